Source: an optimization exercise on an open RTL-to-GDS flow (aim: small area, a short achievable clock period and few clock cycles). Production flows keep margins and buffers that such runs may drop. Where RTL was checked, it was by simulation tests only, not by an equivalence proof against the original. Order is by start time. A run may have started before the one above it ended, and the first run may already hold edits. The series may have gaps, and a smaller design here may also do less where the tests do not look. No functional check of the RTL was part of runs 5 to 7, 11, 12, 14 and 18 to 20. Power figures rest on the tool's default switching activity, not on a simulated workload.

File: design/flow/run.sh
#!/bin/bash
# synth_recipe.tcl (not shown) runs the flow's synth.tcl, then flattens the netlist and writes it again
# the make line also repeats each setting of config.mk as NAME=value (left out here)
make -C /OpenROAD-flow-scripts/flow DESIGN_CONFIG=/design/flow/config.mk WORK_HOME=/design/flow/orfs CLKGATE_MAP_FILE= SYNTH_SCRIPT=/design/flow/synth_recipe.tcl finish
File: design/flow/config.mk
export PLATFORM = sky130hd
export DESIGN_NAME = servo_pwm_channel_generator
export DESIGN_NICKNAME = servo_pwm_channel_generator
export VERILOG_FILES = /design/flow/design.v
export SDC_FILE = /design/flow/constraint.sdc
export NUM_CORES = 4
export LEC_CHECK = 0
export CAP_MARGIN = 20
export CORE_MARGIN = 2
export CORE_UTILIZATION = 40
export PLACE_DENSITY = 0.6
export SLEW_MARGIN = 20
File: design/flow/constraint.sdc
create_clock -name core_clock -period 7.0 [get_ports {clk}]
set_input_delay 1.4000 -clock core_clock [delete_from_list [all_inputs] [get_ports {clk}]]
set_output_delay 1.4000 -clock core_clock [all_outputs]
set_load 0.01 [all_outputs]
File: design/flow/design.v
`timescale 1ns / 1ps
package spg_pkg;
    localparam int CHANNEL_COUNT    = 11;
    localparam int GROUP_COUNT      = 4;
    localparam int TICKS_PER_SECOND = 2000000;
    localparam int TICK_W     = $clog2(TICKS_PER_SECOND + 1);
    localparam int DIV_CNT_W  = $clog2(TICK_W + 1);
    localparam int ACTION_W   = 2;
    localparam int CH_W       = 4;
    localparam int PULSE_W    = 16;
    localparam int CLAMP_W    = 14;
    localparam int FREQ_W     = 15;
    localparam int TOP_W      = 16;
    localparam int CMP_W      = 16;
    localparam int PIN_W      = 11;
    localparam int REG_IDX_W  = 3;
    localparam int CFG_DATA_W = 16;
    localparam logic [CLAMP_W-1:0] RESET_MIN_PULSE = CLAMP_W'(900);
    localparam logic [CLAMP_W-1:0] RESET_MAX_PULSE = CLAMP_W'(2100);
    localparam logic [FREQ_W-1:0]  RESET_FREQ      = FREQ_W'(50);
    localparam logic [TOP_W-1:0]   RESET_TOP       = TOP_W'(TICKS_PER_SECOND / 50);
    localparam logic [PIN_W-1:0]   RESET_ENABLE    = PIN_W'(255);
    localparam logic [CMP_W-1:0]   RESET_COMPARE   = {CMP_W{1'b1}};
    typedef enum logic [ACTION_W-1:0] {
        ACT_WRITE = 2'd0,
        ACT_READ  = 2'd1,
        ACT_TICK  = 2'd2
    } action_t;
    typedef enum logic [REG_IDX_W-1:0] {
        REG_MIN_PULSE = 3'd0,
        REG_MAX_PULSE = 3'd1,
        REG_FREQ_A    = 3'd2,
        REG_FREQ_B    = 3'd3,
        REG_FREQ_D    = 3'd4,
        REG_TOP_C     = 3'd5,
        REG_ENABLE    = 3'd6
    } reg_index_t;
    typedef enum logic [1:0] {
        GRP_A = 2'd0,
        GRP_B = 2'd1,
        GRP_C = 2'd2,
        GRP_D = 2'd3
    } group_t;
    typedef struct packed {
        logic   valid;
        group_t grp;
    } chan_map_t;
    typedef struct packed {
        logic [CLAMP_W-1:0]                 min_pulse;
        logic [CLAMP_W-1:0]                 max_pulse;
        logic [GROUP_COUNT-1:0][TOP_W-1:0]  top;
        logic [GROUP_COUNT-1:0][FREQ_W-1:0] freq_rb;
        logic [PIN_W-1:0]                   pin_enable;
        logic                               busy;
    } cfg_state_t;
    typedef struct packed {
        logic [FREQ_W-1:0] readback_us;
        logic [FREQ_W-1:0] group_freq_hz;
        logic [PIN_W-1:0]  pin_levels;
        logic              channel_valid;
    } result_t;
    function automatic chan_map_t chan_map(input logic [CH_W-1:0] ch);
        chan_map_t m;
        m.valid = 1'b1;
        case (ch)
            4'd0, 4'd1, 4'd8:  m.grp = spg_pkg::GRP_A;
            4'd2, 4'd3, 4'd9:  m.grp = spg_pkg::GRP_B;
            4'd4, 4'd5:        m.grp = spg_pkg::GRP_C;
            4'd6, 4'd7, 4'd10: m.grp = spg_pkg::GRP_D;
            default:
            begin
                m.valid = 1'b0;
                m.grp   = spg_pkg::GRP_A;
            end
        endcase
        if (32'(ch) >= CHANNEL_COUNT)
        begin
            m.valid = 1'b0;
        end
        chan_map = m;
    endfunction
    function automatic logic [TOP_W-1:0] sat_top(input logic [TICK_W-1:0] q);
        sat_top = (q > TICK_W'({TOP_W{1'b1}})) ? {TOP_W{1'b1}} : q[TOP_W-1:0];
    endfunction
    function automatic logic [FREQ_W-1:0] sat_freq(input logic [TICK_W-1:0] q);
        sat_freq = (q > TICK_W'({FREQ_W{1'b1}})) ? {FREQ_W{1'b1}} : q[FREQ_W-1:0];
    endfunction
endpackage
`timescale 1ns / 1ps
module spg_divider
(
    input  logic                         clk,
    input  logic                         rst_n,
    input  logic                         start,
    input  logic [spg_pkg::TOP_W-1:0]    divisor,
    output logic                         done,
    output logic [spg_pkg::TICK_W-1:0]   quotient
);
    logic [spg_pkg::TOP_W-1:0]     div_reg;
    logic [spg_pkg::TOP_W-1:0]     rem_reg,  rem_next;
    logic [spg_pkg::TICK_W-1:0]    quo_reg,  quo_next;
    logic [spg_pkg::DIV_CNT_W-1:0] cnt_reg;
    logic                          busy_reg;
    logic                          done_reg;
    logic [spg_pkg::TOP_W:0]       shifted;
    logic [spg_pkg::TOP_W:0]       diff;
    logic                          ge;
    always_comb
    begin
        shifted  = {rem_reg, quo_reg[spg_pkg::TICK_W-1]};
        diff     = shifted - {1'b0, div_reg};
        ge       = shifted >= {1'b0, div_reg};
        rem_next = ge ? diff[spg_pkg::TOP_W-1:0] : shifted[spg_pkg::TOP_W-1:0];
        quo_next = {quo_reg[spg_pkg::TICK_W-2:0], ge};
    end
    always_ff @(posedge clk or negedge rst_n)
    begin
        if (!rst_n)
        begin
            busy_reg <= 1'b0;
            done_reg <= 1'b0;
            cnt_reg  <= '0;
        end
        else
        begin
            done_reg <= 1'b0;
            if (start)
            begin
                busy_reg <= 1'b1;
                cnt_reg  <= spg_pkg::DIV_CNT_W'(spg_pkg::TICK_W);
            end
            else if (busy_reg)
            begin
                cnt_reg <= cnt_reg - 1'b1;
                if (cnt_reg == spg_pkg::DIV_CNT_W'(1))
                begin
                    busy_reg <= 1'b0;
                    done_reg <= 1'b1;
                end
            end
        end
    end
    always_ff @(posedge clk)
    begin
        if (start)
        begin
            div_reg <= divisor;
            rem_reg <= '0;
            quo_reg <= spg_pkg::TICK_W'(spg_pkg::TICKS_PER_SECOND);
        end
        else if (busy_reg)
        begin
            rem_reg <= rem_next;
            quo_reg <= quo_next;
        end
    end
    assign done     = done_reg;
    assign quotient = quo_reg;
endmodule
`timescale 1ns / 1ps
module spg_config
(
    input  logic                 clk,
    input  logic                 rst_n,
    input  logic                             cfg_valid,
    output logic                             cfg_ready,
    input  logic [spg_pkg::REG_IDX_W-1:0]    cfg_index,
    input  logic [spg_pkg::CFG_DATA_W-1:0]   cfg_data,
    output spg_pkg::cfg_state_t  state_out
);
    typedef enum logic [1:0] {
        S_IDLE,
        S_TOP_DIV,
        S_FREQ_DIV
    } seq_state_t;
    seq_state_t                                          state_reg;
    spg_pkg::group_t                                     grp_reg;
    logic [spg_pkg::CLAMP_W-1:0]                         min_reg;
    logic [spg_pkg::CLAMP_W-1:0]                         max_reg;
    logic [spg_pkg::PIN_W-1:0]                           enable_reg;
    logic [spg_pkg::GROUP_COUNT-1:0][spg_pkg::TOP_W-1:0]  top_reg;
    logic [spg_pkg::GROUP_COUNT-1:0][spg_pkg::FREQ_W-1:0] freq_reg;
    logic                                                div_start_reg;
    logic [spg_pkg::TOP_W-1:0]                           divisor_reg;
    logic                                                div_done;
    logic [spg_pkg::TICK_W-1:0]                          quotient;
    logic                                                write;
    spg_divider u_divider
    (
        .clk      (clk),
        .rst_n    (rst_n),
        .start    (div_start_reg),
        .divisor  (divisor_reg),
        .done     (div_done),
        .quotient (quotient)
    );
    assign cfg_ready = (state_reg == S_IDLE);
    assign write     = cfg_valid && cfg_ready;
    always_ff @(posedge clk or negedge rst_n)
    begin
        if (!rst_n)
        begin
            state_reg     <= S_IDLE;
            grp_reg       <= spg_pkg::GRP_A;
            min_reg       <= spg_pkg::RESET_MIN_PULSE;
            max_reg       <= spg_pkg::RESET_MAX_PULSE;
            enable_reg    <= spg_pkg::RESET_ENABLE;
            top_reg       <= {spg_pkg::GROUP_COUNT{spg_pkg::RESET_TOP}};
            freq_reg      <= {spg_pkg::GROUP_COUNT{spg_pkg::RESET_FREQ}};
            div_start_reg <= 1'b0;
            divisor_reg   <= '0;
        end
        else
        begin
            div_start_reg <= 1'b0;
            unique case (state_reg)
                S_IDLE:
                begin
                    if (write)
                    begin
                        unique case (cfg_index)
                            spg_pkg::REG_MIN_PULSE: min_reg <= cfg_data[spg_pkg::CLAMP_W-1:0];
                            spg_pkg::REG_MAX_PULSE: max_reg <= cfg_data[spg_pkg::CLAMP_W-1:0];
                            spg_pkg::REG_ENABLE:    enable_reg <= cfg_data[spg_pkg::PIN_W-1:0];
                            spg_pkg::REG_FREQ_A, spg_pkg::REG_FREQ_B, spg_pkg::REG_FREQ_D:
                            begin
                                if (cfg_index == spg_pkg::REG_FREQ_A)
                                begin
                                    grp_reg <= spg_pkg::GRP_A;
                                end
                                else if (cfg_index == spg_pkg::REG_FREQ_B)
                                begin
                                    grp_reg <= spg_pkg::GRP_B;
                                end
                                else
                                begin
                                    grp_reg <= spg_pkg::GRP_D;
                                end
                                divisor_reg   <= {1'b0, cfg_data[spg_pkg::FREQ_W-1:0]};
                                div_start_reg <= 1'b1;
                                state_reg     <= S_TOP_DIV;
                            end
                            spg_pkg::REG_TOP_C:
                            begin
                                grp_reg                   <= spg_pkg::GRP_C;
                                top_reg[spg_pkg::GRP_C]   <= cfg_data[spg_pkg::TOP_W-1:0];
                                divisor_reg               <= cfg_data[spg_pkg::TOP_W-1:0];
                                div_start_reg             <= 1'b1;
                                state_reg                 <= S_FREQ_DIV;
                            end
                            default: ;
                        endcase
                    end
                end
                S_TOP_DIV:
                begin
                    if (div_done)
                    begin
                        top_reg[grp_reg] <= spg_pkg::sat_top(quotient);
                        divisor_reg      <= spg_pkg::sat_top(quotient);
                        div_start_reg    <= 1'b1;
                        state_reg        <= S_FREQ_DIV;
                    end
                end
                S_FREQ_DIV:
                begin
                    if (div_done)
                    begin
                        freq_reg[grp_reg] <= spg_pkg::sat_freq(quotient);
                        state_reg         <= S_IDLE;
                    end
                end
                default: state_reg <= S_IDLE;
            endcase
        end
    end
    always_comb
    begin
        state_out.min_pulse  = min_reg;
        state_out.max_pulse  = max_reg;
        state_out.top        = top_reg;
        state_out.freq_rb    = freq_reg;
        state_out.pin_enable = enable_reg;
        state_out.busy       = (state_reg != S_IDLE);
    end
endmodule
`timescale 1ns / 1ps
module spg_core
(
    input  logic                 clk,
    input  logic                 rst_n,
    input  logic                             req_valid,
    output logic                             req_ready,
    input  logic [spg_pkg::ACTION_W-1:0]     req_action,
    input  logic [spg_pkg::CH_W-1:0]         req_channel,
    input  logic [spg_pkg::PULSE_W-1:0]      req_pulse_us,
    output logic                             rsp_valid,
    input  logic                             rsp_ready,
    output logic [spg_pkg::FREQ_W-1:0]       rsp_readback_us,
    output logic [spg_pkg::FREQ_W-1:0]       rsp_group_freq_hz,
    output logic [spg_pkg::PIN_W-1:0]        rsp_pin_levels,
    output logic                             rsp_channel_valid,
    input  spg_pkg::cfg_state_t  cfg_state
);
    logic [spg_pkg::CHANNEL_COUNT-1:0][spg_pkg::CMP_W-1:0] cmp_reg;
    logic [spg_pkg::CHANNEL_COUNT-1:0][spg_pkg::CMP_W-1:0] cmp_next;
    logic [spg_pkg::GROUP_COUNT-1:0][spg_pkg::TOP_W-1:0]   cnt_reg;
    logic [spg_pkg::GROUP_COUNT-1:0][spg_pkg::TOP_W-1:0]   cnt_next;
    spg_pkg::result_t          out_reg;
    spg_pkg::result_t          skid_reg;
    spg_pkg::result_t          result;
    logic                      out_valid_reg;
    logic                      skid_valid_reg;
    logic                      accept;
    spg_pkg::chan_map_t        map;
    spg_pkg::chan_map_t        pin_map;
    logic [spg_pkg::CLAMP_W-1:0] clamped;
    assign req_ready = !cfg_state.busy && !skid_valid_reg;
    assign accept    = req_valid && req_ready;
    assign map       = spg_pkg::chan_map(req_channel);
    always_comb
    begin
        if (req_pulse_us > spg_pkg::PULSE_W'(cfg_state.max_pulse))
        begin
            clamped = cfg_state.max_pulse;
        end
        else if (req_pulse_us < spg_pkg::PULSE_W'(cfg_state.min_pulse))
        begin
            clamped = cfg_state.min_pulse;
        end
        else
        begin
            clamped = req_pulse_us[spg_pkg::CLAMP_W-1:0];
        end
    end
    always_comb
    begin
        cmp_next             = cmp_reg;
        cnt_next             = cnt_reg;
        result.readback_us   = '0;
        result.channel_valid = map.valid;
        result.group_freq_hz = map.valid ? cfg_state.freq_rb[map.grp] : '0;
        if (accept)
        begin
            unique case (req_action)
                spg_pkg::ACT_WRITE:
                begin
                    for (int i = 0; i < spg_pkg::CHANNEL_COUNT; i++)
                    begin
                        if (map.valid && (req_channel == spg_pkg::CH_W'(i)))
                        begin
                            cmp_next[i] = spg_pkg::CMP_W'({clamped, 1'b0});
                        end
                    end
                end
                spg_pkg::ACT_READ:
                begin
                    if (map.valid)
                    begin
                        result.readback_us = cmp_reg[req_channel][spg_pkg::CMP_W-1:1];
                    end
                end
                spg_pkg::ACT_TICK:
                begin
                    for (int g = 0; g < spg_pkg::GROUP_COUNT; g++)
                    begin
                        cnt_next[g] = (cnt_reg[g] >= cfg_state.top[g]) ? '0
                                                                       : cnt_reg[g] + 1'b1;
                    end
                end
                default: ;
            endcase
        end
        result.pin_levels = '0;
        for (int i = 0; i < spg_pkg::CHANNEL_COUNT; i++)
        begin
            pin_map = spg_pkg::chan_map(spg_pkg::CH_W'(i));
            result.pin_levels[i] = cfg_state.pin_enable[i]
                                   && (cnt_next[pin_map.grp] <= cmp_next[i]);
        end
    end
    always_ff @(posedge clk or negedge rst_n)
    begin
        if (!rst_n)
        begin
            for (int i = 0; i < spg_pkg::CHANNEL_COUNT; i++)
            begin
                cmp_reg[i] <= spg_pkg::RESET_COMPARE;
            end
            for (int g = 0; g < spg_pkg::GROUP_COUNT; g++)
            begin
                cnt_reg[g] <= '0;
            end
            out_valid_reg  <= 1'b0;
            skid_valid_reg <= 1'b0;
        end
        else
        begin
            cmp_reg <= cmp_next;
            cnt_reg <= cnt_next;
            if (accept)
            begin
                if (!out_valid_reg || rsp_ready)
                begin
                    out_valid_reg <= 1'b1;
                end
                else
                begin
                    skid_valid_reg <= 1'b1;
                end
            end
            else if (!out_valid_reg || rsp_ready)
            begin
                out_valid_reg  <= skid_valid_reg;
                skid_valid_reg <= 1'b0;
            end
        end
    end
    always_ff @(posedge clk)
    begin
        if (accept)
        begin
            if (!out_valid_reg || rsp_ready)
            begin
                out_reg <= result;
            end
            else
            begin
                skid_reg <= result;
            end
        end
        else if ((!out_valid_reg || rsp_ready) && skid_valid_reg)
        begin
            out_reg <= skid_reg;
        end
    end
    assign rsp_valid         = out_valid_reg;
    assign rsp_readback_us   = out_reg.readback_us;
    assign rsp_group_freq_hz = out_reg.group_freq_hz;
    assign rsp_pin_levels    = out_reg.pin_levels;
    assign rsp_channel_valid = out_reg.channel_valid;
endmodule
`timescale 1ns / 1ps
module servo_pwm_channel_generator
(
    input  logic                             clk,
    input  logic                             rst_n,
    input  logic                             req_valid,
    output logic                             req_ready,
    input  logic [spg_pkg::ACTION_W-1:0]     req_action,
    input  logic [spg_pkg::CH_W-1:0]         req_channel,
    input  logic [spg_pkg::PULSE_W-1:0]      req_pulse_us,
    output logic                             rsp_valid,
    input  logic                             rsp_ready,
    output logic [spg_pkg::FREQ_W-1:0]       rsp_readback_us,
    output logic [spg_pkg::FREQ_W-1:0]       rsp_group_freq_hz,
    output logic [spg_pkg::PIN_W-1:0]        rsp_pin_levels,
    output logic                             rsp_channel_valid,
    input  logic                             cfg_valid,
    output logic                             cfg_ready,
    input  logic [spg_pkg::REG_IDX_W-1:0]    cfg_index,
    input  logic [spg_pkg::CFG_DATA_W-1:0]   cfg_data
);
    spg_pkg::cfg_state_t cfg_state;
    spg_config u_config
    (
        .clk       (clk),
        .rst_n     (rst_n),
        .cfg_valid (cfg_valid),
        .cfg_ready (cfg_ready),
        .cfg_index (cfg_index),
        .cfg_data  (cfg_data),
        .state_out (cfg_state)
    );
    spg_core u_core
    (
        .clk               (clk),
        .rst_n             (rst_n),
        .req_valid         (req_valid),
        .req_ready         (req_ready),
        .req_action        (req_action),
        .req_channel       (req_channel),
        .req_pulse_us      (req_pulse_us),
        .rsp_valid         (rsp_valid),
        .rsp_ready         (rsp_ready),
        .rsp_readback_us   (rsp_readback_us),
        .rsp_group_freq_hz (rsp_group_freq_hz),
        .rsp_pin_levels    (rsp_pin_levels),
        .rsp_channel_valid (rsp_channel_valid),
        .cfg_state         (cfg_state)
    );
endmodule
==> notes.md, run 1 <==
status timing/DRC/antenna clean; Worst Path Arrival 6.45 ns; Post-DP HPWL 71900 um; Routed Antenna Nets 0; max-slew violations 0; mean routed wirelength per cell 22.9 um; register area 14900 sq um; most frequent cells in the layout ha_1, nand2_1, o21ai_0; Critical Path Start Type input port; max cap viols 0; Worst Setup End Kind flip-flop; Crit path required time 7.49 ns; Setup CP Type input port to flip-flop; worst-path fanout max 14; Synthesized Nets 3453; RSZ-0062 raised after global routing no; WHS Endpoint u_config.u_divider.div_reg[10]; total power 13.3 mW; CTS tree built; Routed WL 99000 um; max_slew headroom 22.6%; PwrDens 351 nW/um^2; Post-Syn Area 33300 sq um; GRT busiest layer met2; cell count of the worst reg-to-reg path 20; CTS buffer count 67; RePlAce Congestion 0.889; most common cell after layout, fill and taps aside ha_1; largest net degree at the start of global routing 137; Min Clock Period, post-route 5.96 ns; area share of the largest cell type after synthesis 17.7%; postcts setup bufs 0; Layout Cells excl Fill 4313; DRT iter0 DRCs 1776; # fillers 7697; post-synthesis cell count 3112; worst reg2reg setup slack 1.74 ns; Final TNS setup 0 ns; clock-pin slew on the worst setup and hold paths 0.06 ns; hold_sp u_config.divisor_reg[10]; multi-input logic area 17400 sq um; antenna violations before repair 6; Leakage 17.5 nW; Sink Count 570; area delta synth->final 13.8%; DR pass1 iterations 5; vias per cell 5.64; VDD IR max 0.166 mV; max FFs per register 176; grt total ovfl 0; synth top area cells dfstp_2, dfrtp_1, ha_1; die height 292 um; hold crit path type flip-flop to flip-flop; Reg2Reg Launch Point u_config.max_reg[5]; fin crit share 85.1%; die area 85500 sq um; cell taking the most area after synthesis dfstp_2; DRC errors left 0; fin area 37800 sq um; vias in the first global route 24.3k; fraction of layout cells with a size suffix above 1 22.1%; fin nets 3530; antenna cells 0; met2 Use GR 37.9%; core area 82200 sq um; Ys Warns 3; PortBufs 90; Hold Crit Depth 0; I/O pin cnt 91; commonest register cell after synthesis dfstp_2; Worst R2R End u_core.out_reg[1]; FF+latch count, synth 570; Post-synth EDFFs 100; DP Worst Slack 0.487 ns; DP Area 35600 sq um; clock root cell clkbuf_16; worst setup margin 1.04 ns; Worst Hold Slack 0.447 ns; register area share after synthesis 44.7%; hold_buf cts 0; post-cts resize count 0; Placed Cells 4190; GRT met1 Usage 31.6%; Final setup viols 0; CTS max path bufs 3; Final Hold Fails 0; routed vias 24.3k; site row count 105; first-pass GRT wire length 152000 um; # H-tree levels 3; final core occ 46.0%; FFs w/ async S/R, synth 76.0%; Clk Latency, worst-skew pair 0.63 ns; grt met3 use 3.25%; overall global routing resource usage 23.2%; Least-Margin Pin Slew 1.16 ns; Syn Area/Cell 10.7 sq um; Final Skew 0.0309 ns; Die Width 292 um; Netlist cell types 67; initial core utilization 40.4%; Max Freq 0.168 GHz
## cells in the mapped netlist, drive strengths merged (25+ instances only)
cell type and n:
ha 294, nand2 261, o21ai 246, mux2 234, dfstp 224, mux2i 212, dfrtp 209, nor2 208
inv 149, clkbuf 141, a21oi 139, edfxtp 100, a21o 56, nand3 53, nand4 49, nor3 46
mux4 45, and2 42, dfxtp 37, and3 34, nor2b 32, o22ai 32, xor2 30, a211oi 25
## critical path, cell delays in order
cell and delay, ns:
clkdlybuf4s50_1 0.47, ha_1 0.33, nand4_1 0.14, a21oi_1 0.18
a211oi_1 0.07, o21ai_0 0.16, a21oi_1 0.11, buf_4 0.19
or2_2 0.47, a31oi_2 0.88, mux2i_1 0.19, ha_1 0.36
a21o_1 0.19, a21o_1 0.17, a21oi_1 0.13, o21ai_0 0.15
a221o_1 0.34, o21ai_0 0.16, buf_4 0.18, mux2_2 0.15
## where the power goes
| part | total, mW | internal, mW | leakage [nW] | switching [mW] |
|---|---|---|---|---|
| clock | 3.51 | 2.04 | 1.07 | 1.47 |
| combinational | 4.82 | 1.96 | 10.1 | 2.86 |
| sequential | 4.93 | 4.34 | 6.34 | 0.596 |
## metal layers
metal | up-vias | share of wire [%]
met4 | 0 | 3.0
met3 | 138 | 5.0
met5 | - | 0
li1 | 11500 | -
met1 | 12100 | 45
met2 | 587 | 47
## layout make-up
type                    instances  area share, %
clock inverters                23          0.737
inverters                     149           1.48
flip-flops and latches        570           39.3
repair buffers                163           3.96
clock buffers                 100           5.08
multi-input cells            2238           45.9
well taps                    1070           3.54
## worst max-delay path by stage
| stage | end | start | slack [ns] | depth (start not counted) |
|---|---|---|---|---|
| finish | u_core.out_reg[1] | req_pulse_us[5] | 1.04 | 20 |
| global route | u_core.out_reg[3] | req_valid | 0.77 | 17 |
| CTS | u_core.out_reg[1] | req_pulse_us[5] | 1.13 | 20 |
| detailed placement | u_core.out_reg[1] | req_pulse_us[5] | 0.49 | 20 |
| global placement | u_core.out_reg[8] | req_pulse_us[3] | 0.55 | 20 |
| floorplan | u_core.out_reg[5] | req_channel[0] | 1.33 | 18 |
## logic make-up (layout without fill, tap and decap cells)
family / count (synthesis) / count (layout) / share of synthesized area, %
buffers and inverters: 304 / 435 / 3.46
adders and majority gates: 295 / 295 / 11.1
and+or+nand+nor: 790 / 790 / 11.1
muxes: 491 / 491 / 17.4
AOI/OAI and AO/OA: 615 / 615 / 11.1
DFF: 570 / 570 / 44.7
xor gates and xnor gates: 47 / 47 / 1.24
Testbench counts, summed over its fixed seeds: cycles 36,622.
==> run 2, diff against run 1 <==
==> design/flow/design.v (replaced) <==
`timescale 1ns / 1ps
package spg_pkg;
    localparam int CHANNEL_COUNT    = 11;
    localparam int GROUP_COUNT      = 4;
    localparam int TICKS_PER_SECOND = 2000000;
    localparam int ACTION_W   = 2;
    localparam int CH_W       = 4;
    localparam int PULSE_W    = 16;
    localparam int CLAMP_W    = 14;
    localparam int FREQ_W     = 15;
    localparam int TOP_W      = 16;
    localparam int CMP_W      = 16;
    localparam int PIN_W      = 11;
    localparam int REG_IDX_W  = 3;
    localparam int CFG_DATA_W = 16;
    localparam int DIV_BITS   = 2;
    localparam int DIV_STEPS  = TOP_W / DIV_BITS;
    localparam int DIV_CNT_W  = $clog2(DIV_STEPS);
    localparam logic [TOP_W-1:0]   DIV_REM_INIT    = TOP_W'(TICKS_PER_SECOND >> TOP_W);
    localparam logic [TOP_W-1:0]   DIV_LOW_INIT    = TOP_W'(TICKS_PER_SECOND);
    localparam logic [TOP_W-1:0]   DIV_MIN_DIVISOR = TOP_W'((TICKS_PER_SECOND >> TOP_W) + 1);
    localparam logic [CLAMP_W-1:0] RESET_MIN_PULSE = CLAMP_W'(900);
    localparam logic [CLAMP_W-1:0] RESET_MAX_PULSE = CLAMP_W'(2100);
    localparam logic [FREQ_W-1:0]  RESET_FREQ      = FREQ_W'(50);
    localparam logic [TOP_W-1:0]   RESET_TOP       = TOP_W'(TICKS_PER_SECOND / 50);
    localparam logic [PIN_W-1:0]   RESET_ENABLE    = PIN_W'(255);
    localparam logic [ACTION_W-1:0] ACT_WRITE = 2'd0;
    localparam logic [ACTION_W-1:0] ACT_READ  = 2'd1;
    localparam logic [ACTION_W-1:0] ACT_TICK  = 2'd2;
    localparam logic [REG_IDX_W-1:0] REG_MIN_PULSE = 3'd0;
    localparam logic [REG_IDX_W-1:0] REG_MAX_PULSE = 3'd1;
    localparam logic [REG_IDX_W-1:0] REG_FREQ_A    = 3'd2;
    localparam logic [REG_IDX_W-1:0] REG_FREQ_B    = 3'd3;
    localparam logic [REG_IDX_W-1:0] REG_FREQ_D    = 3'd4;
    localparam logic [REG_IDX_W-1:0] REG_TOP_C     = 3'd5;
    localparam logic [REG_IDX_W-1:0] REG_ENABLE    = 3'd6;
    localparam logic [1:0] GRP_A = 2'd0;
    localparam logic [1:0] GRP_B = 2'd1;
    localparam logic [1:0] GRP_C = 2'd2;
    localparam logic [1:0] GRP_D = 2'd3;
    function automatic logic [1:0] grp_of(input logic [CH_W-1:0] ch);
        case (ch)
            4'd2, 4'd3, 4'd9:  grp_of = GRP_B;
            4'd4, 4'd5:        grp_of = GRP_C;
            4'd6, 4'd7, 4'd10: grp_of = GRP_D;
            default:           grp_of = GRP_A;
        endcase
    endfunction
endpackage
`timescale 1ns / 1ps
module spg_divider
(
    input  logic                      clk,
    input  logic                      load,
    input  logic [spg_pkg::TOP_W-1:0] divisor,
    output logic [spg_pkg::TOP_W-1:0] quotient_next,
    output logic [spg_pkg::TOP_W-1:0] divisor_reg
);
    logic [spg_pkg::TOP_W-1:0] div_reg;
    logic [spg_pkg::TOP_W-1:0] rem_reg;
    logic [spg_pkg::TOP_W-1:0] quo_reg;
    logic [spg_pkg::TOP_W-1:0] rem_next;
    logic [spg_pkg::TOP_W-1:0] quo_next;
    always_comb
    begin
        logic [spg_pkg::TOP_W:0] shifted;
        logic                    ge;
        rem_next = rem_reg;
        quo_next = quo_reg;
        for (int b = 0; b < spg_pkg::DIV_BITS; b++)
        begin
            shifted  = {rem_next, quo_next[spg_pkg::TOP_W-1]};
            ge       = shifted >= {1'b0, div_reg};
            rem_next = ge ? spg_pkg::TOP_W'(shifted - {1'b0, div_reg})
                          : shifted[spg_pkg::TOP_W-1:0];
            quo_next = {quo_next[spg_pkg::TOP_W-2:0], ge};
        end
    end
    always_ff @(posedge clk)
    begin
        if (load)
        begin
            div_reg <= divisor;
            rem_reg <= spg_pkg::DIV_REM_INIT;
            quo_reg <= spg_pkg::DIV_LOW_INIT;
        end
        else
        begin
            rem_reg <= rem_next;
            quo_reg <= quo_next;
        end
    end
    assign quotient_next = quo_next;
    assign divisor_reg   = div_reg;
endmodule
`timescale 1ns / 1ps
module spg_config
(
    input  logic                                          clk,
    input  logic                                          rst_n,
    input  logic                                          cfg_fire,
    input  logic [spg_pkg::REG_IDX_W-1:0]                 cfg_index,
    input  logic [spg_pkg::CFG_DATA_W-1:0]                cfg_data,
    output logic [spg_pkg::CLAMP_W-1:0]                   min_pulse,
    output logic [spg_pkg::CLAMP_W-1:0]                   max_pulse,
    output logic [spg_pkg::PIN_W-1:0]                     pin_enable,
    output logic [spg_pkg::GROUP_COUNT-1:0][spg_pkg::TOP_W-1:0]  top,
    output logic [spg_pkg::GROUP_COUNT-1:0][spg_pkg::FREQ_W-1:0] freq_rb,
    output logic                                          idle,
    output logic                                          top_busy,
    output logic                                          freq_busy,
    output logic [1:0]                                    busy_grp
);
    logic [spg_pkg::CLAMP_W-1:0]                          min_reg;
    logic [spg_pkg::CLAMP_W-1:0]                          max_reg;
    logic [spg_pkg::PIN_W-1:0]                            enable_reg;
    logic [spg_pkg::GROUP_COUNT-1:0][spg_pkg::TOP_W-1:0]  top_reg;
    logic [spg_pkg::GROUP_COUNT-1:0][spg_pkg::FREQ_W-1:0] freq_reg;
    logic                                                 top_busy_reg;
    logic                                                 freq_busy_reg;
    logic [1:0]                                           grp_reg;
    logic [spg_pkg::DIV_CNT_W-1:0]                        step_reg;
    logic                                                 div_load;
    logic [spg_pkg::TOP_W-1:0]                            div_in;
    logic [spg_pkg::TOP_W-1:0]                            quotient;
    logic [spg_pkg::TOP_W-1:0]                            divisor;
    logic                                                 last_step;
    logic                                                 div_small;
    logic [spg_pkg::TOP_W-1:0]                            top_val;
    logic [spg_pkg::FREQ_W-1:0]                           freq_val;
    spg_divider u_divider
    (
        .clk           (clk),
        .load          (div_load),
        .divisor       (div_in),
        .quotient_next (quotient),
        .divisor_reg   (divisor)
    );
    assign last_step = (step_reg == spg_pkg::DIV_CNT_W'(spg_pkg::DIV_STEPS - 1));
    assign div_small     = (divisor < spg_pkg::DIV_MIN_DIVISOR);
    assign top_val   = div_small ? {spg_pkg::TOP_W{1'b1}} : quotient;
    assign freq_val  = (div_small || quotient[spg_pkg::TOP_W-1]) ? {spg_pkg::FREQ_W{1'b1}}
                                                             : quotient[spg_pkg::FREQ_W-1:0];
    always_comb
    begin
        div_load = 1'b0;
        div_in   = top_val;
        if (cfg_fire)
        begin
            div_in = (cfg_index == spg_pkg::REG_TOP_C) ? cfg_data
                                                       : {1'b0, cfg_data[spg_pkg::FREQ_W-1:0]};
            div_load = (cfg_index == spg_pkg::REG_FREQ_A) || (cfg_index == spg_pkg::REG_FREQ_B)
                    || (cfg_index == spg_pkg::REG_FREQ_D) || (cfg_index == spg_pkg::REG_TOP_C);
        end
        else if (top_busy_reg && last_step)
        begin
            div_load = 1'b1;
        end
    end
    always_ff @(posedge clk or negedge rst_n)
    begin
        if (!rst_n)
        begin
            min_reg       <= spg_pkg::RESET_MIN_PULSE;
            max_reg       <= spg_pkg::RESET_MAX_PULSE;
            enable_reg    <= spg_pkg::RESET_ENABLE;
            top_reg       <= {spg_pkg::GROUP_COUNT{spg_pkg::RESET_TOP}};
            freq_reg      <= {spg_pkg::GROUP_COUNT{spg_pkg::RESET_FREQ}};
            top_busy_reg  <= 1'b0;
            freq_busy_reg <= 1'b0;
            grp_reg       <= spg_pkg::GRP_A;
            step_reg      <= '0;
        end
        else
        begin
            step_reg <= step_reg + 1'b1;
            if (cfg_fire)
            begin
                step_reg <= '0;
                case (cfg_index)
                    spg_pkg::REG_MIN_PULSE: min_reg    <= cfg_data[spg_pkg::CLAMP_W-1:0];
                    spg_pkg::REG_MAX_PULSE: max_reg    <= cfg_data[spg_pkg::CLAMP_W-1:0];
                    spg_pkg::REG_ENABLE:    enable_reg <= cfg_data[spg_pkg::PIN_W-1:0];
                    spg_pkg::REG_FREQ_A:
                    begin
                        grp_reg      <= spg_pkg::GRP_A;
                        top_busy_reg <= 1'b1;
                    end
                    spg_pkg::REG_FREQ_B:
                    begin
                        grp_reg      <= spg_pkg::GRP_B;
                        top_busy_reg <= 1'b1;
                    end
                    spg_pkg::REG_FREQ_D:
                    begin
                        grp_reg      <= spg_pkg::GRP_D;
                        top_busy_reg <= 1'b1;
                    end
                    spg_pkg::REG_TOP_C:
                    begin
                        grp_reg                 <= spg_pkg::GRP_C;
                        top_reg[spg_pkg::GRP_C] <= cfg_data;
                        freq_busy_reg           <= 1'b1;
                    end
                    default: ;
                endcase
            end
            else if (top_busy_reg)
            begin
                if (last_step)
                begin
                    top_reg[grp_reg] <= top_val;
                    top_busy_reg     <= 1'b0;
                    freq_busy_reg    <= 1'b1;
                end
            end
            else if (freq_busy_reg)
            begin
                if (last_step)
                begin
                    freq_reg[grp_reg] <= freq_val;
                    freq_busy_reg     <= 1'b0;
                end
            end
        end
    end
    assign min_pulse  = min_reg;
    assign max_pulse  = max_reg;
    assign pin_enable = enable_reg;
    assign top        = top_reg;
    assign freq_rb    = freq_reg;
    assign idle       = !top_busy_reg && !freq_busy_reg;
    assign top_busy   = top_busy_reg;
    assign freq_busy  = freq_busy_reg;
    assign busy_grp   = grp_reg;
endmodule
`timescale 1ns / 1ps
module spg_core
(
    input  logic                                          clk,
    input  logic                                          rst_n,
    input  logic                                          accept,
    input  logic                                          rsp_take,
    input  logic [spg_pkg::ACTION_W-1:0]                  req_action,
    input  logic [spg_pkg::CH_W-1:0]                      req_channel,
    input  logic [spg_pkg::PULSE_W-1:0]                   req_pulse_us,
    input  logic [spg_pkg::CLAMP_W-1:0]                   min_pulse,
    input  logic [spg_pkg::CLAMP_W-1:0]                   max_pulse,
    input  logic [spg_pkg::PIN_W-1:0]                     pin_enable,
    input  logic [spg_pkg::GROUP_COUNT-1:0][spg_pkg::TOP_W-1:0]  top,
    input  logic [spg_pkg::GROUP_COUNT-1:0][spg_pkg::FREQ_W-1:0] freq_rb,
    output logic                                          out_valid,
    output logic                                          out_chan_valid,
    output logic [1:0]                                    out_grp,
    output logic [spg_pkg::FREQ_W-1:0]                    rsp_readback_us,
    output logic [spg_pkg::FREQ_W-1:0]                    rsp_group_freq_hz,
    output logic [spg_pkg::PIN_W-1:0]                     rsp_pin_levels,
    output logic                                          rsp_channel_valid
);
    logic [spg_pkg::CHANNEL_COUNT-1:0][spg_pkg::FREQ_W-1:0] cmp_reg;
    logic [spg_pkg::GROUP_COUNT-1:0][spg_pkg::TOP_W-1:0]    cnt_reg;
    logic                        out_valid_reg;
    logic                        out_read_reg;
    logic                        out_chan_valid_reg;
    logic [1:0]                  out_grp_reg;
    logic [spg_pkg::CH_W-1:0]    out_ch_reg;
    logic                        chan_valid;
    logic [spg_pkg::CLAMP_W-1:0] clamped;
    assign chan_valid = (req_channel < spg_pkg::CH_W'(spg_pkg::CHANNEL_COUNT));
    always_comb
    begin
        if (req_pulse_us > spg_pkg::PULSE_W'(max_pulse))
        begin
            clamped = max_pulse;
        end
        else if (req_pulse_us < spg_pkg::PULSE_W'(min_pulse))
        begin
            clamped = min_pulse;
        end
        else
        begin
            clamped = req_pulse_us[spg_pkg::CLAMP_W-1:0];
        end
    end
    always_ff @(posedge clk or negedge rst_n)
    begin
        if (!rst_n)
        begin
            cmp_reg       <= {spg_pkg::CHANNEL_COUNT{{spg_pkg::FREQ_W{1'b1}}}};
            cnt_reg       <= '0;
            out_valid_reg <= 1'b0;
        end
        else
        begin
            if (accept)
            begin
                out_valid_reg <= 1'b1;
                if (req_action == spg_pkg::ACT_WRITE)
                begin
                    for (int i = 0; i < spg_pkg::CHANNEL_COUNT; i++)
                    begin
                        if (req_channel == spg_pkg::CH_W'(i))
                        begin
                            cmp_reg[i] <= {1'b0, clamped};
                        end
                    end
                end
                if (req_action == spg_pkg::ACT_TICK)
                begin
                    for (int g = 0; g < spg_pkg::GROUP_COUNT; g++)
                    begin
                        cnt_reg[g] <= (cnt_reg[g] >= top[g]) ? '0 : cnt_reg[g] + 1'b1;
                    end
                end
            end
            else if (rsp_take)
            begin
                out_valid_reg <= 1'b0;
            end
        end
    end
    always_ff @(posedge clk)
    begin
        if (accept)
        begin
            out_ch_reg         <= req_channel;
            out_grp_reg        <= spg_pkg::grp_of(req_channel);
            out_chan_valid_reg <= chan_valid;
            out_read_reg       <= chan_valid && (req_action == spg_pkg::ACT_READ);
        end
    end
    always_comb
    begin
        rsp_readback_us = '0;
        for (int i = 0; i < spg_pkg::CHANNEL_COUNT; i++)
        begin
            if (out_read_reg && (out_ch_reg == spg_pkg::CH_W'(i)))
            begin
                rsp_readback_us = cmp_reg[i];
            end
        end
        rsp_group_freq_hz = out_chan_valid_reg ? freq_rb[out_grp_reg] : '0;
        for (int i = 0; i < spg_pkg::CHANNEL_COUNT; i++)
        begin
            rsp_pin_levels[i] = pin_enable[i]
                && (cnt_reg[spg_pkg::grp_of(spg_pkg::CH_W'(i))] <= {cmp_reg[i], cmp_reg[i][spg_pkg::FREQ_W-1]});
        end
    end
    assign rsp_channel_valid = out_chan_valid_reg;
    assign out_valid         = out_valid_reg;
    assign out_chan_valid    = out_chan_valid_reg;
    assign out_grp           = out_grp_reg;
endmodule
`timescale 1ns / 1ps
module servo_pwm_channel_generator
(
    input  logic                             clk,
    input  logic                             rst_n,
    input  logic                             req_valid,
    output logic                             req_ready,
    input  logic [spg_pkg::ACTION_W-1:0]     req_action,
    input  logic [spg_pkg::CH_W-1:0]         req_channel,
    input  logic [spg_pkg::PULSE_W-1:0]      req_pulse_us,
    output logic                             rsp_valid,
    input  logic                             rsp_ready,
    output logic [spg_pkg::FREQ_W-1:0]       rsp_readback_us,
    output logic [spg_pkg::FREQ_W-1:0]       rsp_group_freq_hz,
    output logic [spg_pkg::PIN_W-1:0]        rsp_pin_levels,
    output logic                             rsp_channel_valid,
    input  logic                             cfg_valid,
    output logic                             cfg_ready,
    input  logic [spg_pkg::REG_IDX_W-1:0]    cfg_index,
    input  logic [spg_pkg::CFG_DATA_W-1:0]   cfg_data
);
    logic [spg_pkg::CLAMP_W-1:0]                          min_pulse;
    logic [spg_pkg::CLAMP_W-1:0]                          max_pulse;
    logic [spg_pkg::PIN_W-1:0]                            pin_enable;
    logic [spg_pkg::GROUP_COUNT-1:0][spg_pkg::TOP_W-1:0]  top;
    logic [spg_pkg::GROUP_COUNT-1:0][spg_pkg::FREQ_W-1:0] freq_rb;
    logic                                                 cfg_idle;
    logic                                                 top_busy;
    logic                                                 freq_busy;
    logic [1:0]                                           busy_grp;
    logic                                                 out_valid;
    logic                                                 out_chan_valid;
    logic [1:0]                                           out_grp;
    logic                                                 slot_free;
    logic                                                 req_ok;
    logic                                                 cfg_ok;
    logic                                                 item_first_reg;
    logic                                                 accept;
    logic                                                 cfg_fire;
    spg_config u_config
    (
        .clk        (clk),
        .rst_n      (rst_n),
        .cfg_fire   (cfg_fire),
        .cfg_index  (cfg_index),
        .cfg_data   (cfg_data),
        .min_pulse  (min_pulse),
        .max_pulse  (max_pulse),
        .pin_enable (pin_enable),
        .top        (top),
        .freq_rb    (freq_rb),
        .idle       (cfg_idle),
        .top_busy   (top_busy),
        .freq_busy  (freq_busy),
        .busy_grp   (busy_grp)
    );
    spg_core u_core
    (
        .clk               (clk),
        .rst_n             (rst_n),
        .accept            (accept),
        .rsp_take          (rsp_valid && rsp_ready),
        .req_action        (req_action),
        .req_channel       (req_channel),
        .req_pulse_us      (req_pulse_us),
        .min_pulse         (min_pulse),
        .max_pulse         (max_pulse),
        .pin_enable        (pin_enable),
        .top               (top),
        .freq_rb           (freq_rb),
        .out_valid         (out_valid),
        .out_chan_valid    (out_chan_valid),
        .out_grp           (out_grp),
        .rsp_readback_us   (rsp_readback_us),
        .rsp_group_freq_hz (rsp_group_freq_hz),
        .rsp_pin_levels    (rsp_pin_levels),
        .rsp_channel_valid (rsp_channel_valid)
    );
    assign rsp_valid = out_valid && !(freq_busy && out_chan_valid && (out_grp == busy_grp));
    assign slot_free = !out_valid || (rsp_valid && rsp_ready);
    assign req_ok    = slot_free && !top_busy;
    assign cfg_ok    = slot_free && cfg_idle;
    assign req_ready = req_ok && !(cfg_valid && cfg_ok && !item_first_reg);
    assign cfg_ready = cfg_ok && !(req_valid && req_ok && item_first_reg);
    assign accept    = req_valid && req_ready;
    assign cfg_fire  = cfg_valid && cfg_ready;
    always_ff @(posedge clk or negedge rst_n)
    begin
        if (!rst_n)
        begin
            item_first_reg <= 1'b0;
        end
        else if (cfg_fire)
        begin
            item_first_reg <= 1'b1;
        end
        else if (accept)
        begin
            item_first_reg <= 1'b0;
        end
    end
endmodule
==> notes.md, run 2 <==
synth top area cells dfstp_2, dfrtp_1, ha_1; die height 276 um; post-synthesis cell count 3238; Post-synth EDFFs 24; Least-Margin Pin Slew 1.15 ns; most common cell after layout, fill and taps aside nand2_1; Reg2Reg Launch Point u_config.u_divider.div_reg[6]; # H-tree levels 2; DR pass1 iterations 16; fin nets 3626; Clk Latency, worst-skew pair 0.64 ns; commonest register cell after synthesis dfstp_2; fin crit share 80.3%; hold crit path type flip-flop to flip-flop; Leakage 14.2 nW; Final Hold Fails 0; FF+latch count, synth 457; FFs w/ async S/R, synth 87.7%; routed vias 24.4k; hold_sp u_config.step_reg[0]; Post-DP HPWL 73200 um; register area share after synthesis 39.4%; Ys Warns 4; VDD IR max 0.289 mV; CTS max path bufs 3; Post-Syn Area 29600 sq um; worst reg2reg setup slack 1.68 ns; antenna cells 0; initial core utilization 40.5%; WHS Endpoint u_config.step_reg[0]; Critical Path Start Type flip-flop; Hold Crit Depth 1; most frequent cells in the layout nand2_1, ha_1, inv_1; area delta synth->final 12.3%; DRC errors left 0; site row count 99; Worst Hold Slack 0.432 ns; Routed Antenna Nets 0; CTS buffer count 52; Final setup viols 0; status timing/DRC/antenna clean; RePlAce Congestion 0.924; Netlist cell types 84; antenna violations before repair 0; grt total ovfl 0; clock root cell clkbuf_16; area share of the largest cell type after synthesis 18.9%; first-pass GRT wire length 147000 um; fraction of layout cells with a size suffix above 1 13.7%; cell count of the worst reg-to-reg path 17; max_slew headroom 23.4%; Min Clock Period, post-route 5.62 ns; cell with the most instances after synthesis nand2_1; largest net degree at the start of global routing 103; max cap viols 0; worst-path fanout max 28; most frequent cells after synthesis nand2_1, ha_1, inv_1; core area 73100 sq um; Synthesized Nets 3599; Worst R2R End u_config.top_reg[32]; PwrDens 413 nW/um^2; mean routed wirelength per cell 22.8 um; Final TNS setup 0 ns; Sink Count 457; # fillers 7139; overall global routing resource usage 25.6%; Worst Setup End Kind output pin; clock-pin slew on the worst setup and hold paths 0.06 ns; Setup CP Type flip-flop to output pin; Final Skew 0.0402 ns; PortBufs 90; RSZ-0062 raised after global routing no; Crit path required time 5.60 ns; CTS tree built; hold_buf cts 0; DRT iter0 DRCs 2097; Worst Path Arrival 4.22 ns; Routed WL 97300 um; vias per cell 5.71; max-slew violations 0; die area 76200 sq um; max FFs per register 165; Die Width 276 um; postcts setup bufs 0; cell taking the most area after synthesis dfstp_2; I/O pin cnt 91; post-cts resize count 0; Syn Area/Cell 9.14 sq um; Max Freq 0.178 GHz; vias in the first global route 23.2k
[run 2: cell types whose count changed after synthesis, sizes merged, moves of 76 or more]
cell | previous run | this run
edfxtp | 100 | 24
mux2 | 234 | 27
inv | 149 | 307
nand2 | 261 | 451
mux2i | 212 | 21
o31ai | 11 | 169
[run 2: how the worst max path moves through the flow]
stage	slack [ns]	startpoint	cells past startpoint	endpoint
finish	1.38	u_core.out_ch_reg[1]	7	rsp_readback_us[2]
global route	1.28	u_config.u_divider.div_reg[5]	17	u_config.top_reg[32]
CTS	1.54	u_core.cnt_reg[9]	10	rsp_pin_levels[0]
detailed placement	1.75	u_config.u_divider.div_reg[6]	17	u_config.top_reg[32]
global placement	1.81	req_pulse_us[1]	9	u_core.cmp_reg[131]
floorplan	2.59	u_config.u_divider.div_reg[3]	20	u_config.u_divider.rem_reg[10]
[run 2: cell families after synthesis]
group | after synthesis | synth area share, %
xor+xnor | 58 | 1.77
fa+ha+maj | 315 | 13.4
buf+inv | 459 | 6.12
simple gates | 978 | 15.7
compound gates | 907 | 20.7
flops | 457 | 39.4
mux | 64 | 2.96
[run 2: final cells by class]
type                       instances  area (sq um)  share of cell area [%]
multi-input combinational       2322         16200                    48.6
sequential                       457         11700                    35.1
clock buffer                      75          1530                    4.61
timing repair buffer             125          1200                    3.62
tap                              959          1200                    3.61
inverter                         307          1150                    3.47
clock inverter                    23           313                   0.942
[run 2: layer usage]
layer	GRT usage, %	vias to the layer above	share of wire [%]
li1	-	11600	-
met1	35.6	11800	44
met2	40.2	811	46
met3	4.89	126	7.6
met4	7.82	0	2.8
met5	0	-	0
[run 2: power breakdown]
group          switching [mW]  total (mW)  internal (mW)  leakage [nW]
clock                    1.22        2.94           1.72         0.898
sequential              0.563        4.14           3.57          5.20
combinational            4.06        6.65           2.59          8.06
[run 2: through the flow]
step           cells  utilization (%)  total power [mW]  area (sq um)  setup slack, ns
2_1_floorplan   3238                -              8.67         29600             2.59
3_3_place_gp    4166             42.9              10.6         31300             1.81
3_5_place_dp    4166             42.9              10.7         31300             1.75
4_1_cts         4264             45.4              13.7         33200             1.54
5_1_grt         4268             45.5              14.6         33200             1.28
6_report        4268             45.5              13.7         33200             1.38
[run 2: worst max-delay path: stages (launching register included)]
cell and delay, ns:
edfxtp_1 0.63, buf_4 0.34, buf_4 0.27, nor3_2 0.61, a221oi_1 0.28, a21boi_0 0.18
o21ai_0 0.60, clkdlybuf4s50_1 0.69
Testbench counts for the RTL of run 2, summed over its fixed seeds: cycles 27,422.
==> run 3, diff against run 2 <==
--- a/design/flow/config.mk
+++ b/design/flow/config.mk
@@ -8,5 +8,6 @@
 export CAP_MARGIN = 20
 export CORE_MARGIN = 2
-export CORE_UTILIZATION = 40
-export PLACE_DENSITY = 0.6
+export CORE_UTILIZATION = 65
+export PLACE_DENSITY = 0.75
+export SETUP_SLACK_MARGIN = 2.0
 export SLEW_MARGIN = 20
==> notes.md, run 3 <==
status timing/DRC/antenna clean; register area 11700 sq um; # H-tree levels 2; site row count 78; Worst Path Arrival 3.56 ns; multi-input logic area 16300 sq um; Hold Crit Depth 1; die area 47200 sq um; Post-synth EDFFs 24; first-pass GRT wire length 149000 um; RePlAce Congestion 1.01; hold_sp u_config.step_reg[0]; max-slew violations 0; Crit path required time 5.60 ns; Final TNS setup 0 ns; DR pass1 iterations 6; Min Clock Period, post-route 4.96 ns; Crit. Startpoint u_core.out_ch_reg[3]; largest net degree at the start of global routing 193; Final Hold Fails 0; Setup CP Type flip-flop to output pin; DRC errors left 0; Worst Setup End Kind output pin; Post-DP HPWL 71900 um; grt total ovfl 0; clock root cell clkbuf_16; DRT iter0 DRCs 2920; routed vias 26.2k; cell with the most instances after synthesis nand2_1; Ys Warns 4; Final setup viols 0; vias per cell 6.69; cell taking the most area after synthesis dfstp_2; Post-Syn Area 29600 sq um; Synthesized Nets 3599; most frequent cells in the layout nand2_1, ha_1, inv_1; cell count of the worst reg-to-reg path 17; CTS max path bufs 3; area share of the largest cell type after synthesis 18.9%; worst setup margin 2.04 ns; Buffers & Inverters on Critical Path 1; I/O pin cnt 91; Max Freq 0.202 GHz; mean routed wirelength per cell 24.8 um; Final Skew 0.0322 ns; fin nets 3625; CP peak stage delay 0.61 ns; Leakage 14.2 nW; most frequent cells after synthesis nand2_1, ha_1, inv_1; Syn Area/Cell 9.14 sq um; worst-path fanout max 13; Sink Count 457; Critical Path Start Type flip-flop; FFs w/ async S/R, synth 87.7%; Die Width 217 um; initial core utilization 65.5%; Netlist cell types 84; PwrDens 430 nW/um^2; max_slew headroom 17.9%; vias in the first global route 25.5k; fraction of layout cells with a size suffix above 1 14.5%; Reg2Reg Launch Point u_config.u_divider.div_reg[6]; # fillers 3361; max cap viols 0; synth top area cells dfstp_2, dfrtp_1, ha_1; CP Cell Sequence and3b_1 > and3_1 > a22oi_1 > o21ai_0 > and2_1 > a31oi_1 > o211a_1 > clkdlybuf4s50_1; post-synthesis cell count 3238; PortBufs 90; Placed Cells 3801; VDD IR max 0.344 mV; clock-pin slew on the worst setup and hold paths 0.06 ns; slowest stage cell, crit path and3b_1; die height 217 um; Routed WL 97000 um; final core occ 73.1%; area delta synth->final 11.6%; Net Sw Power 6.09 mW; Least-Margin Pin Slew 1.23 ns; DP Worst Slack 1.74 ns; Logic pwr share 49.4%; sw frac 42.9%; antenna violations before repair 5; RSZ-0062 raised after global routing yes; Seq pwr share 29.3%; Power Internal 8.12 mW; Clk Latency, worst-skew pair 0.62 ns; total power 14.2 mW; most common cell after layout, fill and taps aside nand2_1; max FFs per register 165; CTS buffer count 50; Routed Antenna Nets 0; core area 45200 sq um; CTS tree built; hold crit path type flip-flop to flip-flop; Clock power frac 21.2%; Worst path top cell family by delay simple AND/OR/NAND/NOR gates; fin crit share 70.8%; commonest register cell after synthesis dfstp_2; Layout Cells excl Fill 3910; register area share after synthesis 39.4%; hold_buf cts 0; FF+latch count, synth 457; Crit path depth 8; overall global routing resource usage 41.0%
-- run 3: cell counts after synthesis --
Identical to the previous run, type by type.
-- run 3: final timing paths --
path | end | slack (ns)
worst min-delay path | u_config.step_reg[0] | 0.46
worst max register to register | u_config.u_divider.div_reg[0] | 2.15
min in group asynchronous | u_config.freq_reg[57] | 0.80
worst min register to register | u_config.step_reg[0] | 0.46
worst max-delay path | rsp_readback_us[12] | 2.04
max in group asynchronous | u_core.cmp_reg[57] | 4.56
-- run 3: area by class of cell --
type / instances / area share [%]
antenna: 4 / 0.0303
clock buffer: 66 / 4.32
clock inverter: 28 / 1.37
inverter: 307 / 3.49
multi-input combinational: 2323 / 49.5
sequential: 457 / 35.3
tap: 600 / 2.27
timing repair buffer: 125 / 3.69
-- run 3: timing repair --
item                                    in CTS  in global routing
endpoints found under the setup margin      38                 40
setup buffers                                7                  1
gates resized for setup                     13                 30
endpoints found under the hold margin        0                  0
pin swaps                                    1                  4
gates cloned                                 0                  1
-- run 3: kinds of logic (layout without fill, tap and decap cells) --
family / count (synthesis) / count (layout) / synth area share [%]
flops: 457 / 457 / 39.4
xor+xnor: 58 / 58 / 1.77
other cells: 0 / 4 / 0
compound gates: 907 / 907 / 20.7
mux: 64 / 64 / 2.96
simple gates: 978 / 979 / 15.7
buf+inv: 459 / 526 / 6.12
fa+ha+maj: 315 / 315 / 13.4
-- run 3: power groups by stage --
stage / registers [mW] / clock network (mW) / logic, mW
after floorplan: 3.91 / 0 / 4.76
after global placement: 4.15 / 0 / 6.34
after detailed placement: 4.18 / 0 / 6.51
after CTS: 4.13 / 3.02 / 6.63
after global routing: 4.21 / 3.13 / 7.63
final: 4.17 / 3.02 / 7.02
-- run 3: worst register-to-register path: cells and delay by family, from the launching register on --
family,cells,cell delay [ns]
simple gates,7,1.92
compound gates,6,1.11
fa+ha+maj,2,0.66
mux,1,0.40
flops,1,0.39
buf+inv,1,0.11
-- run 3: per-stage QoR --
step           hold slack (ns)  instance area (sq um)
6_report                 0.460                  33000
5_1_grt                  0.482                  33000
4_1_cts                  0.466                  32800
3_5_place_dp             0.458                  30800
3_3_place_gp             0.422                  30800
2_1_floorplan            0.410                  29600
-- run 3: per-layer routing --
| layer | wire length, um | global-route usage (%) | up-vias |
|---|---|---|---|
| met4 | 4600 | 18.2 | 4 |
| met3 | 9830 | 8.89 | 283 |
| met2 | 43500 | 64.2 | 1356 |
| li1 | - | - | 11600 |
| met5 | 19 | 0 | - |
| met1 | 39100 | 55.0 | 12900 |
==> run 4, diff against run 3 <==
--- a/design/flow/config.mk
+++ b/design/flow/config.mk
@@ -6,8 +6,9 @@
 export NUM_CORES = 4
 export LEC_CHECK = 0
+export ABC_CLOCK_PERIOD_IN_PS = 4000
 export CAP_MARGIN = 20
 export CORE_MARGIN = 2
 export CORE_UTILIZATION = 65
 export PLACE_DENSITY = 0.75
-export SETUP_SLACK_MARGIN = 2.0
+export SETUP_SLACK_MARGIN = 3.0
 export SLEW_MARGIN = 20
==> notes.md, run 4 <==
area share of the largest cell type after synthesis 18.9%; max-slew violations 0; Least-Margin Pin Slew 1.17 ns; Final Hold Fails 0; DRC errors left 0; commonest register cell after synthesis dfstp_2; vias in the first global route 27.1k; Die Width 217 um; Max Freq 0.215 GHz; clock-pin slew on the worst setup and hold paths 0.06 ns; # H-tree levels 2; status timing/DRC/antenna clean; CTS tree built; Min Clock Period, post-route 4.65 ns; Leakage 15.4 nW; Routed WL 108000 um; most frequent cells in the layout nand2_1, inv_1, ha_1; CTS max path bufs 3; Buffers & Inverters on Critical Path 6; Netlist cell types 84; CP Cell Sequence inv_2 > ha_4 > and4_1 > a21oi_2 > and3_4 > a211o_4 > nand3_4 > buf_6 > mux2_4 > ha_4 > a21o_4 > buf_6 > a31oi_4 > or2_4 > o2111ai_4 > buf_6 > buf_6 > nand3_4 > buf_4 > a31oi_4 > o21ai_1; Post-synth EDFFs 24; cell with the most instances after synthesis nand2_1; Crit path required time 7.45 ns; Synthesized Nets 3599; WHS Endpoint u_config.step_reg[0]; most common cell after layout, fill and taps aside nand2_1; Power Internal 9.43 mW; Final setup viols 0; hold crit path type flip-flop to flip-flop; max FFs per register 165; Post-Syn Area 29600 sq um; PwrDens 464 nW/um^2; fin crit share 66.4%; DP Area 31000 sq um; RSZ-0062 raised after global routing yes; fin area 36100 sq um; synth top area cells dfstp_2, dfrtp_1, ha_1; DRT iter0 DRCs 3886; slowest stage cell, crit path edfxtp_1; CP most frequent cell buf_6; fraction of layout cells with a size suffix above 1 25.9%; Seq pwr share 25.2%; DR pass1 iterations 7; fin nets 3793; Critical Path Start Type flip-flop; cell taking the most area after synthesis dfstp_2; Sink Count 457; CTS buffer count 51; routed vias 27.9k; core area 45200 sq um; FF+latch count, synth 457; Ys Warns 4; Clk Latency, worst-skew pair 0.61 ns; cell count of the worst reg-to-reg path 21; Worst Hold Slack 0.442 ns; area delta synth->final 21.9%; hold_buf cts 0; Worst R2R End u_config.u_divider.rem_reg[4]; Worst Path Arrival 5.10 ns; Final TNS setup 0 ns; Hold Crit Depth 1; total power 16.7 mW; Clock power frac 17.1%; hold_sp u_config.step_reg[0]; FFs w/ async S/R, synth 87.7%; Net Sw Power 7.29 mW; post-synthesis cell count 3238; RePlAce Congestion 0.975; worst reg2reg setup slack 2.35 ns; first-pass GRT wire length 160000 um; site row count 78; register area share after synthesis 39.4%; max cap viols 0; max_slew headroom 21.5%; largest net degree at the start of global routing 160; Final Skew 0.0159 ns; mean routed wirelength per cell 26.6 um; Worst path top cell family by delay compound AO/OA/AOI/OAI gates; Worst Setup End Kind flip-flop; worst-path fanout max 8; vias per cell 6.84; Post-DP HPWL 72000 um; overall global routing resource usage 44.5%; VDD IR max 0.435 mV; Reg2Reg Launch Point u_config.u_divider.div_reg[6]; initial core utilization 65.5%; sw frac 43.6%; die height 217 um; most frequent cells after synthesis nand2_1, ha_1, inv_1; grt total ovfl 0; PortBufs 90; Setup CP Type flip-flop to flip-flop; Logic pwr share 57.7%; clock root cell clkbuf_16; antenna violations before repair 5; Routed Antenna Nets 0; CP peak stage delay 0.41 ns; I/O pin cnt 91; Syn Area/Cell 9.14 sq um; die area 47200 sq um
[run 4: cell counts after synthesis]
Identical to the previous run, type by type.
[run 4: power groups by stage]
stage,sequential [mW],combinational (mW),clock (mW)
after floorplan,3.92,5.01,0
after global routing,4.26,10.2,2.95
after detailed placement,4.19,6.67,0
final,4.21,9.65,2.86
after CTS,4.16,8.30,2.84
after global placement,4.16,6.46,0
[run 4: cell type report]
type                       instances  area (sq um)
timing repair buffer             290          2860
timing repair inverter             1          7.51
inverter                         307          1160
tap                              600           751
antenna                            1          2.50
fill                            2868          9120
sequential                       457         11700
multi-input combinational       2324         17800
clock buffer                      73          1510
clock inverter                    20           238
[run 4: kinds of logic after synthesis]
group | synth area share, %
mux | 2.96
simple gates | 15.7
xor+xnor | 1.77
buf+inv | 6.12
fa+ha+maj | 13.4
flops | 39.4
compound gates | 20.7
[run 4: worst max path at each step]
stage | endpoint | slack (ns) | startpoint | cells after the start
3_3_place_gp | u_core.cmp_reg[122] | 1.90 | req_pulse_us[1] | 9
2_1_floorplan | u_config.u_divider.rem_reg[14] | 3.00 | u_config.u_divider.div_reg[6] | 18
3_5_place_dp | u_core.cmp_reg[32] | 1.78 | req_pulse_us[1] | 9
4_1_cts | rsp_pin_levels[3] | 2.61 | u_core.cmp_reg[53] | 11
5_1_grt | u_config.u_divider.rem_reg[4] | 2.29 | u_config.u_divider.div_reg[6] | 20
6_report | u_config.u_divider.rem_reg[4] | 2.35 | u_config.u_divider.div_reg[6] | 21
[run 4: through the flow]
stage	worst slack [ns]	util (%)	cells
floorplan	3.00	-	3238
global placement	1.90	68.6	3796
detailed placement	1.78	68.6	3796
CTS	2.61	77.8	4026
global route	2.29	79.8	4072
finish	2.35	79.8	4073
[run 4: what timing repair did]
item / 4_1_cts / 5_1_grt
gates cloned: 11 / 1
resized for setup: 403 / 132
pin swaps: 160 / 85
setup endpoints to repair: 257 / 229
hold endpoints to repair: 0 / 0
setup buffers: 126 / 45
[run 4: per-layer routing]
| metal | up-vias | global-route usage [%] | routed length (um) |
|---|---|---|---|
| li1 | 12000 | - | - |
| met1 | 13500 | 57.1 | 40000 |
| met2 | 1857 | 69.9 | 48600 |
| met3 | 501 | 10.4 | 12600 |
| met4 | 6 | 24.5 | 7150 |
| met5 | - | 0 | 32 |
==> run 5, diff against run 4 <==
--- a/design/flow/design.v
+++ b/design/flow/design.v
@@ -14,10 +14,11 @@
     localparam int REG_IDX_W  = 3;
     localparam int CFG_DATA_W = 16;
-    localparam int DIV_BITS   = 2;
-    localparam int DIV_STEPS  = TOP_W / DIV_BITS;
+    localparam int DIV_STEPS  = TOP_W / 2;
     localparam int DIV_CNT_W  = $clog2(DIV_STEPS);
     localparam logic [TOP_W-1:0]   DIV_REM_INIT    = TOP_W'(TICKS_PER_SECOND >> TOP_W);
     localparam logic [TOP_W-1:0]   DIV_LOW_INIT    = TOP_W'(TICKS_PER_SECOND);
     localparam logic [TOP_W-1:0]   DIV_MIN_DIVISOR = TOP_W'((TICKS_PER_SECOND >> TOP_W) + 1);
+    localparam logic [FREQ_W-1:0]  SAT_TOP_FREQ    = FREQ_W'(TICKS_PER_SECOND / 65535);
+    localparam logic [TOP_W-1:0]   EXACT_FREQ_MAX  = TOP_W'(1414);
     localparam logic [CLAMP_W-1:0] RESET_MIN_PULSE = CLAMP_W'(900);
     localparam logic [CLAMP_W-1:0] RESET_MAX_PULSE = CLAMP_W'(2100);
@@ -54,25 +55,43 @@
     input  logic                      load,
     input  logic [spg_pkg::TOP_W-1:0] divisor,
+    input  logic [spg_pkg::TOP_W+1:0] divisor3,
     output logic [spg_pkg::TOP_W-1:0] quotient_next,
     output logic [spg_pkg::TOP_W-1:0] divisor_reg
 );
     logic [spg_pkg::TOP_W-1:0] div_reg;
+    logic [spg_pkg::TOP_W+1:0] div3_reg;
     logic [spg_pkg::TOP_W-1:0] rem_reg;
     logic [spg_pkg::TOP_W-1:0] quo_reg;
     logic [spg_pkg::TOP_W-1:0] rem_next;
     logic [spg_pkg::TOP_W-1:0] quo_next;
+    logic [spg_pkg::TOP_W+1:0] shifted;
+    logic [spg_pkg::TOP_W+2:0] diff1;
+    logic [spg_pkg::TOP_W+2:0] diff2;
+    logic [spg_pkg::TOP_W+2:0] diff3;
     always_comb
     begin
-        logic [spg_pkg::TOP_W:0] shifted;
-        logic                    ge;
-        rem_next = rem_reg;
-        quo_next = quo_reg;
-        for (int b = 0; b < spg_pkg::DIV_BITS; b++)
-        begin
-            shifted  = {rem_next, quo_next[spg_pkg::TOP_W-1]};
-            ge       = shifted >= {1'b0, div_reg};
-            rem_next = ge ? spg_pkg::TOP_W'(shifted - {1'b0, div_reg})
-                          : shifted[spg_pkg::TOP_W-1:0];
-            quo_next = {quo_next[spg_pkg::TOP_W-2:0], ge};
+        shifted = {rem_reg, quo_reg[spg_pkg::TOP_W-1 -: 2]};
+        diff1   = {1'b0, shifted} - {3'b000, div_reg};
+        diff2   = {1'b0, shifted} - {2'b00, div_reg, 1'b0};
+        diff3   = {1'b0, shifted} - {1'b0, div3_reg};
+        if (!diff3[spg_pkg::TOP_W+2])
+        begin
+            rem_next = diff3[spg_pkg::TOP_W-1:0];
+            quo_next = {quo_reg[spg_pkg::TOP_W-3:0], 2'd3};
+        end
+        else if (!diff2[spg_pkg::TOP_W+2])
+        begin
+            rem_next = diff2[spg_pkg::TOP_W-1:0];
+            quo_next = {quo_reg[spg_pkg::TOP_W-3:0], 2'd2};
+        end
+        else if (!diff1[spg_pkg::TOP_W+2])
+        begin
+            rem_next = diff1[spg_pkg::TOP_W-1:0];
+            quo_next = {quo_reg[spg_pkg::TOP_W-3:0], 2'd1};
+        end
+        else
+        begin
+            rem_next = shifted[spg_pkg::TOP_W-1:0];
+            quo_next = {quo_reg[spg_pkg::TOP_W-3:0], 2'd0};
         end
     end
@@ -81,7 +100,8 @@
         if (load)
         begin
-            div_reg <= divisor;
-            rem_reg <= spg_pkg::DIV_REM_INIT;
-            quo_reg <= spg_pkg::DIV_LOW_INIT;
+            div_reg  <= divisor;
+            div3_reg <= divisor3;
+            rem_reg  <= spg_pkg::DIV_REM_INIT;
+            quo_reg  <= spg_pkg::DIV_LOW_INIT;
         end
         else
@@ -119,8 +139,13 @@
     logic                                                 top_busy_reg;
     logic                                                 freq_busy_reg;
+    logic                                                 need_freq_reg;
+    logic                                                 prep_reg;
     logic [1:0]                                           grp_reg;
     logic [spg_pkg::DIV_CNT_W-1:0]                        step_reg;
     logic                                                 div_load;
     logic [spg_pkg::TOP_W-1:0]                            div_in;
+    logic [spg_pkg::TOP_W-1:0]                            div3_base;
+    logic [spg_pkg::TOP_W+1:0]                            div3_in;
+    logic [spg_pkg::TOP_W-1:0]                            cfg_top;
     logic [spg_pkg::TOP_W-1:0]                            quotient;
     logic [spg_pkg::TOP_W-1:0]                            divisor;
@@ -129,4 +154,5 @@
     logic [spg_pkg::TOP_W-1:0]                            top_val;
     logic [spg_pkg::FREQ_W-1:0]                           freq_val;
+    logic [spg_pkg::FREQ_W-1:0]                           freq_direct;
     spg_divider u_divider
     (
@@ -134,4 +160,5 @@
         .load          (div_load),
         .divisor       (div_in),
+        .divisor3      (div3_in),
         .quotient_next (quotient),
         .divisor_reg   (divisor)
@@ -140,22 +167,13 @@
     assign div_small     = (divisor < spg_pkg::DIV_MIN_DIVISOR);
     assign top_val   = div_small ? {spg_pkg::TOP_W{1'b1}} : quotient;
+    assign freq_direct = div_small ? spg_pkg::SAT_TOP_FREQ : divisor[spg_pkg::FREQ_W-1:0];
     assign freq_val  = (div_small || quotient[spg_pkg::TOP_W-1]) ? {spg_pkg::FREQ_W{1'b1}}
                                                              : quotient[spg_pkg::FREQ_W-1:0];
-    always_comb
-    begin
-        div_load = 1'b0;
-        div_in   = top_val;
-        if (cfg_fire)
-        begin
-            div_in = (cfg_index == spg_pkg::REG_TOP_C) ? cfg_data
-                                                       : {1'b0, cfg_data[spg_pkg::FREQ_W-1:0]};
-            div_load = (cfg_index == spg_pkg::REG_FREQ_A) || (cfg_index == spg_pkg::REG_FREQ_B)
-                    || (cfg_index == spg_pkg::REG_FREQ_D) || (cfg_index == spg_pkg::REG_TOP_C);
-        end
-        else if (top_busy_reg && last_step)
-        begin
-            div_load = 1'b1;
-        end
-    end
+    assign cfg_top   = (cfg_index == spg_pkg::REG_TOP_C) ? cfg_data
+                                                         : {1'b0, cfg_data[spg_pkg::FREQ_W-1:0]};
+    assign div3_base = prep_reg ? divisor : cfg_top;
+    assign div3_in   = {2'b00, div3_base} + {1'b0, div3_base, 1'b0};
+    assign div_in    = prep_reg ? divisor : (top_busy_reg ? top_val : cfg_top);
+    assign div_load  = cfg_fire || (top_busy_reg && last_step) || prep_reg;
     always_ff @(posedge clk or negedge rst_n)
     begin
@@ -169,4 +187,6 @@
             top_busy_reg  <= 1'b0;
             freq_busy_reg <= 1'b0;
+            need_freq_reg <= 1'b0;
+            prep_reg      <= 1'b0;
             grp_reg       <= spg_pkg::GRP_A;
             step_reg      <= '0;
@@ -175,4 +195,5 @@
         begin
             step_reg <= step_reg + 1'b1;
+            prep_reg <= 1'b0;
             if (cfg_fire)
             begin
@@ -184,16 +205,19 @@
                     spg_pkg::REG_FREQ_A:
                     begin
-                        grp_reg      <= spg_pkg::GRP_A;
-                        top_busy_reg <= 1'b1;
+                        grp_reg       <= spg_pkg::GRP_A;
+                        top_busy_reg  <= 1'b1;
+                        need_freq_reg <= (cfg_data[spg_pkg::FREQ_W-1:0] > spg_pkg::EXACT_FREQ_MAX);
                     end
                     spg_pkg::REG_FREQ_B:
                     begin
-                        grp_reg      <= spg_pkg::GRP_B;
-                        top_busy_reg <= 1'b1;
+                        grp_reg       <= spg_pkg::GRP_B;
+                        top_busy_reg  <= 1'b1;
+                        need_freq_reg <= (cfg_data[spg_pkg::FREQ_W-1:0] > spg_pkg::EXACT_FREQ_MAX);
                     end
                     spg_pkg::REG_FREQ_D:
                     begin
-                        grp_reg      <= spg_pkg::GRP_D;
-                        top_busy_reg <= 1'b1;
+                        grp_reg       <= spg_pkg::GRP_D;
+                        top_busy_reg  <= 1'b1;
+                        need_freq_reg <= (cfg_data[spg_pkg::FREQ_W-1:0] > spg_pkg::EXACT_FREQ_MAX);
                     end
                     spg_pkg::REG_TOP_C:
@@ -212,7 +236,16 @@
                     top_reg[grp_reg] <= top_val;
                     top_busy_reg     <= 1'b0;
-                    freq_busy_reg    <= 1'b1;
+                    freq_busy_reg    <= need_freq_reg;
+                    prep_reg         <= need_freq_reg;
+                    if (!need_freq_reg)
+                    begin
+                        freq_reg[grp_reg] <= freq_direct;
+                    end
                 end
             end
+            else if (prep_reg)
+            begin
+                step_reg <= '0;
+            end
             else if (freq_busy_reg)
             begin
@@ -261,8 +294,8 @@
     logic [spg_pkg::GROUP_COUNT-1:0][spg_pkg::TOP_W-1:0]    cnt_reg;
     logic                        out_valid_reg;
-    logic                        out_read_reg;
+    logic [spg_pkg::FREQ_W-1:0]  out_readback_reg;
+    logic [spg_pkg::FREQ_W-1:0]  readback;
     logic                        out_chan_valid_reg;
     logic [1:0]                  out_grp_reg;
-    logic [spg_pkg::CH_W-1:0]    out_ch_reg;
     logic                        chan_valid;
     logic [spg_pkg::CLAMP_W-1:0] clamped;
@@ -324,20 +357,11 @@
         if (accept)
         begin
-            out_ch_reg         <= req_channel;
+            out_readback_reg   <= readback;
             out_grp_reg        <= spg_pkg::grp_of(req_channel);
             out_chan_valid_reg <= chan_valid;
-            out_read_reg       <= chan_valid && (req_action == spg_pkg::ACT_READ);
         end
     end
     always_comb
     begin
-        rsp_readback_us = '0;
-        for (int i = 0; i < spg_pkg::CHANNEL_COUNT; i++)
-        begin
-            if (out_read_reg && (out_ch_reg == spg_pkg::CH_W'(i)))
-            begin
-                rsp_readback_us = cmp_reg[i];
-            end
-        end
         rsp_group_freq_hz = out_chan_valid_reg ? freq_rb[out_grp_reg] : '0;
         for (int i = 0; i < spg_pkg::CHANNEL_COUNT; i++)
@@ -347,4 +371,16 @@
         end
     end
+    always_comb
+    begin
+        readback = '0;
+        for (int i = 0; i < spg_pkg::CHANNEL_COUNT; i++)
+        begin
+            if ((req_action == spg_pkg::ACT_READ) && (req_channel == spg_pkg::CH_W'(i)))
+            begin
+                readback = cmp_reg[i];
+            end
+        end
+    end
+    assign rsp_readback_us   = out_readback_reg;
     assign rsp_channel_valid = out_chan_valid_reg;
     assign out_valid         = out_valid_reg;
--- a/design/flow/config.mk
+++ b/design/flow/config.mk
@@ -6,9 +6,8 @@
 export NUM_CORES = 4
 export LEC_CHECK = 0
-export ABC_CLOCK_PERIOD_IN_PS = 4000
 export CAP_MARGIN = 20
 export CORE_MARGIN = 2
-export CORE_UTILIZATION = 65
-export PLACE_DENSITY = 0.75
-export SETUP_SLACK_MARGIN = 3.0
+export CORE_UTILIZATION = 60
+export PLACE_DENSITY = 0.72
+export SETUP_SLACK_MARGIN = 3.6
 export SLEW_MARGIN = 20
==> notes.md, run 5 <==
routed vias 30.0k; Final setup viols 0; hold crit path type flip-flop to flip-flop; Setup CP Type flip-flop to output pin; vias per cell 6.93; status timing/DRC/antenna clean; sw frac 43.0%; DP Worst Slack 1.68 ns; most common cell after layout, fill and taps aside ha_1; Post-synth EDFFs 52; post-synthesis cell count 3496; Sink Count 487; Worst Hold Slack 0.449 ns; Netlist cell types 82; Routed WL 119000 um; Ys Warns 4; Final Hold Fails 0; area share of the largest cell type after synthesis 17.5%; Logic pwr share 46.5%; CP Cell Sequence inv_2 > ha_4 > nor2b_1 > o21a_1 > o21a_1 > o21a_1 > o21a_1 > o21a_1 > o21a_1 > o31ai_4 > buf_6; die height 235 um; clock-pin slew on the worst setup and hold paths 0.06 ns; vias in the first global route 28.5k; synth top area cells dfstp_2, dfrtp_1, ha_1; RSZ-0062 raised after global routing yes; CTS buffer count 53; CP most frequent cell o21a_1; Power Internal 8.54 mW; total power 15.0 mW; worst setup margin 2.45 ns; site row count 84; hold_buf cts 0; Post-DP HPWL 84600 um; CTS max path bufs 3; clock root cell clkbuf_16; most frequent cells in the layout ha_1, inv_1, nand2_1; DRT iter0 DRCs 4333; Syn Area/Cell 9.13 sq um; Seq pwr share 34.0%; PwrDens 400 nW/um^2; largest net degree at the start of global routing 169; grt total ovfl 0; Die Width 235 um; Worst Path Arrival 3.15 ns; area delta synth->final 17.3%; Post-Syn Area 31900 sq um; RePlAce Congestion 1.04; Net Sw Power 6.45 mW; most frequent cells after synthesis ha_1, inv_1, nand2_1; die area 55100 sq um; initial core utilization 60.8%; Synthesized Nets 3894; Leakage 16.5 nW; max cap viols 0; max-slew violations 0; I/O pin cnt 91; Clock power frac 19.5%; worst-path fanout max 2; Critical Path Start Type flip-flop; Crit path required time 5.60 ns; fraction of layout cells with a size suffix above 1 21.6%; antenna violations before repair 6; PortBufs 90; register area share after synthesis 39.3%; Routed Antenna Nets 0; FFs w/ async S/R, synth 82.8%; CP peak stage delay 0.58 ns; max FFs per register 165; FF+latch count, synth 487; cell taking the most area after synthesis dfstp_2; slowest stage cell, crit path dfstp_2; Min Clock Period, post-route 4.55 ns; max_slew headroom 24.9%; Final Skew 0.0162 ns; overall global routing resource usage 41.0%; DR pass1 iterations 10; Worst Setup End Kind output pin; cell with the most instances after synthesis ha_1; final core occ 71.3%; Clk Latency, worst-skew pair 0.63 ns; mean routed wirelength per cell 27.4 um; core area 52600 sq um; commonest register cell after synthesis dfstp_2; fin nets 3992; DRC errors left 0; Final TNS setup 0 ns; # H-tree levels 2; CTS tree built; fin crit share 65.0%; first-pass GRT wire length 174000 um; Max Freq 0.220 GHz; Least-Margin Pin Slew 1.12 ns; VDD IR max 0.286 mV
-- run 5: changes by cell type after synthesis, moves of 26 or more --
cell | previous run | this run
a31oi_1 | 35 | 167
edfxtp_1 | 24 | 52
o22ai_1 | 7 | 167
nand2_1 | 446 | 274
o31ai_1 | 144 | 9
ha_1 | 313 | 348
nor3_1 | 47 | 98
nor2_1 | 155 | 219
clkbuf_1 | 106 | 132
-- run 5: critical path: cells and delay by family, from the launching register on --
kind                     cells  cell delay [ns]
buffers and inverters        2             0.23
AND/OR/NAND/NOR              1             0.12
adder cells (fa/ha/maj)      1             0.21
flip-flops                   1             0.58
AO/OA/AOI/OAI                7             1.38
-- run 5: power by group through the flow --
stage / Clock (mW) / Combinational (mW) / Sequential, mW
CTS: 2.92 / 6.52 / 4.98
floorplan: 0 / 4.54 / 4.38
global route: 3.03 / 7.56 / 5.12
global placement: 0 / 5.93 / 4.99
detailed placement: 0 / 6.16 / 5.00
finish: 2.92 / 6.97 / 5.10
-- run 5: cell type report --
type / instances / area [sq um]
clock buffers: 78 / 1560
repair buffers: 231 / 2200
multi-input cells: 2495 / 18800
diodes: 2 / 5.00
flip-flops and latches: 487 / 12600
clock inverters: 22 / 229
well taps: 688 / 861
fillers: 3974 / 15100
inverters: 326 / 1230
-- run 5: worst paths after layout --
check | end | from | depth (start not counted) | slack (ns)
max | rsp_pin_levels[2] | u_core.cmp_reg[30] | 11 | 2.45
min | u_config.step_reg[0] | u_config.step_reg[0] | 1 | 0.45
max reg2reg | u_config.u_divider.rem_reg[10] | u_config.u_divider.div_reg[0] | 10 | 3.70
min reg2reg | u_config.step_reg[0] | u_config.step_reg[0] | 1 | 0.45
max in group asynchronous | u_config.max_reg[12] | rst_n | 2 | 4.63
min in group asynchronous | u_config.freq_reg[10] | rst_n | 1 | 0.85
-- run 5: per-stage QoR --
step / cell area [sq um] / instances
global placement: 33300 / 4109
finish: 37500 / 4329
floorplan: 32100 / 3496
detailed placement: 33300 / 4110
CTS: 36600 / 4295
global route: 37500 / 4327
-- run 5: logic make-up after synthesis --
family	synth area share, %
AOI/OAI and AO/OA	22.0
xor gates and xnor gates	2.08
adders and majority gates	13.9
buffers and inverters	6.34
DFF	39.3
muxes	2.48
and+or+nand+nor	13.8
-- run 5: metal layers --
layer | vias to the layer above | part of all wire (%) | track usage, %
li1 | 13000 | - | -
met1 | 14500 | 39 | 56.2
met2 | 2037 | 42 | 59.9
met3 | 478 | 13 | 12.1
met4 | 2 | 5.9 | 18.9
met5 | - | 0.0076 | 0
-- run 5: what timing repair did --
item / CTS / global route
setup buffers: 84 / 29
setup endpoints to repair: 332 / 309
pin swaps: 81 / 81
resized for setup: 442 / 171
gates cloned: 1 / 3
==> run 6, diff against run 5 <==
--- a/design/flow/design.v
+++ b/design/flow/design.v
@@ -14,8 +14,8 @@
     localparam int REG_IDX_W  = 3;
     localparam int CFG_DATA_W = 16;
-    localparam int DIV_STEPS  = TOP_W / 2;
-    localparam int DIV_CNT_W  = $clog2(DIV_STEPS);
-    localparam logic [TOP_W-1:0]   DIV_REM_INIT    = TOP_W'(TICKS_PER_SECOND >> TOP_W);
-    localparam logic [TOP_W-1:0]   DIV_LOW_INIT    = TOP_W'(TICKS_PER_SECOND);
+    localparam int DIV_BITS   = 1;
+    localparam int DIV_CNT_W  = 4;
+    localparam int ZERO_W     = 4;
+    localparam int MAX_ZEROS  = 11;
     localparam logic [TOP_W-1:0]   DIV_MIN_DIVISOR = TOP_W'((TICKS_PER_SECOND >> TOP_W) + 1);
     localparam logic [FREQ_W-1:0]  SAT_TOP_FREQ    = FREQ_W'(TICKS_PER_SECOND / 65535);
@@ -48,51 +48,61 @@
         endcase
     endfunction
+    function automatic logic [ZERO_W-1:0] div_zeros(input logic [TOP_W-1:0] d);
+        div_zeros = '0;
+        for (int k = 1; k <= MAX_ZEROS; k++)
+        begin
+            if ((k % DIV_BITS) == 0 && 32'(d) > (TICKS_PER_SECOND >> (TOP_W - k)))
+            begin
+                div_zeros = ZERO_W'(k);
+            end
+        end
+    endfunction
+    function automatic logic [TOP_W-1:0] div_rem_init(input logic [ZERO_W-1:0] z);
+        div_rem_init = '0;
+        for (int k = 0; k <= MAX_ZEROS; k++)
+        begin
+            if (z == ZERO_W'(k))
+            begin
+                div_rem_init = TOP_W'(TICKS_PER_SECOND >> (TOP_W - k));
+            end
+        end
+    endfunction
+    function automatic logic [TOP_W-1:0] div_low_init(input logic [ZERO_W-1:0] z);
+        div_low_init = '0;
+        for (int k = 0; k <= MAX_ZEROS; k++)
+        begin
+            if (z == ZERO_W'(k))
+            begin
+                div_low_init = TOP_W'(TICKS_PER_SECOND << k);
+            end
+        end
+    endfunction
+    function automatic logic [DIV_CNT_W-1:0] div_last_step(input logic [ZERO_W-1:0] z);
+        div_last_step = DIV_CNT_W'((TOP_W - 32'(z)) / DIV_BITS - 1);
+    endfunction
 endpackage
 `timescale 1ns / 1ps
 module spg_divider
 (
-    input  logic                      clk,
-    input  logic                      load,
-    input  logic [spg_pkg::TOP_W-1:0] divisor,
-    input  logic [spg_pkg::TOP_W+1:0] divisor3,
-    output logic [spg_pkg::TOP_W-1:0] quotient_next,
-    output logic [spg_pkg::TOP_W-1:0] divisor_reg
+    input  logic                           clk,
+    input  logic                           load,
+    input  logic [spg_pkg::TOP_W-1:0]      divisor,
+    input  logic [spg_pkg::ZERO_W-1:0]     zeros,
+    output logic [spg_pkg::TOP_W-1:0]      quotient_next,
+    output logic [spg_pkg::TOP_W-1:0]      divisor_reg
 );
     logic [spg_pkg::TOP_W-1:0] div_reg;
-    logic [spg_pkg::TOP_W+1:0] div3_reg;
     logic [spg_pkg::TOP_W-1:0] rem_reg;
     logic [spg_pkg::TOP_W-1:0] quo_reg;
     logic [spg_pkg::TOP_W-1:0] rem_next;
     logic [spg_pkg::TOP_W-1:0] quo_next;
-    logic [spg_pkg::TOP_W+1:0] shifted;
-    logic [spg_pkg::TOP_W+2:0] diff1;
-    logic [spg_pkg::TOP_W+2:0] diff2;
-    logic [spg_pkg::TOP_W+2:0] diff3;
+    logic [spg_pkg::TOP_W:0]   shifted;
+    logic                      ge;
     always_comb
     begin
-        shifted = {rem_reg, quo_reg[spg_pkg::TOP_W-1 -: 2]};
-        diff1   = {1'b0, shifted} - {3'b000, div_reg};
-        diff2   = {1'b0, shifted} - {2'b00, div_reg, 1'b0};
-        diff3   = {1'b0, shifted} - {1'b0, div3_reg};
-        if (!diff3[spg_pkg::TOP_W+2])
-        begin
-            rem_next = diff3[spg_pkg::TOP_W-1:0];
-            quo_next = {quo_reg[spg_pkg::TOP_W-3:0], 2'd3};
-        end
-        else if (!diff2[spg_pkg::TOP_W+2])
-        begin
-            rem_next = diff2[spg_pkg::TOP_W-1:0];
-            quo_next = {quo_reg[spg_pkg::TOP_W-3:0], 2'd2};
-        end
-        else if (!diff1[spg_pkg::TOP_W+2])
-        begin
-            rem_next = diff1[spg_pkg::TOP_W-1:0];
-            quo_next = {quo_reg[spg_pkg::TOP_W-3:0], 2'd1};
-        end
-        else
-        begin
-            rem_next = shifted[spg_pkg::TOP_W-1:0];
-            quo_next = {quo_reg[spg_pkg::TOP_W-3:0], 2'd0};
-        end
+        shifted  = {rem_reg, quo_reg[spg_pkg::TOP_W-1]};
+        ge       = shifted >= {1'b0, div_reg};
+        rem_next = ge ? spg_pkg::TOP_W'(shifted - {1'b0, div_reg}) : shifted[spg_pkg::TOP_W-1:0];
+        quo_next = {quo_reg[spg_pkg::TOP_W-2:0], ge};
     end
     always_ff @(posedge clk)
@@ -100,8 +110,7 @@
         if (load)
         begin
-            div_reg  <= divisor;
-            div3_reg <= divisor3;
-            rem_reg  <= spg_pkg::DIV_REM_INIT;
-            quo_reg  <= spg_pkg::DIV_LOW_INIT;
+            div_reg <= divisor;
+            rem_reg <= spg_pkg::div_rem_init(zeros);
+            quo_reg <= spg_pkg::div_low_init(zeros);
         end
         else
@@ -138,14 +147,15 @@
     logic [spg_pkg::GROUP_COUNT-1:0][spg_pkg::FREQ_W-1:0] freq_reg;
     logic                                                 top_busy_reg;
-    logic                                                 freq_busy_reg;
     logic                                                 need_freq_reg;
     logic                                                 prep_reg;
+    logic                                                 freq_busy_reg;
     logic [1:0]                                           grp_reg;
     logic [spg_pkg::DIV_CNT_W-1:0]                        step_reg;
+    logic [spg_pkg::TOP_W-1:0]                            cfg_top;
+    logic [1:0]                                           cfg_grp;
     logic                                                 div_load;
     logic [spg_pkg::TOP_W-1:0]                            div_in;
-    logic [spg_pkg::TOP_W-1:0]                            div3_base;
-    logic [spg_pkg::TOP_W+1:0]                            div3_in;
-    logic [spg_pkg::TOP_W-1:0]                            cfg_top;
+    logic [spg_pkg::TOP_W-1:0]                            zeros_of;
+    logic [spg_pkg::ZERO_W-1:0]                           zeros;
     logic [spg_pkg::TOP_W-1:0]                            quotient;
     logic [spg_pkg::TOP_W-1:0]                            divisor;
@@ -160,20 +170,22 @@
         .load          (div_load),
         .divisor       (div_in),
-        .divisor3      (div3_in),
+        .zeros         (zeros),
         .quotient_next (quotient),
         .divisor_reg   (divisor)
     );
-    assign last_step = (step_reg == spg_pkg::DIV_CNT_W'(spg_pkg::DIV_STEPS - 1));
-    assign div_small     = (divisor < spg_pkg::DIV_MIN_DIVISOR);
-    assign top_val   = div_small ? {spg_pkg::TOP_W{1'b1}} : quotient;
+    assign cfg_top = (cfg_index == spg_pkg::REG_TOP_C) ? cfg_data
+                                                       : {1'b0, cfg_data[spg_pkg::FREQ_W-1:0]};
+    assign cfg_grp = (cfg_index == spg_pkg::REG_FREQ_A) ? spg_pkg::GRP_A :
+                     (cfg_index == spg_pkg::REG_FREQ_B) ? spg_pkg::GRP_B : spg_pkg::GRP_D;
+    assign div_in   = prep_reg ? divisor : (top_busy_reg ? top_val : cfg_top);
+    assign div_load = cfg_fire || (top_busy_reg && last_step) || prep_reg;
+    assign zeros_of = prep_reg ? divisor : cfg_top;
+    assign zeros    = spg_pkg::div_zeros(zeros_of);
+    assign last_step   = (step_reg == '0);
+    assign div_small   = (divisor < spg_pkg::DIV_MIN_DIVISOR);
+    assign top_val     = div_small ? {spg_pkg::TOP_W{1'b1}} : quotient;
+    assign freq_val    = (div_small || quotient[spg_pkg::TOP_W-1]) ? {spg_pkg::FREQ_W{1'b1}}
+                                                                   : quotient[spg_pkg::FREQ_W-1:0];
     assign freq_direct = div_small ? spg_pkg::SAT_TOP_FREQ : divisor[spg_pkg::FREQ_W-1:0];
-    assign freq_val  = (div_small || quotient[spg_pkg::TOP_W-1]) ? {spg_pkg::FREQ_W{1'b1}}
-                                                             : quotient[spg_pkg::FREQ_W-1:0];
-    assign cfg_top   = (cfg_index == spg_pkg::REG_TOP_C) ? cfg_data
-                                                         : {1'b0, cfg_data[spg_pkg::FREQ_W-1:0]};
-    assign div3_base = prep_reg ? divisor : cfg_top;
-    assign div3_in   = {2'b00, div3_base} + {1'b0, div3_base, 1'b0};
-    assign div_in    = prep_reg ? divisor : (top_busy_reg ? top_val : cfg_top);
-    assign div_load  = cfg_fire || (top_busy_reg && last_step) || prep_reg;
     always_ff @(posedge clk or negedge rst_n)
     begin
@@ -186,7 +198,7 @@
             freq_reg      <= {spg_pkg::GROUP_COUNT{spg_pkg::RESET_FREQ}};
             top_busy_reg  <= 1'b0;
-            freq_busy_reg <= 1'b0;
             need_freq_reg <= 1'b0;
             prep_reg      <= 1'b0;
+            freq_busy_reg <= 1'b0;
             grp_reg       <= spg_pkg::GRP_A;
             step_reg      <= '0;
@@ -194,30 +206,18 @@
         else
         begin
-            step_reg <= step_reg + 1'b1;
+            step_reg <= step_reg - 1'b1;
             prep_reg <= 1'b0;
             if (cfg_fire)
             begin
-                step_reg <= '0;
+                step_reg <= spg_pkg::div_last_step(zeros);
                 case (cfg_index)
                     spg_pkg::REG_MIN_PULSE: min_reg    <= cfg_data[spg_pkg::CLAMP_W-1:0];
                     spg_pkg::REG_MAX_PULSE: max_reg    <= cfg_data[spg_pkg::CLAMP_W-1:0];
                     spg_pkg::REG_ENABLE:    enable_reg <= cfg_data[spg_pkg::PIN_W-1:0];
-                    spg_pkg::REG_FREQ_A:
+                    spg_pkg::REG_FREQ_A, spg_pkg::REG_FREQ_B, spg_pkg::REG_FREQ_D:
                     begin
-                        grp_reg       <= spg_pkg::GRP_A;
+                        grp_reg       <= cfg_grp;
                         top_busy_reg  <= 1'b1;
-                        need_freq_reg <= (cfg_data[spg_pkg::FREQ_W-1:0] > spg_pkg::EXACT_FREQ_MAX);
-                    end
-                    spg_pkg::REG_FREQ_B:
-                    begin
-                        grp_reg       <= spg_pkg::GRP_B;
-                        top_busy_reg  <= 1'b1;
-                        need_freq_reg <= (cfg_data[spg_pkg::FREQ_W-1:0] > spg_pkg::EXACT_FREQ_MAX);
-                    end
-                    spg_pkg::REG_FREQ_D:
-                    begin
-                        grp_reg       <= spg_pkg::GRP_D;
-                        top_busy_reg  <= 1'b1;
-                        need_freq_reg <= (cfg_data[spg_pkg::FREQ_W-1:0] > spg_pkg::EXACT_FREQ_MAX);
+                        need_freq_reg <= (cfg_top > spg_pkg::EXACT_FREQ_MAX);
                     end
                     spg_pkg::REG_TOP_C:
@@ -236,6 +236,6 @@
                     top_reg[grp_reg] <= top_val;
                     top_busy_reg     <= 1'b0;
-                    freq_busy_reg    <= need_freq_reg;
                     prep_reg         <= need_freq_reg;
+                    freq_busy_reg    <= need_freq_reg;
                     if (!need_freq_reg)
                     begin
@@ -246,5 +246,5 @@
             else if (prep_reg)
             begin
-                step_reg <= '0;
+                step_reg <= spg_pkg::div_last_step(zeros);
             end
             else if (freq_busy_reg)
==> notes.md, run 6 <==
most common cell after layout, fill and taps aside nand2_1; DP Worst Slack 2.02 ns; Die Width 230 um; overall global routing resource usage 41.7%; Crit path depth 12; slowest stage cell, crit path dfstp_2; Routed WL 113000 um; CP most frequent cell o21a_1; Worst Path Arrival 3.08 ns; Final TNS setup 0 ns; # H-tree levels 2; cell count of the worst reg-to-reg path 16; area delta synth->final 20.7%; DRT iter0 DRCs 3942; max-slew violations 0; core area 50300 sq um; Worst Setup End Kind output pin; hold crit path type flip-flop to flip-flop; Synthesized Nets 3738; fin nets 3872; site row count 82; Post-synth EDFFs 34; Syn Area/Cell 9.03 sq um; die area 52900 sq um; Final setup viols 0; Leakage 15.2 nW; Max Freq 0.223 GHz; vias in the first global route 28.4k; Min Clock Period, post-route 4.48 ns; vias per cell 6.88; Sink Count 470; CP peak stage delay 0.55 ns; commonest register cell after synthesis dfstp_2; FFs w/ async S/R, synth 86.0%; synth top area cells dfstp_2, dfrtp_1, ha_1; Ys Warns 4; DR pass1 iterations 10; PortBufs 90; total power 13.3 mW; area share of the largest cell type after synthesis 18.3%; Post-Syn Area 30700 sq um; VDD IR max 0.338 mV; Critical Path Start Type flip-flop; CTS tree built; cell taking the most area after synthesis dfstp_2; Final Skew 0.0249 ns; FF+latch count, synth 470; Routed Antenna Nets 0; CP Cell Sequence inv_2 > ha_4 > nor2b_4 > o21a_1 > o21a_1 > o21a_1 > o21a_1 > o21ai_1 > nand2b_1 > a211o_1 > o211ai_1 > buf_2; most frequent cells after synthesis nand2_1, inv_1, ha_1; RePlAce Congestion 1.02; antenna violations before repair 3; Clk Latency, worst-skew pair 0.63 ns; I/O pin cnt 91; Netlist cell types 95; max_slew headroom 22.2%; max cap viols 0; RSZ-0062 raised after global routing yes; CTS max path bufs 3; Final Hold Fails 0; worst setup margin 2.52 ns; DRC errors left 0; Hold Crit Depth 2; mean routed wirelength per cell 26.7 um; Post-DP HPWL 77900 um; clock root cell clkbuf_16; # fillers 3648; Buffers & Inverters on Critical Path 2; most frequent cells in the layout nand2_1, inv_1, ha_1; grt total ovfl 0; Least-Margin Pin Slew 1.17 ns; routed vias 29.2k; PwrDens 360 nW/um^2; Setup CP Type flip-flop to output pin; CTS buffer count 53; worst-path fanout max 2; Crit path required time 5.60 ns; post-synthesis cell count 3394; Worst path top cell family by delay compound AO/OA/AOI/OAI gates; fraction of layout cells with a size suffix above 1 27.0%; first-pass GRT wire length 169000 um; die height 230 um; antenna cells 0; cell with the most instances after synthesis nand2_1; max FFs per register 165; fin crit share 63.9%; largest net degree at the start of global routing 99; initial core utilization 61.0%; register area share after synthesis 39.3%; clock-pin slew on the worst setup and hold paths 0.06 ns; status timing/DRC/antenna clean
run 6: cell count changes after synthesis, sizes merged, moves of 20 or more:
cell,before,now
ha,348,297
xnor2,42,19
o22ai,167,49
o21a,75,37
nor3,99,78
a31oi,167,24
a21o,80,41
o221ai,19,164
nand2,274,435
nor2,219,168
clkbuf,132,177
buf,57,37
run 6: metal layers:
layer | up-vias | global-route usage (%) | wire length [um]
li1 | 12600 | - | -
met1 | 14100 | 56.6 | 43800
met2 | 2057 | 63.0 | 49100
met3 | 423 | 10.6 | 14300
met4 | 2 | 18.5 | 6150
met5 | - | 0 | 11
run 6: worst register-to-register path, stage by stage (launching register included):
cell       delay, ns
edfxtp_1        0.50
clkbuf_16       0.21
buf_6           0.12
xor2_4          0.17
o31ai_4         0.12
a21oi_2         0.23
buf_4           0.14
buf_4           0.09
buf_4           0.09
buf_4           0.10
nand3_4         0.15
or3b_4          0.52
buf_4           0.19
nor3_1          0.30
nand4_1         0.16
xor2_1          0.17
nor2_1          0.05
run 6: where the power goes:
group | internal (mW) | switching [mW] | total [mW]
logic | 2.42 | 3.63 | 6.05
registers | 3.60 | 0.783 | 4.39
clock network | 1.67 | 1.21 | 2.87
run 6: final timing paths:
kind / from / to / slack, ns
setup / recovery: u_core.cmp_reg[135] / rsp_pin_levels[9] / 2.52
hold / removal: u_config.freq_reg[38] / u_config.freq_reg[38] / 0.48
min in group asynchronous: rst_n / u_config.freq_reg[24] / 0.83
max in group asynchronous: rst_n / u_core.cnt_reg[14] / 4.59
setup reg to reg: u_core.out_grp_reg[0] / u_core.cnt_reg[47] / 3.55
hold reg to reg: u_config.freq_reg[38] / u_config.freq_reg[38] / 0.48
run 6: kinds of logic after synthesis:
group / count (synthesis) / share of synthesized area, %
xor+xnor: 45 / 1.29
simple gates: 1072 / 17.0
buf+inv: 528 / 6.75
mux: 71 / 3.06
fa+ha+maj: 298 / 12.2
compound gates: 910 / 20.4
flops: 470 / 39.3
run 6: cell type report:
class	instances	area, sq um	share of cell area (%)
Multi-Input combinational cell	2407	18500	50.0
Sequential cell	470	12100	32.6
Timing Repair Buffer	282	2630	7.10
Clock buffer	80	1540	4.16
Inverter	314	1180	3.18
Tap cell	672	841	2.27
Clock inverter	20	234	0.632
run 6: metrics by stage:
step           util, %  instance area [sq um]  std cells  hold slack (ns)
3_3_place_gp      64.8                  32600       3994            0.457
4_1_cts           71.6                  36000       4193            0.477
2_1_floorplan        -                  31600       3394            0.445
6_report          73.6                  37000       4245            0.477
3_5_place_dp      64.8                  32600       3994            0.465
5_1_grt           73.6                  37000       4245            0.489
run 6: what timing repair did:
item	CTS	global route
endpoints found under the setup margin	361	307
gates resized for setup	462	164
cloned	14	4
setup buffers	85	48
pin swaps	110	90
hold buffers	0	0
==> run 7, diff against run 6 <==
--- a/design/flow/design.v
+++ b/design/flow/design.v
@@ -48,4 +48,58 @@
         endcase
     endfunction
+    function automatic logic [TOP_W-1:0] reset_or(input logic run, input logic [TOP_W-1:0] d,
+                                                  input logic [TOP_W-1:0] reset_value);
+        reset_or = ({TOP_W{run}} & d) | ({TOP_W{!run}} & reset_value);
+    endfunction
+    function automatic logic le16_tree(input logic [TOP_W-1:0] a, input logic [TOP_W-1:0] b);
+        logic [15:0] g0;
+        logic [15:0] e0;
+        logic [7:0]  g1;
+        logic [7:0]  e1;
+        logic [3:0]  g2;
+        logic [3:0]  e2;
+        logic [1:0]  g3;
+        logic [1:0]  e3;
+        g0 = a & ~b;
+        e0 = ~(a ^ b);
+        for (int i = 0; i < 8; i++)
+        begin
+            g1[i] = g0[2*i+1] | (e0[2*i+1] & g0[2*i]);
+            e1[i] = e0[2*i+1] & e0[2*i];
+        end
+        for (int i = 0; i < 4; i++)
+        begin
+            g2[i] = g1[2*i+1] | (e1[2*i+1] & g1[2*i]);
+            e2[i] = e1[2*i+1] & e1[2*i];
+        end
+        for (int i = 0; i < 2; i++)
+        begin
+            g3[i] = g2[2*i+1] | (e2[2*i+1] & g2[2*i]);
+            e3[i] = e2[2*i+1] & e2[2*i];
+        end
+        le16_tree = !(g3[1] | (e3[1] & g3[0]));
+    endfunction
+    function automatic logic le16_block(input logic [TOP_W-1:0] a, input logic [TOP_W-1:0] b);
+        logic [3:0] gb;
+        logic [3:0] eb;
+        logic [1:0] g2;
+        logic [1:0] e2;
+        for (int k = 0; k < 4; k++)
+        begin
+            gb[k] = 1'b0;
+            eb[k] = 1'b1;
+            for (int i = 4 * k + 3; i >= 4 * k; i--)
+            begin
+                gb[k] = gb[k] | (eb[k] & a[i] & !b[i]);
+                eb[k] = eb[k] & !(a[i] ^ b[i]);
+            end
+        end
+        for (int i = 0; i < 2; i++)
+        begin
+            g2[i] = gb[2*i+1] | (eb[2*i+1] & gb[2*i]);
+            e2[i] = eb[2*i+1] & eb[2*i];
+        end
+        le16_block = !(g2[1] | (e2[1] & g2[0]));
+    endfunction
     function automatic logic [ZERO_W-1:0] div_zeros(input logic [TOP_W-1:0] d);
         div_zeros = '0;
@@ -98,10 +152,12 @@
     logic [spg_pkg::TOP_W-1:0] quo_next;
     logic [spg_pkg::TOP_W:0]   shifted;
+    logic [spg_pkg::TOP_W+1:0] diff;
     logic                      ge;
     always_comb
     begin
         shifted  = {rem_reg, quo_reg[spg_pkg::TOP_W-1]};
-        ge       = shifted >= {1'b0, div_reg};
-        rem_next = ge ? spg_pkg::TOP_W'(shifted - {1'b0, div_reg}) : shifted[spg_pkg::TOP_W-1:0];
+        diff     = {1'b0, shifted} - {2'b00, div_reg};
+        ge       = !diff[spg_pkg::TOP_W+1];
+        rem_next = ge ? diff[spg_pkg::TOP_W-1:0] : shifted[spg_pkg::TOP_W-1:0];
         quo_next = {quo_reg[spg_pkg::TOP_W-2:0], ge};
     end
@@ -139,4 +195,5 @@
     output logic                                          top_busy,
     output logic                                          freq_busy,
+    output logic                                          freq_done,
     output logic [1:0]                                    busy_grp
 );
@@ -192,41 +249,22 @@
         if (!rst_n)
         begin
-            min_reg       <= spg_pkg::RESET_MIN_PULSE;
-            max_reg       <= spg_pkg::RESET_MAX_PULSE;
-            enable_reg    <= spg_pkg::RESET_ENABLE;
-            top_reg       <= {spg_pkg::GROUP_COUNT{spg_pkg::RESET_TOP}};
-            freq_reg      <= {spg_pkg::GROUP_COUNT{spg_pkg::RESET_FREQ}};
             top_busy_reg  <= 1'b0;
-            need_freq_reg <= 1'b0;
             prep_reg      <= 1'b0;
             freq_busy_reg <= 1'b0;
-            grp_reg       <= spg_pkg::GRP_A;
-            step_reg      <= '0;
         end
         else
         begin
-            step_reg <= step_reg - 1'b1;
             prep_reg <= 1'b0;
             if (cfg_fire)
             begin
-                step_reg <= spg_pkg::div_last_step(zeros);
-                case (cfg_index)
-                    spg_pkg::REG_MIN_PULSE: min_reg    <= cfg_data[spg_pkg::CLAMP_W-1:0];
-                    spg_pkg::REG_MAX_PULSE: max_reg    <= cfg_data[spg_pkg::CLAMP_W-1:0];
-                    spg_pkg::REG_ENABLE:    enable_reg <= cfg_data[spg_pkg::PIN_W-1:0];
-                    spg_pkg::REG_FREQ_A, spg_pkg::REG_FREQ_B, spg_pkg::REG_FREQ_D:
-                    begin
-                        grp_reg       <= cfg_grp;
-                        top_busy_reg  <= 1'b1;
-                        need_freq_reg <= (cfg_top > spg_pkg::EXACT_FREQ_MAX);
-                    end
-                    spg_pkg::REG_TOP_C:
-                    begin
-                        grp_reg                 <= spg_pkg::GRP_C;
-                        top_reg[spg_pkg::GRP_C] <= cfg_data;
-                        freq_busy_reg           <= 1'b1;
-                    end
-                    default: ;
-                endcase
+                if ((cfg_index == spg_pkg::REG_FREQ_A) || (cfg_index == spg_pkg::REG_FREQ_B)
+                    || (cfg_index == spg_pkg::REG_FREQ_D))
+                begin
+                    top_busy_reg <= 1'b1;
+                end
+                if (cfg_index == spg_pkg::REG_TOP_C)
+                begin
+                    freq_busy_reg <= 1'b1;
+                end
             end
             else if (top_busy_reg)
@@ -234,27 +272,95 @@
                 if (last_step)
                 begin
-                    top_reg[grp_reg] <= top_val;
-                    top_busy_reg     <= 1'b0;
-                    prep_reg         <= need_freq_reg;
-                    freq_busy_reg    <= need_freq_reg;
-                    if (!need_freq_reg)
-                    begin
-                        freq_reg[grp_reg] <= freq_direct;
-                    end
+                    top_busy_reg  <= 1'b0;
+                    prep_reg      <= need_freq_reg;
+                    freq_busy_reg <= need_freq_reg;
                 end
             end
-            else if (prep_reg)
+            else if (freq_busy_reg && !prep_reg && last_step)
+            begin
+                freq_busy_reg <= 1'b0;
+            end
+        end
+    end
+    logic                                                 top_done;
+    logic                                                 freq_last;
+    logic                                                 min_we;
+    logic                                                 max_we;
+    logic                                                 enable_we;
+    logic [spg_pkg::GROUP_COUNT-1:0]                      top_we;
+    logic [spg_pkg::GROUP_COUNT-1:0]                      freq_we;
+    logic [spg_pkg::TOP_W-1:0]                            cfg_wd;
+    logic [spg_pkg::GROUP_COUNT-1:0][spg_pkg::TOP_W-1:0]  top_wd;
+    logic [spg_pkg::FREQ_W-1:0]                           freq_wd;
+    assign top_done  = top_busy_reg && last_step;
+    assign freq_last = freq_busy_reg && !prep_reg && last_step;
+    always_comb
+    begin
+        min_we    = !rst_n || (cfg_fire && (cfg_index == spg_pkg::REG_MIN_PULSE));
+        max_we    = !rst_n || (cfg_fire && (cfg_index == spg_pkg::REG_MAX_PULSE));
+        enable_we = !rst_n || (cfg_fire && (cfg_index == spg_pkg::REG_ENABLE));
+        cfg_wd    = cfg_data;
+        for (int g = 0; g < spg_pkg::GROUP_COUNT; g++)
+        begin
+            top_we[g]  = !rst_n || (top_done && (grp_reg == 2'(g)))
+                      || (cfg_fire && (cfg_index == spg_pkg::REG_TOP_C) && (g == spg_pkg::GRP_C));
+            freq_we[g] = !rst_n || ((grp_reg == 2'(g)) && ((top_done && !need_freq_reg) || freq_last));
+            top_wd[g]  = spg_pkg::reset_or(rst_n,
+                             (g == spg_pkg::GRP_C && !top_busy_reg) ? cfg_data : top_val,
+                             spg_pkg::RESET_TOP);
+        end
+        freq_wd = spg_pkg::FREQ_W'(spg_pkg::reset_or(rst_n,
+                      spg_pkg::TOP_W'(top_busy_reg ? freq_direct : freq_val),
+                      spg_pkg::TOP_W'(spg_pkg::RESET_FREQ)));
+    end
+    always_ff @(posedge clk)
+    begin
+        if (min_we)
+        begin
+            min_reg <= spg_pkg::CLAMP_W'(spg_pkg::reset_or(rst_n, cfg_wd,
+                                                           spg_pkg::TOP_W'(spg_pkg::RESET_MIN_PULSE)));
+        end
+        if (max_we)
+        begin
+            max_reg <= spg_pkg::CLAMP_W'(spg_pkg::reset_or(rst_n, cfg_wd,
+                                                           spg_pkg::TOP_W'(spg_pkg::RESET_MAX_PULSE)));
+        end
+        if (enable_we)
+        begin
+            enable_reg <= spg_pkg::PIN_W'(spg_pkg::reset_or(rst_n, cfg_wd,
+                                                            spg_pkg::TOP_W'(spg_pkg::RESET_ENABLE)));
+        end
+        for (int g = 0; g < spg_pkg::GROUP_COUNT; g++)
+        begin
+            if (top_we[g])
+            begin
+                top_reg[g] <= top_wd[g];
+            end
+            if (freq_we[g])
             begin
-                step_reg <= spg_pkg::div_last_step(zeros);
+                freq_reg[g] <= freq_wd;
             end
-            else if (freq_busy_reg)
+        end
+    end
+    always_ff @(posedge clk)
+    begin
+        step_reg <= step_reg - 1'b1;
+        if (cfg_fire)
+        begin
+            step_reg <= spg_pkg::div_last_step(zeros);
+            if (cfg_index == spg_pkg::REG_TOP_C)
             begin
-                if (last_step)
-                begin
-                    freq_reg[grp_reg] <= freq_val;
-                    freq_busy_reg     <= 1'b0;
-                end
+                grp_reg <= spg_pkg::GRP_C;
+            end
+            else
+            begin
+                grp_reg       <= cfg_grp;
+                need_freq_reg <= (cfg_top > spg_pkg::EXACT_FREQ_MAX);
             end
         end
+        else if (prep_reg)
+        begin
+            step_reg <= spg_pkg::div_last_step(zeros);
+        end
     end
     assign min_pulse  = min_reg;
@@ -266,4 +372,5 @@
     assign top_busy   = top_busy_reg;
     assign freq_busy  = freq_busy_reg;
+    assign freq_done  = freq_last;
     assign busy_grp   = grp_reg;
 endmodule
@@ -303,9 +410,9 @@
     always_comb
     begin
-        if (req_pulse_us > spg_pkg::PULSE_W'(max_pulse))
+        if (!spg_pkg::le16_tree(req_pulse_us, spg_pkg::PULSE_W'(max_pulse)))
         begin
             clamped = max_pulse;
         end
-        else if (req_pulse_us < spg_pkg::PULSE_W'(min_pulse))
+        else if (!spg_pkg::le16_tree(spg_pkg::PULSE_W'(min_pulse), req_pulse_us))
         begin
             clamped = min_pulse;
@@ -316,39 +423,50 @@
         end
     end
+    logic [spg_pkg::CHANNEL_COUNT-1:0]                    cmp_we;
+    logic [spg_pkg::FREQ_W-1:0]                           cmp_wd;
+    logic                                                 cnt_we;
+    logic [spg_pkg::GROUP_COUNT-1:0][spg_pkg::TOP_W-1:0]  cnt_wd;
+    always_comb
+    begin
+        for (int i = 0; i < spg_pkg::CHANNEL_COUNT; i++)
+        begin
+            cmp_we[i] = !rst_n || (accept && (req_action == spg_pkg::ACT_WRITE)
+                                   && (req_channel == spg_pkg::CH_W'(i)));
+        end
+        cmp_wd = spg_pkg::FREQ_W'(spg_pkg::reset_or(rst_n, spg_pkg::TOP_W'(clamped),
+                                                    spg_pkg::TOP_W'({spg_pkg::FREQ_W{1'b1}})));
+        cnt_we = !rst_n || (accept && (req_action == spg_pkg::ACT_TICK));
+        for (int g = 0; g < spg_pkg::GROUP_COUNT; g++)
+        begin
+            cnt_wd[g] = spg_pkg::reset_or(rst_n, spg_pkg::le16_block(top[g], cnt_reg[g]) ? '0 : cnt_reg[g] + 1'b1, '0);
+        end
+    end
+    always_ff @(posedge clk)
+    begin
+        for (int i = 0; i < spg_pkg::CHANNEL_COUNT; i++)
+        begin
+            if (cmp_we[i])
+            begin
+                cmp_reg[i] <= cmp_wd;
+            end
+        end
+        if (cnt_we)
+        begin
+            cnt_reg <= cnt_wd;
+        end
+    end
     always_ff @(posedge clk or negedge rst_n)
     begin
         if (!rst_n)
         begin
-            cmp_reg       <= {spg_pkg::CHANNEL_COUNT{{spg_pkg::FREQ_W{1'b1}}}};
-            cnt_reg       <= '0;
             out_valid_reg <= 1'b0;
         end
-        else
+        else if (accept)
         begin
-            if (accept)
-            begin
-                out_valid_reg <= 1'b1;
-                if (req_action == spg_pkg::ACT_WRITE)
-                begin
-                    for (int i = 0; i < spg_pkg::CHANNEL_COUNT; i++)
-                    begin
-                        if (req_channel == spg_pkg::CH_W'(i))
-                        begin
-                            cmp_reg[i] <= {1'b0, clamped};
-                        end
-                    end
-                end
-                if (req_action == spg_pkg::ACT_TICK)
-                begin
-                    for (int g = 0; g < spg_pkg::GROUP_COUNT; g++)
-                    begin
-                        cnt_reg[g] <= (cnt_reg[g] >= top[g]) ? '0 : cnt_reg[g] + 1'b1;
-                    end
-                end
-            end
-            else if (rsp_take)
-            begin
-                out_valid_reg <= 1'b0;
-            end
+            out_valid_reg <= 1'b1;
+        end
+        else if (rsp_take)
+        begin
+            out_valid_reg <= 1'b0;
         end
     end
@@ -368,5 +486,6 @@
         begin
             rsp_pin_levels[i] = pin_enable[i]
-                && (cnt_reg[spg_pkg::grp_of(spg_pkg::CH_W'(i))] <= {cmp_reg[i], cmp_reg[i][spg_pkg::FREQ_W-1]});
+                && spg_pkg::le16_tree(cnt_reg[spg_pkg::grp_of(spg_pkg::CH_W'(i))],
+                                 {cmp_reg[i], cmp_reg[i][spg_pkg::FREQ_W-1]});
         end
     end
@@ -417,4 +536,6 @@
     logic                                                 top_busy;
     logic                                                 freq_busy;
+    logic                                                 freq_done;
+    logic                                                 wait_reg;
     logic [1:0]                                           busy_grp;
     logic                                                 out_valid;
@@ -442,4 +563,5 @@
         .top_busy   (top_busy),
         .freq_busy  (freq_busy),
+        .freq_done  (freq_done),
         .busy_grp   (busy_grp)
     );
@@ -466,5 +588,5 @@
         .rsp_channel_valid (rsp_channel_valid)
     );
-    assign rsp_valid = out_valid && !(freq_busy && out_chan_valid && (out_grp == busy_grp));
+    assign rsp_valid = out_valid && !wait_reg;
     assign slot_free = !out_valid || (rsp_valid && rsp_ready);
     assign req_ok    = slot_free && !top_busy;
@@ -476,4 +598,18 @@
     always_ff @(posedge clk or negedge rst_n)
     begin
+        if (!rst_n)
+        begin
+            wait_reg <= 1'b0;
+        end
+        else
+        begin
+            wait_reg <= (accept ? ((req_channel < spg_pkg::CH_W'(spg_pkg::CHANNEL_COUNT))
+                                   && (spg_pkg::grp_of(req_channel) == busy_grp))
+                                : wait_reg)
+                        && freq_busy && !freq_done;
+        end
+    end
+    always_ff @(posedge clk or negedge rst_n)
+    begin
         if (!rst_n)
         begin
--- a/design/flow/config.mk
+++ b/design/flow/config.mk
@@ -8,6 +8,6 @@
 export CAP_MARGIN = 20
 export CORE_MARGIN = 2
-export CORE_UTILIZATION = 60
-export PLACE_DENSITY = 0.72
+export CORE_UTILIZATION = 50
+export PLACE_DENSITY = 0.65
 export SETUP_SLACK_MARGIN = 3.6
 export SLEW_MARGIN = 20
==> notes.md, run 7 <==
VDD IR max 0.260 mV; antenna cells 0; die area 56200 sq um; register area share after synthesis 50.7%; DRT iter0 DRCs 2605; Worst Path Arrival 3.17 ns; commonest register cell after synthesis edfxtp_1; CTS max path bufs 3; Syn Area/Cell 10.9 sq um; max FFs per register 165; vias per cell 6.25; antenna violations before repair 2; die height 237 um; Post-Syn Area 27100 sq um; Final Skew 0.0249 ns; status timing/DRC/antenna clean; worst-path fanout max 2; Crit path required time 5.60 ns; fraction of layout cells with a size suffix above 1 18.9%; area delta synth->final 20.7%; clock root cell clkbuf_16; mean routed wirelength per cell 26.2 um; Final setup viols 0; Setup CP Type flip-flop to output pin; Worst Setup End Kind output pin; Post-synth EDFFs 429; Routed Antenna Nets 0; Clk Latency, worst-skew pair 0.62 ns; Die Width 237 um; grt total ovfl 0; largest net degree at the start of global routing 65; worst setup margin 2.43 ns; synth top area cells edfxtp_1, ha_1, inv_1; most frequent cells in the layout edfxtp_1, inv_1, nor2_1; fin nets 2979; Max Freq 0.219 GHz; site row count 85; # H-tree levels 2; Synthesized Nets 2775; overall global routing resource usage 31.5%; max_slew headroom 26.2%; Final Hold Fails 0; vias in the first global route 20.6k; cell with the most instances after synthesis edfxtp_1; DR pass1 iterations 6; most frequent cells after synthesis edfxtp_1, inv_1, ha_1, nor2_1, a21oi_1; Post-DP HPWL 64400 um; Routed WL 90200 um; Leakage 13.6 nW; hold crit path type flip-flop to flip-flop; PwrDens 307 nW/um^2; area share of the largest cell type after synthesis 47.5%; DRC errors left 0; most common cell after layout, fill and taps aside edfxtp_1; Least-Margin Pin Slew 1.10 ns; FF+latch count, synth 471; cell taking the most area after synthesis edfxtp_1; DP Worst Slack 1.87 ns; max cap viols 0; hold_buf cts 0; Critical Path Start Type flip-flop; Final TNS setup 0 ns; Sink Count 471; first-pass GRT wire length 131000 um; RSZ-0062 raised after global routing yes; Min Clock Period, post-route 4.57 ns; CTS tree built; PortBufs 90; initial core utilization 50.5%; core area 53700 sq um; CTS buffer count 51; fin crit share 65.3%; max-slew violations 0; # fillers 4345; FFs w/ async S/R, synth 1.27%; Ys Warns 4; routed vias 21.5k; Netlist cell types 91; clock-pin slew on the worst setup and hold paths 0.06 ns; post-synthesis cell count 2495; RePlAce Congestion 0.940; I/O pin cnt 91
[run 7: power by group]
part,internal (mW),switching (mW),total (mW)
sequential,3.70,0.454,4.15
combinational,1.38,1.73,3.11
clock,1.61,1.17,2.79
[run 7: metal layers]
metal | up-vias | routed length, um | track usage (%) | share of wire, %
met5 | - | 13 | 0 | 0.014
met4 | 2 | 3990 | 12.3 | 4.4
met3 | 204 | 8280 | 6.16 | 9.2
met2 | 1110 | 41300 | 49.9 | 46
met1 | 10500 | 36700 | 42.7 | 41
li1 | 9640 | - | - | -
[run 7: cell families after synthesis]
group                      count (synthesis)  share of synthesized area (%)
DFF                                      471                           50.7
AOI/OAI and AO/OA                        543                           14.1
and+or+nand+nor                          705                           13.1
xor gates and xnor gates                  72                           2.32
buffers and inverters                    401                           5.65
muxes                                     47                           2.45
adders and majority gates                256                           11.6
[run 7: worst paths after layout]
kind / start / to / slack [ns] / depth (start not counted)
setup / recovery: u_core.cnt_reg[17] / rsp_pin_levels[2] / 2.43 / 11
hold / removal: u_config.step_reg[0] / u_config.step_reg[0] / 0.49 / 1
setup reg to reg: u_config.u_divider.div_reg[3] / u_config.top_reg[32] / 3.71 / 11
hold reg to reg: u_config.step_reg[0] / u_config.step_reg[0] / 0.49 / 1
max in group asynchronous: rst_n / u_config.prep_reg / 5.58 / 1
min in group asynchronous: rst_n / u_core.out_valid_reg / 0.87 / 1
[run 7: critical path: stages, from the launching register on]
cell	delay (ns)
edfxtp_1	0.43
buf_6	0.16
ha_4	0.19
and3b_1	0.16
o21a_1	0.17
o21a_1	0.16
o21ai_1	0.14
nand2b_1	0.09
a2111oi_2	0.37
o21ai_1	0.16
a21oi_2	0.34
buf_2	0.20
[run 7: repair_timing]
action                                  in CTS  in global routing
gates resized for setup                    389                142
pin swaps                                   95                 88
gates cloned                                 6                  2
endpoints found under the setup margin     463                329
setup buffers                               74                 54
[run 7: final cells by class]
class / instances / area, sq um / share of cell area [%]
Multi-Input combinational cell: 1625 / 13000 / 39.7
Timing Repair Buffer: 248 / 2290 / 6.99
Clock inverter: 36 / 378 / 1.15
Sequential cell: 471 / 13800 / 42.0
Timing Repair inverter: 1 / 5.00 / 0.0153
Inverter: 301 / 1140 / 3.49
Clock buffer: 60 / 1320 / 4.03
Tap cell: 696 / 871 / 2.66
[run 7: per-stage QoR]
step                hold slack, ns  instances  total power [mW]  area (sq um)  util [%]
floorplan                    0.433       2495              5.81         27300         -
global placement             0.452       3206              6.78         28900      53.8
detailed placement           0.479       3206              6.85         28900      53.8
CTS                          0.486       3382              9.83         31900      59.3
global route                 0.494       3438              10.5         32800      61.0
finish                       0.490       3438              10.0         32800      61.0
==> run 8, diff against run 7 <==
--- a/design/flow/design.v
+++ b/design/flow/design.v
@@ -52,53 +52,15 @@
         reset_or = ({TOP_W{run}} & d) | ({TOP_W{!run}} & reset_value);
     endfunction
-    function automatic logic le16_tree(input logic [TOP_W-1:0] a, input logic [TOP_W-1:0] b);
-        logic [15:0] g0;
-        logic [15:0] e0;
-        logic [7:0]  g1;
-        logic [7:0]  e1;
-        logic [3:0]  g2;
-        logic [3:0]  e2;
-        logic [1:0]  g3;
-        logic [1:0]  e3;
-        g0 = a & ~b;
-        e0 = ~(a ^ b);
-        for (int i = 0; i < 8; i++)
-        begin
-            g1[i] = g0[2*i+1] | (e0[2*i+1] & g0[2*i]);
-            e1[i] = e0[2*i+1] & e0[2*i];
-        end
-        for (int i = 0; i < 4; i++)
-        begin
-            g2[i] = g1[2*i+1] | (e1[2*i+1] & g1[2*i]);
-            e2[i] = e1[2*i+1] & e1[2*i];
-        end
-        for (int i = 0; i < 2; i++)
-        begin
-            g3[i] = g2[2*i+1] | (e2[2*i+1] & g2[2*i]);
-            e3[i] = e2[2*i+1] & e2[2*i];
-        end
-        le16_tree = !(g3[1] | (e3[1] & g3[0]));
-    endfunction
-    function automatic logic le16_block(input logic [TOP_W-1:0] a, input logic [TOP_W-1:0] b);
-        logic [3:0] gb;
-        logic [3:0] eb;
-        logic [1:0] g2;
-        logic [1:0] e2;
-        for (int k = 0; k < 4; k++)
-        begin
-            gb[k] = 1'b0;
-            eb[k] = 1'b1;
-            for (int i = 4 * k + 3; i >= 4 * k; i--)
-            begin
-                gb[k] = gb[k] | (eb[k] & a[i] & !b[i]);
-                eb[k] = eb[k] & !(a[i] ^ b[i]);
-            end
-        end
-        for (int i = 0; i < 2; i++)
+    function automatic logic le16(input logic [TOP_W-1:0] a, input logic [TOP_W-1:0] b);
+        logic gt;
+        logic eq;
+        gt = 1'b0;
+        eq = 1'b1;
+        for (int i = TOP_W - 1; i >= 0; i--)
         begin
-            g2[i] = gb[2*i+1] | (eb[2*i+1] & gb[2*i]);
-            e2[i] = eb[2*i+1] & eb[2*i];
+            gt = gt | (eq & a[i] & !b[i]);
+            eq = eq & !(a[i] ^ b[i]);
         end
-        le16_block = !(g2[1] | (e2[1] & g2[0]));
+        le16 = !gt;
     endfunction
     function automatic logic [ZERO_W-1:0] div_zeros(input logic [TOP_W-1:0] d);
@@ -381,5 +343,4 @@
     input  logic                                          rst_n,
     input  logic                                          accept,
-    input  logic                                          rsp_take,
     input  logic [spg_pkg::ACTION_W-1:0]                  req_action,
     input  logic [spg_pkg::CH_W-1:0]                      req_channel,
@@ -390,7 +351,10 @@
     input  logic [spg_pkg::GROUP_COUNT-1:0][spg_pkg::TOP_W-1:0]  top,
     input  logic [spg_pkg::GROUP_COUNT-1:0][spg_pkg::FREQ_W-1:0] freq_rb,
-    output logic                                          out_valid,
-    output logic                                          out_chan_valid,
-    output logic [1:0]                                    out_grp,
+    input  logic                                          freq_busy,
+    input  logic                                          freq_done,
+    input  logic [1:0]                                    busy_grp,
+    output logic                                          item_free,
+    output logic                                          rsp_valid,
+    input  logic                                          rsp_ready,
     output logic [spg_pkg::FREQ_W-1:0]                    rsp_readback_us,
     output logic [spg_pkg::FREQ_W-1:0]                    rsp_group_freq_hz,
@@ -400,19 +364,25 @@
     logic [spg_pkg::CHANNEL_COUNT-1:0][spg_pkg::FREQ_W-1:0] cmp_reg;
     logic [spg_pkg::GROUP_COUNT-1:0][spg_pkg::TOP_W-1:0]    cnt_reg;
-    logic                        out_valid_reg;
-    logic [spg_pkg::FREQ_W-1:0]  out_readback_reg;
+    logic                        item_valid_reg;
+    logic                        item_wait_reg;
+    logic [spg_pkg::CH_W-1:0]    item_ch_reg;
+    logic                        item_read_reg;
+    logic                        res_valid_reg;
+    logic [spg_pkg::FREQ_W-1:0]  res_readback_reg;
+    logic [spg_pkg::FREQ_W-1:0]  res_freq_reg;
+    logic [spg_pkg::PIN_W-1:0]   res_pins_reg;
+    logic                        res_chan_valid_reg;
+    logic                        move;
+    logic                        item_chan_valid;
     logic [spg_pkg::FREQ_W-1:0]  readback;
-    logic                        out_chan_valid_reg;
-    logic [1:0]                  out_grp_reg;
-    logic                        chan_valid;
+    logic [spg_pkg::PIN_W-1:0]   pins;
     logic [spg_pkg::CLAMP_W-1:0] clamped;
-    assign chan_valid = (req_channel < spg_pkg::CH_W'(spg_pkg::CHANNEL_COUNT));
     always_comb
     begin
-        if (!spg_pkg::le16_tree(req_pulse_us, spg_pkg::PULSE_W'(max_pulse)))
+        if (!spg_pkg::le16(req_pulse_us, spg_pkg::PULSE_W'(max_pulse)))
         begin
             clamped = max_pulse;
         end
-        else if (!spg_pkg::le16_tree(spg_pkg::PULSE_W'(min_pulse), req_pulse_us))
+        else if (!spg_pkg::le16(spg_pkg::PULSE_W'(min_pulse), req_pulse_us))
         begin
             clamped = min_pulse;
@@ -439,5 +409,5 @@
         for (int g = 0; g < spg_pkg::GROUP_COUNT; g++)
         begin
-            cnt_wd[g] = spg_pkg::reset_or(rst_n, spg_pkg::le16_block(top[g], cnt_reg[g]) ? '0 : cnt_reg[g] + 1'b1, '0);
+            cnt_wd[g] = spg_pkg::reset_or(rst_n, spg_pkg::le16(top[g], cnt_reg[g]) ? '0 : cnt_reg[g] + 1'b1, '0);
         end
     end
@@ -456,54 +426,76 @@
         end
     end
-    always_ff @(posedge clk or negedge rst_n)
+    always_comb
     begin
-        if (!rst_n)
-        begin
-            out_valid_reg <= 1'b0;
-        end
-        else if (accept)
+        item_chan_valid = (item_ch_reg < spg_pkg::CH_W'(spg_pkg::CHANNEL_COUNT));
+        readback = '0;
+        for (int i = 0; i < spg_pkg::CHANNEL_COUNT; i++)
         begin
-            out_valid_reg <= 1'b1;
+            if (item_read_reg && (item_ch_reg == spg_pkg::CH_W'(i)))
+            begin
+                readback = cmp_reg[i];
+            end
         end
-        else if (rsp_take)
+        for (int i = 0; i < spg_pkg::CHANNEL_COUNT; i++)
         begin
-            out_valid_reg <= 1'b0;
+            pins[i] = pin_enable[i]
+                && spg_pkg::le16(cnt_reg[spg_pkg::grp_of(spg_pkg::CH_W'(i))],
+                                 {cmp_reg[i], cmp_reg[i][spg_pkg::FREQ_W-1]});
         end
     end
-    always_ff @(posedge clk)
+    assign move      = item_valid_reg && !item_wait_reg && (!res_valid_reg || rsp_ready);
+    assign item_free = !item_valid_reg || move;
+    always_ff @(posedge clk or negedge rst_n)
     begin
-        if (accept)
+        if (!rst_n)
         begin
-            out_readback_reg   <= readback;
-            out_grp_reg        <= spg_pkg::grp_of(req_channel);
-            out_chan_valid_reg <= chan_valid;
+            item_valid_reg <= 1'b0;
+            item_wait_reg  <= 1'b0;
+            res_valid_reg  <= 1'b0;
         end
-    end
-    always_comb
-    begin
-        rsp_group_freq_hz = out_chan_valid_reg ? freq_rb[out_grp_reg] : '0;
-        for (int i = 0; i < spg_pkg::CHANNEL_COUNT; i++)
+        else
         begin
-            rsp_pin_levels[i] = pin_enable[i]
-                && spg_pkg::le16_tree(cnt_reg[spg_pkg::grp_of(spg_pkg::CH_W'(i))],
-                                 {cmp_reg[i], cmp_reg[i][spg_pkg::FREQ_W-1]});
+            if (accept)
+            begin
+                item_valid_reg <= 1'b1;
+            end
+            else if (move)
+            begin
+                item_valid_reg <= 1'b0;
+            end
+            item_wait_reg <= (accept ? ((req_channel < spg_pkg::CH_W'(spg_pkg::CHANNEL_COUNT))
+                                        && (spg_pkg::grp_of(req_channel) == busy_grp))
+                                     : item_wait_reg)
+                             && freq_busy && !freq_done;
+            if (move)
+            begin
+                res_valid_reg <= 1'b1;
+            end
+            else if (rsp_ready)
+            begin
+                res_valid_reg <= 1'b0;
+            end
         end
     end
-    always_comb
+    always_ff @(posedge clk)
     begin
-        readback = '0;
-        for (int i = 0; i < spg_pkg::CHANNEL_COUNT; i++)
+        if (accept)
         begin
-            if ((req_action == spg_pkg::ACT_READ) && (req_channel == spg_pkg::CH_W'(i)))
-            begin
-                readback = cmp_reg[i];
-            end
+            item_ch_reg   <= req_channel;
+            item_read_reg <= (req_action == spg_pkg::ACT_READ);
         end
-    end
-    assign rsp_readback_us   = out_readback_reg;
-    assign rsp_channel_valid = out_chan_valid_reg;
-    assign out_valid         = out_valid_reg;
-    assign out_chan_valid    = out_chan_valid_reg;
-    assign out_grp           = out_grp_reg;
+        if (move)
+        begin
+            res_readback_reg   <= readback;
+            res_freq_reg       <= item_chan_valid ? freq_rb[spg_pkg::grp_of(item_ch_reg)] : '0;
+            res_pins_reg       <= pins;
+            res_chan_valid_reg <= item_chan_valid;
+        end
+    end
+    assign rsp_valid         = res_valid_reg;
+    assign rsp_readback_us   = res_readback_reg;
+    assign rsp_group_freq_hz = res_freq_reg;
+    assign rsp_pin_levels    = res_pins_reg;
+    assign rsp_channel_valid = res_chan_valid_reg;
 endmodule
 `timescale 1ns / 1ps
@@ -537,10 +529,6 @@
     logic                                                 freq_busy;
     logic                                                 freq_done;
-    logic                                                 wait_reg;
     logic [1:0]                                           busy_grp;
-    logic                                                 out_valid;
-    logic                                                 out_chan_valid;
-    logic [1:0]                                           out_grp;
-    logic                                                 slot_free;
+    logic                                                 item_free;
     logic                                                 req_ok;
     logic                                                 cfg_ok;
@@ -571,5 +559,4 @@
         .rst_n             (rst_n),
         .accept            (accept),
-        .rsp_take          (rsp_valid && rsp_ready),
         .req_action        (req_action),
         .req_channel       (req_channel),
@@ -580,7 +567,10 @@
         .top               (top),
         .freq_rb           (freq_rb),
-        .out_valid         (out_valid),
-        .out_chan_valid    (out_chan_valid),
-        .out_grp           (out_grp),
+        .freq_busy         (freq_busy),
+        .freq_done         (freq_done),
+        .busy_grp          (busy_grp),
+        .item_free         (item_free),
+        .rsp_valid         (rsp_valid),
+        .rsp_ready         (rsp_ready),
         .rsp_readback_us   (rsp_readback_us),
         .rsp_group_freq_hz (rsp_group_freq_hz),
@@ -588,8 +578,6 @@
         .rsp_channel_valid (rsp_channel_valid)
     );
-    assign rsp_valid = out_valid && !wait_reg;
-    assign slot_free = !out_valid || (rsp_valid && rsp_ready);
-    assign req_ok    = slot_free && !top_busy;
-    assign cfg_ok    = slot_free && cfg_idle;
+    assign req_ok    = item_free && !top_busy;
+    assign cfg_ok    = item_free && cfg_idle;
     assign req_ready = req_ok && !(cfg_valid && cfg_ok && !item_first_reg);
     assign cfg_ready = cfg_ok && !(req_valid && req_ok && item_first_reg);
@@ -598,18 +586,4 @@
     always_ff @(posedge clk or negedge rst_n)
     begin
-        if (!rst_n)
-        begin
-            wait_reg <= 1'b0;
-        end
-        else
-        begin
-            wait_reg <= (accept ? ((req_channel < spg_pkg::CH_W'(spg_pkg::CHANNEL_COUNT))
-                                   && (spg_pkg::grp_of(req_channel) == busy_grp))
-                                : wait_reg)
-                        && freq_busy && !freq_done;
-        end
-    end
-    always_ff @(posedge clk or negedge rst_n)
-    begin
         if (!rst_n)
         begin
--- a/design/flow/config.mk
+++ b/design/flow/config.mk
@@ -8,6 +8,5 @@
 export CAP_MARGIN = 20
 export CORE_MARGIN = 2
-export CORE_UTILIZATION = 50
-export PLACE_DENSITY = 0.65
-export SETUP_SLACK_MARGIN = 3.6
+export CORE_UTILIZATION = 40
+export PLACE_DENSITY = 0.6
 export SLEW_MARGIN = 20
==> notes.md, run 8 <==
antenna violations before repair 8; Clock power frac 29.8%; mean routed wirelength per cell 25.0 um; die area 68100 sq um; Hold Crit Depth 1; Logic pwr share 27.9%; worst-path fanout max 15; hold crit path type flip-flop to flip-flop; PortBufs 90; I/O pin cnt 91; Setup CP Type input port to flip-flop; die height 261 um; area share of the largest cell type after synthesis 52.0%; register area share after synthesis 55.6%; Sink Count 503; CTS buffer count 55; Least-Margin Pin Slew 1.30 ns; most common cell after layout, fill and taps aside edfxtp_1; largest net degree at the start of global routing 47; fin nets 2513; worst reg2reg setup slack 2.75 ns; max cap viols 0; # fillers 6022; vias in the first global route 18.9k; Layout Cells excl Fill 3341; Crit path required time 7.25 ns; synth top area cells edfxtp_1, maj3_1, nor2_1; max-slew violations 0; Net Sw Power 3.53 mW; hold_sp u_config.u_divider.quo_reg[2]; DP Worst Slack 1.62 ns; Netlist cell types 87; Min Clock Period, post-route 4.86 ns; Reg2Reg Launch Point u_config.u_divider.div_reg[1]; max_slew headroom 12.8%; cell count of the worst reg-to-reg path 10; post-synthesis compound-gate area fraction 12.7%; fraction of layout cells with a size suffix above 1 9.27%; cell with the most instances after synthesis edfxtp_1; CTS tree built; postcts setup bufs 0; overall global routing resource usage 24.4%; CTS max path bufs 3; Seq pwr share 42.3%; fin crit share 69.5%; Clk Latency, worst-skew pair 0.63 ns; core area 65600 sq um; site row count 94; adder-cell share of the synthesized area 6.16%; largest family of logic cells by synthesized area simple AND/OR/NAND/NOR gates; Post-DP HPWL 62300 um; Synthesized Nets 2433; worst setup margin 2.14 ns; Worst Path Arrival 5.11 ns; grt total ovfl 0; simple-gate share of the synthesized area 14.1%; RePlAce Congestion 0.913; Routed WL 83500 um; Placed Cells 3231; area delta synth->final 14.6%; post-synthesis cell count 2344; Final Hold Fails 0; Ys Warns 4; routed vias 19.8k; # H-tree levels 2; Critical Path Start Type input port; Final Skew 0.0275 ns; XOR/XNOR Fraction of Synth Area 3.65%; Post-synth EDFFs 458; FFs w/ async S/R, synth 1.39%; Leakage 10.6 nW; Power Internal 7.16 mW; PwrDens 353 nW/um^2; WHS Endpoint u_config.u_divider.quo_reg[3]; Crit. Startpoint req_pulse_us[0]; post-cts resize count 0; DR pass1 iterations 8; clock root cell clkbuf_16; Routed Antenna Nets 0; commonest register cell after synthesis edfxtp_1; Die Width 261 um; sw frac 33.0%; Worst R2R End u_config.top_reg[0]; most frequent cells in the layout edfxtp_1, nor2_1, inv_1; DRT iter0 DRCs 2559; clock-pin slew on the worst setup and hold paths 0.06 ns; DRC errors left 0; RSZ-0062 raised after global routing no; most frequent cells after synthesis edfxtp_1, nor2_1, inv_1; cell taking the most area after synthesis edfxtp_1; status timing/DRC/antenna clean; vias per cell 5.92; mux share of post-synthesis cell area 3.78%; VDD IR max 0.200 mV; hold_buf cts 0; initial core utilization 40.3%; Syn Area/Cell 11.3 sq um; Max Freq 0.206 GHz; first-pass GRT wire length 124000 um; Final setup viols 0; Worst Setup End Kind flip-flop; Post-Syn Area 26400 sq um; FF+latch count, synth 503; max FFs per register 165; Final TNS setup 0 ns
-- run 8: cell types whose count changed after synthesis, sizes merged, moves of 20 or more --
cell / change
mux2: +20
nand2b: +46
nand2: +32
ha: -191
nor2: -26
o21a: -26
nor2b: +26
edfxtp: +29
nand3: -35
a21o: -25
maj3: +84
inv: -129
-- run 8: metal layers --
layer | track usage, % | share of wire, %
met5 | 0 | 0
met4 | 9.04 | 3.9
met3 | 3.73 | 8.8
met2 | 37.7 | 45
met1 | 34.8 | 42
-- run 8: layout make-up --
type	count	area (sq um)	share of cell area (%)
Sequential cell	503	14700	48.5
Multi-Input combinational cell	1562	10700	35.3
Clock buffer	63	1420	4.68
Timing Repair Buffer	123	1150	3.78
Tap cell	864	1080	3.57
Inverter	179	672	2.22
Clock inverter	41	569	1.88
Antenna cell	6	15.0	0.0496
-- run 8: worst max path at each step --
stage	to	slack (ns)	cells after the start
final	u_core.cmp_reg[146]	2.14	9
after global routing	u_core.cmp_reg[146]	2.04	9
after CTS	u_core.cmp_reg[146]	2.27	9
after detailed placement	u_core.cmp_reg[101]	1.62	9
after global placement	u_core.cmp_reg[101]	1.73	9
after floorplan	u_core.cnt_reg[0]	2.67	9
-- run 8: power by group through the flow --
stage	clock, mW	sequential (mW)	combinational, mW
6_report	3.19	4.52	2.98
5_1_grt	3.33	4.58	3.25
4_1_cts	3.23	4.51	2.96
3_5_place_dp	0	4.57	2.95
3_3_place_gp	0	4.55	2.88
2_1_floorplan	0	4.37	1.98
-- run 8: logic make-up after synthesis --
| family | Yosys count |
|---|---|
| AOI/OAI and AO/OA | 494 |
| xor gates and xnor gates | 110 |
| adders and majority gates | 149 |
| buffers and inverters | 279 |
| DFF | 503 |
| muxes | 73 |
| and+or+nand+nor | 736 |
-- run 8: metrics by stage --
stage / power [mW] / hold WS (ns) / util, % / area, sq um
after detailed placement: 7.52 / 0.468 / 43.1 / 28300
after global placement: 7.43 / 0.468 / 43.1 / 28300
after CTS: 10.7 / 0.481 / 46.1 / 30300
final: 10.7 / 0.486 / 46.2 / 30300
after floorplan: 6.35 / 0.432 / - / 26400
after global routing: 11.2 / 0.500 / 46.1 / 30300
-- run 8: worst max-delay path, stage by stage --
cell,delay (ns)
clkdlybuf4s50_1,0.44
nor2b_1,0.15
maj3_1,0.36
a221oi_1,0.26
nor2_1,0.11
maj3_1,0.37
o311a_1,0.30
or3_1,0.69
o211ai_1,1.03
Testbench counts for the RTL of run 8, summed over its fixed seeds: cycles 27,929.
==> run 9, diff against run 8 <==
--- a/design/flow/design.v
+++ b/design/flow/design.v
@@ -343,4 +343,5 @@
     input  logic                                          rst_n,
     input  logic                                          accept,
+    input  logic                                          rsp_take,
     input  logic [spg_pkg::ACTION_W-1:0]                  req_action,
     input  logic [spg_pkg::CH_W-1:0]                      req_channel,
@@ -351,10 +352,7 @@
     input  logic [spg_pkg::GROUP_COUNT-1:0][spg_pkg::TOP_W-1:0]  top,
     input  logic [spg_pkg::GROUP_COUNT-1:0][spg_pkg::FREQ_W-1:0] freq_rb,
-    input  logic                                          freq_busy,
-    input  logic                                          freq_done,
-    input  logic [1:0]                                    busy_grp,
-    output logic                                          item_free,
-    output logic                                          rsp_valid,
-    input  logic                                          rsp_ready,
+    output logic                                          out_valid,
+    output logic                                          out_chan_valid,
+    output logic [1:0]                                    out_grp,
     output logic [spg_pkg::FREQ_W-1:0]                    rsp_readback_us,
     output logic [spg_pkg::FREQ_W-1:0]                    rsp_group_freq_hz,
@@ -364,18 +362,12 @@
     logic [spg_pkg::CHANNEL_COUNT-1:0][spg_pkg::FREQ_W-1:0] cmp_reg;
     logic [spg_pkg::GROUP_COUNT-1:0][spg_pkg::TOP_W-1:0]    cnt_reg;
-    logic                        item_valid_reg;
-    logic                        item_wait_reg;
-    logic [spg_pkg::CH_W-1:0]    item_ch_reg;
-    logic                        item_read_reg;
-    logic                        res_valid_reg;
-    logic [spg_pkg::FREQ_W-1:0]  res_readback_reg;
-    logic [spg_pkg::FREQ_W-1:0]  res_freq_reg;
-    logic [spg_pkg::PIN_W-1:0]   res_pins_reg;
-    logic                        res_chan_valid_reg;
-    logic                        move;
-    logic                        item_chan_valid;
+    logic                        out_valid_reg;
+    logic [spg_pkg::FREQ_W-1:0]  out_readback_reg;
     logic [spg_pkg::FREQ_W-1:0]  readback;
-    logic [spg_pkg::PIN_W-1:0]   pins;
+    logic                        out_chan_valid_reg;
+    logic [1:0]                  out_grp_reg;
+    logic                        chan_valid;
     logic [spg_pkg::CLAMP_W-1:0] clamped;
+    assign chan_valid = (req_channel < spg_pkg::CH_W'(spg_pkg::CHANNEL_COUNT));
     always_comb
     begin
@@ -426,76 +418,54 @@
         end
     end
-    always_comb
+    always_ff @(posedge clk or negedge rst_n)
     begin
-        item_chan_valid = (item_ch_reg < spg_pkg::CH_W'(spg_pkg::CHANNEL_COUNT));
-        readback = '0;
-        for (int i = 0; i < spg_pkg::CHANNEL_COUNT; i++)
+        if (!rst_n)
         begin
-            if (item_read_reg && (item_ch_reg == spg_pkg::CH_W'(i)))
-            begin
-                readback = cmp_reg[i];
-            end
+            out_valid_reg <= 1'b0;
         end
-        for (int i = 0; i < spg_pkg::CHANNEL_COUNT; i++)
+        else if (accept)
         begin
-            pins[i] = pin_enable[i]
-                && spg_pkg::le16(cnt_reg[spg_pkg::grp_of(spg_pkg::CH_W'(i))],
-                                 {cmp_reg[i], cmp_reg[i][spg_pkg::FREQ_W-1]});
+            out_valid_reg <= 1'b1;
+        end
+        else if (rsp_take)
+        begin
+            out_valid_reg <= 1'b0;
         end
     end
-    assign move      = item_valid_reg && !item_wait_reg && (!res_valid_reg || rsp_ready);
-    assign item_free = !item_valid_reg || move;
-    always_ff @(posedge clk or negedge rst_n)
+    always_ff @(posedge clk)
     begin
-        if (!rst_n)
+        if (accept)
         begin
-            item_valid_reg <= 1'b0;
-            item_wait_reg  <= 1'b0;
-            res_valid_reg  <= 1'b0;
+            out_readback_reg   <= readback;
+            out_grp_reg        <= spg_pkg::grp_of(req_channel);
+            out_chan_valid_reg <= chan_valid;
         end
-        else
+    end
+    always_comb
+    begin
+        rsp_group_freq_hz = out_chan_valid_reg ? freq_rb[out_grp_reg] : '0;
+        for (int i = 0; i < spg_pkg::CHANNEL_COUNT; i++)
         begin
-            if (accept)
-            begin
-                item_valid_reg <= 1'b1;
-            end
-            else if (move)
-            begin
-                item_valid_reg <= 1'b0;
-            end
-            item_wait_reg <= (accept ? ((req_channel < spg_pkg::CH_W'(spg_pkg::CHANNEL_COUNT))
-                                        && (spg_pkg::grp_of(req_channel) == busy_grp))
-                                     : item_wait_reg)
-                             && freq_busy && !freq_done;
-            if (move)
-            begin
-                res_valid_reg <= 1'b1;
-            end
-            else if (rsp_ready)
-            begin
-                res_valid_reg <= 1'b0;
-            end
+            rsp_pin_levels[i] = pin_enable[i]
+                && spg_pkg::le16(cnt_reg[spg_pkg::grp_of(spg_pkg::CH_W'(i))],
+                                 {cmp_reg[i], cmp_reg[i][spg_pkg::FREQ_W-1]});
         end
     end
-    always_ff @(posedge clk)
+    always_comb
     begin
-        if (accept)
+        readback = '0;
+        for (int i = 0; i < spg_pkg::CHANNEL_COUNT; i++)
         begin
-            item_ch_reg   <= req_channel;
-            item_read_reg <= (req_action == spg_pkg::ACT_READ);
+            if ((req_action == spg_pkg::ACT_READ) && (req_channel == spg_pkg::CH_W'(i)))
+            begin
+                readback = cmp_reg[i];
+            end
         end
-        if (move)
-        begin
-            res_readback_reg   <= readback;
-            res_freq_reg       <= item_chan_valid ? freq_rb[spg_pkg::grp_of(item_ch_reg)] : '0;
-            res_pins_reg       <= pins;
-            res_chan_valid_reg <= item_chan_valid;
-        end
-    end
-    assign rsp_valid         = res_valid_reg;
-    assign rsp_readback_us   = res_readback_reg;
-    assign rsp_group_freq_hz = res_freq_reg;
-    assign rsp_pin_levels    = res_pins_reg;
-    assign rsp_channel_valid = res_chan_valid_reg;
+    end
+    assign rsp_readback_us   = out_readback_reg;
+    assign rsp_channel_valid = out_chan_valid_reg;
+    assign out_valid         = out_valid_reg;
+    assign out_chan_valid    = out_chan_valid_reg;
+    assign out_grp           = out_grp_reg;
 endmodule
 `timescale 1ns / 1ps
@@ -529,6 +499,10 @@
     logic                                                 freq_busy;
     logic                                                 freq_done;
+    logic                                                 wait_reg;
     logic [1:0]                                           busy_grp;
-    logic                                                 item_free;
+    logic                                                 out_valid;
+    logic                                                 out_chan_valid;
+    logic [1:0]                                           out_grp;
+    logic                                                 slot_free;
     logic                                                 req_ok;
     logic                                                 cfg_ok;
@@ -559,4 +533,5 @@
         .rst_n             (rst_n),
         .accept            (accept),
+        .rsp_take          (rsp_valid && rsp_ready),
         .req_action        (req_action),
         .req_channel       (req_channel),
@@ -567,10 +542,7 @@
         .top               (top),
         .freq_rb           (freq_rb),
-        .freq_busy         (freq_busy),
-        .freq_done         (freq_done),
-        .busy_grp          (busy_grp),
-        .item_free         (item_free),
-        .rsp_valid         (rsp_valid),
-        .rsp_ready         (rsp_ready),
+        .out_valid         (out_valid),
+        .out_chan_valid    (out_chan_valid),
+        .out_grp           (out_grp),
         .rsp_readback_us   (rsp_readback_us),
         .rsp_group_freq_hz (rsp_group_freq_hz),
@@ -578,6 +550,8 @@
         .rsp_channel_valid (rsp_channel_valid)
     );
-    assign req_ok    = item_free && !top_busy;
-    assign cfg_ok    = item_free && cfg_idle;
+    assign rsp_valid = out_valid && !wait_reg;
+    assign slot_free = !out_valid || (rsp_valid && rsp_ready);
+    assign req_ok    = slot_free && !top_busy;
+    assign cfg_ok    = slot_free && cfg_idle;
     assign req_ready = req_ok && !(cfg_valid && cfg_ok && !item_first_reg);
     assign cfg_ready = cfg_ok && !(req_valid && req_ok && item_first_reg);
@@ -586,4 +560,18 @@
     always_ff @(posedge clk or negedge rst_n)
     begin
+        if (!rst_n)
+        begin
+            wait_reg <= 1'b0;
+        end
+        else
+        begin
+            wait_reg <= (accept ? ((req_channel < spg_pkg::CH_W'(spg_pkg::CHANNEL_COUNT))
+                                   && (spg_pkg::grp_of(req_channel) == busy_grp))
+                                : wait_reg)
+                        && freq_busy && !freq_done;
+        end
+    end
+    always_ff @(posedge clk or negedge rst_n)
+    begin
         if (!rst_n)
         begin
--- a/design/flow/config.mk
+++ b/design/flow/config.mk
@@ -8,5 +8,6 @@
 export CAP_MARGIN = 20
 export CORE_MARGIN = 2
-export CORE_UTILIZATION = 40
-export PLACE_DENSITY = 0.6
+export CORE_UTILIZATION = 50
+export PLACE_DENSITY = 0.65
+export SETUP_SLACK_MARGIN = 3.6
 export SLEW_MARGIN = 20
==> notes.md, run 9 <==
FFs w/ async S/R, synth 1.27%; VDD IR max 0.229 mV; mean routed wirelength per cell 27.8 um; Min Clock Period, post-route 5.00 ns; simple-gate share of the synthesized area 14.1%; Critical Path Start Type flip-flop; Die Width 230 um; hold crit path type flip-flop to flip-flop; CTS max path bufs 3; Final TNS setup 0 ns; Post-synth EDFFs 429; max-slew violations 0; fin nets 2590; fraction of layout cells with a size suffix above 1 22.8%; cell with the most instances after synthesis edfxtp_1; Synthesized Nets 2411; area share of the largest cell type after synthesis 50.4%; worst reg2reg setup slack 3.71 ns; Final setup viols 0; clock-pin slew on the worst setup and hold paths 0.06 ns; Post-Syn Area 25600 sq um; RePlAce Congestion 0.982; antenna cells 0; CTS buffer count 50; Logic pwr share 29.7%; max cap viols 0; synth top area cells edfxtp_1, maj3_1, dfxtp_1; Ys Warns 4; FF+latch count, synth 471; WHS Endpoint u_config.step_reg[0]; Worst Path Arrival 3.60 ns; first-pass GRT wire length 127000 um; Seq pwr share 41.8%; CTS tree built; Worst R2R End u_config.top_reg[48]; Reg2Reg Launch Point u_config.u_divider.div_reg[1]; hold_sp u_config.step_reg[0]; RSZ-0062 raised after global routing yes; most common cell after layout, fill and taps aside edfxtp_1; vias in the first global route 19.6k; Layout Cells excl Fill 3215; vias per cell 6.42; Netlist cell types 90; Placed Cells 3002; core area 50300 sq um; hold_buf cts 0; CP peak stage delay 0.38 ns; overall global routing resource usage 32.4%; cell taking the most area after synthesis edfxtp_1; Worst Setup End Kind output pin; post-synthesis compound-gate area fraction 14.9%; DRT iter0 DRCs 2502; PwrDens 315 nW/um^2; Clock power frac 28.6%; cell count of the worst reg-to-reg path 12; antenna violations before repair 5; # H-tree levels 2; Routed Antenna Nets 0; Final Hold Fails 0; CP Cell Sequence nand2b_1 > maj3_2 > maj3_2 > maj3_2 > maj3_2 > maj3_2 > maj3_2 > maj3_2 > o2111a_1 > buf_2; adder-cell share of the synthesized area 6.47%; Power Internal 6.56 mW; Hold Crit Depth 1; site row count 82; Routed WL 89500 um; grt total ovfl 0; Leakage 11.2 nW; Clk Latency, worst-skew pair 0.62 ns; worst-path fanout max 2; DR pass1 iterations 6; I/O pin cnt 91; slowest stage cell, crit path edfxtp_1; largest net degree at the start of global routing 71; fin crit share 71.4%; sw frac 33.2%; initial core utilization 50.8%; largest family of logic cells by synthesized area compound AO/OA/AOI/OAI gates; DRC errors left 0; mux share of post-synthesis cell area 2.97%; PortBufs 90; Max Freq 0.200 GHz; max_slew headroom 26.3%; max FFs per register 165; die height 230 um; XOR/XNOR Fraction of Synth Area 3.46%; CP most frequent cell maj3_2; register area share after synthesis 53.8%; clock root cell clkbuf_16; routed vias 20.6k; most frequent cells in the layout edfxtp_1, nor2_1, inv_1; Sink Count 471; die area 52900 sq um; area delta synth->final 22.2%; Final Skew 0.0260 ns; Post-DP HPWL 60800 um; Least-Margin Pin Slew 1.11 ns; Crit path required time 5.60 ns; post-synthesis cell count 2323; Setup CP Type flip-flop to output pin; Syn Area/Cell 11.0 sq um; status timing/DRC/antenna clean; most frequent cells after synthesis edfxtp_1, nor2_1, inv_1; Net Sw Power 3.26 mW; commonest register cell after synthesis edfxtp_1
## run 9: changes by cell type after synthesis, moves of 14 or more
cell      delta
a221oi_1    +17
a222oi_1    -16
a22oi_1     +21
edfxtp_1    -29
maj3_1      -14
maj3_2      +16
nor2_1      -14
nor2b_1     -18
nor3_1      +15
## run 9: cells by family (layout without fill, tap and decap cells)
| logic type | count (synthesis) | in the layout |
|---|---|---|
| AND/OR/NAND/NOR | 714 | 718 |
| multiplexers | 55 | 55 |
| buffers and inverters | 277 | 487 |
| flip-flops | 471 | 471 |
| XOR/XNOR | 101 | 101 |
| AO/OA/AOI/OAI | 555 | 561 |
| adder cells (fa/ha/maj) | 150 | 150 |
## run 9: how the worst max path moves through the flow
stage / depth (start not counted) / start / slack (ns) / end
after global routing: 10 / u_core.cmp_reg[104] / 1.90 / rsp_pin_levels[6]
after floorplan: 9 / u_core.cnt_reg[48] / 2.79 / rsp_pin_levels[7]
after CTS: 10 / u_core.cmp_reg[104] / 1.97 / rsp_pin_levels[6]
after global placement: 10 / u_core.cmp_reg[164] / 2.17 / rsp_pin_levels[10]
final: 10 / u_core.cmp_reg[119] / 2.00 / rsp_pin_levels[7]
after detailed placement: 10 / u_core.cnt_reg[0] / 2.14 / rsp_pin_levels[8]
## run 9: routing by layer
layer,share of wire [%],GRT usage [%],vias to the layer above
met1,38,42.0,10100
met5,0.013,0,-
li1,-,-,9091
met2,47,53.4,1134
met4,5.4,15.1,2
met3,9.1,5.28,269
## run 9: what timing repair did
item | CTS | global route
resized for setup | 348 | 144
pin swaps | 64 | 57
setup buffers | 73 | 35
cloned | 8 | 4
endpoints found under the setup margin | 477 | 269
## run 9: final cells by class
class,instances,area [sq um]
clock buffers,56,1270
repair buffers,220,1990
multi-input cells,1585,12300
flip-flops and latches,471,13800
well taps,672,841
clock inverters,37,428
inverters,174,658
fillers,4030,19100
## run 9: stage by stage
stage / hold WS, ns / setup slack, ns / instance area (sq um) / utilization (%) / power (mW)
6_report: 0.468 / 2.00 / 31200 / 62.1 / 9.82
5_1_grt: 0.507 / 1.90 / 31200 / 62.1 / 10.2
4_1_cts: 0.474 / 1.97 / 30500 / 60.6 / 9.66
3_5_place_dp: 0.459 / 2.14 / 27400 / 54.6 / 6.71
3_3_place_gp: 0.453 / 2.17 / 27400 / 54.6 / 6.65
2_1_floorplan: 0.432 / 2.79 / 26000 / - / 5.73
## run 9: worst max-delay path, delay by kind of cell (launching register included)
kind,cells,cell delay (ns)
buffers and inverters,1,0.15
AND/OR/NAND/NOR,1,0.16
AO/OA/AOI/OAI,1,0.26
flip-flops,1,0.38
adder cells (fa/ha/maj),7,2.04
## run 9: power groups by stage
stage | registers (mW) | logic [mW] | clock network, mW
after global routing | 4.14 | 3.14 | 2.93
after detailed placement | 4.17 | 2.54 | 0
after floorplan | 3.95 | 1.79 | 0
final | 4.10 | 2.91 | 2.81
after global placement | 4.16 | 2.49 | 0
after CTS | 4.08 | 2.75 | 2.83
Testbench counts for the RTL of run 9, summed over its fixed seeds: cycles 27,921.
==> run 10, diff against run 9 <==
==> design/flow/design.v: back to that of run 8 <==
--- a/design/flow/config.mk
+++ b/design/flow/config.mk
@@ -10,4 +10,4 @@
 export CORE_UTILIZATION = 50
 export PLACE_DENSITY = 0.65
-export SETUP_SLACK_MARGIN = 3.6
+export SETUP_SLACK_MARGIN = 3.5
 export SLEW_MARGIN = 20
==> notes.md, run 10 <==
CTS buffer count 53; Hold Crit Depth 2; cell count of the worst reg-to-reg path 10; FF+latch count, synth 503; core area 52400 sq um; DRC errors left 0; Routed Antenna Nets 0; max FFs per register 165; Max Freq 0.278 GHz; Worst Path Arrival 3.96 ns; clock-pin slew on the worst setup and hold paths 0.06 ns; Die Width 234 um; # fillers 4248; most common cell after layout, fill and taps aside edfxtp_1; Critical Path Start Type input port; grt total ovfl 0; fin area 31400 sq um; cell taking the most area after synthesis edfxtp_1; Routed WL 89600 um; area delta synth->final 18.6%; Crit path required time 7.36 ns; register area share after synthesis 55.6%; area share of the largest cell type after synthesis 52.0%; VDD IR max 0.253 mV; CP most frequent cell maj3_2; CTS tree built; slowest stage cell, crit path or3_4; Post-DP HPWL 62700 um; Final Hold Fails 0; Post-synth EDFFs 458; PortBufs 90; DP Area 28200 sq um; Sink Count 503; register area 14700 sq um; GRT busiest layer met2; PwrDens 343 nW/um^2; most frequent cells in the layout edfxtp_1, nor2_1, inv_1; fin nets 2563; worst reg2reg setup slack 3.54 ns; CP peak stage delay 0.44 ns; Worst Hold Slack 0.480 ns; cell with the most instances after synthesis edfxtp_1; Leakage 11.1 nW; Synthesized Nets 2433; die area 54700 sq um; # H-tree levels 2; Buffers & Inverters on Critical Path 2; max-slew violations 0; CTS max path bufs 3; fraction of layout cells with a size suffix above 1 16.5%; initial core utilization 50.4%; RSZ-0062 raised after global routing yes; Final Skew 0.0189 ns; first-pass GRT wire length 129000 um; hold crit path type flip-flop to flip-flop; I/O pin cnt 91; hold_sp u_config.u_divider.quo_reg[8]; Ys Warns 4; antenna violations before repair 3; Final TNS setup 0 ns; multi-input logic area 11700 sq um; max cap viols 0; routed vias 20.5k; synth top area cells edfxtp_1, maj3_1, nor2_1; Worst R2R End u_core.cnt_reg[20]; commonest register cell after synthesis edfxtp_1; FFs w/ async S/R, synth 1.39%; GRT met1 Usage 42.4%; Least-Margin Pin Slew 1.23 ns; worst-path fanout max 6; vias per cell 6.38; Final setup viols 0; Placed Cells 3045; fin crit share 51.4%; vias in the first global route 19.5k; grt met3 use 5.80%; most frequent cells after synthesis edfxtp_1, nor2_1, inv_1; clock root cell clkbuf_16; WHS Endpoint u_config.u_divider.quo_reg[9]; Layout Cells excl Fill 3213; Min Clock Period, post-route 3.59 ns; mean routed wirelength per cell 27.9 um; post-synthesis cell count 2344; Clk Latency, worst-skew pair 0.62 ns; Syn Area/Cell 11.3 sq um; Setup CP Type input port to flip-flop; largest net degree at the start of global routing 78; met2 Use GR 51.9%; DR pass1 iterations 6; DRT iter0 DRCs 2457; Netlist cell types 87; Reg2Reg Launch Point u_core.cnt_reg[16]; Post-Syn Area 26400 sq um; status timing/DRC/antenna clean; Worst path top cell family by delay simple AND/OR/NAND/NOR gates; die height 234 um; RePlAce Congestion 1.02; max_slew headroom 17.4%; site row count 84; overall global routing resource usage 32.3%; Worst Setup End Kind flip-flop; hold_buf cts 0; CP Cell Sequence buf_6 > nor2b_4 > maj3_2 > a221oi_2 > nor2_1 > maj3_2 > o311a_4 > or3_4 > mux2i_2 > nand2_2 > buf_12
## run 10: cell types whose count changed in the layout (fill, tap and decap cells not counted), sizes merged, moves of 13 or more
cell	previous run	this run
a221oi	28	12
nor3	61	47
a22oi	32	11
buf	167	81
a21boi	19	6
clkdlybuf4s50	21	49
nor2b	43	61
edfxtp	429	458
o32a	14	1
a222oi	4	20
o21ai	115	100
nand2	123	140
and2	50	37
nor2	193	207
## run 10: logic make-up (layout without fill, tap and decap cells)
kind of cell	count (synthesis)	count (layout)	share of synthesized area [%]
AOI/OAI and AO/OA	494	495	12.7
xor gates and xnor gates	110	110	3.65
adders and majority gates	149	149	6.15
buffers and inverters	279	440	4.05
DFF	503	503	55.6
muxes	73	73	3.78
other	0	7	0
and+or+nand+nor	736	748	14.1
## run 10: routing by layer
metal | share of wire [%] | vias up
li1 | - | 9021
met1 | 39 | 10100
met2 | 47 | 1118
met4 | 5.1 | 2
met5 | 0.015 | -
met3 | 8.7 | 229
## run 10: how the worst max path moves through the flow
stage	from	endpoint	slack, ns	depth (start not counted)
global route	req_pulse_us[0]	u_core.cmp_reg[4]	3.37	11
floorplan	req_pulse_us[0]	u_core.cmp_reg[101]	3.00	10
CTS	req_valid	cfg_ready	3.37	3
detailed placement	req_pulse_us[0]	u_core.cmp_reg[116]	1.84	10
global placement	req_pulse_us[0]	u_core.cmp_reg[101]	1.65	9
finish	req_pulse_us[0]	u_core.cmp_reg[79]	3.41	11
## run 10: per-stage QoR
step | util (%) | worst slack (ns) | total power [mW]
after detailed placement | 53.8 | 1.84 | 7.58
after global placement | 53.7 | 1.65 | 7.48
after global routing | 59.7 | 3.37 | 11.2
after CTS | 58.7 | 3.37 | 10.6
final | 59.8 | 3.41 | 10.8
after floorplan | - | 3.00 | 6.37
## run 10: power by group
| part | internal, mW | total [mW] | switching [mW] |
|---|---|---|---|
| registers | 4.04 | 4.52 | 0.477 |
| logic | 1.33 | 3.28 | 1.95 |
| clock network | 1.74 | 2.98 | 1.24 |
## run 10: what timing repair did
action                     CTS  global route
pin swaps                   28            22
cloned                      11             4
setup buffers               26            21
gates resized for setup    181           102
setup endpoints to repair  479           376
## run 10: worst register-to-register path, delay by kind of cell (launching register included)
family | cells | cell delay (ns)
AO/OA/AOI/OAI | 2 | 0.54
adder cells (fa/ha/maj) | 6 | 1.89
flip-flops | 1 | 0.54
AND/OR/NAND/NOR | 2 | 0.20
## run 10: layout make-up
cell class	instances	area share, %
Antenna cell	7	0.0559
Clock buffer	63	4.48
Clock inverter	36	1.35
Inverter	179	2.14
Multi-Input combinational cell	1575	37.4
Sequential cell	503	46.9
Tap cell	688	2.75
Timing Repair Buffer	162	4.92
Testbench counts for the RTL of run 10, summed over its fixed seeds: cycles 27,929.
==> run 11, diff against run 10 <==
--- a/design/flow/design.v
+++ b/design/flow/design.v
@@ -158,5 +158,8 @@
     output logic                                          freq_busy,
     output logic                                          freq_done,
-    output logic [1:0]                                    busy_grp
+    output logic                                          freq_pending,
+    output logic [1:0]                                    busy_grp,
+    output logic [1:0]                                    next_grp,
+    output logic [spg_pkg::ZERO_W-1:0]                    next_zeros
 );
     logic [spg_pkg::CLAMP_W-1:0]                          min_reg;
@@ -183,5 +186,7 @@
     logic [spg_pkg::TOP_W-1:0]                            top_val;
     logic [spg_pkg::FREQ_W-1:0]                           freq_val;
-    logic [spg_pkg::FREQ_W-1:0]                           freq_direct;
+    logic [spg_pkg::FREQ_W-1:0]                           cfg_freq;
+    logic                                                 cfg_need_freq;
+    logic [spg_pkg::ZERO_W-1:0]                           zeros_reg;
     spg_divider u_divider
     (
@@ -206,5 +211,7 @@
     assign freq_val    = (div_small || quotient[spg_pkg::TOP_W-1]) ? {spg_pkg::FREQ_W{1'b1}}
                                                                    : quotient[spg_pkg::FREQ_W-1:0];
-    assign freq_direct = div_small ? spg_pkg::SAT_TOP_FREQ : divisor[spg_pkg::FREQ_W-1:0];
+    assign cfg_freq      = (cfg_top < spg_pkg::DIV_MIN_DIVISOR) ? spg_pkg::SAT_TOP_FREQ
+                                                                : cfg_top[spg_pkg::FREQ_W-1:0];
+    assign cfg_need_freq = (cfg_top > spg_pkg::EXACT_FREQ_MAX);
     always_ff @(posedge clk or negedge rst_n)
     begin
@@ -267,5 +274,8 @@
             top_we[g]  = !rst_n || (top_done && (grp_reg == 2'(g)))
                       || (cfg_fire && (cfg_index == spg_pkg::REG_TOP_C) && (g == spg_pkg::GRP_C));
-            freq_we[g] = !rst_n || ((grp_reg == 2'(g)) && ((top_done && !need_freq_reg) || freq_last));
+            freq_we[g] = !rst_n || ((grp_reg == 2'(g)) && freq_last)
+                      || (cfg_fire && !cfg_need_freq && (cfg_grp == 2'(g))
+                          && ((cfg_index == spg_pkg::REG_FREQ_A) || (cfg_index == spg_pkg::REG_FREQ_B)
+                              || (cfg_index == spg_pkg::REG_FREQ_D)));
             top_wd[g]  = spg_pkg::reset_or(rst_n,
                              (g == spg_pkg::GRP_C && !top_busy_reg) ? cfg_data : top_val,
@@ -273,5 +283,5 @@
         end
         freq_wd = spg_pkg::FREQ_W'(spg_pkg::reset_or(rst_n,
-                      spg_pkg::TOP_W'(top_busy_reg ? freq_direct : freq_val),
+                      spg_pkg::TOP_W'(freq_busy_reg ? freq_val : cfg_freq),
                       spg_pkg::TOP_W'(spg_pkg::RESET_FREQ)));
     end
@@ -318,5 +328,6 @@
             begin
                 grp_reg       <= cfg_grp;
-                need_freq_reg <= (cfg_top > spg_pkg::EXACT_FREQ_MAX);
+                need_freq_reg <= cfg_need_freq;
+                zeros_reg     <= zeros;
             end
         end
@@ -335,4 +346,7 @@
     assign freq_busy  = freq_busy_reg;
     assign freq_done  = freq_last;
+    assign freq_pending = freq_busy_reg || (top_busy_reg && need_freq_reg);
+    assign next_grp   = cfg_fire ? cfg_grp : grp_reg;
+    assign next_zeros = cfg_fire ? zeros : zeros_reg;
     assign busy_grp   = grp_reg;
 endmodule
@@ -351,7 +365,11 @@
     input  logic [spg_pkg::GROUP_COUNT-1:0][spg_pkg::TOP_W-1:0]  top,
     input  logic [spg_pkg::GROUP_COUNT-1:0][spg_pkg::FREQ_W-1:0] freq_rb,
-    input  logic                                          freq_busy,
     input  logic                                          freq_done,
     input  logic [1:0]                                    busy_grp,
+    input  logic                                          freq_pending,
+    input  logic                                          top_busy,
+    input  logic [1:0]                                    next_grp,
+    input  logic [spg_pkg::ZERO_W-1:0]                    next_zeros,
+    output logic                                          tick_safe,
     output logic                                          item_free,
     output logic                                          rsp_valid,
@@ -409,5 +427,7 @@
         for (int g = 0; g < spg_pkg::GROUP_COUNT; g++)
         begin
-            cnt_wd[g] = spg_pkg::reset_or(rst_n, spg_pkg::le16(top[g], cnt_reg[g]) ? '0 : cnt_reg[g] + 1'b1, '0);
+            cnt_wd[g] = spg_pkg::reset_or(rst_n,
+                            (spg_pkg::le16(top[g], cnt_reg[g]) && !(top_busy && (busy_grp == 2'(g))))
+                            ? '0 : cnt_reg[g] + 1'b1, '0);
         end
     end
@@ -467,5 +487,5 @@
                                         && (spg_pkg::grp_of(req_channel) == busy_grp))
                                      : item_wait_reg)
-                             && freq_busy && !freq_done;
+                             && freq_pending && !freq_done;
             if (move)
             begin
@@ -493,4 +513,26 @@
         end
     end
+    logic [spg_pkg::TOP_W-1:0] safe_cnt;
+    logic [spg_pkg::TOP_W-1:0] safe_mask;
+    logic                      safe_next;
+    logic                      tick_safe_reg;
+    always_comb
+    begin
+        safe_cnt  = cnt_reg[next_grp];
+        safe_mask = spg_pkg::TOP_W'({spg_pkg::TOP_W{1'b1}} >> (32'(next_zeros) + 1));
+        safe_next = ((safe_cnt & ~safe_mask) == '0) && ((safe_cnt & safe_mask) != safe_mask);
+    end
+    always_ff @(posedge clk or negedge rst_n)
+    begin
+        if (!rst_n)
+        begin
+            tick_safe_reg <= 1'b0;
+        end
+        else
+        begin
+            tick_safe_reg <= safe_next;
+        end
+    end
+    assign tick_safe         = tick_safe_reg;
     assign rsp_valid         = res_valid_reg;
     assign rsp_readback_us   = res_readback_reg;
@@ -529,4 +571,8 @@
     logic                                                 freq_busy;
     logic                                                 freq_done;
+    logic                                                 freq_pending;
+    logic [1:0]                                           next_grp;
+    logic [spg_pkg::ZERO_W-1:0]                           next_zeros;
+    logic                                                 tick_safe;
     logic [1:0]                                           busy_grp;
     logic                                                 item_free;
@@ -552,5 +598,8 @@
         .freq_busy  (freq_busy),
         .freq_done  (freq_done),
-        .busy_grp   (busy_grp)
+        .freq_pending (freq_pending),
+        .busy_grp   (busy_grp),
+        .next_grp   (next_grp),
+        .next_zeros (next_zeros)
     );
     spg_core u_core
@@ -567,7 +616,11 @@
         .top               (top),
         .freq_rb           (freq_rb),
-        .freq_busy         (freq_busy),
         .freq_done         (freq_done),
         .busy_grp          (busy_grp),
+        .freq_pending      (freq_pending),
+        .top_busy          (top_busy),
+        .next_grp          (next_grp),
+        .next_zeros        (next_zeros),
+        .tick_safe         (tick_safe),
         .item_free         (item_free),
         .rsp_valid         (rsp_valid),
@@ -578,5 +631,5 @@
         .rsp_channel_valid (rsp_channel_valid)
     );
-    assign req_ok    = item_free && !top_busy;
+    assign req_ok    = item_free && (!top_busy || tick_safe);
     assign cfg_ok    = item_free && cfg_idle;
     assign req_ready = req_ok && !(cfg_valid && cfg_ok && !item_first_reg);
--- a/design/flow/config.mk
+++ b/design/flow/config.mk
@@ -9,4 +9,5 @@
 export CORE_MARGIN = 2
 export CORE_UTILIZATION = 50
+export CTS_BUF_LIST = sky130_fd_sc_hd__clkbuf_4 sky130_fd_sc_hd__clkbuf_8
 export PLACE_DENSITY = 0.65
 export SETUP_SLACK_MARGIN = 3.5
==> notes.md, run 11 <==
CTS tree built; max-slew violations 0; hold crit path type flip-flop to flip-flop; most frequent cells in the layout edfxtp_1, nor2_1, inv_1; most frequent cells after synthesis edfxtp_1, nor2_1, inv_1; fin nets 2805; VDD IR max 0.330 mV; worst reg2reg setup slack 3.13 ns; fin area 33300 sq um; Syn Area/Cell 11.0 sq um; die height 238 um; overall global routing resource usage 35.4%; PwrDens 338 nW/um^2; RSZ-0062 raised after global routing yes; antenna violations before repair 3; CTS buffer count 88; vias per cell 6.41; routed vias 22.3k; synth top area cells edfxtp_1, maj3_1, nor2_1; max FFs per register 165; fin crit share 55.3%; status timing/DRC/antenna clean; Clk Latency, worst-skew pair 0.72 ns; Netlist cell types 83; clock root cell clkbuf_8; RePlAce Congestion 0.991; cell with the most instances after synthesis edfxtp_1; Final setup viols 0; Final TNS setup 0 ns; max cap viols 0; DP Area 29500 sq um; mean routed wirelength per cell 29.2 um; FFs w/ async S/R, synth 1.57%; # H-tree levels 3; PortBufs 90; site row count 85; total power 11.3 mW; Leakage 12.2 nW; max_slew headroom 33.3%; Layout Cells excl Fill 3481; post-synthesis cell count 2481; die area 56700 sq um; register area share after synthesis 54.1%; worst setup margin 3.13 ns; Min Clock Period, post-route 3.87 ns; Critical Path Start Type flip-flop; Synthesized Nets 2570; I/O pin cnt 91; Post-DP HPWL 70900 um; Post-synth EDFFs 462; area share of the largest cell type after synthesis 50.6%; Die Width 238 um; Setup CP Type flip-flop to flip-flop; hold_buf cts 0; grt total ovfl 0; Least-Margin Pin Slew 0.993 ns; Final Hold Fails 0; commonest register cell after synthesis edfxtp_1; area delta synth->final 21.5%; DRC errors left 0; Worst Path Arrival 4.33 ns; Routed WL 102000 um; clock-pin slew on the worst setup and hold paths 0.06 ns; DP Worst Slack 1.59 ns; largest net degree at the start of global routing 73; Max Freq 0.258 GHz; fraction of layout cells with a size suffix above 1 23.9%; CTS max path bufs 3; FF+latch count, synth 508; initial core utilization 50.7%; DR pass1 iterations 7; cell taking the most area after synthesis edfxtp_1; Sink Count 508; Final Skew 0.0501 ns; most common cell after layout, fill and taps aside edfxtp_1; first-pass GRT wire length 145000 um; Routed Antenna Nets 0; Ys Warns 4; worst-path fanout max 2; vias in the first global route 21.5k; DRT iter0 DRCs 2820; Placed Cells 3203; core area 54000 sq um; Post-Syn Area 27400 sq um; Crit path required time 7.46 ns; Worst Setup End Kind flip-flop
-- run 11: worst max-delay path, cell delays in order, from the launching register on --
cell and delay, ns:
edfxtp_1 0.47, nand2b_4 0.18, maj3_2 0.30, maj3_2 0.29, maj3_2 0.30, maj3_2 0.29, maj3_2 0.30, maj3_2 0.30
maj3_2 0.30, maj3_2 0.34, maj3_2 0.33, o211a_1 0.21
-- run 11: layer usage --
| metal | wire, um | GRT usage [%] | vias up |
|---|---|---|---|
| li1 | - | - | 9738 |
| met1 | 39200 | 45.4 | 11100 |
| met2 | 47200 | 57.1 | 1221 |
| met3 | 8630 | 6.39 | 284 |
| met4 | 6620 | 20.2 | 2 |
| met5 | 15 | 0 | - |
-- run 11: logic make-up after synthesis --
| kind of cell | synth area share (%) |
|---|---|
| simple gates | 13.9 |
| compound gates | 13.0 |
| flops | 54.1 |
| buf+inv | 4.29 |
| fa+ha+maj | 6.51 |
| xor+xnor | 3.74 |
| mux | 4.37 |
-- run 11: path summary, 6_finish.rpt --
check                                           from                      to  cells past startpoint
worst min-delay path            u_config.step_reg[0]    u_config.step_reg[0]                      1
max in group asynchronous                      rst_n       u_config.prep_reg                      2
min in group asynchronous                      rst_n          item_first_reg                      2
worst min register to register  u_config.step_reg[0]    u_config.step_reg[0]                      1
worst max register to register    u_core.cmp_reg[89]  u_core.res_pins_reg[5]                     11
worst max-delay path              u_core.cmp_reg[89]  u_core.res_pins_reg[5]                     11
-- run 11: area by class of cell --
cell class              count  area, sq um
diodes                      3         7.51
clock buffers             117         1450
clock inverters            39          273
fillers                  4407        20700
inverters                 197          748
multi-input cells        1670        12800
flip-flops and latches    508        14800
well taps                 696          871
repair buffers            251         2320
-- run 11: what timing repair did --
item,4_1_cts,5_1_grt
endpoints found under the setup margin,406,364
gates resized for setup,220,161
cloned,10,2
pin swaps,69,108
setup buffers,74,33
-- run 11: stage by stage --
stage                     util (%)  hold slack, ns
after global placement        54.5           0.464
after detailed placement      54.5           0.469
after CTS                     60.2           0.478
final                         61.6           0.473
after global routing          61.6           0.519
after floorplan                  -           0.432
-- run 11: power breakdown --
| part | internal (mW) | total [mW] | switching [mW] | leakage, nW |
|---|---|---|---|---|
| registers | 4.06 | 4.62 | 0.564 | 4.84 |
| logic | 1.63 | 3.91 | 2.27 | 6.44 |
| clock network | 1.44 | 2.73 | 1.30 | 0.912 |
==> run 12, diff against run 11 <==
--- a/design/flow/config.mk
+++ b/design/flow/config.mk
@@ -9,5 +9,5 @@
 export CORE_MARGIN = 2
 export CORE_UTILIZATION = 50
-export CTS_BUF_LIST = sky130_fd_sc_hd__clkbuf_4 sky130_fd_sc_hd__clkbuf_8
+export CTS_BUF_LIST = sky130_fd_sc_hd__clkbuf_4
 export PLACE_DENSITY = 0.65
 export SETUP_SLACK_MARGIN = 3.5
==> notes.md, run 12 <==
status timing/DRC/antenna clean; Syn Area/Cell 11.0 sq um; max FFs per register 165; multi-input logic area 12600 sq um; Worst R2R End u_core.res_pins_reg[5]; cell taking the most area after synthesis edfxtp_1; first-pass GRT wire length 146000 um; CTS tree built; worst setup margin 3.14 ns; die area 56700 sq um; Clk Latency, worst-skew pair 1.03 ns; Worst Setup End Kind flip-flop; final core occ 61.5%; max_slew headroom 34.4%; overall global routing resource usage 35.8%; Die Width 238 um; Max Freq 0.259 GHz; RSZ-0062 raised after global routing yes; Final TNS setup 0 ns; CTS buffer count 141; total power 11.4 mW; Setup CP Type flip-flop to flip-flop; cell with the most instances after synthesis edfxtp_1; Post-Syn Area 27400 sq um; routed vias 22.7k; CP Cell Sequence nand2b_4 > maj3_2 > maj3_2 > maj3_2 > maj3_2 > maj3_2 > maj3_2 > maj3_2 > maj3_2 > maj3_2 > o211a_1; Buffers & Inverters on Critical Path 0; Post-synth EDFFs 462; CTS max path bufs 3; CP most frequent cell maj3_2; Worst Path Arrival 4.60 ns; Reg2Reg Launch Point u_core.cmp_reg[89]; hold_sp u_config.step_reg[0]; Netlist cell types 83; core area 54000 sq um; Final Skew 0.0586 ns; FF+latch count, synth 508; CP peak stage delay 0.47 ns; most common cell after layout, fill and taps aside edfxtp_1; Sink Count 508; DRT iter0 DRCs 3011; area share of the largest cell type after synthesis 50.6%; max cap viols 0; Ys Warns 4; most frequent cells in the layout edfxtp_1, clkbuf_4, nor2_1; initial core utilization 50.7%; Min Clock Period, post-route 3.86 ns; # fillers 4475; worst-path fanout max 2; register area 14800 sq um; antenna violations before repair 2; PwrDens 342 nW/um^2; slowest stage cell, crit path edfxtp_1; Leakage 12.2 nW; die height 238 um; post-synthesis cell count 2481; DP Area 29500 sq um; vias in the first global route 22.2k; Least-Margin Pin Slew 0.983 ns; VDD IR max 0.333 mV; I/O pin cnt 91; Final Hold Fails 0; clock-pin slew on the worst setup and hold paths 0.06 ns; Critical Path Start Type flip-flop; vias per cell 6.36; RePlAce Congestion 0.991; fraction of layout cells with a size suffix above 1 24.4%; DR pass1 iterations 8; fin crit share 55.1%; # H-tree levels 4; Final setup viols 0; Crit path required time 7.74 ns; hold crit path type flip-flop to flip-flop; Worst path top cell family by delay adder cells; site row count 85; fin nets 2849; Post-DP HPWL 70900 um; register area share after synthesis 54.1%; FFs w/ async S/R, synth 1.57%; max-slew violations 0; cell count of the worst reg-to-reg path 11; commonest register cell after synthesis edfxtp_1; synth top area cells edfxtp_1, maj3_1, nor2_1; hold_buf cts 0; grt total ovfl 0; mean routed wirelength per cell 28.5 um; clock root cell clkbuf_4; worst reg2reg setup slack 3.14 ns; Hold Crit Depth 1; Routed Antenna Nets 0; DRC errors left 0; fin area 33200 sq um; area delta synth->final 21.3%; WHS Endpoint u_config.step_reg[0]; DP Worst Slack 1.59 ns; PortBufs 90; Synthesized Nets 2570; Routed WL 102000 um; largest net degree at the start of global routing 73; most frequent cells after synthesis edfxtp_1, nor2_1, inv_1
-- run 12: changes by cell type in the layout (fill, tap and decap cells not counted), moves of 6 or more --
cell,change
dlymetal6s2s_1,-7
buf_4,-7
clkdlybuf4s50_1,+9
clkinv_4,+6
clkbuf_4,+177
clkbuf_8,-92
clkinv_2,-13
clkinv_1,+14
-- run 12: routing by layer --
metal / wire length (um) / GRT usage [%] / vias to the layer above / part of all wire [%]
met5: 0 / 0 / - / 0
met4: 6220 / 20.4 / 0 / 6.1
met3: 8800 / 6.87 / 288 / 8.7
met2: 47800 / 58.3 / 1329 / 47
met1: 38900 / 45.0 / 11200 / 38
li1: - / - / 9903 / -
-- run 12: final cells by class --
| type | instances | share of cell area (%) |
|---|---|---|
| antenna | 8 | 0.0602 |
| clock buffer | 204 | 4.61 |
| multi-input combinational | 1668 | 37.8 |
| inverter | 197 | 2.29 |
| sequential | 508 | 44.6 |
| tap | 696 | 2.62 |
| timing repair buffer | 244 | 7.02 |
| clock inverter | 47 | 0.934 |
-- run 12: how the worst max path moves through the flow --
stage / startpoint / to / slack, ns / depth (start not counted)
after CTS: u_core.cmp_reg[89] / u_core.res_pins_reg[5] / 3.19 / 11
after floorplan: cfg_data[0] / u_core.tick_safe_reg / 2.97 / 11
after detailed placement: rsp_ready / u_core.tick_safe_reg / 1.59 / 13
after global routing: u_core.cmp_reg[89] / u_core.res_pins_reg[5] / 3.07 / 11
after global placement: rsp_ready / u_core.tick_safe_reg / 1.61 / 13
final: u_core.cmp_reg[89] / u_core.res_pins_reg[5] / 3.14 / 11
-- run 12: what timing repair did --
action                                  CTS  global route
endpoints found under the setup margin  337           261
gates resized for setup                 202           100
gates cloned                              9             3
pin swaps                                76            81
setup buffers                            75            23
endpoints found under the hold margin     0             0
-- run 12: report_power, final --
| group | switching [mW] | internal (mW) | total (mW) | leakage, nW |
|---|---|---|---|---|
| sequential | 0.567 | 4.06 | 4.63 | 4.84 |
| clock | 1.32 | 1.46 | 2.79 | 1.08 |
| combinational | 2.28 | 1.67 | 3.94 | 6.33 |
| total | 4.17 | 7.19 | 11.4 | 12.2 |
-- run 12: cells by family (layout without fill, tap and decap cells) --
group                      count (synthesis)  after routing  share of synthesized area, %
buffers and inverters                    311            692                          4.29
DFF                                      508            508                          54.1
and+or+nand+nor                          783            787                          13.9
xor gates and xnor gates                 117            117                          3.74
adders and majority gates                165            165                          6.51
other                                      0              8                             0
muxes                                     75             75                          4.37
AOI/OAI and AO/OA                        522            524                          13.0
-- run 12: stage by stage --
step | instances | hold WS (ns)
after floorplan | 2481 | 0.432
after global placement | 3203 | 0.464
after detailed placement | 3203 | 0.469
after CTS | 3538 | 0.476
after global routing | 3571 | 0.517
final | 3572 | 0.479
==> run 13, diff against run 12 <==
==> design/flow/design.v: back to that of run 8 <==
--- a/design/flow/config.mk
+++ b/design/flow/config.mk
@@ -9,5 +9,5 @@
 export CORE_MARGIN = 2
 export CORE_UTILIZATION = 50
-export CTS_BUF_LIST = sky130_fd_sc_hd__clkbuf_4
+export CTS_BUF_LIST = sky130_fd_sc_hd__clkbuf_4 sky130_fd_sc_hd__clkbuf_8
 export PLACE_DENSITY = 0.65
 export SETUP_SLACK_MARGIN = 3.5
==> notes.md, run 13 <==
Worst Setup End Kind output pin; FF+latch count, synth 503; site row count 84; Final Hold Fails 0; die area 54700 sq um; CTS max path bufs 3; Critical Path Start Type input port; register area share after synthesis 55.6%; RePlAce Congestion 1.02; first-pass GRT wire length 130000 um; CP peak stage delay 0.22 ns; die height 234 um; worst-path fanout max 3; Crit path required time 5.60 ns; DRT iter0 DRCs 2502; Synthesized Nets 2433; core area 52400 sq um; largest net degree at the start of global routing 78; max layer used met5; CTS buffer count 84; initial core utilization 50.4%; DRC errors left 0; Routed WL 89800 um; wl on met1 35300 um; Min Clock Period, post-route 3.53 ns; met3 WL post-DR 8320 um; # H-tree levels 3; Final Skew 0.0349 ns; I/O pin cnt 91; cell taking the most area after synthesis edfxtp_1; cell with the most instances after synthesis edfxtp_1; area share of the largest cell type after synthesis 52.0%; Worst Path Arrival 2.13 ns; Final setup viols 0; mean routed wirelength per cell 27.5 um; Clk Latency, worst-skew pair 0.71 ns; Routed Antenna Nets 0; DR pass1 iterations 8; max-slew violations 0; max FFs per register 165; met2 WL 41200 um; CP Cell Sequence buf_6 > nor2b_4 > o21ai_2 > nand2_1 > a211oi_2 > buf_2; Post-Syn Area 26400 sq um; most common cell after layout, fill and taps aside edfxtp_1; Final TNS setup 0 ns; Post-DP HPWL 62700 um; Syn Area/Cell 11.3 sq um; slowest stage cell, crit path a211oi_2; Die Width 234 um; synth top area cells edfxtp_1, maj3_1, nor2_1; vias in the first global route 19.9k; commonest register cell after synthesis edfxtp_1; Placed Cells 3045; FFs w/ async S/R, synth 1.39%; Ys Warns 4; RSZ-0062 raised after global routing yes; hold crit path type flip-flop to flip-flop; Least-Margin Pin Slew 1.25 ns; grt total ovfl 0; Setup CP Type input port to output pin; clock root cell clkbuf_8; VDD IR max 0.335 mV; most frequent cells in the layout edfxtp_1, nor2_1, inv_1; fin nets 2598; area delta synth->final 17.4%; Post-synth EDFFs 458; fin crit share 50.5%; fraction of layout cells with a size suffix above 1 17.2%; antenna violations before repair 5; overall global routing resource usage 32.7%; PwrDens 339 nW/um^2; most frequent cells after synthesis edfxtp_1, nor2_1, inv_1; Max Freq 0.283 GHz; PortBufs 90; CTS tree built; max_slew headroom 16.5%; status timing/DRC/antenna clean; max cap viols 0; Layout Cells excl Fill 3264; Netlist cell types 87; post-synthesis cell count 2344; Sink Count 503; clock-pin slew on the worst setup and hold paths 0.06 ns; routed vias 20.9k; vias per cell 6.39; Leakage 11.1 nW
## run 13: cell count changes after synthesis, sizes merged, moves of 16 or more
cell | before | now
inv | 190 | 171
mux4 | 35 | 19
nand2b | 57 | 78
nor2 | 226 | 207
nand2 | 177 | 130
maj3 | 122 | 106
nand3 | 68 | 51
mux2 | 4 | 25
## run 13: final timing paths
check,startpoint,to,slack [ns],depth (start not counted)
max in group asynchronous,rst_n,u_config.prep_reg,5.02,2
hold / removal,u_config.u_divider.quo_reg[8],u_config.u_divider.quo_reg[9],0.48,2
setup reg to reg,u_core.cmp_reg[149],u_core.res_pins_reg[9],3.52,10
setup / recovery,rsp_ready,cfg_ready,3.47,6
hold reg to reg,u_config.u_divider.quo_reg[8],u_config.u_divider.quo_reg[9],0.48,2
min in group asynchronous,rst_n,u_core.item_valid_reg,0.63,1
## run 13: kinds of logic after synthesis
kind of cell | share of synthesized area (%)
AOI/OAI and AO/OA | 12.7
DFF | 55.6
muxes | 3.78
buffers and inverters | 4.05
and+or+nand+nor | 14.1
adders and majority gates | 6.15
xor gates and xnor gates | 3.65
## run 13: layout make-up
class | count | area [sq um]
antenna | 1 | 2.50
clock buffer | 108 | 1340
clock inverter | 44 | 393
fill | 4314 | 21400
inverter | 179 | 672
multi-input combinational | 1575 | 11500
sequential | 503 | 14700
tap | 688 | 861
timing repair buffer | 166 | 1540
## run 13: critical path: cells and delay by family
kind / cells / cell delay, ns
AO/OA/AOI/OAI: 2 / 0.34
AND/OR/NAND/NOR: 2 / 0.13
buffers and inverters: 2 / 0.25
## run 13: where the power goes
group | internal, mW | total, mW | switching [mW]
Clock | 1.49 | 2.75 | 1.26
Combinational | 1.30 | 3.24 | 1.94
Sequential | 4.04 | 4.52 | 0.479
## run 13: stage by stage
stage	cell area, sq um	total power [mW]	setup WS [ns]	util [%]	hold slack [ns]
after floorplan	26700	6.37	3.00	-	0.432
after global placement	28200	7.48	1.65	53.7	0.458
after detailed placement	28200	7.58	1.84	53.8	0.477
after CTS	30600	10.4	3.34	58.4	0.479
after global routing	31000	11.0	3.39	59.1	0.496
final	31000	10.5	3.47	59.2	0.483
## run 13: per-layer routing
layer  track usage [%]  vias to the layer above
li1                  -                     9097
met1              43.3                    10200
met2              51.8                     1272
met3              5.61                      257
met4              17.2                        4
met5                 0                        -
## run 13: repair_timing
item | in CTS | in global routing
hold endpoints to repair | 0 | 0
hold buffers | 0 | 0
gates cloned | 12 | 2
setup buffers | 27 | 25
gates resized for setup | 144 | 75
setup endpoints to repair | 435 | 378
pin swaps | 27 | 20
Testbench counts for the RTL of run 13, summed over its fixed seeds: cycles 27,929.
==> run 14, diff against run 13 <==
--- a/design/flow/design.v
+++ b/design/flow/design.v
@@ -156,7 +156,8 @@
     output logic                                          idle,
     output logic                                          top_busy,
-    output logic                                          freq_busy,
     output logic                                          freq_done,
-    output logic [1:0]                                    busy_grp
+    output logic                                          freq_pending,
+    output logic [1:0]                                    busy_grp,
+    output logic [spg_pkg::ZERO_W-1:0]                    busy_zeros
 );
     logic [spg_pkg::CLAMP_W-1:0]                          min_reg;
@@ -183,5 +184,7 @@
     logic [spg_pkg::TOP_W-1:0]                            top_val;
     logic [spg_pkg::FREQ_W-1:0]                           freq_val;
-    logic [spg_pkg::FREQ_W-1:0]                           freq_direct;
+    logic [spg_pkg::FREQ_W-1:0]                           cfg_freq;
+    logic                                                 cfg_need_freq;
+    logic [spg_pkg::ZERO_W-1:0]                           zeros_reg;
     spg_divider u_divider
     (
@@ -206,5 +209,7 @@
     assign freq_val    = (div_small || quotient[spg_pkg::TOP_W-1]) ? {spg_pkg::FREQ_W{1'b1}}
                                                                    : quotient[spg_pkg::FREQ_W-1:0];
-    assign freq_direct = div_small ? spg_pkg::SAT_TOP_FREQ : divisor[spg_pkg::FREQ_W-1:0];
+    assign cfg_freq      = (cfg_top < spg_pkg::DIV_MIN_DIVISOR) ? spg_pkg::SAT_TOP_FREQ
+                                                                : cfg_top[spg_pkg::FREQ_W-1:0];
+    assign cfg_need_freq = (cfg_top > spg_pkg::EXACT_FREQ_MAX);
     always_ff @(posedge clk or negedge rst_n)
     begin
@@ -267,5 +272,8 @@
             top_we[g]  = !rst_n || (top_done && (grp_reg == 2'(g)))
                       || (cfg_fire && (cfg_index == spg_pkg::REG_TOP_C) && (g == spg_pkg::GRP_C));
-            freq_we[g] = !rst_n || ((grp_reg == 2'(g)) && ((top_done && !need_freq_reg) || freq_last));
+            freq_we[g] = !rst_n || ((grp_reg == 2'(g)) && freq_last)
+                      || (cfg_fire && !cfg_need_freq && (cfg_grp == 2'(g))
+                          && ((cfg_index == spg_pkg::REG_FREQ_A) || (cfg_index == spg_pkg::REG_FREQ_B)
+                              || (cfg_index == spg_pkg::REG_FREQ_D)));
             top_wd[g]  = spg_pkg::reset_or(rst_n,
                              (g == spg_pkg::GRP_C && !top_busy_reg) ? cfg_data : top_val,
@@ -273,5 +281,5 @@
         end
         freq_wd = spg_pkg::FREQ_W'(spg_pkg::reset_or(rst_n,
-                      spg_pkg::TOP_W'(top_busy_reg ? freq_direct : freq_val),
+                      spg_pkg::TOP_W'(freq_busy_reg ? freq_val : cfg_freq),
                       spg_pkg::TOP_W'(spg_pkg::RESET_FREQ)));
     end
@@ -318,5 +326,6 @@
             begin
                 grp_reg       <= cfg_grp;
-                need_freq_reg <= (cfg_top > spg_pkg::EXACT_FREQ_MAX);
+                need_freq_reg <= cfg_need_freq;
+                zeros_reg     <= zeros;
             end
         end
@@ -333,6 +342,7 @@
     assign idle       = !top_busy_reg && !freq_busy_reg;
     assign top_busy   = top_busy_reg;
-    assign freq_busy  = freq_busy_reg;
     assign freq_done  = freq_last;
+    assign freq_pending = freq_busy_reg || (top_busy_reg && need_freq_reg);
+    assign busy_zeros = zeros_reg;
     assign busy_grp   = grp_reg;
 endmodule
@@ -351,7 +361,10 @@
     input  logic [spg_pkg::GROUP_COUNT-1:0][spg_pkg::TOP_W-1:0]  top,
     input  logic [spg_pkg::GROUP_COUNT-1:0][spg_pkg::FREQ_W-1:0] freq_rb,
-    input  logic                                          freq_busy,
     input  logic                                          freq_done,
     input  logic [1:0]                                    busy_grp,
+    input  logic                                          freq_pending,
+    input  logic                                          top_busy,
+    input  logic [spg_pkg::ZERO_W-1:0]                    busy_zeros,
+    output logic                                          tick_safe,
     output logic                                          item_free,
     output logic                                          rsp_valid,
@@ -409,5 +422,7 @@
         for (int g = 0; g < spg_pkg::GROUP_COUNT; g++)
         begin
-            cnt_wd[g] = spg_pkg::reset_or(rst_n, spg_pkg::le16(top[g], cnt_reg[g]) ? '0 : cnt_reg[g] + 1'b1, '0);
+            cnt_wd[g] = spg_pkg::reset_or(rst_n,
+                            (spg_pkg::le16(top[g], cnt_reg[g]) && !(top_busy && (busy_grp == 2'(g))))
+                            ? '0 : cnt_reg[g] + 1'b1, '0);
         end
     end
@@ -467,5 +482,5 @@
                                         && (spg_pkg::grp_of(req_channel) == busy_grp))
                                      : item_wait_reg)
-                             && freq_busy && !freq_done;
+                             && freq_pending && !freq_done;
             if (move)
             begin
@@ -493,4 +508,26 @@
         end
     end
+    logic [spg_pkg::TOP_W-1:0] safe_cnt;
+    logic [spg_pkg::TOP_W-1:0] safe_mask;
+    logic                      safe_next;
+    logic                      tick_safe_reg;
+    always_comb
+    begin
+        safe_cnt  = cnt_reg[busy_grp];
+        safe_mask = spg_pkg::TOP_W'({spg_pkg::TOP_W{1'b1}} >> (32'(busy_zeros) + 1));
+        safe_next = top_busy && ((safe_cnt & ~safe_mask) == '0) && ((safe_cnt & safe_mask) != safe_mask);
+    end
+    always_ff @(posedge clk or negedge rst_n)
+    begin
+        if (!rst_n)
+        begin
+            tick_safe_reg <= 1'b0;
+        end
+        else
+        begin
+            tick_safe_reg <= safe_next;
+        end
+    end
+    assign tick_safe         = tick_safe_reg;
     assign rsp_valid         = res_valid_reg;
     assign rsp_readback_us   = res_readback_reg;
@@ -527,6 +564,8 @@
     logic                                                 cfg_idle;
     logic                                                 top_busy;
-    logic                                                 freq_busy;
     logic                                                 freq_done;
+    logic                                                 freq_pending;
+    logic [spg_pkg::ZERO_W-1:0]                           busy_zeros;
+    logic                                                 tick_safe;
     logic [1:0]                                           busy_grp;
     logic                                                 item_free;
@@ -550,7 +589,8 @@
         .idle       (cfg_idle),
         .top_busy   (top_busy),
-        .freq_busy  (freq_busy),
         .freq_done  (freq_done),
-        .busy_grp   (busy_grp)
+        .freq_pending (freq_pending),
+        .busy_grp     (busy_grp),
+        .busy_zeros   (busy_zeros)
     );
     spg_core u_core
@@ -567,7 +607,10 @@
         .top               (top),
         .freq_rb           (freq_rb),
-        .freq_busy         (freq_busy),
         .freq_done         (freq_done),
         .busy_grp          (busy_grp),
+        .freq_pending      (freq_pending),
+        .top_busy          (top_busy),
+        .busy_zeros        (busy_zeros),
+        .tick_safe         (tick_safe),
         .item_free         (item_free),
         .rsp_valid         (rsp_valid),
@@ -578,5 +621,5 @@
         .rsp_channel_valid (rsp_channel_valid)
     );
-    assign req_ok    = item_free && !top_busy;
+    assign req_ok    = item_free && (!top_busy || tick_safe);
     assign cfg_ok    = item_free && cfg_idle;
     assign req_ready = req_ok && !(cfg_valid && cfg_ok && !item_first_reg);
==> notes.md, run 14 <==
Least-Margin Pin Slew 1.11 ns; Final Hold Fails 0; PortBufs 90; Leakage 11.5 nW; PwrDens 333 nW/um^2; Seq pwr share 42.4%; Worst Setup End Kind flip-flop; # H-tree levels 3; core area 55000 sq um; clock-pin slew on the worst setup and hold paths 0.06 ns; CP Cell Sequence dlygate4sd2_1 > xor2_1 > a31oi_1 > nand3_2 > buf_4 > o31a_1 > a41o_4 > buf_6 > buf_4 > a2111oi_4 > a311oi_2 > buf_4 > buf_6; Clk Latency, worst-skew pair 0.70 ns; slowest stage cell, crit path a2111oi_4; Die Width 240 um; CTS buffer count 89; max_slew headroom 26.2%; most common cell after layout, fill and taps aside edfxtp_1; worst reg2reg setup slack 3.53 ns; Post-DP HPWL 71300 um; Clock power frac 25.9%; cell count of the worst reg-to-reg path 8; RePlAce Congestion 0.969; total power 11.0 mW; CTS tree built; Sink Count 508; cell taking the most area after synthesis edfxtp_1; Power Internal 7.12 mW; Worst Path Arrival 4.26 ns; overall global routing resource usage 34.5%; die height 240 um; synth top area cells edfxtp_1, maj3_1, nor2_1; initial core utilization 50.5%; DRT iter0 DRCs 2843; vias in the first global route 21.8k; vias per cell 6.47; CTS max path bufs 3; Logic pwr share 31.7%; area share of the largest cell type after synthesis 50.0%; Synthesized Nets 2586; Min Clock Period, post-route 3.81 ns; most frequent cells in the layout edfxtp_1, nor2_1, nand2_1; routed vias 22.7k; Setup CP Type input port to flip-flop; Post-Syn Area 27800 sq um; Crit path depth 13; Routed WL 99500 um; largest net degree at the start of global routing 69; fin nets 2780; sw frac 35.4%; CP peak stage delay 0.38 ns; max cap viols 0; die area 57400 sq um; end point of the critical path u_core.cmp_reg[124]; first-pass GRT wire length 144000 um; DRC errors left 0; Final Skew 0.0367 ns; hold_buf cts 0; Crit. Startpoint req_pulse_us[11]; I/O pin cnt 91; Net Sw Power 3.89 mW; site row count 86; Routed Antenna Nets 0; fraction of layout cells with a size suffix above 1 19.6%; Worst R2R End u_core.cmp_reg[90]; clock root cell clkbuf_8; RSZ-0062 raised after global routing yes; FFs w/ async S/R, synth 1.57%; Final TNS setup 0 ns; Reg2Reg Launch Point u_config.top_busy_reg; commonest register cell after synthesis edfxtp_1; Worst path top cell family by delay compound AO/OA/AOI/OAI gates; Buffers & Inverters on Critical Path 6; worst-path fanout max 5; Ys Warns 4; Critical Path Start Type input port; Crit path required time 7.44 ns; VDD IR max 0.182 mV; post-synthesis cell count 2497; antenna violations before repair 3; Final setup viols 0; most frequent cells after synthesis edfxtp_1, nor2_1, nand2_1; status timing/DRC/antenna clean; Syn Area/Cell 11.1 sq um; CP most frequent cell buf_4; mean routed wirelength per cell 28.3 um; fin crit share 54.5%; Netlist cell types 94; Post-synth EDFFs 462; grt total ovfl 0; max FFs per register 165; register area share after synthesis 53.4%; max-slew violations 0; hold crit path type flip-flop to flip-flop; DR pass1 iterations 8; FF+latch count, synth 508; cell with the most instances after synthesis edfxtp_1; area delta synth->final 19.0%; Max Freq 0.262 GHz
-- run 14: cell count changes in the layout (fill, tap and decap cells not counted), sizes merged, moves of 9 or more --
cell / delta
buf: +51
nand2: +36
inv: -22
clkbuf: +20
nand3: +18
and3: +14
a2111oi: +13
mux4: +13
nor4: -12
dlymetal6s2s: -11
and2: -10
o2111ai: +10
o31ai: +10
o21ai: +9
-- run 14: worst reg2reg max path, delay by kind of cell (launching register included) --
kind / cells / cell delay (ns)
AND/OR/NAND/NOR: 5 / 1.25
AO/OA/AOI/OAI: 2 / 1.05
flip-flops: 1 / 0.54
buffers and inverters: 1 / 0.27
-- run 14: routing by layer --
metal	vias up	wire (um)	part of all wire, %	global-route usage, %
met5	-	0	0	0
met1	11100	38800	39	46.6
li1	9817	-	-	-
met2	1468	44200	44	52.9
met3	307	10800	11	7.27
met4	0	5700	5.7	16.7
-- run 14: cell type report --
type | instances | area, sq um
Tap cell | 748 | 936
Clock inverter | 35 | 302
Multi-Input combinational cell | 1716 | 12900
Antenna cell | 4 | 10.0
Sequential cell | 508 | 14800
Inverter | 163 | 631
Timing Repair Buffer | 213 | 1950
Clock buffer | 126 | 1520
Fill cell | 4470 | 22000
-- run 14: what timing repair did --
item / 4_1_cts / 5_1_grt
gates resized for setup: 175 / 97
pin swaps: 28 / 27
setup buffers: 58 / 23
setup endpoints to repair: 466 / 277
cloned: 5 / 1
-- run 14: cells by family after synthesis --
logic type | synth area share [%]
flops | 53.4
simple gates | 14.4
buf+inv | 3.92
fa+ha+maj | 6.18
compound gates | 14.5
xor+xnor | 3.41
mux | 4.16
-- run 14: metrics by stage --
stage / cells / setup WS [ns] / utilization (%) / cell area [sq um] / hold slack [ns]
after floorplan: 2497 / 3.03 / - / 28100 / 0.448
after global placement: 3261 / 1.80 / 54.1 / 29700 / 0.477
after detailed placement: 3261 / 1.70 / 54.1 / 29800 / 0.487
after CTS: 3485 / 3.38 / 59.3 / 32600 / 0.500
after global routing: 3510 / 3.24 / 60.1 / 33000 / 0.512
final: 3513 / 3.19 / 60.1 / 33000 / 0.506
-- run 14: worst min-delay path by stage --
stage / startpoint / endpoint / slack, ns / cells after the start
finish: u_config.u_divider.quo_reg[15] / u_config.u_divider.rem_reg[0] / 0.51 / 2
global route: u_config.u_divider.quo_reg[3] / u_config.u_divider.quo_reg[4] / 0.51 / 1
CTS: u_config.u_divider.quo_reg[7] / u_config.u_divider.quo_reg[8] / 0.50 / 2
detailed placement: item_first_reg / item_first_reg / 0.49 / 2
global placement: item_first_reg / item_first_reg / 0.48 / 2
floorplan: u_config.u_divider.quo_reg[8] / u_config.u_divider.quo_reg[9] / 0.45 / 2
-- run 14: power by group through the flow --
stage,Clock (mW),Sequential [mW],Combinational (mW)
final,2.85,4.67,3.49
after global routing,2.99,4.71,3.77
after CTS,2.86,4.65,3.38
after detailed placement,0,4.70,3.27
after global placement,0,4.68,3.22
after floorplan,0,4.42,2.22
==> run 15, diff against run 14 <==
--- a/design/flow/design.v
+++ b/design/flow/design.v
@@ -158,6 +158,5 @@
     output logic                                          freq_done,
     output logic                                          freq_pending,
-    output logic [1:0]                                    busy_grp,
-    output logic [spg_pkg::ZERO_W-1:0]                    busy_zeros
+    output logic [1:0]                                    busy_grp
 );
     logic [spg_pkg::CLAMP_W-1:0]                          min_reg;
@@ -186,5 +185,6 @@
     logic [spg_pkg::FREQ_W-1:0]                           cfg_freq;
     logic                                                 cfg_need_freq;
-    logic [spg_pkg::ZERO_W-1:0]                           zeros_reg;
+    logic [spg_pkg::TOP_W-1:0]                            top_bound;
+    logic [spg_pkg::TOP_W-1:0]                            top_src;
     spg_divider u_divider
     (
@@ -262,4 +262,7 @@
     assign top_done  = top_busy_reg && last_step;
     assign freq_last = freq_busy_reg && !prep_reg && last_step;
+    assign top_bound = {spg_pkg::TOP_W{1'b1}} >> (32'(zeros) + 1);
+    assign top_src   = top_busy_reg ? top_val
+                     : ((cfg_index == spg_pkg::REG_TOP_C) ? cfg_data : top_bound);
     always_comb
     begin
@@ -271,12 +274,13 @@
         begin
             top_we[g]  = !rst_n || (top_done && (grp_reg == 2'(g)))
-                      || (cfg_fire && (cfg_index == spg_pkg::REG_TOP_C) && (g == spg_pkg::GRP_C));
+                      || (cfg_fire && (cfg_index == spg_pkg::REG_TOP_C) && (g == spg_pkg::GRP_C))
+                      || (cfg_fire && (cfg_grp == 2'(g))
+                          && ((cfg_index == spg_pkg::REG_FREQ_A) || (cfg_index == spg_pkg::REG_FREQ_B)
+                              || (cfg_index == spg_pkg::REG_FREQ_D)));
             freq_we[g] = !rst_n || ((grp_reg == 2'(g)) && freq_last)
                       || (cfg_fire && !cfg_need_freq && (cfg_grp == 2'(g))
                           && ((cfg_index == spg_pkg::REG_FREQ_A) || (cfg_index == spg_pkg::REG_FREQ_B)
                               || (cfg_index == spg_pkg::REG_FREQ_D)));
-            top_wd[g]  = spg_pkg::reset_or(rst_n,
-                             (g == spg_pkg::GRP_C && !top_busy_reg) ? cfg_data : top_val,
-                             spg_pkg::RESET_TOP);
+            top_wd[g]  = spg_pkg::reset_or(rst_n, top_src, spg_pkg::RESET_TOP);
         end
         freq_wd = spg_pkg::FREQ_W'(spg_pkg::reset_or(rst_n,
@@ -327,5 +331,4 @@
                 grp_reg       <= cfg_grp;
                 need_freq_reg <= cfg_need_freq;
-                zeros_reg     <= zeros;
             end
         end
@@ -344,5 +347,4 @@
     assign freq_done  = freq_last;
     assign freq_pending = freq_busy_reg || (top_busy_reg && need_freq_reg);
-    assign busy_zeros = zeros_reg;
     assign busy_grp   = grp_reg;
 endmodule
@@ -365,5 +367,4 @@
     input  logic                                          freq_pending,
     input  logic                                          top_busy,
-    input  logic [spg_pkg::ZERO_W-1:0]                    busy_zeros,
     output logic                                          tick_safe,
     output logic                                          item_free,
@@ -387,4 +388,5 @@
     logic                        res_chan_valid_reg;
     logic                        move;
+    logic [spg_pkg::GROUP_COUNT-1:0] at_top;
     logic                        item_chan_valid;
     logic [spg_pkg::FREQ_W-1:0]  readback;
@@ -422,6 +424,7 @@
         for (int g = 0; g < spg_pkg::GROUP_COUNT; g++)
         begin
+            at_top[g] = spg_pkg::le16(top[g], cnt_reg[g]);
             cnt_wd[g] = spg_pkg::reset_or(rst_n,
-                            (spg_pkg::le16(top[g], cnt_reg[g]) && !(top_busy && (busy_grp == 2'(g))))
+                            (at_top[g] && !(top_busy && (busy_grp == 2'(g))))
                             ? '0 : cnt_reg[g] + 1'b1, '0);
         end
@@ -508,13 +511,9 @@
         end
     end
-    logic [spg_pkg::TOP_W-1:0] safe_cnt;
-    logic [spg_pkg::TOP_W-1:0] safe_mask;
-    logic                      safe_next;
-    logic                      tick_safe_reg;
+    logic                            safe_next;
+    logic                            tick_safe_reg;
     always_comb
     begin
-        safe_cnt  = cnt_reg[busy_grp];
-        safe_mask = spg_pkg::TOP_W'({spg_pkg::TOP_W{1'b1}} >> (32'(busy_zeros) + 1));
-        safe_next = top_busy && ((safe_cnt & ~safe_mask) == '0) && ((safe_cnt & safe_mask) != safe_mask);
+        safe_next = top_busy && !at_top[busy_grp];
     end
     always_ff @(posedge clk or negedge rst_n)
@@ -566,5 +565,4 @@
     logic                                                 freq_done;
     logic                                                 freq_pending;
-    logic [spg_pkg::ZERO_W-1:0]                           busy_zeros;
     logic                                                 tick_safe;
     logic [1:0]                                           busy_grp;
@@ -591,6 +589,5 @@
         .freq_done  (freq_done),
         .freq_pending (freq_pending),
-        .busy_grp     (busy_grp),
-        .busy_zeros   (busy_zeros)
+        .busy_grp     (busy_grp)
     );
     spg_core u_core
@@ -611,5 +608,4 @@
         .freq_pending      (freq_pending),
         .top_busy          (top_busy),
-        .busy_zeros        (busy_zeros),
         .tick_safe         (tick_safe),
         .item_free         (item_free),
==> notes.md, run 15 <==
DRC errors left 0; grt total ovfl 0; Least-Margin Pin Slew 1.14 ns; Ys Warns 4; Clk Latency, worst-skew pair 0.69 ns; Worst Setup End Kind flip-flop; Layout Cells excl Fill 3403; site row count 85; max-slew violations 0; area share of the largest cell type after synthesis 50.9%; XOR/XNOR Fraction of Synth Area 3.66%; vias in the first global route 21.0k; largest net degree at the start of global routing 65; hold crit path type flip-flop to flip-flop; cell taking the most area after synthesis edfxtp_1; Min Clock Period, post-route 3.66 ns; Final TNS setup 0 ns; Synthesized Nets 2545; Crit. Startpoint req_pulse_us[0]; Post-synth EDFFs 458; # fillers 4522; Netlist cell types 92; Net Sw Power 3.81 mW; simple-gate share of the synthesized area 14.3%; most common cell after layout, fill and taps aside edfxtp_1; commonest register cell after synthesis edfxtp_1; clock root cell clkbuf_8; routed vias 21.7k; largest family of logic cells by synthesized area compound AO/OA/AOI/OAI gates; most frequent cells after synthesis edfxtp_1, inv_1, nor2_1; synth top area cells edfxtp_1, maj3_1, dfxtp_1; Critical Path Start Type input port; Logic pwr share 31.8%; Setup CP Type input port to flip-flop; PortBufs 90; Post-Syn Area 27000 sq um; core area 53600 sq um; Crit path required time 7.39 ns; adder-cell share of the synthesized area 5.08%; first-pass GRT wire length 133000 um; Final Skew 0.0508 ns; Worst R2R End u_config.top_reg[44]; post-synthesis cell count 2456; initial core utilization 50.4%; Final Hold Fails 0; RePlAce Congestion 0.997; worst reg2reg setup slack 3.58 ns; FF+latch count, synth 504; Die Width 236 um; Routed WL 91200 um; most frequent cells in the layout edfxtp_1, inv_1, nor2_1; RSZ-0062 raised after global routing yes; CTS tree built; Placed Cells 3176; Final setup viols 0; FFs w/ async S/R, synth 1.59%; Worst Path Arrival 4.05 ns; die area 55900 sq um; Clock power frac 25.1%; overall global routing resource usage 32.1%; cell with the most instances after synthesis edfxtp_1; Post-DP HPWL 65400 um; GRT met1 Usage 40.3%; vias per cell 6.36; grt met3 use 5.69%; Leakage 11.4 nW; fin nets 2731; Reg2Reg Launch Point u_config.prep_reg; Sink Count 504; post-synthesis compound-gate area fraction 14.7%; max cap viols 0; register area share after synthesis 54.4%; Worst Hold Slack 0.520 ns; Seq pwr share 43.0%; cell count of the worst reg-to-reg path 10; I/O pin cnt 91; max_slew headroom 23.6%; CTS max path bufs 3; Max Freq 0.273 GHz; DR pass1 iterations 7; status timing/DRC/antenna clean; Syn Area/Cell 11.0 sq um; Power Internal 6.94 mW; clock-pin slew on the worst setup and hold paths 0.07 ns; fraction of layout cells with a size suffix above 1 16.4%; sw frac 35.4%; GRT busiest layer met2; final core occ 59.2%; VDD IR max 0.249 mV; PwrDens 338 nW/um^2; worst-path fanout max 6; met2 Use GR 52.5%; die height 236 um; fin crit share 52.3%; antenna violations before repair 3; DRT iter0 DRCs 2562; end point of the critical path u_core.cmp_reg[132]; area delta synth->final 17.5%; CTS buffer count 87; mean routed wirelength per cell 26.8 um; mux share of post-synthesis cell area 3.35%; Routed Antenna Nets 0; # H-tree levels 3; max FFs per register 165
[run 15: cell types whose count changed after synthesis, sizes merged, moves of 10 or more]
cell,change
maj3,-31
nor2,-24
a31oi,+13
o21ai,+13
nand2b,-14
or3,+13
a22oi,+10
o211ai,+13
o22a,+10
inv,+35
mux4,-12
o21a,-11
[run 15: critical path: stages]
cell       delay (ns)
buf_8            0.10
nor2b_4          0.11
maj3_2           0.33
a221oi_2         0.30
o41ai_2          0.15
a221oi_2         0.29
nor2_2           0.10
a2111oi_4        0.36
buf_6            0.16
buf_6            0.09
buf_6            0.08
or3_4            0.10
o211ai_1         0.10
buf_4            0.23
buf_6            0.14
[run 15: power groups by stage]
| stage | Clock, mW | Sequential, mW | Combinational [mW] |
|---|---|---|---|
| after floorplan | 0 | 4.40 | 2.16 |
| final | 2.70 | 4.62 | 3.42 |
| after CTS | 2.73 | 4.61 | 3.34 |
| after global routing | 2.87 | 4.67 | 3.69 |
| after global placement | 0 | 4.64 | 3.18 |
| after detailed placement | 0 | 4.66 | 3.22 |
[run 15: stage by stage]
step	cell area, sq um	worst slack (ns)	total power [mW]
6_report	31700	3.34	10.7
4_1_cts	31300	3.42	10.7
5_1_grt	31700	3.26	11.2
3_5_place_dp	28900	1.43	7.88
2_1_floorplan	27200	2.97	6.56
3_3_place_gp	28800	1.42	7.82
[run 15: kinds of logic (layout without fill, tap and decap cells)]
group                    Yosys count  count (layout)
AO/OA/AOI/OAI                    575             577
adder cells (fa/ha/maj)          125             125
XOR/XNOR                         113             113
other                              0               4
flip-flops                       504             504
buffers and inverters            302             547
AND/OR/NAND/NOR                  774             774
multiplexers                      63              63
[run 15: timing repair]
action / 4_1_cts / 5_1_grt
pin swaps: 32 / 23
gates resized for setup: 155 / 79
endpoints found under the setup margin: 387 / 331
setup buffers: 48 / 18
gates cloned: 6 / 1
hold buffers: 0 / 0
[run 15: cell type report]
cell class | count | area (sq um) | share of cell area, %
repair buffers | 205 | 1920 | 6.05
clock buffers | 109 | 1370 | 4.31
clock inverters | 41 | 334 | 1.05
diodes | 4 | 10.0 | 0.0315
inverters | 192 | 724 | 2.28
flip-flops and latches | 504 | 14700 | 46.4
well taps | 696 | 871 | 2.74
multi-input cells | 1652 | 11800 | 37.2
[run 15: worst min path at each step]
| stage | to | startpoint | cells after the start | slack (ns) |
|---|---|---|---|---|
| 6_report | u_config.u_divider.quo_reg[4] | u_config.u_divider.quo_reg[3] | 1 | 0.52 |
| 5_1_grt | u_config.u_divider.quo_reg[4] | u_config.u_divider.quo_reg[3] | 1 | 0.53 |
| 4_1_cts | u_config.u_divider.quo_reg[4] | u_config.u_divider.quo_reg[3] | 1 | 0.51 |
| 3_5_place_dp | u_config.u_divider.quo_reg[4] | u_config.u_divider.quo_reg[3] | 1 | 0.50 |
| 3_3_place_gp | item_first_reg | item_first_reg | 2 | 0.48 |
| 2_1_floorplan | u_config.step_reg[0] | u_config.step_reg[0] | 1 | 0.44 |
[run 15: layer usage]
| metal | routed length, um | part of all wire (%) | vias up |
|---|---|---|---|
| met2 | 43000 | 47 | 1216 |
| li1 | - | - | 9543 |
| met1 | 34700 | 38 | 10600 |
| met3 | 7870 | 8.6 | 286 |
| met4 | 5720 | 6.3 | 0 |
| met5 | 0 | 0 | - |
Testbench counts for the RTL of run 15, summed over its fixed seeds: cycles 25,959.
==> run 16, diff against run 15 <==
--- a/design/flow/config.mk
+++ b/design/flow/config.mk
@@ -11,4 +11,5 @@
 export CTS_BUF_LIST = sky130_fd_sc_hd__clkbuf_4 sky130_fd_sc_hd__clkbuf_8
 export PLACE_DENSITY = 0.65
-export SETUP_SLACK_MARGIN = 3.5
+export SETUP_SLACK_MARGIN = 4.0
 export SLEW_MARGIN = 20
+export TNS_END_PERCENT = 10
==> notes.md, run 16 <==
DR pass1 iterations 8; PwrDens 337 nW/um^2; Final TNS setup 0 ns; DRC errors left 0; hold crit path type flip-flop to flip-flop; WHS Endpoint u_config.step_reg[0]; DRT iter0 DRCs 2420; total power 10.8 mW; CP most frequent cell buf_4; FFs w/ async S/R, synth 1.59%; max_slew headroom 23.7%; clock-pin slew on the worst setup and hold paths 0.06 ns; mean routed wirelength per cell 26.4 um; fin crit share 51.0%; Crit path required time 7.53 ns; mux share of post-synthesis cell area 3.35%; I/O pin cnt 91; overall global routing resource usage 32.1%; grt met3 use 4.95%; sw frac 35.5%; max-slew violations 0; slowest stage cell, crit path a2111oi_4; cell taking the most area after synthesis edfxtp_1; largest net degree at the start of global routing 65; DP Area 28800 sq um; die height 236 um; hold_sp u_config.step_reg[0]; Sink Count 504; Final setup viols 0; core area 53600 sq um; Seq pwr share 42.6%; most common cell after layout, fill and taps aside edfxtp_1; first-pass GRT wire length 133000 um; Post-Syn Area 27000 sq um; Routed Antenna Nets 0; die area 55900 sq um; area delta synth->final 18.2%; Worst Path Arrival 4.10 ns; cell with the most instances after synthesis edfxtp_1; antenna violations before repair 3; Worst Setup End Kind flip-flop; max FFs per register 165; adder-cell share of the synthesized area 5.08%; initial core utilization 50.4%; most frequent cells after synthesis edfxtp_1, inv_1, nor2_1; RSZ-0062 raised after global routing yes; final core occ 59.6%; Ys Warns 4; fin nets 2753; worst-path fanout max 6; Hold Crit Depth 1; Post-DP HPWL 65600 um; CP peak stage delay 0.33 ns; Post-synth EDFFs 458; CP Cell Sequence buf_6 > nor2b_4 > maj3_2 > a221oi_2 > o41ai_2 > a221oi_2 > nor2_2 > a2111oi_4 > buf_4 > nor2_4 > buf_4 > buf_4 > o211ai_1 > buf_4 > buf_4; grt total ovfl 0; status timing/DRC/antenna clean; DP Worst Slack 1.50 ns; Power Internal 6.95 mW; vias in the first global route 20.9k; FF+latch count, synth 504; Clock power frac 25.4%; met2 Use GR 52.3%; Reg2Reg Launch Point u_core.cnt_reg[16]; Min Clock Period, post-route 3.57 ns; Clk Latency, worst-skew pair 0.71 ns; GRT busiest layer met2; post-synthesis compound-gate area fraction 14.7%; CTS buffer count 89; VDD IR max 0.240 mV; Setup CP Type input port to flip-flop; simple-gate share of the synthesized area 14.3%; Synthesized Nets 2545; XOR/XNOR Fraction of Synth Area 3.66%; clock root cell clkbuf_8; Routed WL 90600 um; PortBufs 90; site row count 85; max cap viols 0; vias per cell 6.24; hold_buf cts 0; synth top area cells edfxtp_1, maj3_1, dfxtp_1; fraction of layout cells with a size suffix above 1 17.5%; worst reg2reg setup slack 3.53 ns; commonest register cell after synthesis edfxtp_1; Netlist cell types 92; worst setup margin 3.43 ns; Critical Path Start Type input port; Leakage 11.6 nW; register area share after synthesis 54.4%; Net Sw Power 3.82 mW; fin area 32000 sq um; GRT met1 Usage 40.6%; Die Width 236 um; # H-tree levels 3; Logic pwr share 32.1%; Final Hold Fails 0; largest family of logic cells by synthesized area compound AO/OA/AOI/OAI gates; RePlAce Congestion 0.990; area share of the largest cell type after synthesis 50.9%; CTS tree built; routed vias 21.4k; Max Freq 0.280 GHz; most frequent cells in the layout edfxtp_1, inv_1, nor2_1; cell count of the worst reg-to-reg path 9; Least-Margin Pin Slew 1.14 ns; Worst R2R End u_core.cnt_reg[20]; post-synthesis cell count 2456; Final Skew 0.0393 ns; CTS max path bufs 3; Syn Area/Cell 11.0 sq um
[run 16: cell counts after synthesis]
Identical to the previous run, type by type.
[run 16: layout make-up]
class | count | area (sq um)
fill | 4522 | 21600
sequential | 504 | 14700
multi-input combinational | 1652 | 11800
timing repair buffer | 225 | 2100
clock buffer | 116 | 1460
tap | 696 | 871
inverter | 192 | 721
clock inverter | 46 | 295
antenna | 2 | 5.00
[run 16: worst max path at each step]
stage / from / to / slack (ns) / cells after the start
5_1_grt: req_pulse_us[0] / u_core.cmp_reg[67] / 3.37 / 15
6_report: req_pulse_us[0] / u_core.cmp_reg[22] / 3.43 / 15
2_1_floorplan: req_pulse_us[0] / u_core.cmp_reg[101] / 3.17 / 10
3_5_place_dp: cfg_data[1] / u_config.top_reg[44] / 1.50 / 10
3_3_place_gp: cfg_data[1] / u_config.top_reg[44] / 1.52 / 10
4_1_cts: req_pulse_us[0] / u_core.cmp_reg[5] / 3.46 / 15
[run 16: power groups by stage]
stage	Sequential, mW	Combinational (mW)	Clock [mW]
2_1_floorplan	4.40	2.16	0
3_3_place_gp	4.62	3.17	0
3_5_place_dp	4.64	3.22	0
4_1_cts	4.58	3.41	2.78
5_1_grt	4.64	3.72	2.92
6_report	4.59	3.45	2.73
[run 16: what timing repair did]
item                                    in CTS  in global routing
pin swaps                                   54                  6
gates resized for setup                    227                 28
gates cloned                                 4                  2
endpoints found under the setup margin     699                477
setup buffers                               80                  6
[run 16: cells by family (layout without fill, tap and decap cells)]
kind of cell,count (synthesis),count (layout)
buffers and inverters,302,579
multiplexers,63,63
flip-flops,504,504
AND/OR/NAND/NOR,774,774
other,0,2
XOR/XNOR,113,113
adder cells (fa/ha/maj),125,125
AO/OA/AOI/OAI,575,577
[run 16: metal layers]
layer,up-vias,part of all wire [%]
met5,-,0.0088
met4,2,6.6
met3,272,7.5
met2,1085,47
met1,10500,39
li1,9584,-
[run 16: stage by stage]
step                cells  hold slack (ns)
floorplan            2456            0.438
global placement     3176            0.482
detailed placement   3177            0.492
CTS                  3423            0.504
global route         3432            0.519
finish               3433            0.509
[run 16: critical path: cells and delay by family]
kind,cells,cell delay [ns]
buffers and inverters,6,0.95
adders and majority gates,1,0.32
and+or+nand+nor,3,0.25
AOI/OAI and AO/OA,5,1.15
==> run 17, diff against run 16 <==
--- a/design/flow/config.mk
+++ b/design/flow/config.mk
@@ -11,5 +11,5 @@
 export CTS_BUF_LIST = sky130_fd_sc_hd__clkbuf_4 sky130_fd_sc_hd__clkbuf_8
 export PLACE_DENSITY = 0.65
-export SETUP_SLACK_MARGIN = 4.0
+export SETUP_SLACK_MARGIN = 3.7
 export SLEW_MARGIN = 20
-export TNS_END_PERCENT = 10
+export TNS_END_PERCENT = 20
==> notes.md, run 17 <==
status timing/DRC/antenna clean; fin nets 2740; FF+latch count, synth 504; Hold Crit Depth 1; most frequent cells after synthesis edfxtp_1, inv_1, nor2_1; post-synthesis compound-gate area fraction 14.7%; post-synthesis cell count 2456; Least-Margin Pin Slew 1.21 ns; Post-Syn Area 27000 sq um; commonest register cell after synthesis edfxtp_1; DRC errors left 0; RePlAce Congestion 1.01; final core occ 59.5%; Final Skew 0.0412 ns; Netlist cell types 92; DR pass1 iterations 9; Leakage 11.5 nW; overall global routing resource usage 32.7%; Syn Area/Cell 11.0 sq um; Synthesized Nets 2545; max FFs per register 165; wl on met1 35300 um; max_slew headroom 18.6%; # fillers 4421; max layer used met5; Worst Hold Slack 0.471 ns; WHS Endpoint u_config.step_reg[0]; die height 236 um; max cap viols 0; core area 53600 sq um; Max Freq 0.283 GHz; Clock power frac 25.4%; PwrDens 338 nW/um^2; mean routed wirelength per cell 27.1 um; Reg2Reg Launch Point u_core.cnt_reg[16]; Final Hold Fails 0; Die Width 236 um; worst setup margin 3.47 ns; Placed Cells 3172; mux share of post-synthesis cell area 3.35%; CTS buffer count 86; sw frac 35.4%; DP Area 28800 sq um; most frequent cells in the layout edfxtp_1, inv_1, nor2_1, nand2_1, a21oi_1; Final setup viols 0; antenna violations before repair 2; CTS max path bufs 3; PortBufs 90; Layout Cells excl Fill 3413; Routed Antenna Nets 0; vias in the first global route 20.7k; cell taking the most area after synthesis edfxtp_1; site row count 85; Sink Count 504; met3 WL post-DR 7270 um; adder-cell share of the synthesized area 5.08%; VDD IR max 0.243 mV; met2 WL 43300 um; worst-path fanout max 4; Clk Latency, worst-skew pair 0.71 ns; routed vias 21.6k; Ys Warns 4; fin area 31900 sq um; register area share after synthesis 54.4%; cell with the most instances after synthesis edfxtp_1; area share of the largest cell type after synthesis 50.9%; Post-synth EDFFs 458; Post-DP HPWL 66800 um; Worst R2R End u_core.cnt_reg[18]; grt total ovfl 0; # H-tree levels 3; RSZ-0062 raised after global routing yes; area delta synth->final 17.9%; total power 10.8 mW; Critical Path Start Type input port; Final TNS setup 0 ns; CTS tree built; largest family of logic cells by synthesized area compound AO/OA/AOI/OAI gates; Logic pwr share 31.9%; first-pass GRT wire length 134000 um; fin crit share 50.4%; worst reg2reg setup slack 3.54 ns; Net Sw Power 3.82 mW; XOR/XNOR Fraction of Synth Area 3.66%; largest net degree at the start of global routing 65; simple-gate share of the synthesized area 14.3%; cell count of the worst reg-to-reg path 9; clock root cell clkbuf_8; hold_sp u_config.step_reg[0]; Setup CP Type input port to flip-flop; max-slew violations 0; Seq pwr share 42.7%; DP Worst Slack 1.69 ns; Crit path required time 7.47 ns; Worst Setup End Kind flip-flop; synth top area cells edfxtp_1, maj3_1, dfxtp_1; initial core utilization 50.4%; hold crit path type flip-flop to flip-flop; vias per cell 6.32; Routed WL 92600 um; Min Clock Period, post-route 3.53 ns; I/O pin cnt 91; fraction of layout cells with a size suffix above 1 17.3%; FFs w/ async S/R, synth 1.59%; clock-pin slew on the worst setup and hold paths 0.06 ns; die area 55900 sq um; Worst Path Arrival 4.00 ns; Power Internal 6.96 mW; DRT iter0 DRCs 2737; most common cell after layout, fill and taps aside edfxtp_1; hold_buf cts 0
## run 17: critical path, stage by stage
cell and delay [ns]:
buf_12 0.11, or3_4 0.39, a222oi_1 0.44, o21ai_1 0.16, a311oi_2 0.21, buf_4 0.18
a21boi_4 0.19, a21boi_4 0.23, o21ai_4 0.10, a2111o_1 0.42, o2111ai_4 0.17
## run 17: how the worst max path moves through the flow
stage	startpoint	endpoint	slack (ns)	cells past startpoint
floorplan	cfg_data[4]	u_config.top_reg[12]	3.17	10
global placement	cfg_data[8]	u_config.top_reg[44]	1.71	11
detailed placement	cfg_data[9]	u_config.top_reg[44]	1.69	10
CTS	req_pulse_us[0]	u_core.cmp_reg[91]	3.48	13
global route	req_pulse_us[0]	u_core.cmp_reg[11]	3.40	14
finish	cfg_data[2]	u_config.top_reg[44]	3.47	11
## run 17: logic make-up (layout without fill, tap and decap cells)
logic type,Yosys count,count (layout)
XOR/XNOR,113,113
AO/OA/AOI/OAI,575,577
flip-flops,504,504
adder cells (fa/ha/maj),125,125
buffers and inverters,302,560
other,0,1
AND/OR/NAND/NOR,774,774
multiplexers,63,63
## run 17: cell type report
type	count	area [sq um]	share of cell area [%]
antenna	1	2.50	0.00785
clock buffer	129	1550	4.86
clock inverter	24	188	0.589
inverter	192	721	2.26
multi-input combinational	1652	11800	37.1
sequential	504	14700	46.2
tap	696	871	2.73
timing repair buffer	215	2000	6.27
## run 17: power groups by stage
stage,logic (mW),clock network (mW),registers [mW]
4_1_cts,3.35,2.77,4.60
6_report,3.43,2.74,4.61
3_3_place_gp,3.20,0,4.63
2_1_floorplan,2.15,0,4.40
3_5_place_dp,3.25,0,4.65
5_1_grt,3.70,2.91,4.66
## run 17: routing by layer
layer  up-vias  GRT usage (%)
li1       9572              -
met1     10600           41.5
met2      1129           52.2
met3       287           5.49
met4         4           20.9
met5         -              0
## run 17: what timing repair did
action | CTS | global route
pin swaps | 40 | 31
setup buffers | 53 | 25
endpoints found under the setup margin | 647 | 444
cloned | 4 | 4
resized for setup | 182 | 61
==> run 18, diff against run 17 <==
--- a/design/flow/design.v
+++ b/design/flow/design.v
@@ -147,4 +147,5 @@
     input  logic                                          rst_n,
     input  logic                                          cfg_fire,
+    output logic                                          cfg_plain,
     input  logic [spg_pkg::REG_IDX_W-1:0]                 cfg_index,
     input  logic [spg_pkg::CFG_DATA_W-1:0]                cfg_data,
@@ -185,4 +186,5 @@
     logic [spg_pkg::FREQ_W-1:0]                           cfg_freq;
     logic                                                 cfg_need_freq;
+    logic                                                 cfg_div;
     logic [spg_pkg::TOP_W-1:0]                            top_bound;
     logic [spg_pkg::TOP_W-1:0]                            top_src;
@@ -201,5 +203,5 @@
                      (cfg_index == spg_pkg::REG_FREQ_B) ? spg_pkg::GRP_B : spg_pkg::GRP_D;
     assign div_in   = prep_reg ? divisor : (top_busy_reg ? top_val : cfg_top);
-    assign div_load = cfg_fire || (top_busy_reg && last_step) || prep_reg;
+    assign div_load = cfg_div || (top_busy_reg && last_step) || prep_reg;
     assign zeros_of = prep_reg ? divisor : cfg_top;
     assign zeros    = spg_pkg::div_zeros(zeros_of);
@@ -212,4 +214,7 @@
                                                                 : cfg_top[spg_pkg::FREQ_W-1:0];
     assign cfg_need_freq = (cfg_top > spg_pkg::EXACT_FREQ_MAX);
+    assign cfg_plain = (cfg_index == spg_pkg::REG_MIN_PULSE) || (cfg_index == spg_pkg::REG_MAX_PULSE)
+                    || (cfg_index == spg_pkg::REG_ENABLE) || (cfg_index == 3'd7);
+    assign cfg_div   = cfg_fire && !cfg_plain;
     always_ff @(posedge clk or negedge rst_n)
     begin
@@ -223,5 +228,5 @@
         begin
             prep_reg <= 1'b0;
-            if (cfg_fire)
+            if (cfg_div)
             begin
                 if ((cfg_index == spg_pkg::REG_FREQ_A) || (cfg_index == spg_pkg::REG_FREQ_B)
@@ -320,5 +325,5 @@
     begin
         step_reg <= step_reg - 1'b1;
-        if (cfg_fire)
+        if (cfg_div)
         begin
             step_reg <= spg_pkg::div_last_step(zeros);
@@ -573,4 +578,5 @@
     logic                                                 accept;
     logic                                                 cfg_fire;
+    logic                                                 cfg_plain;
     spg_config u_config
     (
@@ -578,4 +584,5 @@
         .rst_n      (rst_n),
         .cfg_fire   (cfg_fire),
+        .cfg_plain  (cfg_plain),
         .cfg_index  (cfg_index),
         .cfg_data   (cfg_data),
@@ -618,5 +625,5 @@
     );
     assign req_ok    = item_free && (!top_busy || tick_safe);
-    assign cfg_ok    = item_free && cfg_idle;
+    assign cfg_ok    = item_free && (cfg_idle || cfg_plain);
     assign req_ready = req_ok && !(cfg_valid && cfg_ok && !item_first_reg);
     assign cfg_ready = cfg_ok && !(req_valid && req_ok && item_first_reg);
==> notes.md, run 18 <==
hold crit path type flip-flop to flip-flop; most frequent cells after synthesis edfxtp_1, nor2_1, inv_1; Leakage 11.7 nW; area share of the largest cell type after synthesis 50.9%; clock root cell clkbuf_8; grt total ovfl 0; status timing/DRC/antenna clean; DR pass1 iterations 8; Post-DP HPWL 65400 um; RSZ-0062 raised after global routing yes; fraction of layout cells with a size suffix above 1 18.4%; Max Freq 0.280 GHz; Setup CP Type flip-flop to flip-flop; routed vias 21.8k; die height 237 um; Final setup viols 0; clock-pin slew on the worst setup and hold paths 0.06 ns; overall global routing resource usage 32.4%; site row count 85; Crit path required time 7.43 ns; worst-path fanout max 16; CTS tree built; fin crit share 51.1%; synth top area cells edfxtp_1, maj3_1, xnor2_1; slowest stage cell, crit path edfxtp_1; cell count of the worst reg-to-reg path 10; RePlAce Congestion 1.03; cell with the most instances after synthesis edfxtp_1; register area share after synthesis 54.4%; # H-tree levels 3; Least-Margin Pin Slew 1.13 ns; commonest register cell after synthesis edfxtp_1; largest net degree at the start of global routing 71; Routed WL 92000 um; max cap viols 0; mean routed wirelength per cell 26.9 um; hold_buf cts 0; antenna violations before repair 1; max_slew headroom 23.0%; Post-Syn Area 27000 sq um; CTS max path bufs 3; first-pass GRT wire length 135000 um; PwrDens 333 nW/um^2; Final Skew 0.0312 ns; Worst Setup End Kind flip-flop; Min Clock Period, post-route 3.57 ns; max-slew violations 0; Netlist cell types 89; Sink Count 504; I/O pin cnt 91; Hold Crit Depth 1; CP peak stage delay 0.54 ns; CP Cell Sequence nor2b_1 > maj3_1 > maj3_1 > maj3_1 > maj3_1 > a21oi_1 > o31ai_1 > o21ai_4 > buf_12 > nor2_1; CTS buffer count 86; Syn Area/Cell 11.0 sq um; Die Width 237 um; vias in the first global route 20.9k; cell taking the most area after synthesis edfxtp_1; DRT iter0 DRCs 2314; fin nets 2753; Routed Antenna Nets 0; VDD IR max 0.388 mV; Synthesized Nets 2557; Final Hold Fails 0; PortBufs 90; FF+latch count, synth 504; FFs w/ async S/R, synth 1.59%; total power 10.9 mW; Post-synth EDFFs 458; Final TNS setup 0 ns; vias per cell 6.37; core area 53600 sq um; Ys Warns 4; most common cell after layout, fill and taps aside edfxtp_1; most frequent cells in the layout edfxtp_1, nor2_1, inv_1; initial core utilization 50.4%; die area 56000 sq um; post-synthesis cell count 2468; area delta synth->final 20.9%; Worst Path Arrival 4.01 ns; Critical Path Start Type flip-flop; DRC errors left 0; CP most frequent cell maj3_1; max FFs per register 165; Clk Latency, worst-skew pair 0.69 ns
run 18: cell count changes in the layout (fill, tap and decap cells not counted), moves of 12 or more:
cell,delta
a31oi_1,-12
o21ai_0,+16
or3_1,-15
nor2_1,+20
clkbuf_4,-15
clkinv_1,+13
nor2b_1,+13
o21ai_1,-14
nand2_1,-28
o22ai_1,-12
buf_4,-27
buf_12,+23
nand2b_1,+12
run 18: area by class of cell:
cell class,count,area [sq um]
Fill cell,4369,20900
Sequential cell,504,14700
Multi-Input combinational cell,1665,12500
Timing Repair Buffer,218,2300
Clock buffer,112,1410
Tap cell,696,871
Inverter,189,709
Clock inverter,37,218
Antenna cell,1,2.50
run 18: per-layer routing:
metal	wire length (um)	GRT usage, %	vias to the layer above
met5	0	0	-
met3	8540	6.66	220
met1	36900	43.5	10800
met4	4410	15.1	0
met2	42100	50.9	1193
li1	-	-	9648
run 18: kinds of logic after synthesis:
logic type,synth area share (%)
xor+xnor,3.63
mux,2.82
simple gates,15.2
fa+ha+maj,5.20
flops,54.4
buf+inv,4.28
compound gates,14.5
run 18: timing repair:
action	CTS	global route
hold endpoints to repair	0	0
gates cloned	6	1
pin swaps	63	10
gates resized for setup	312	36
setup endpoints to repair	602	469
setup buffers	78	16
run 18: worst paths after layout:
path / from / to / slack (ns)
worst max-delay path: u_core.cnt_reg[0] / u_core.cnt_reg[6] / 3.43
worst min-delay path: u_config.step_reg[0] / u_config.step_reg[0] / 0.48
worst max register to register: u_core.cnt_reg[0] / u_core.cnt_reg[6] / 3.43
worst min register to register: u_config.step_reg[0] / u_config.step_reg[0] / 0.48
max in group asynchronous: rst_n / u_config.freq_busy_reg / 5.20
min in group asynchronous: rst_n / u_core.res_valid_reg / 0.61
run 18: critical path: cells and delay by family, from the launching register on:
kind | cells | cell delay (ns)
simple gates | 2 | 0.16
compound gates | 3 | 0.96
buf+inv | 1 | 0.17
flops | 1 | 0.54
fa+ha+maj | 4 | 1.47
run 18: where the power goes:
group / leakage [nW] / switching [mW] / internal [mW]
Clock: 0.868 / 1.24 / 1.35
Sequential: 4.79 / 0.571 / 4.10
Combinational: 6.01 / 2.08 / 1.53
run 18: metrics by stage:
stage	cell area (sq um)	cells	hold WS [ns]	utilization [%]	setup WS (ns)
finish	32700	3422	0.476	61.0	3.43
CTS	32300	3404	0.480	60.2	3.41
detailed placement	29000	3171	0.474	54.1	1.63
global placement	29000	3170	0.468	54.1	1.73
global route	32700	3422	0.508	61.0	3.38
floorplan	27500	2468	0.417	-	3.33
==> run 19, diff against run 18 <==
--- a/design/flow/config.mk
+++ b/design/flow/config.mk
@@ -8,7 +8,7 @@
 export CAP_MARGIN = 20
 export CORE_MARGIN = 2
-export CORE_UTILIZATION = 50
+export CORE_UTILIZATION = 58
 export CTS_BUF_LIST = sky130_fd_sc_hd__clkbuf_4 sky130_fd_sc_hd__clkbuf_8
-export PLACE_DENSITY = 0.65
+export PLACE_DENSITY = 0.7
 export SETUP_SLACK_MARGIN = 3.7
 export SLEW_MARGIN = 20
==> notes.md, run 19 <==
die area 48400 sq um; wl on met1 33600 um; area share of the largest cell type after synthesis 50.9%; fin crit share 51.0%; CTS tree built; commonest register cell after synthesis edfxtp_1; Post-synth EDFFs 458; RSZ-0062 raised after global routing yes; most common cell after layout, fill and taps aside edfxtp_1; most frequent cells after synthesis edfxtp_1, nor2_1, inv_1; post-synthesis cell count 2468; Clk Latency, worst-skew pair 0.70 ns; post-synthesis compound-gate area fraction 14.5%; antenna violations before repair 6; FF+latch count, synth 504; routed vias 22.0k; Worst path top cell family by delay compound AO/OA/AOI/OAI gates; clock root cell clkbuf_8; status timing/DRC/antenna clean; Max Freq 0.280 GHz; I/O pin cnt 91; fraction of layout cells with a size suffix above 1 18.4%; PwrDens 343 nW/um^2; synth top area cells edfxtp_1, maj3_1, xnor2_1; Final Hold Fails 0; core area 46300 sq um; vias in the first global route 21.0k; CP peak stage delay 0.22 ns; XOR/XNOR Fraction of Synth Area 3.63%; max cap viols 0; mean routed wirelength per cell 27.3 um; Post-Syn Area 27000 sq um; cell with the most instances after synthesis edfxtp_1; adder-cell share of the synthesized area 5.20%; initial core utilization 58.5%; hold_buf cts 0; worst-path fanout max 4; met3 WL post-DR 9260 um; Min Clock Period, post-route 3.57 ns; area delta synth->final 20.2%; max layer used met5; Syn Area/Cell 11.0 sq um; Critical Path Start Type input port; DR pass1 iterations 9; max-slew violations 0; met2 WL 42700 um; cell taking the most area after synthesis edfxtp_1; first-pass GRT wire length 133000 um; largest family of logic cells by synthesized area simple AND/OR/NAND/NOR gates; Ys Warns 4; Buffers & Inverters on Critical Path 2; Final setup viols 0; Least-Margin Pin Slew 1.13 ns; Synthesized Nets 2557; simple-gate share of the synthesized area 15.2%; CTS max path bufs 3; VDD IR max 0.316 mV; DRC errors left 0; largest net degree at the start of global routing 65; Crit path required time 5.60 ns; total power 11.2 mW; Sink Count 504; Final Skew 0.0358 ns; Worst Setup End Kind output pin; Routed WL 91100 um; fin nets 2736; vias per cell 6.60; # H-tree levels 3; most frequent cells in the layout edfxtp_1, nor2_1, inv_1; grt total ovfl 0; hold crit path type flip-flop to flip-flop; site row count 79; Die Width 220 um; register area share after synthesis 54.4%; Leakage 11.6 nW; Setup CP Type input port to output pin; Worst Hold Slack 0.476 ns; slowest stage cell, crit path o211a_1; Post-DP HPWL 63900 um; FFs w/ async S/R, synth 1.59%; Netlist cell types 89; die height 220 um; DRT iter0 DRCs 2961; RePlAce Congestion 0.999; clock-pin slew on the worst setup and hold paths 0.06 ns; max_slew headroom 24.3%; Worst Path Arrival 2.17 ns; PortBufs 90; CTS buffer count 86; Routed Antenna Nets 0; max FFs per register 165; mux share of post-synthesis cell area 2.82%; CP Cell Sequence buf_12 > nor2b_4 > nor2_4 > o21ai_2 > o211a_1 > buf_2; Final TNS setup 0 ns; overall global routing resource usage 37.7%
run 19: changes by cell type in the layout (fill, tap and decap cells not counted), moves of 6 or more:
cell and change:
buf_12 -11, buf_4 +8, buf_6 -8, bufinv_16 +7
clkinv_2 +6
run 19: cell families after synthesis:
logic type / count (synthesis)
multiplexers: 55
buffers and inverters: 300
XOR/XNOR: 112
AO/OA/AOI/OAI: 564
adder cells (fa/ha/maj): 129
AND/OR/NAND/NOR: 804
flip-flops: 504
run 19: where the power goes:
| group | switching [mW] | internal [mW] | total [mW] |
|---|---|---|---|
| combinational | 2.10 | 1.50 | 3.60 |
| sequential | 0.559 | 4.10 | 4.65 |
| clock | 1.29 | 1.61 | 2.90 |
run 19: final cells by class:
type | instances | area (sq um)
repair buffers | 201 | 1960
clock inverters | 53 | 495
flip-flops and latches | 504 | 14700
diodes | 6 | 15.0
inverters | 189 | 709
clock buffers | 109 | 1380
well taps | 607 | 759
multi-input cells | 1665 | 12500
fillers | 3375 | 13800
run 19: what timing repair did:
| item | CTS | global route |
|---|---|---|
| resized for setup | 300 | 39 |
| pin swaps | 53 | 12 |
| cloned | 5 | 1 |
| setup buffers | 67 | 8 |
| hold endpoints to repair | 0 | 0 |
| endpoints found under the setup margin | 587 | 437 |
run 19: path summary, 6_finish.rpt:
path / start / slack [ns] / cells after the start / end
min: u_config.step_reg[0] / 0.48 / 1 / u_config.step_reg[0]
min in group asynchronous: rst_n / 0.81 / 1 / item_first_reg
max: cfg_index[2] / 3.43 / 6 / req_ready
max in group asynchronous: rst_n / 5.63 / 1 / u_config.prep_reg
max reg2reg: u_config.prep_reg / 3.49 / 10 / u_config.top_reg[38]
min reg2reg: u_config.step_reg[0] / 0.48 / 1 / u_config.step_reg[0]
run 19: per-layer routing:
layer,vias up,track usage [%]
met3,299,7.54
met1,10600,48.1
met5,-,0
met2,1417,60.7
li1,9628,-
met4,4,20.4
run 19: per-stage QoR:
stage / worst slack [ns] / instances / cell area (sq um) / utilization (%)
after floorplan: 3.33 / 2468 / 27500 / -
after global placement: 1.47 / 3085 / 28900 / 62.5
after detailed placement: 1.42 / 3085 / 28900 / 62.5
after CTS: 3.42 / 3319 / 32200 / 69.6
after global routing: 3.39 / 3328 / 32500 / 70.2
final: 3.43 / 3334 / 32500 / 70.2
==> run 20, diff against run 19 <==
--- a/design/flow/design.v
+++ b/design/flow/design.v
@@ -267,5 +267,22 @@
     assign top_done  = top_busy_reg && last_step;
     assign freq_last = freq_busy_reg && !prep_reg && last_step;
-    assign top_bound = {spg_pkg::TOP_W{1'b1}} >> (32'(zeros) + 1);
+    always_comb
+    begin
+        for (int j = 0; j < spg_pkg::TOP_W; j++)
+        begin
+            if (j >= spg_pkg::TOP_W - 1)
+            begin
+                top_bound[j] = 1'b0;
+            end
+            else if (spg_pkg::TOP_W - 1 - j > spg_pkg::MAX_ZEROS)
+            begin
+                top_bound[j] = 1'b1;
+            end
+            else
+            begin
+                top_bound[j] = (32'(cfg_top) <= (spg_pkg::TICKS_PER_SECOND >> (j + 1)));
+            end
+        end
+    end
     assign top_src   = top_busy_reg ? top_val
                      : ((cfg_index == spg_pkg::REG_TOP_C) ? cfg_data : top_bound);
@@ -626,6 +643,6 @@
     assign req_ok    = item_free && (!top_busy || tick_safe);
     assign cfg_ok    = item_free && (cfg_idle || cfg_plain);
-    assign req_ready = req_ok && !(cfg_valid && cfg_ok && !item_first_reg);
-    assign cfg_ready = cfg_ok && !(req_valid && req_ok && item_first_reg);
+    assign req_ready = req_ok && !(cfg_valid && !item_first_reg);
+    assign cfg_ready = cfg_ok && !(req_valid && item_first_reg);
     assign accept    = req_valid && req_ready;
     assign cfg_fire  = cfg_valid && cfg_ready;
--- a/design/flow/config.mk
+++ b/design/flow/config.mk
@@ -8,7 +8,7 @@
 export CAP_MARGIN = 20
 export CORE_MARGIN = 2
-export CORE_UTILIZATION = 58
+export CORE_UTILIZATION = 50
 export CTS_BUF_LIST = sky130_fd_sc_hd__clkbuf_4 sky130_fd_sc_hd__clkbuf_8
-export PLACE_DENSITY = 0.7
+export PLACE_DENSITY = 0.65
 export SETUP_SLACK_MARGIN = 3.7
 export SLEW_MARGIN = 20
==> notes.md, run 20 <==
grt total ovfl 0; Net Sw Power 3.78 mW; Min Clock Period, post-route 3.68 ns; Final Hold Fails 0; fin area 31800 sq um; Post-DP HPWL 65700 um; antenna violations before repair 9; vias in the first global route 21.4k; Leakage 11.4 nW; Worst Setup End Kind flip-flop; worst reg2reg setup slack 3.39 ns; Max Freq 0.272 GHz; Seq pwr share 42.9%; max FFs per register 165; Power Internal 6.94 mW; mean routed wirelength per cell 27.4 um; sw frac 35.3%; Hold Crit Depth 1; Worst R2R End u_core.cmp_reg[154]; Sink Count 504; max_slew headroom 28.1%; Die Width 236 um; site row count 85; Clk Latency, worst-skew pair 0.69 ns; cell with the most instances after synthesis edfxtp_1; Final TNS setup 0 ns; routed vias 21.8k; cell count of the worst reg-to-reg path 12; # H-tree levels 3; die area 55900 sq um; DRC errors left 0; Worst Hold Slack 0.478 ns; overall global routing resource usage 33.4%; core area 53600 sq um; commonest register cell after synthesis edfxtp_1; DR pass1 iterations 8; Final Skew 0.0345 ns; Ys Warns 4; fraction of layout cells with a size suffix above 1 17.1%; Final setup viols 0; synth top area cells edfxtp_1, maj3_1, nor2_1; hold crit path type flip-flop to flip-flop; worst-path fanout max 8; clock-pin slew on the worst setup and hold paths 0.06 ns; max cap viols 0; largest net degree at the start of global routing 65; status timing/DRC/antenna clean; end point of the critical path u_core.cmp_reg[154]; Netlist cell types 95; PwrDens 337 nW/um^2; most frequent cells in the layout edfxtp_1, nor2_1, nand2_1; most frequent cells after synthesis edfxtp_1, nor2_1, nand2_1; cell taking the most area after synthesis edfxtp_1; fin nets 2753; Post-Syn Area 27000 sq um; Synthesized Nets 2573; Logic pwr share 31.3%; DP Area 28800 sq um; initial core utilization 50.4%; area delta synth->final 17.7%; post-synthesis cell count 2485; die height 236 um; first-pass GRT wire length 137000 um; Setup CP Type input port to flip-flop; fin crit share 52.5%; FFs w/ async S/R, synth 1.59%; FF+latch count, synth 504; Critical Path Start Type input port; most common cell after layout, fill and taps aside edfxtp_1; Routed Antenna Nets 0; area share of the largest cell type after synthesis 50.9%; CTS tree built; Least-Margin Pin Slew 1.07 ns; clock root cell clkbuf_8; Crit. Startpoint req_pulse_us[5]; RePlAce Congestion 0.949; PortBufs 90; vias per cell 6.33; Post-synth EDFFs 458; max-slew violations 0; register area share after synthesis 54.4%; Clock power frac 25.8%; total power 10.7 mW; Routed WL 94500 um; CTS max path bufs 3; Syn Area/Cell 10.9 sq um; DRT iter0 DRCs 2590; hold_buf cts 0; Reg2Reg Launch Point u_config.max_reg[5]; CTS buffer count 86; # fillers 4550; Worst Path Arrival 4.16 ns; VDD IR max 0.203 mV; Crit path required time 7.49 ns; I/O pin cnt 91; RSZ-0062 raised after global routing yes
run 20: cell types whose count changed after synthesis, moves of 9 or more:
cell | before | now
nand2_1 | 159 | 197
a21oi_1 | 114 | 136
maj3_2 | 0 | 22
xnor2_1 | 93 | 76
a311oi_1 | 18 | 2
nand2b_1 | 86 | 72
nor4b_1 | 14 | 0
mux2i_1 | 29 | 18
xor2_1 | 19 | 30
a211oi_1 | 25 | 34
a22oi_1 | 20 | 11
nand3b_1 | 14 | 5
nor2_1 | 208 | 217
nor3_1 | 48 | 39
run 20: worst min-delay path by stage:
stage                                  start                       endpoint  slack, ns
2_1_floorplan           u_config.step_reg[0]           u_config.step_reg[0]       0.44
3_3_place_gp            u_config.step_reg[0]           u_config.step_reg[0]       0.47
3_5_place_dp            u_config.step_reg[0]           u_config.step_reg[0]       0.47
4_1_cts                 u_config.step_reg[0]           u_config.step_reg[0]       0.48
5_1_grt        u_config.u_divider.quo_reg[8]  u_config.u_divider.quo_reg[9]       0.52
6_report                u_config.step_reg[0]           u_config.step_reg[0]       0.48
run 20: worst max-delay path, cell delays in order:
cell	delay, ns
buf_12	0.08
nor2b_4	0.03
maj3_2	0.31
a211o_1	0.31
maj3_2	0.32
o221ai_2	0.16
a21oi_1	0.09
o31a_1	0.28
a211oi_2	0.28
buf_4	0.16
buf_2	0.15
or2_4	0.25
o22a_4	0.32
run 20: per-layer routing:
metal | part of all wire [%] | global-route usage [%] | vias up
met3 | 9.1 | 6.62 | 279
met2 | 47 | 55.4 | 1177
met5 | 0.012 | 0 | -
met1 | 38 | 41.6 | 10700
met4 | 5.6 | 17.5 | 2
li1 | - | - | 9629
run 20: metrics by stage:
step	util, %	cells	worst slack, ns
final	59.3	3443	3.32
after global placement	53.7	3204	1.66
after floorplan	-	2485	3.04
after detailed placement	53.8	3206	1.64
after global routing	59.3	3434	3.27
after CTS	59.1	3428	3.44
run 20: cell families (layout without fill, tap and decap cells):
family                   after synthesis  count (layout)  share of synthesized area, %
adder cells (fa/ha/maj)              152             152                          6.15
other                                  0              10                             0
AO/OA/AOI/OAI                        581             587                          14.7
multiplexers                          49              49                          2.67
AND/OR/NAND/NOR                      797             798                          14.4
buffers and inverters                296             541                          4.24
XOR/XNOR                             106             106                          3.44
flip-flops                           504             504                          54.4
run 20: power groups by stage:
stage | logic [mW] | registers, mW | clock network, mW
finish | 3.36 | 4.59 | 2.77
global route | 3.63 | 4.64 | 2.94
CTS | 3.30 | 4.58 | 2.80
detailed placement | 3.11 | 4.64 | 0
global placement | 3.07 | 4.62 | 0
floorplan | 2.07 | 4.41 | 0
run 20: timing repair:
action,in CTS,in global routing
setup buffers,55,3
cloned,7,1
endpoints found under the setup margin,676,411
gates resized for setup,270,12
pin swaps,47,5
run 20: area by class of cell:
cell class | instances | area (sq um) | share of cell area [%]
Multi-Input combinational cell | 1692 | 12000 | 37.7
Sequential cell | 504 | 14700 | 46.3
Inverter | 189 | 716 | 2.25
Timing Repair Buffer | 192 | 1710 | 5.37
Tap cell | 696 | 871 | 2.74
Clock inverter | 36 | 267 | 0.838
Clock buffer | 124 | 1510 | 4.74
Antenna cell | 10 | 25.0 | 0.0787
==> run 21, diff against run 20 <==
--- a/design/flow/design.v
+++ b/design/flow/design.v
@@ -267,22 +267,5 @@
     assign top_done  = top_busy_reg && last_step;
     assign freq_last = freq_busy_reg && !prep_reg && last_step;
-    always_comb
-    begin
-        for (int j = 0; j < spg_pkg::TOP_W; j++)
-        begin
-            if (j >= spg_pkg::TOP_W - 1)
-            begin
-                top_bound[j] = 1'b0;
-            end
-            else if (spg_pkg::TOP_W - 1 - j > spg_pkg::MAX_ZEROS)
-            begin
-                top_bound[j] = 1'b1;
-            end
-            else
-            begin
-                top_bound[j] = (32'(cfg_top) <= (spg_pkg::TICKS_PER_SECOND >> (j + 1)));
-            end
-        end
-    end
+    assign top_bound = {spg_pkg::TOP_W{1'b1}} >> (32'(zeros) + 1);
     assign top_src   = top_busy_reg ? top_val
                      : ((cfg_index == spg_pkg::REG_TOP_C) ? cfg_data : top_bound);
==> notes.md, run 21 <==
status timing/DRC/antenna clean; fraction of layout cells with a size suffix above 1 18.7%; fin nets 2678; fin crit share 50.4%; antenna violations before repair 13; Final setup viols 0; Crit. Startpoint cfg_valid; Worst Setup End Kind output pin; PwrDens 335 nW/um^2; routed vias 21.7k; most frequent cells in the layout edfxtp_1, inv_1, nor2_1; Crit path required time 5.60 ns; max_slew headroom 20.8%; most frequent cells after synthesis edfxtp_1, inv_1, nor2_1; site row count 84; end point of the critical path req_ready; FFs w/ async S/R, synth 1.59%; cell with the most instances after synthesis edfxtp_1; vias per cell 6.48; PortBufs 90; max cap viols 0; area share of the largest cell type after synthesis 51.4%; I/O pin cnt 91; hold_buf cts 0; register area share after synthesis 55.0%; initial core utilization 50.7%; worst reg2reg setup slack 3.58 ns; grt total ovfl 0; DR pass1 iterations 9; CTS buffer count 87; Routed Antenna Nets 0; largest net degree at the start of global routing 67; FF+latch count, synth 504; commonest register cell after synthesis edfxtp_1; hold crit path type flip-flop to flip-flop; die area 55400 sq um; final core occ 60.8%; core area 52800 sq um; Max Freq 0.283 GHz; Final Hold Fails 0; Least-Margin Pin Slew 1.18 ns; DRC errors left 0; max-slew violations 0; total power 10.7 mW; cell count of the worst reg-to-reg path 9; max FFs per register 165; Clk Latency, worst-skew pair 0.69 ns; Post-Syn Area 26800 sq um; # fillers 4245; Critical Path Start Type input port; Ys Warns 4; Synthesized Nets 2481; clock root cell clkbuf_8; first-pass GRT wire length 134000 um; Final TNS setup 0 ns; # H-tree levels 3; Post-DP HPWL 64100 um; Sink Count 504; CTS max path bufs 3; area delta synth->final 19.8%; most common cell after layout, fill and taps aside edfxtp_1; Post-synth EDFFs 458; vias in the first global route 20.8k; Die Width 235 um; VDD IR max 0.243 mV; Final Skew 0.0441 ns; Syn Area/Cell 11.2 sq um; Reg2Reg Launch Point u_core.cnt_reg[16]; Routed WL 90400 um; mean routed wirelength per cell 26.9 um; overall global routing resource usage 32.3%; Leakage 11.5 nW; clock-pin slew on the worst setup and hold paths 0.05 ns; post-synthesis cell count 2392; CTS tree built; synth top area cells edfxtp_1, dfxtp_1, xnor2_1; Netlist cell types 86; cell taking the most area after synthesis edfxtp_1; RePlAce Congestion 0.979; DRT iter0 DRCs 3293; Setup CP Type input port to output pin; die height 235 um; Min Clock Period, post-route 3.53 ns; Worst R2R End u_core.res_pins_reg[9]; worst-path fanout max 2; RSZ-0062 raised after global routing yes; Worst Path Arrival 2.13 ns
run 21: cell type report:
cell class                      instances  area [sq um]  share of cell area, %
Sequential cell                       504         14700                   45.9
Multi-Input combinational cell       1597         11900                   37.2
Timing Repair Buffer                  212          2090                   6.52
Clock buffer                          126          1540                   4.81
Tap cell                              688           861                   2.69
Inverter                              187           702                   2.19
Clock inverter                         35           200                  0.625
Antenna cell                            7          17.5                 0.0546
run 21: timing repair:
| item | CTS | global route |
|---|---|---|
| setup endpoints to repair | 639 | 346 |
| pin swaps | 35 | 14 |
| resized for setup | 233 | 67 |
| cloned | 2 | 1 |
| setup buffers | 64 | 18 |
run 21: metrics by stage:
| step | instances | setup WS [ns] | hold slack (ns) | instance area, sq um |
|---|---|---|---|---|
| floorplan | 2392 | 3.10 | 0.429 | 27200 |
| CTS | 3330 | 3.43 | 0.462 | 31700 |
| finish | 3356 | 3.47 | 0.464 | 32100 |
| detailed placement | 3103 | 1.50 | 0.455 | 28800 |
| global route | 3349 | 3.45 | 0.486 | 32000 |
| global placement | 3102 | 1.53 | 0.444 | 28800 |
run 21: worst max-delay path, stage by stage:
cell             delay, ns
clkdlybuf4s15_1       0.26
inv_1                 0.08
o221a_4               0.26
buf_6                 0.13
run 21: per-layer routing:
layer / track usage, % / routed length (um)
met5: 0 / 52
met4: 16.2 / 4950
met3: 7.70 / 10300
met2: 49.7 / 40500
met1: 43.1 / 34600
run 21: report_power, final:
group	internal (mW)	switching, mW	total, mW
Sequential	4.07	0.545	4.61
Clock	1.46	1.26	2.71
Combinational	1.42	1.99	3.42
Total	6.95	3.80	10.7
run 21: cells by family after synthesis:
group           count (synthesis)  synth area share (%)
fa+ha+maj                     127                  5.25
mux                            65                  3.60
buf+inv                       292                  4.19
xor+xnor                      104                  3.40
simple gates                  756                  14.2
compound gates                544                  14.4
flops                         504                  55.0
run 21: worst min-delay path by stage:
| stage | endpoint | from | slack, ns | cells after the start |
|---|---|---|---|---|
| floorplan | u_config.step_reg[0] | u_config.step_reg[0] | 0.43 | 1 |
| global placement | u_config.step_reg[0] | u_config.step_reg[0] | 0.44 | 1 |
| detailed placement | u_config.step_reg[0] | u_config.step_reg[0] | 0.45 | 1 |
| CTS | u_config.step_reg[0] | u_config.step_reg[0] | 0.46 | 1 |
| global route | u_config.step_reg[0] | u_config.step_reg[0] | 0.49 | 1 |
| finish | u_config.step_reg[0] | u_config.step_reg[0] | 0.46 | 1 |
Testbench counts for the RTL of run 21, summed over its fixed seeds: cycles 25,737.

==> afterwards: timing with drivers on the ports <==
Ports are ideal in the flow. The routed layouts listed here were re-timed in OpenROAD.
Step 1 sets driving cells, clkbuf_16 on the clock port and buf_2 on the other inputs (assumed; they add their load-dependent delay and slew).
Step 2, shift: input delay + t, output delay - t, t = (earliest + latest rising clock arrival at the registers) / 2. This alone moves slack from input paths to output paths.
Three values: ideal, step 1, step 2; two values: the first two.
run	t, ns	setup WS [ns]	latest minus earliest clock arrival (ns)
run 1	0.674	1.041 / 1.084 / 0.410	0.032 / 0.032
run 2	0.685	1.379 / 1.314 / 1.675	0.040 / 0.040
run 3	0.667	2.044 / 1.983 / 1.644	0.032 / 0.032
run 4	0.666	2.354 / 2.354 / 2.354	0.016 / 0.016
run 5	0.684	2.448 / 2.386 / 2.736	0.021 / 0.022
run 6	0.677	2.524 / 2.464 / 2.915	0.027 / 0.026
run 7	0.667	2.431 / 2.367 / 2.957	0.025 / 0.025
run 8	0.684	2.138 / 2.181 / 1.497	0.028 / 0.028
run 9	0.667	2.002 / 1.942 / 2.609	0.027 / 0.027
run 10	0.677	3.405 / 3.433 / 2.756	0.019 / 0.020
run 11	0.752	3.129 / 3.129 / 2.481	0.052 / 0.053
run 12	1.057	3.143 / 3.143 / 2.420	0.063 / 0.064
run 13	0.746	3.466 / 3.426 / 2.759	0.036 / 0.035
run 14	0.740	3.187 / 3.229 / 2.489	0.038 / 0.038
run 15	0.718	3.341 / 3.358 / 2.640	0.052 / 0.053
run 16	0.740	3.427 / 3.446 / 2.706	0.039 / 0.040
run 17	0.749	3.470 / 3.460 / 2.734	0.043 / 0.044
run 18	0.734	3.426 / 3.382 / 2.747	0.031 / 0.031
run 19	0.734	3.428 / 3.380 / 2.785	0.046 / 0.046
run 20	0.736	3.324 / 3.322 / 2.586	0.035 / 0.035
run 21	0.724	3.469 / 3.432 / 2.821	0.045 / 0.045
After both steps every run listed still meets setup and hold. For run 20, which loses most, drivers alone change the setup slack by -0.002 ns; drivers and shift together by -0.738 ns.
